Background: an optimization exercise with open tools, aiming at a short achievable clock period and few clock cycles. Do not read the settings as production practice.
Function was checked by simulation only, so behaviour that the tests miss may differ from the original.
Runs are listed by start time; runs that overlapped did not see each other's results, and the first one shown may already differ from the original design.
Not every run is shown, and edits may drop behaviour that the tests do not exercise.
No activity file was given, so power comes from the tool's default toggle rates.

[design/flow/design.v]
package sha_pkg;
    localparam int WORD_W  = 32;
    localparam int BLOCK_BYTES = 64;
    localparam int ROUNDS  = 64;
    localparam int COUNT_W = 64;
    localparam logic [7:0] PAD_BYTE = 8'h80;
    localparam logic [5:0] LEN_POS  = 6'd56;
    typedef logic [WORD_W-1:0] word_t;
    typedef enum logic [2:0] {
        ST_COLLECT,
        ST_PAD,
        ST_ROUND,
        ST_FOLD,
        ST_EMIT
    } state_t;
    typedef struct packed {
        logic take_byte;
        logic write_pad;
        logic start_block;
        logic round_step;
        logic fold;
        logic restart;
        logic emit;
    } cmd_t;
    typedef struct packed {
        logic block_full;
        logic pad_done;
        logic rounds_done;
        logic final_block;
    } status_t;
    function automatic word_t init_h(input logic [2:0] i);
        case (i)
            3'd0: init_h = 32'h6a09e667;
            3'd1: init_h = 32'hbb67ae85;
            3'd2: init_h = 32'h3c6ef372;
            3'd3: init_h = 32'ha54ff53a;
            3'd4: init_h = 32'h510e527f;
            3'd5: init_h = 32'h9b05688c;
            3'd6: init_h = 32'h1f83d9ab;
            3'd7: init_h = 32'h5be0cd19;
        endcase
    endfunction
    function automatic word_t round_k(input logic [5:0] i);
        case (i)
            6'd0: round_k = 32'h428a2f98;
            6'd1: round_k = 32'h71374491;
            6'd2: round_k = 32'hb5c0fbcf;
            6'd3: round_k = 32'he9b5dba5;
            6'd4: round_k = 32'h3956c25b;
            6'd5: round_k = 32'h59f111f1;
            6'd6: round_k = 32'h923f82a4;
            6'd7: round_k = 32'hab1c5ed5;
            6'd8: round_k = 32'hd807aa98;
            6'd9: round_k = 32'h12835b01;
            6'd10: round_k = 32'h243185be;
            6'd11: round_k = 32'h550c7dc3;
            6'd12: round_k = 32'h72be5d74;
            6'd13: round_k = 32'h80deb1fe;
            6'd14: round_k = 32'h9bdc06a7;
            6'd15: round_k = 32'hc19bf174;
            6'd16: round_k = 32'he49b69c1;
            6'd17: round_k = 32'hefbe4786;
            6'd18: round_k = 32'h0fc19dc6;
            6'd19: round_k = 32'h240ca1cc;
            6'd20: round_k = 32'h2de92c6f;
            6'd21: round_k = 32'h4a7484aa;
            6'd22: round_k = 32'h5cb0a9dc;
            6'd23: round_k = 32'h76f988da;
            6'd24: round_k = 32'h983e5152;
            6'd25: round_k = 32'ha831c66d;
            6'd26: round_k = 32'hb00327c8;
            6'd27: round_k = 32'hbf597fc7;
            6'd28: round_k = 32'hc6e00bf3;
            6'd29: round_k = 32'hd5a79147;
            6'd30: round_k = 32'h06ca6351;
            6'd31: round_k = 32'h14292967;
            6'd32: round_k = 32'h27b70a85;
            6'd33: round_k = 32'h2e1b2138;
            6'd34: round_k = 32'h4d2c6dfc;
            6'd35: round_k = 32'h53380d13;
            6'd36: round_k = 32'h650a7354;
            6'd37: round_k = 32'h766a0abb;
            6'd38: round_k = 32'h81c2c92e;
            6'd39: round_k = 32'h92722c85;
            6'd40: round_k = 32'ha2bfe8a1;
            6'd41: round_k = 32'ha81a664b;
            6'd42: round_k = 32'hc24b8b70;
            6'd43: round_k = 32'hc76c51a3;
            6'd44: round_k = 32'hd192e819;
            6'd45: round_k = 32'hd6990624;
            6'd46: round_k = 32'hf40e3585;
            6'd47: round_k = 32'h106aa070;
            6'd48: round_k = 32'h19a4c116;
            6'd49: round_k = 32'h1e376c08;
            6'd50: round_k = 32'h2748774c;
            6'd51: round_k = 32'h34b0bcb5;
            6'd52: round_k = 32'h391c0cb3;
            6'd53: round_k = 32'h4ed8aa4a;
            6'd54: round_k = 32'h5b9cca4f;
            6'd55: round_k = 32'h682e6ff3;
            6'd56: round_k = 32'h748f82ee;
            6'd57: round_k = 32'h78a5636f;
            6'd58: round_k = 32'h84c87814;
            6'd59: round_k = 32'h8cc70208;
            6'd60: round_k = 32'h90befffa;
            6'd61: round_k = 32'ha4506ceb;
            6'd62: round_k = 32'hbef9a3f7;
            6'd63: round_k = 32'hc67178f2;
        endcase
    endfunction
    function automatic word_t sig0(input word_t x);
        sig0 = ((x >> 7) | (x << 25)) ^ ((x >> 18) | (x << 14)) ^ (x >> 3);
    endfunction
    function automatic word_t sig1(input word_t x);
        sig1 = ((x >> 17) | (x << 15)) ^ ((x >> 19) | (x << 13)) ^ (x >> 10);
    endfunction
    function automatic word_t bsig0(input word_t x);
        bsig0 = ((x >> 2) | (x << 30)) ^ ((x >> 13) | (x << 19)) ^ ((x >> 22) | (x << 10));
    endfunction
    function automatic word_t bsig1(input word_t x);
        bsig1 = ((x >> 6) | (x << 26)) ^ ((x >> 11) | (x << 21)) ^ ((x >> 25) | (x << 7));
    endfunction
endpackage
module sha_ctrl (
    input  logic    clk,
    input  logic    rst_n,
    input  logic    in_valid,
    input  logic    in_has_byte,
    input  logic    in_last,
    output logic    in_ready,
    output logic    out_valid,
    input  logic    out_ready,
    input  sha_pkg::status_t status,
    output sha_pkg::cmd_t    cmd
);
    sha_pkg::state_t state_reg, state_next;
    logic   closing_reg, closing_next;
    logic accept;
    assign accept = in_valid && in_ready;
    always_comb
    begin
        state_next   = state_reg;
        closing_next = closing_reg;
        unique case (state_reg)
            sha_pkg::ST_COLLECT:
            begin
                if (accept)
                begin
                    closing_next = in_last;
                    if (in_has_byte && status.block_full)
                        state_next = sha_pkg::ST_ROUND;
                    else if (in_last)
                        state_next = sha_pkg::ST_PAD;
                end
            end
            sha_pkg::ST_PAD:
            begin
                if (status.pad_done)
                    state_next = sha_pkg::ST_ROUND;
            end
            sha_pkg::ST_ROUND:
            begin
                if (status.rounds_done)
                    state_next = sha_pkg::ST_FOLD;
            end
            sha_pkg::ST_FOLD:
            begin
                if (!closing_reg)
                    state_next = sha_pkg::ST_COLLECT;
                else if (status.final_block)
                    state_next = sha_pkg::ST_EMIT;
                else
                    state_next = sha_pkg::ST_PAD;
            end
            sha_pkg::ST_EMIT:
            begin
                if (out_ready)
                begin
                    state_next   = sha_pkg::ST_COLLECT;
                    closing_next = 1'b0;
                end
            end
            default: state_next = sha_pkg::ST_COLLECT;
        endcase
    end
    always_comb
    begin
        cmd       = '0;
        in_ready  = 1'b0;
        out_valid = 1'b0;
        unique case (state_reg)
            sha_pkg::ST_COLLECT:
            begin
                in_ready      = 1'b1;
                cmd.take_byte = accept && in_has_byte;
                cmd.start_block = accept && in_has_byte && status.block_full;
            end
            sha_pkg::ST_PAD:
            begin
                cmd.write_pad   = 1'b1;
                cmd.start_block = status.pad_done;
            end
            sha_pkg::ST_ROUND: cmd.round_step = 1'b1;
            sha_pkg::ST_FOLD:  cmd.fold = 1'b1;
            sha_pkg::ST_EMIT:
            begin
                out_valid   = 1'b1;
                cmd.emit    = 1'b1;
                cmd.restart = out_ready;
            end
            default: cmd = '0;
        endcase
    end
    always_ff @(posedge clk or negedge rst_n)
    begin
        if (!rst_n)
        begin
            state_reg   <= sha_pkg::ST_COLLECT;
            closing_reg <= 1'b0;
        end
        else
        begin
            state_reg   <= state_next;
            closing_reg <= closing_next;
        end
    end
endmodule
module sha_datapath (
    input  logic        clk,
    input  logic        rst_n,
    input  logic [7:0]  data_byte,
    input  sha_pkg::cmd_t        cmd,
    output sha_pkg::status_t     status,
    output logic [63:0] digest_bits_255_192,
    output logic [63:0] digest_bits_191_128,
    output logic [63:0] digest_bits_127_64,
    output logic [63:0] digest_bits_63_0
);
    sha_pkg::word_t w_reg [16];
    sha_pkg::word_t h_reg [8];
    sha_pkg::word_t v_reg [8];
    logic [sha_pkg::COUNT_W-1:0] count_reg;
    logic [5:0] pad_pos_reg;
    logic [6:0] round_reg;
    logic       final_reg;
    logic pad_first_reg;
    logic fits;
    logic [5:0]  wr_pos;
    logic [7:0]  wr_byte;
    logic        wr_en;
    logic [63:0] bit_len;
    assign bit_len = {count_reg[sha_pkg::COUNT_W-4:0], 3'b000};
    always_comb
    begin
        wr_en   = 1'b0;
        wr_pos  = count_reg[5:0];
        wr_byte = data_byte;
        if (cmd.take_byte)
            wr_en = 1'b1;
        else if (cmd.write_pad)
        begin
            wr_en  = 1'b1;
            wr_pos = pad_first_reg ? count_reg[5:0] : pad_pos_reg;
            if (pad_first_reg)
                wr_byte = sha_pkg::PAD_BYTE;
            else if (pad_pos_reg >= sha_pkg::LEN_POS && final_reg)
                wr_byte = bit_len[6'(63 - 8 * (pad_pos_reg - sha_pkg::LEN_POS)) -: 8];
            else
                wr_byte = 8'h00;
        end
    end
    assign fits = (count_reg[5:0] < sha_pkg::LEN_POS);
    assign status.block_full  = (count_reg[5:0] == 6'd63);
    assign status.pad_done    = cmd.write_pad && (wr_pos == 6'd63);
    assign status.rounds_done = (round_reg == 7'(sha_pkg::ROUNDS - 1));
    assign status.final_block = final_reg && !pad_first_reg;
    sha_pkg::word_t s0w, s1w, t1, t2, wnew, wcur;
    assign wcur = w_reg[0];
    assign s0w  = sha_pkg::sig0(w_reg[1]);
    assign s1w  = sha_pkg::sig1(w_reg[14]);
    assign wnew = s1w + w_reg[9] + s0w + w_reg[0];
    assign t1 = v_reg[7] + sha_pkg::bsig1(v_reg[4]) + ((v_reg[4] & v_reg[5]) ^ (~v_reg[4] & v_reg[6]))
              + sha_pkg::round_k(round_reg[5:0]) + wcur;
    assign t2 = sha_pkg::bsig0(v_reg[0])
              + ((v_reg[0] & v_reg[1]) ^ (v_reg[0] & v_reg[2]) ^ (v_reg[1] & v_reg[2]));
    always_ff @(posedge clk)
    begin
        if (wr_en)
        begin
            for (int i = 0; i < 16; i++)
                for (int j = 0; j < 4; j++)
                    if (wr_pos == 6'(4 * i + j))
                        w_reg[i][31 - 8 * j -: 8] <= wr_byte;
        end
        else if (cmd.round_step)
        begin
            for (int i = 0; i < 15; i++)
                w_reg[i] <= w_reg[i+1];
            w_reg[15] <= wnew;
        end
        if (cmd.start_block)
            for (int i = 0; i < 8; i++)
                v_reg[i] <= h_reg[i];
        else if (cmd.round_step)
        begin
            v_reg[7] <= v_reg[6]; v_reg[6] <= v_reg[5]; v_reg[5] <= v_reg[4];
            v_reg[4] <= v_reg[3] + t1;
            v_reg[3] <= v_reg[2]; v_reg[2] <= v_reg[1]; v_reg[1] <= v_reg[0];
            v_reg[0] <= t1 + t2;
        end
    end
    always_ff @(posedge clk or negedge rst_n)
    begin
        if (!rst_n)
        begin
            for (int i = 0; i < 8; i++)
                h_reg[i] <= sha_pkg::init_h(3'(i));
            count_reg     <= '0;
            pad_pos_reg   <= '0;
            round_reg     <= '0;
            final_reg     <= 1'b0;
            pad_first_reg <= 1'b1;
        end
        else
        begin
            if (cmd.take_byte)
                count_reg <= count_reg + 1'b1;
            if (cmd.write_pad)
            begin
                if (pad_first_reg)
                begin
                    pad_first_reg <= 1'b0;
                    pad_pos_reg   <= count_reg[5:0] + 1'b1;
                    if (count_reg[5:0] == 6'd63)
                        final_reg <= 1'b0;
                    else
                        final_reg <= fits;
                end
                else
                    pad_pos_reg <= pad_pos_reg + 1'b1;
            end
            if (cmd.round_step)
                round_reg <= round_reg + 1'b1;
            else
                round_reg <= '0;
            if (cmd.fold)
            begin
                for (int i = 0; i < 8; i++)
                    h_reg[i] <= h_reg[i] + v_reg[i];
                pad_pos_reg <= '0;
                final_reg   <= 1'b1;
            end
            if (cmd.restart)
            begin
                for (int i = 0; i < 8; i++)
                h_reg[i] <= sha_pkg::init_h(3'(i));
                count_reg     <= '0;
                pad_pos_reg   <= '0;
                final_reg     <= 1'b0;
                pad_first_reg <= 1'b1;
            end
        end
    end
    assign digest_bits_255_192 = {h_reg[0], h_reg[1]};
    assign digest_bits_191_128 = {h_reg[2], h_reg[3]};
    assign digest_bits_127_64  = {h_reg[4], h_reg[5]};
    assign digest_bits_63_0    = {h_reg[6], h_reg[7]};
endmodule
module sha256_message_digest_unit (
    input  logic        clk,
    input  logic        rst_n,
    input  logic        in_valid,
    input  logic [7:0]  in_data_byte,
    input  logic        in_has_byte,
    input  logic        in_last,
    output logic        in_ready,
    output logic        out_valid,
    input  logic        out_ready,
    output logic [63:0] digest_bits_255_192,
    output logic [63:0] digest_bits_191_128,
    output logic [63:0] digest_bits_127_64,
    output logic [63:0] digest_bits_63_0
);
    sha_pkg::cmd_t    cmd;
    sha_pkg::status_t status;
    sha_ctrl u_ctrl (.clk(clk), .rst_n(rst_n), .in_valid(in_valid), .in_has_byte(in_has_byte),
        .in_last(in_last), .in_ready(in_ready), .out_valid(out_valid), .out_ready(out_ready),
        .status(status), .cmd(cmd));
    sha_datapath u_dp (.clk(clk), .rst_n(rst_n), .data_byte(in_data_byte), .cmd(cmd), .status(status),
        .digest_bits_255_192(digest_bits_255_192), .digest_bits_191_128(digest_bits_191_128),
        .digest_bits_127_64(digest_bits_127_64), .digest_bits_63_0(digest_bits_63_0));
endmodule
[design/flow/run.sh]
#!/bin/bash
# synth_recipe.tcl (not shown) runs the flow's synth.tcl, then flattens the netlist and writes it again
# the make line also repeats each setting of config.mk as NAME=value (left out here)
make -C /OpenROAD-flow-scripts/flow DESIGN_CONFIG=/design/flow/config.mk WORK_HOME=/design/flow/orfs CLKGATE_MAP_FILE= SYNTH_SCRIPT=/design/flow/synth_recipe.tcl finish
[design/flow/config.mk]
export PLATFORM = sky130hd
export DESIGN_NAME = sha256_message_digest_unit
export DESIGN_NICKNAME = sha256_message_digest_unit
export VERILOG_FILES = /design/flow/design.v
export SDC_FILE = /design/flow/constraint.sdc
export NUM_CORES = 4
export LEC_CHECK = 0
export CAP_MARGIN = 20
export CORE_MARGIN = 2
export CORE_UTILIZATION = 40
export SLEW_MARGIN = 20
[design/flow/constraint.sdc]
create_clock -name core_clock -period 15.0 [get_ports {clk}]
set_input_delay 3.0000 -clock core_clock [delete_from_list [all_inputs] [get_ports {clk}]]
set_output_delay 3.0000 -clock core_clock [all_outputs]
set_load 0.01 [all_outputs]
==> results of run 1 <==
synthesized netlist by cell type (40+ instances only):
| cell type | instances | area share (%) |
|---|---|---|
| a21o_1 | 683 | 7.0 |
| fa_1 | 195 | 5.4 |
| nand3_1 | 154 | 1.1 |
| o211ai_1 | 44 | 0.45 |
| and3_1 | 40 | 0.34 |
| nand2_1 | 453 | 2.3 |
| clkbuf_1 | 309 | 1.6 |
| or3_1 | 40 | 0.34 |
| edfxtp_1 | 768 | 32 |
| o21ai_0 | 533 | 3.7 |
| a31oi_1 | 53 | 0.45 |
| mux2_2 | 208 | 3.2 |
| dfstp_2 | 137 | 4.9 |
| o31ai_1 | 40 | 0.41 |
| o21bai_1 | 46 | 0.47 |
| a21oi_1 | 468 | 3.2 |
| inv_1 | 439 | 2.3 |
| o21a_1 | 61 | 0.63 |
| nor3_1 | 113 | 0.78 |
| buf_1 | 53 | 0.27 |
| dfrtp_1 | 199 | 6.8 |
| nor2_1 | 343 | 1.8 |
| ha_1 | 393 | 6.7 |
| xnor2_1 | 357 | 4.3 |
| nand2b_1 | 59 | 0.51 |
| xor2_1 | 264 | 3.2 |
| nor2b_1 | 50 | 0.43 |
path summary, 6_finish.rpt:
check	start	endpoint	cells after the start
max reg2reg	u_dp.round_reg[0]	u_dp.v_reg[0][30]	33
min in group asynchronous	rst_n	u_dp.h_reg[2][3]	1
max	u_dp.round_reg[0]	u_dp.v_reg[0][30]	33
min reg2reg	u_dp.w_reg[4][29]	u_dp.w_reg[3][29]	1
min	u_dp.w_reg[4][29]	u_dp.w_reg[3][29]	1
max in group asynchronous	rst_n	u_dp.h_reg[5][20]	3
stage by stage:
step                worst slack, ps  utilization [%]  power (mW)  instances
floorplan                      4009                -       10.55       6977
global placement               5531            43.13       13.25       9336
detailed placement             5338            43.14       13.33       9338
CTS                            5320            45.66       16.79       9587
global route                   4436            45.67       17.87       9589
finish                         5191            45.67       16.77       9590
final cells by class:
type,instances,share of cell area (%)
antenna,2,0.006057
tap,2370,3.589
inverter,442,2.008
multi-input combinational,5042,46.25
timing repair buffer,381,4.325
clock inverter,66,1.048
clock buffer,183,4.476
sequential,1104,38.30
cell families (layout without fill, tap and decap cells):
logic type,count (synthesis),count (layout)
flops,1104,1104
buf+inv,831,1072
mux,271,271
compound gates,2162,2162
xor+xnor,621,621
simple gates,1377,1377
fa+ha+maj,611,611
other cells,0,2
worst register-to-register path, delay by kind of cell (launching register included):
| family | cells | cell delay [ps] |
|---|---|---|
| xor+xnor | 2 | 440 |
| fa+ha+maj | 7 | 3350 |
| simple gates | 5 | 990 |
| buf+inv | 4 | 920 |
| flops | 1 | 320 |
| compound gates | 15 | 3500 |
cell usage in the layout (no fill, tap or decap), drive strengths merged, types with 41 or more instances in the layout:
master | Yosys | routed
edfxtp | 768 | 768
a21o | 683 | 683
o21ai | 534 | 534
a21oi | 468 | 468
nand2 | 453 | 453
inv | 439 | 441
ha | 393 | 393
xnor2 | 357 | 357
nor2 | 343 | 343
clkdlybuf4s50 | 0 | 270
xor2 | 264 | 264
mux2 | 208 | 208
dfrtp | 199 | 199
fa | 195 | 195
clkbuf | 310 | 183
nand3 | 155 | 155
dfstp | 137 | 137
nor3 | 115 | 115
buf | 79 | 111
o21a | 61 | 61
nand2b | 59 | 59
clkinv | 3 | 55
a31oi | 53 | 53
nor2b | 50 | 50
o21bai | 46 | 46
o211ai | 44 | 44
or3 | 41 | 41
routing by layer:
layer  global-route usage, %  share of wire (%)  vias to the layer above
met5                       0                  0                        -
met4                   11.72                4.6                        0
met3                   3.165                5.1                      422
met2                   44.45                 47                     1937
met1                   36.81                 43                    28170
li1                        -                  -                    25390
power by group:
part	internal, mW	total, mW	switching (mW)	leakage (nW)
registers	4.08	4.59	0.511	10.7
clock network	1.92	3.37	1.45	2.20
logic	3.68	8.81	5.13	23.5
total	9.67	16.8	7.09	36.3
==> key figures, run 1 <==
Finish
  • Post-route design area: 82630 um2
  • Max FFs per register: 512
  • Multi-input gate area in the final layout: 38220 um2
  • Final net count: 7707
  • Area Overhead vs Synth: 13.33%
  • FF+latch area: 31650 um2
  • Share of cells above drive strength 1: 10.10%
  • Fillcell total: 16860

Hold path
  • HP Class: reg2reg

Yosys
  • Simple logic cell fraction of the synthesized area: 8.835%
  • Largest family of logic cells by synthesized area: compound AO/OA/AOI/OAI gates
  • Post-synthesis compound-gate area fraction: 19.05%
  • Syn_area_per_cell: 10.45 um2
  • Adder-cell area share of the yosys netlist: 12.41%
  • Yosys cell types: 87
  • Post-synthesis mux area share: 4.507%
  • Async S/R FF share, synth: 30.43%
  • XOR/XNOR Fraction of Synth Area: 7.460%
  • Top FF cell, synth: edfxtp_1
  • Yosys reg bits: 1104
  • YS warnings: 5
  • Mapped Cells: 6977
  • Post-synth EDFFs: 768
  • Syn Nets: 7579
  • Sequential fraction of the synthesis area: 43.40%
  • Synthesized cell area: 72910 um2

Timing
  • RSZ-0062 raised after global routing: no
  • Final min period: 9809 ps
  • Setup TNS: 0 ps
  • # setup viols final: 0
  • Hold slack: 499.5 ps
  • Slew headroom: 16.44%
  • Fin. Hold Viols: 0
  • Period utilization: 65.40%
  • Pins Over Slew Limit: 0
  • Worst-Margin Slew: 1253 ps
  • Skew final: 37.89 ps
  • Max frequency: 101.9 MHz

Global routing
  • GRT Total Usage: 27.31%
  • Largest net degree at the start of global routing: 261
  • Overflow after GRT: 0
  • First-pass GRT wire length: 377600 um
  • Vias in the first global route: 54300
  • Initial antenna violation count: 4

Clocking
  • Postcts setup bufs: 0
  • CTS Sinks: 1104
  • CTS Root Cell: clkbuf_16
  • Resize count post-CTS: 0
  • Max Root-Sink Buffers: 3
  • CTS hold repair buffers: 0
  • CTS clk-pin slew, worst paths: 60 ps
  • CTS Buf Count: 134
  • CTS tree: done
  • Clk latency of the worst-skew pair: 820 ps
  • Maximum level of the CTS H-tree: 4

Setup path
  • WS Path Type: reg2reg
  • Critical Path RT: 15500 ps
  • Setup crit start kind: register
  • Critical path's top delay family: compound AO/OA/AOI/OAI gates
  • Worst path slowest cell: a221oi_1
  • CP dominant cell by count: a21oi_1
  • Worst Path Max Fanout: 19
  • Data arrival, critical path: 10310 ps
  • CP endpoint kind: register
  • Worst R2R Setup Slack: 5190 ps
  • Critical path buffers and inverters: 4
  • Crit-path max cell delay: 830 ps

Route
  • Iteration-0 DRC count of the detailed router: 4875
  • Antenna viol nets, final: 0
  • DR vias: 55910
  • WL per Instance: 26.99 um
  • Drt total wl: 258800 um
  • Vias per cell: 5.830
  • 1st-pass router iterations: 8
  • DRC Markers: 0

Power and ir drop
  • VDD IR max: 0.1724 mV
  • Pwr per Cell Area: 202.9 nW/um2
  • LEAKAGE: 36.33 nW

Floorplan
  • Core area: 180900 um2
  • Chip Width: 430.9 um
  • Die area: 185700 um2
  • FP Rows: 156
  • Die height: 430.9 um
  • IO Count: 272
  • Starting Density: 40.29%

Job
  • Max-cap check violation count: 0

Place
  • Placed cell area: 78050 um2
  • # port buffers: 271
  • Final HPWL DP: 190500 um
  • Global placement routability congestion: 0.9928

Outcome
  • Status: finished clean
Testbench counts, summed over its fixed seeds: cycles 77,217.
==> run 2, diff against run 1 <==
==> design/flow/design.v (replaced) <==
package sha_pkg;
    localparam int NCORE = 2;
    localparam logic [255:0] INIT_H = {32'h6a09e667, 32'hbb67ae85, 32'h3c6ef372, 32'ha54ff53a,
                                       32'h510e527f, 32'h9b05688c, 32'h1f83d9ab, 32'h5be0cd19};
    function automatic logic [31:0] round_k(input logic [5:0] i);
        case (i)
            6'd0: round_k = 32'h428a2f98;
            6'd1: round_k = 32'h71374491;
            6'd2: round_k = 32'hb5c0fbcf;
            6'd3: round_k = 32'he9b5dba5;
            6'd4: round_k = 32'h3956c25b;
            6'd5: round_k = 32'h59f111f1;
            6'd6: round_k = 32'h923f82a4;
            6'd7: round_k = 32'hab1c5ed5;
            6'd8: round_k = 32'hd807aa98;
            6'd9: round_k = 32'h12835b01;
            6'd10: round_k = 32'h243185be;
            6'd11: round_k = 32'h550c7dc3;
            6'd12: round_k = 32'h72be5d74;
            6'd13: round_k = 32'h80deb1fe;
            6'd14: round_k = 32'h9bdc06a7;
            6'd15: round_k = 32'hc19bf174;
            6'd16: round_k = 32'he49b69c1;
            6'd17: round_k = 32'hefbe4786;
            6'd18: round_k = 32'h0fc19dc6;
            6'd19: round_k = 32'h240ca1cc;
            6'd20: round_k = 32'h2de92c6f;
            6'd21: round_k = 32'h4a7484aa;
            6'd22: round_k = 32'h5cb0a9dc;
            6'd23: round_k = 32'h76f988da;
            6'd24: round_k = 32'h983e5152;
            6'd25: round_k = 32'ha831c66d;
            6'd26: round_k = 32'hb00327c8;
            6'd27: round_k = 32'hbf597fc7;
            6'd28: round_k = 32'hc6e00bf3;
            6'd29: round_k = 32'hd5a79147;
            6'd30: round_k = 32'h06ca6351;
            6'd31: round_k = 32'h14292967;
            6'd32: round_k = 32'h27b70a85;
            6'd33: round_k = 32'h2e1b2138;
            6'd34: round_k = 32'h4d2c6dfc;
            6'd35: round_k = 32'h53380d13;
            6'd36: round_k = 32'h650a7354;
            6'd37: round_k = 32'h766a0abb;
            6'd38: round_k = 32'h81c2c92e;
            6'd39: round_k = 32'h92722c85;
            6'd40: round_k = 32'ha2bfe8a1;
            6'd41: round_k = 32'ha81a664b;
            6'd42: round_k = 32'hc24b8b70;
            6'd43: round_k = 32'hc76c51a3;
            6'd44: round_k = 32'hd192e819;
            6'd45: round_k = 32'hd6990624;
            6'd46: round_k = 32'hf40e3585;
            6'd47: round_k = 32'h106aa070;
            6'd48: round_k = 32'h19a4c116;
            6'd49: round_k = 32'h1e376c08;
            6'd50: round_k = 32'h2748774c;
            6'd51: round_k = 32'h34b0bcb5;
            6'd52: round_k = 32'h391c0cb3;
            6'd53: round_k = 32'h4ed8aa4a;
            6'd54: round_k = 32'h5b9cca4f;
            6'd55: round_k = 32'h682e6ff3;
            6'd56: round_k = 32'h748f82ee;
            6'd57: round_k = 32'h78a5636f;
            6'd58: round_k = 32'h84c87814;
            6'd59: round_k = 32'h8cc70208;
            6'd60: round_k = 32'h90befffa;
            6'd61: round_k = 32'ha4506ceb;
            6'd62: round_k = 32'hbef9a3f7;
            6'd63: round_k = 32'hc67178f2;
        endcase
    endfunction
    function automatic logic [31:0] sig0(input logic [31:0] x);
        sig0 = {x[6:0], x[31:7]} ^ {x[17:0], x[31:18]} ^ {3'b000, x[31:3]};
    endfunction
    function automatic logic [31:0] sig1(input logic [31:0] x);
        sig1 = {x[16:0], x[31:17]} ^ {x[18:0], x[31:19]} ^ {10'b0, x[31:10]};
    endfunction
    function automatic logic [31:0] bsig0(input logic [31:0] x);
        bsig0 = {x[1:0], x[31:2]} ^ {x[12:0], x[31:13]} ^ {x[21:0], x[31:22]};
    endfunction
    function automatic logic [31:0] bsig1(input logic [31:0] x);
        bsig1 = {x[5:0], x[31:6]} ^ {x[10:0], x[31:11]} ^ {x[24:0], x[31:25]};
    endfunction
    function automatic logic [31:0] csa_s(input logic [31:0] x, input logic [31:0] y,
                                          input logic [31:0] z);
        csa_s = x ^ y ^ z;
    endfunction
    function automatic logic [31:0] csa_c(input logic [31:0] x, input logic [31:0] y,
                                          input logic [31:0] z);
        logic [31:0] m;
        m = (x & y) | (x & z) | (y & z);
        csa_c = {m[30:0], 1'b0};
    endfunction
endpackage
module sha_front #(
    parameter int NC = 2
) (
    input  logic          clk,
    input  logic          rst_n,
    input  logic          in_valid,
    input  logic [7:0]    in_data_byte,
    input  logic          in_has_byte,
    input  logic          in_last,
    output logic          in_ready,
    input  logic [NC-1:0] p_free,
    output logic [NC-1:0] ld,
    output logic [511:0]  ld_data,
    output logic          ld_final,
    output logic          ld_extra,
    output logic          ld_extra80,
    output logic [63:0]   ld_bitlen
);
    localparam int QD = 4;
    localparam int CW = (NC > 4) ? 3 : (NC > 2) ? 2 : 1;
    logic       cap_v, cap_hb, cap_last;
    logic [7:0] cap_d;
    logic [9:0] qmem [QD];
    logic [1:0] wptr, rptr;
    logic [2:0] qcnt;
    logic [511:0] sbuf;
    logic [5:0]   scnt;
    logic [60:0]  mlen;
    logic         sfull, sf_final, sf_extra, sf_extra80, sf_close;
    logic [CW-1:0] cur;
    always_ff @(posedge clk or negedge rst_n)
    begin
        if (!rst_n)
            cap_v <= 1'b0;
        else
            cap_v <= in_valid && in_ready;
    end
    always_ff @(posedge clk)
    begin
        cap_d    <= in_data_byte;
        cap_hb   <= in_has_byte;
        cap_last <= in_last;
    end
    logic       hd_hb, hd_last;
    logic [7:0] hd_d;
    assign {hd_hb, hd_last, hd_d} = qmem[rptr];
    logic pop, cur_free;
    assign cur_free = p_free[cur];
    assign pop      = (qcnt != 3'd0) && !sfull;
    logic [6:0]   k;
    logic [60:0]  mlen_n;
    logic [63:0]  bitlen_n;
    logic [511:0] snew;
    logic         complete, fin_fit, fin_extra;
    assign k        = {1'b0, scnt} + {6'd0, hd_hb};
    assign mlen_n   = mlen + {60'd0, hd_hb};
    assign bitlen_n = {mlen_n, 3'b000};
    assign complete = (hd_hb && scnt == 6'd63) || hd_last;
    assign fin_fit  = hd_last && (k <= 7'd55);
    assign fin_extra = hd_last && (k > 7'd55);
    always_comb
    begin
        for (int j = 0; j < 64; j++)
        begin
            if (hd_hb && scnt == 6'(j))
                snew[511 - 8 * j -: 8] = hd_d;
            else if (hd_last && k == 7'(j))
                snew[511 - 8 * j -: 8] = 8'h80;
            else if (hd_last && k < 7'(j))
            begin
                if (fin_fit && j >= 56)
                    snew[511 - 8 * j -: 8] = bitlen_n[63 - 8 * (j - 56) -: 8];
                else
                    snew[511 - 8 * j -: 8] = 8'h00;
            end
            else
                snew[511 - 8 * j -: 8] = sbuf[511 - 8 * j -: 8];
        end
    end
    logic xfer;
    assign xfer = cur_free && (sfull || (pop && complete));
    always_comb
    begin
        ld = '0;
        if (xfer)
            ld[cur] = 1'b1;
    end
    assign ld_data    = sfull ? sbuf : snew;
    assign ld_final   = sfull ? sf_final : fin_fit;
    assign ld_extra   = sfull ? sf_extra : fin_extra;
    assign ld_extra80 = sfull ? sf_extra80 : (k == 7'd64);
    assign ld_bitlen  = sfull ? {mlen, 3'b000} : bitlen_n;
    logic closing;
    assign closing = sfull ? sf_close : hd_last;
    always_ff @(posedge clk)
    begin
        if (pop)
            sbuf <= snew;
        if (cap_v)
            qmem[wptr] <= {cap_hb, cap_last, cap_d};
    end
    logic [2:0] qcnt_n;
    assign qcnt_n = qcnt + {2'd0, cap_v} - {2'd0, pop};
    always_ff @(posedge clk or negedge rst_n)
    begin
        if (!rst_n)
        begin
            wptr       <= '0;
            rptr       <= '0;
            qcnt       <= '0;
            in_ready   <= 1'b1;
            scnt       <= '0;
            mlen       <= '0;
            sfull      <= 1'b0;
            sf_final   <= 1'b0;
            sf_extra   <= 1'b0;
            sf_extra80 <= 1'b0;
            sf_close   <= 1'b0;
            cur        <= '0;
        end
        else
        begin
            if (cap_v)
                wptr <= wptr + 2'd1;
            if (pop)
                rptr <= rptr + 2'd1;
            qcnt     <= qcnt_n;
            in_ready <= ({1'b0, qcnt_n} + {3'd0, in_ready}) <= 4'(QD - 1);
            if (xfer)
            begin
                sfull <= 1'b0;
                scnt  <= '0;
                if (closing)
                begin
                    mlen <= '0;
                    cur  <= (cur == NC - 1) ? '0 : cur + 1'b1;
                end
                else
                    mlen <= sfull ? mlen : mlen_n;
            end
            else if (pop)
            begin
                mlen <= mlen_n;
                if (complete)
                begin
                    sfull      <= 1'b1;
                    sf_final   <= fin_fit;
                    sf_extra   <= fin_extra;
                    sf_extra80 <= (k == 7'd64);
                    sf_close   <= hd_last;
                end
                else
                    scnt <= scnt + {5'd0, hd_hb};
            end
        end
    end
endmodule
module sha_core (
    input  logic         clk,
    input  logic         rst_n,
    input  logic         ld,
    input  logic [511:0] ld_data,
    input  logic         ld_final,
    input  logic         ld_extra,
    input  logic         ld_extra80,
    input  logic [63:0]  ld_bitlen,
    output logic         p_free,
    output logic [255:0] dig,
    output logic         dig_valid,
    input  logic         dig_take
);
    localparam logic [1:0] C_IDLE  = 2'd0;
    localparam logic [1:0] C_ROUND = 2'd1;
    localparam logic [1:0] C_DONE  = 2'd2;
    logic [511:0] pbuf;
    logic         pfull, pfinal, pextra, pext80;
    logic [63:0]  plen;
    logic [1:0]   cstate;
    logic [5:0]   rnd;
    logic         blk_final;
    logic [31:0]  a, b, c, e, f, g;
    logic [31:0]  hh [8];
    logic [31:0]  w [16];
    logic [31:0]  kw, p, q;
    logic [255:0] dreg;
    logic         dvalid;
    assign p_free    = !pfull;
    assign dig       = dreg;
    assign dig_valid = dvalid;
    logic setup, last_rnd, pre_last;
    assign setup    = (cstate == C_IDLE) && pfull;
    assign last_rnd = (rnd == 6'd63);
    assign pre_last = (rnd == 6'd62);
    function automatic logic [31:0] pw(input logic [511:0] blk, input int i);
        pw = blk[511 - 32 * i -: 32];
    endfunction
    logic [31:0] s1, ch, s0, mj;
    logic [31:0] ex, ey, ax1, ay1, ax2, ay2, ax3, ay3;
    logic [31:0] a_n, e_n;
    assign s1 = sha_pkg::bsig1(e);
    assign ch = (e & f) ^ (~e & g);
    assign s0 = sha_pkg::bsig0(a);
    assign mj = (a & b) | (a & c) | (b & c);
    assign ex  = sha_pkg::csa_s(q, s1, ch);
    assign ey  = sha_pkg::csa_c(q, s1, ch);
    assign e_n = ex + ey;
    assign ax1 = sha_pkg::csa_s(p, s1, ch);
    assign ay1 = sha_pkg::csa_c(p, s1, ch);
    assign ax2 = sha_pkg::csa_s(ax1, ay1, s0);
    assign ay2 = sha_pkg::csa_c(ax1, ay1, s0);
    assign ax3 = sha_pkg::csa_s(ax2, ay2, mj);
    assign ay3 = sha_pkg::csa_c(ax2, ay2, mj);
    assign a_n = ax3 + ay3;
    logic [31:0] pa, qa, qx1, qy1, px, py, qx2, qy2;
    logic [31:0] p_n, q_n;
    assign pa  = pre_last ? hh[0] : 32'd0;
    assign qa  = pre_last ? hh[4] : 32'd0;
    assign px  = sha_pkg::csa_s(g, kw, pa);
    assign py  = sha_pkg::csa_c(g, kw, pa);
    assign p_n = px + py;
    assign qx1 = sha_pkg::csa_s(g, kw, c);
    assign qy1 = sha_pkg::csa_c(g, kw, c);
    assign qx2 = sha_pkg::csa_s(qx1, qy1, qa);
    assign qy2 = sha_pkg::csa_c(qx1, qy1, qa);
    assign q_n = qx2 + qy2;
    logic [31:0] wn, kw_n;
    logic [31:0] wx1, wy1, wx2, wy2, ws0, ws1;
    logic [5:0]  rnd2;
    assign rnd2 = rnd + 6'd2;
    assign ws0  = sha_pkg::sig0(w[1]);
    assign ws1  = sha_pkg::sig1(w[14]);
    assign wx1  = sha_pkg::csa_s(ws0, ws1, w[9]);
    assign wy1  = sha_pkg::csa_c(ws0, ws1, w[9]);
    assign wx2  = sha_pkg::csa_s(wx1, wy1, w[0]);
    assign wy2  = sha_pkg::csa_c(wx1, wy1, w[0]);
    assign wn   = wx2 + wy2;
    assign kw_n = sha_pkg::round_k(rnd2) + w[0];
    logic [31:0] m0, m1, m2, m9, m10, m14, m15;
    logic [31:0] w16, w17, p0, q0, kw1;
    assign m0  = pw(pbuf, 0);
    assign m1  = pw(pbuf, 1);
    assign m2  = pw(pbuf, 2);
    assign m9  = pw(pbuf, 9);
    assign m10 = pw(pbuf, 10);
    assign m14 = pw(pbuf, 14);
    assign m15 = pw(pbuf, 15);
    logic [31:0] s16, s17, x16, y16, x17, y17, u16, v16, u17, v17;
    logic [31:0] px0, py0, qx0, qy0;
    assign s16 = sha_pkg::sig1(m14);
    assign s17 = sha_pkg::sig1(m15);
    assign x16 = sha_pkg::csa_s(s16, m9, sha_pkg::sig0(m1));
    assign y16 = sha_pkg::csa_c(s16, m9, sha_pkg::sig0(m1));
    assign u16 = sha_pkg::csa_s(x16, y16, m0);
    assign v16 = sha_pkg::csa_c(x16, y16, m0);
    assign w16 = u16 + v16;
    assign x17 = sha_pkg::csa_s(s17, m10, sha_pkg::sig0(m2));
    assign y17 = sha_pkg::csa_c(s17, m10, sha_pkg::sig0(m2));
    assign u17 = sha_pkg::csa_s(x17, y17, m1);
    assign v17 = sha_pkg::csa_c(x17, y17, m1);
    assign w17 = u17 + v17;
    assign px0  = sha_pkg::csa_s(hh[7], 32'h428a2f98, m0);
    assign py0  = sha_pkg::csa_c(hh[7], 32'h428a2f98, m0);
    assign p0   = px0 + py0;
    assign qx0  = sha_pkg::csa_s(px0, py0, hh[3]);
    assign qy0  = sha_pkg::csa_c(px0, py0, hh[3]);
    assign q0   = qx0 + qy0;
    assign kw1 = 32'h71374491 + m1;
    always_ff @(posedge clk)
    begin
        if (setup)
        begin
            for (int i = 0; i < 14; i++)
                w[i] <= pw(pbuf, i + 2);
            w[14] <= w16;
            w[15] <= w17;
            p  <= p0;
            q  <= q0;
            kw <= kw1;
            a <= hh[0]; b <= hh[1]; c <= hh[2];
            e <= hh[4]; f <= hh[5]; g <= hh[6];
        end
        else
        begin
            for (int i = 0; i < 15; i++)
                w[i] <= w[i+1];
            w[15] <= wn;
            p  <= p_n;
            q  <= q_n;
            kw <= kw_n;
            a <= a_n; b <= a; c <= b;
            e <= e_n; f <= e; g <= f;
        end
    end
    always_ff @(posedge clk)
    begin
        if (ld)
            pbuf <= ld_data;
        else if (setup && pextra)
            pbuf <= {(pext80 ? 32'h80000000 : 32'h0), 416'd0, plen};
        if (ld)
            plen <= ld_bitlen;
    end
    always_ff @(posedge clk or negedge rst_n)
    begin
        if (!rst_n)
        begin
            pfull  <= 1'b0;
            pfinal <= 1'b0;
            pextra <= 1'b0;
            pext80 <= 1'b0;
        end
        else if (ld)
        begin
            pfull  <= 1'b1;
            pfinal <= ld_final;
            pextra <= ld_extra;
            pext80 <= ld_extra80;
        end
        else if (setup)
        begin
            if (pextra)
            begin
                pfinal <= 1'b1;
                pextra <= 1'b0;
            end
            else
                pfull <= 1'b0;
        end
    end
    always_ff @(posedge clk or negedge rst_n)
    begin
        if (!rst_n)
        begin
            cstate    <= C_IDLE;
            rnd       <= '0;
            blk_final <= 1'b0;
            for (int i = 0; i < 8; i++)
                hh[i] <= sha_pkg::INIT_H[255 - 32 * i -: 32];
        end
        else
        begin
            unique case (cstate)
                C_IDLE:
                begin
                    rnd <= '0;
                    if (pfull)
                    begin
                        cstate    <= C_ROUND;
                        blk_final <= pfinal;
                    end
                end
                C_ROUND:
                begin
                    rnd <= rnd + 6'd1;
                    if (last_rnd)
                    begin
                        hh[0] <= a_n;
                        hh[1] <= hh[1] + a;
                        hh[2] <= hh[2] + b;
                        hh[3] <= hh[3] + c;
                        hh[4] <= e_n;
                        hh[5] <= hh[5] + e;
                        hh[6] <= hh[6] + f;
                        hh[7] <= hh[7] + g;
                        cstate <= blk_final ? C_DONE : C_IDLE;
                    end
                end
                C_DONE:
                begin
                    if (!dvalid)
                    begin
                        for (int i = 0; i < 8; i++)
                            hh[i] <= sha_pkg::INIT_H[255 - 32 * i -: 32];
                        cstate <= C_IDLE;
                    end
                end
                default: cstate <= C_IDLE;
            endcase
        end
    end
    always_ff @(posedge clk)
    begin
        if (cstate == C_DONE && !dvalid)
            dreg <= {hh[0], hh[1], hh[2], hh[3], hh[4], hh[5], hh[6], hh[7]};
    end
    always_ff @(posedge clk or negedge rst_n)
    begin
        if (!rst_n)
            dvalid <= 1'b0;
        else if (cstate == C_DONE && !dvalid)
            dvalid <= 1'b1;
        else if (dig_take)
            dvalid <= 1'b0;
    end
endmodule
module sha256_message_digest_unit (
    input  logic        clk,
    input  logic        rst_n,
    input  logic        in_valid,
    input  logic [7:0]  in_data_byte,
    input  logic        in_has_byte,
    input  logic        in_last,
    output logic        in_ready,
    output logic        out_valid,
    input  logic        out_ready,
    output logic [63:0] digest_bits_255_192,
    output logic [63:0] digest_bits_191_128,
    output logic [63:0] digest_bits_127_64,
    output logic [63:0] digest_bits_63_0
);
    localparam int NC = sha_pkg::NCORE;
    localparam int CW = (NC > 4) ? 3 : (NC > 2) ? 2 : 1;
    logic [NC-1:0] p_free, ld, dig_valid, dig_take;
    logic [511:0]  ld_data;
    logic          ld_final, ld_extra, ld_extra80;
    logic [63:0]   ld_bitlen;
    logic [255:0]  dig [NC];
    sha_front #(.NC(NC)) u_front (
        .clk(clk), .rst_n(rst_n), .in_valid(in_valid), .in_data_byte(in_data_byte),
        .in_has_byte(in_has_byte), .in_last(in_last), .in_ready(in_ready),
        .p_free(p_free), .ld(ld), .ld_data(ld_data), .ld_final(ld_final), .ld_extra(ld_extra),
        .ld_extra80(ld_extra80), .ld_bitlen(ld_bitlen));
    for (genvar i = 0; i < NC; i++)
    begin : g_core
        sha_core u_core (
            .clk(clk), .rst_n(rst_n), .ld(ld[i]), .ld_data(ld_data), .ld_final(ld_final),
            .ld_extra(ld_extra), .ld_extra80(ld_extra80), .ld_bitlen(ld_bitlen),
            .p_free(p_free[i]), .dig(dig[i]), .dig_valid(dig_valid[i]), .dig_take(dig_take[i]));
    end
    logic [CW-1:0] turn;
    logic [255:0]          out_reg;
    logic                  fill;
    assign fill = !out_valid && dig_valid[turn];
    always_comb
    begin
        dig_take = '0;
        if (fill)
            dig_take[turn] = 1'b1;
    end
    always_ff @(posedge clk)
    begin
        if (fill)
            out_reg <= dig[turn];
    end
    always_ff @(posedge clk or negedge rst_n)
    begin
        if (!rst_n)
        begin
            out_valid <= 1'b0;
            turn      <= '0;
        end
        else if (fill)
        begin
            out_valid <= 1'b1;
            turn      <= (turn == NC - 1) ? '0 : turn + 1'b1;
        end
        else if (out_ready)
            out_valid <= 1'b0;
    end
    assign digest_bits_255_192 = out_reg[255:192];
    assign digest_bits_191_128 = out_reg[191:128];
    assign digest_bits_127_64  = out_reg[127:64];
    assign digest_bits_63_0    = out_reg[63:0];
endmodule
==> key figures, run 2 <==
Timing
  • Max frequency: 138.8 MHz (+36%)
  • Worst-Margin Slew: 1385 ps (+131.5 ps)
  • Setup TNS: 0 ps (unchanged)
  • Final min period: 7205 ps (-2605 ps)
  • Fin. Hold Viols: 0 (unchanged)
  • RSZ-0062 raised after global routing: no
  • Period utilization: 48.03% (-17 points)
  • Slew headroom: 7.674% (-8.8 points)
  • Skew final: 79.79 ps (+41.90 ps)
  • Pins Over Slew Limit: 0 (unchanged)
  • # setup viols final: 0 (unchanged)

Yosys
  • Ranking of synthesized cells by area: edfxtp_1, dfxtp_1, nand2_1
  • YS warnings: 62 (+57)
  • Yosys cell types: 105 (+21%)
  • Synth top area share: 28.79% (-2.8 points)
  • Top FF cell, synth: edfxtp_1
  • Synth top cells by count: nand2_1, edfxtp_1, nor2_1
  • Sequential fraction of the synthesis area: 47.52% (+4.1 points)
  • Yosys reg bits: 4700 (+330%)
  • Syn Nets: 27730 (+270%)
  • Count leader, synth: nand2_1
  • Post-synth EDFFs: 2466 (+220%)
  • Syn_area_per_cell: 9.998 um2 (-4.3%)
  • Synthesized cell area: 257200 um2 (+250%)
  • Post-synth top area cell: edfxtp_1
  • Mapped Cells: 25730 (+270%)
  • Async S/R FF share, synth: 13.28% (-17 points)

Route
  • 1st-pass router iterations: 7 (-1)
  • DR vias: 201600 (+260%)
  • DRC Markers: 0 (unchanged)
  • Vias per cell: 5.705 (-2.2%)
  • Antenna viol nets, final: 0 (unchanged)
  • Drt total wl: 1178000 um (+360%)
  • WL per Instance: 33.32 um (+23%)
  • Iteration-0 DRC count of the detailed router: 24920 (+410%)

Setup path
  • Worst r2r path cells: 21 (-36%)
  • Crit path capture: g_core[0].u_core.kw[31]
  • Data arrival, critical path: 8180 ps (-2130 ps)
  • Worst R2R Setup Slack: 7800 ps (+2600 ps)
  • Setup crit start kind: register
  • Reg2reg start: g_core[0].u_core.rnd[2]
  • Worst Path Max Fanout: 66 (+47)
  • Crit path from: g_core[0].u_core.rnd[2]
  • CP endpoint kind: register
  • Reg-to-Reg End: g_core[0].u_core.kw[31]
  • Critical Path RT: 15980 ps (+480 ps)
  • WS Path Type: reg2reg

Floorplan
  • Chip Width: 805.9 um (+87%)
  • Die height: 805.9 um (+87%)
  • FP Rows: 294 (+88%)
  • Core area: 640800 um2 (+250%)
  • Starting Density: 40.14% (-0.15 points)
  • Die area: 649500 um2 (+250%)
  • IO Count: 272 (unchanged)

Clocking
  • Clk latency of the worst-skew pair: 1160 ps (+340 ps)
  • CTS tree: done
  • CTS Sinks: 4700 (+330%)
  • CTS hold repair buffers: 0 (unchanged)
  • CTS Root Cell: clkbuf_16
  • Maximum level of the CTS H-tree: 6 (+2)
  • CTS clk-pin slew, worst paths: 60 ps (about the same)
  • CTS Buf Count: 536 (+300%)
  • Resize count post-CTS: 0 (unchanged)
  • Postcts setup bufs: 0 (unchanged)
  • Max Root-Sink Buffers: 4 (+1)

Global routing
  • Overflow after GRT: 0 (unchanged)
  • First-pass GRT wire length: 1582000 um (+320%)
  • Vias in the first global route: 189200 (+250%)
  • Initial antenna violation count: 205 (+201)
  • Largest net degree at the start of global routing: 178 (-32%)
  • GRT Total Usage: 35.17% (+7.9 points)

Place
  • Global placement routability congestion: 1.067 (+7.5%)
  • # port buffers: 271 (unchanged)
  • Final HPWL DP: 911800 um (+380%)

Finish
  • Fillcell total: 61330 (+260%)
  • Share of cells above drive strength 1: 7.780% (-2.3 points)
  • Multi-input gate area in the final layout: 125800 um2 (+230%)
  • FF+latch area: 122200 um2 (+290%)
  • Final net count: 27620 (+260%)
  • Most frequent cells in the layout: nand2_1, edfxtp_1, nor2_1, dfxtp_1, xnor2_1
  • Area Overhead vs Synth: 12.38%
  • Most common cell after layout, fill and taps aside: nand2_1

Job
  • Max-cap check violation count: 0 (unchanged)

Hold path
  • HP Class: reg2reg

Outcome
  • Status: finished clean
## run 2: changes by cell type in the layout (fill, tap and decap cells not counted), sizes merged, moves of 574 or more
cell,previous run,this run
inv,441,1374
nor2,343,1968
diode,2,681
ha,393,1100
nand2,453,5245
a21oi,468,1226
fa,195,887
xnor2,357,1400
dfxtp,0,1610
edfxtp,768,2466
clkbuf,183,757
o21ai,534,1303
## run 2: per-layer routing
metal | up-vias | track usage [%] | part of all wire (%)
li1 | 88650 | - | -
met4 | 50 | 29.69 | 10
met5 | - | 0 | 0.029
met1 | 100200 | 43.96 | 38
met3 | 2473 | 6.757 | 8.4
met2 | 10300 | 52.64 | 43
## run 2: worst min path at each step
stage / cells past startpoint / endpoint / slack [ps] / start
floorplan: 2 / g_core[0].u_core.w[14][0] / 400 / g_core[0].u_core.w[15][0]
global placement: 2 / g_core[1].u_core.w[4][18] / 400 / g_core[1].u_core.w[5][18]
detailed placement: 2 / g_core[1].u_core.w[5][16] / 400 / g_core[1].u_core.w[6][16]
CTS: 2 / g_core[0].u_core.w[11][9] / 420 / g_core[0].u_core.w[12][9]
global route: 2 / g_core[1].u_core.w[3][15] / 430 / g_core[1].u_core.w[4][15]
finish: 2 / g_core[0].u_core.w[5][7] / 410 / g_core[0].u_core.w[6][7]
## run 2: cell families after synthesis
| kind of cell | share of synthesized area [%] |
|---|---|
| mux | 3.198 |
| buf+inv | 3.810 |
| fa+ha+maj | 12.49 |
| flops | 47.52 |
| simple gates | 14.06 |
| compound gates | 12.07 |
| xor+xnor | 6.846 |
## run 2: cell type report
class                      instances  area share, %
inverter                        1348          1.755
timing repair buffer             605          1.886
sequential                      4700          42.29
tap                             8584          3.716
multi-input combinational      18430          43.50
antenna                          681         0.5895
clock buffer                     757          5.280
clock inverter                   240         0.9791
## run 2: worst max-delay path, stage by stage (launching register included)
cell       delay (ps)
dfrtp_1           320
buf_4             280
ha_1              280
inv_1              70
ha_2              710
buf_4             710
and2_1            510
o21ai_0           140
a311oi_1          400
a31oi_1           200
ha_1              400
a211oi_1          320
o21ai_0           170
a31oi_1           360
a211oi_1          170
o31ai_1           520
o21ai_0           330
a21oi_1           300
nor3_1             80
a2111oi_0         520
xnor2_1           190
a21oi_1            80
## run 2: metrics by stage
stage	util, %	cells	hold slack, ps	worst slack (ps)	instance area [um2]
2_1_floorplan	-	25730	398.9	593.4	257200
3_3_place_gp	42.01	33670	403.5	7659	269200
3_5_place_dp	42.01	33670	404.1	7775	269200
4_1_cts	44.84	34660	415.5	7831	287300
5_1_grt	45.08	35270	430.5	7198	288900
6_report	45.11	35350	405.3	7795	289100
Testbench counts for the RTL of run 2, summed over its fixed seeds: cycles 33,394.
Power of run 2 is not shown: default switching activity piles up to over one toggle a cycle in this logic, so the estimate is an artifact.
==> run 3, diff against run 2 <==
--- a/design/flow/config.mk
+++ b/design/flow/config.mk
@@ -7,2 +7,3 @@
 export LEC_CHECK = 0
+export ABC_CLOCK_PERIOD_IN_PS = 3000
 export CAP_MARGIN = 20
==> key figures, run 3 <==
Route
  • Vias per cell: 5.705 (unchanged)
  • Iteration-0 DRC count of the detailed router: 24920 (unchanged)
  • Antenna viol nets, final: 0 (unchanged)
  • WL per Instance: 33.32 um (unchanged)
  • 1st-pass router iterations: 7 (unchanged)
  • Drt total wl: 1178000 um (unchanged)
  • DRC Markers: 0 (unchanged)
  • DR vias: 201600 (unchanged)

Yosys
  • Synth top cells by count: nand2_1, edfxtp_1, nor2_1
  • Ranking of synthesized cells by area: edfxtp_1, dfxtp_1, nand2_1
  • Async S/R FF share, synth: 13.28% (unchanged)
  • Count leader, synth: nand2_1
  • Yosys cell types: 105 (unchanged)
  • Synth top area share: 28.79% (unchanged)
  • Mapped Cells: 25730 (unchanged)
  • Syn_area_per_cell: 9.998 um2 (unchanged)
  • Post-synth EDFFs: 2466 (unchanged)
  • Yosys reg bits: 4700 (unchanged)
  • Post-synth top area cell: edfxtp_1
  • Sequential fraction of the synthesis area: 47.52% (unchanged)
  • Synthesized cell area: 257200 um2 (unchanged)
  • YS warnings: 62 (unchanged)
  • Top FF cell, synth: edfxtp_1
  • Syn Nets: 27730 (unchanged)

Setup path
  • Critical Path RT: 15980 ps (about the same)
  • CP endpoint kind: register
  • Data arrival, critical path: 8180 ps (about the same)
  • Crit path from: g_core[0].u_core.rnd[2]
  • Total stage count of the critical path: 21 (unchanged)
  • Reg-to-Reg End: g_core[0].u_core.kw[31]
  • Worst Path Max Fanout: 66 (unchanged)
  • Crit-path max cell delay: 710 ps (about the same)
  • CP dominant cell by count: o21ai_0
  • Worst R2R Setup Slack: 7800 ps (about the same)
  • WS Path Type: reg2reg
  • Critical path's top delay family: compound AO/OA/AOI/OAI gates
  • Critical path buffers and inverters: 3 (unchanged)
  • Worst path slowest cell: ha_2
  • Reg2reg start: g_core[0].u_core.rnd[2]
  • Worst r2r path cells: 21 (unchanged)
  • Crit path capture: g_core[0].u_core.kw[31]
  • Setup crit start kind: register
  • Crit path cell chain: buf_4 > ha_1 > inv_1 > ha_2 > buf_4 > and2_1 > o21ai_0 > a311oi_1 > a31oi_1 > ha_1 > a211oi_1 > o21ai_0 > a31oi_1 > a211oi_1 > o31ai_1 > o21ai_0 > a21oi_1 > nor3_1 > a2111oi_0 > xnor2_1 > a21oi_1

Clocking
  • CTS clk-pin slew, worst paths: 60 ps (about the same)
  • Postcts setup bufs: 0 (unchanged)
  • CTS Sinks: 4700 (unchanged)
  • CTS Buf Count: 536 (unchanged)
  • CTS tree: done
  • Maximum level of the CTS H-tree: 6 (unchanged)
  • CTS Root Cell: clkbuf_16
  • Resize count post-CTS: 0 (unchanged)
  • Max Root-Sink Buffers: 4 (unchanged)
  • Clk latency of the worst-skew pair: 1160 ps (about the same)
  • CTS hold repair buffers: 0 (unchanged)

Timing
  • RSZ-0062 raised after global routing: no
  • Slew headroom: 7.674% (unchanged)
  • Skew final: 79.79 ps (unchanged)
  • Worst-Margin Slew: 1385 ps (unchanged)
  • Setup TNS: 0 ps (unchanged)
  • Pins Over Slew Limit: 0 (unchanged)
  • Fin. Hold Viols: 0 (unchanged)
  • # setup viols final: 0 (unchanged)
  • Max frequency: 138.8 MHz (unchanged)
  • Final min period: 7205 ps (unchanged)
  • Period utilization: 48.03% (unchanged)

Place
  • # port buffers: 271 (unchanged)
  • Global placement routability congestion: 1.067 (unchanged)
  • Final HPWL DP: 911800 um (unchanged)

Global routing
  • First-pass GRT wire length: 1582000 um (unchanged)
  • GRT Total Usage: 35.17% (unchanged)
  • Vias in the first global route: 189200 (unchanged)
  • Overflow after GRT: 0 (unchanged)
  • Initial antenna violation count: 205 (unchanged)
  • Largest net degree at the start of global routing: 178 (unchanged)

Finish
  • Most common cell after layout, fill and taps aside: nand2_1
  • Area Overhead vs Synth: 12.38% (unchanged)
  • Fillcell total: 61330 (unchanged)
  • Share of cells above drive strength 1: 7.780% (unchanged)
  • Most frequent cells in the layout: nand2_1, edfxtp_1, nor2_1, dfxtp_1, xnor2_1
  • Final net count: 27620 (unchanged)

Hold path
  • HP Class: reg2reg
  • HP Start: g_core[0].u_core.w[6][7]
  • Worst hold path depth: 2 (unchanged)

Floorplan
  • Starting Density: 40.14% (unchanged)
  • IO Count: 272 (unchanged)
  • Die height: 805.9 um (unchanged)
  • FP Rows: 294 (unchanged)
  • Die area: 649500 um2 (unchanged)
  • Core area: 640800 um2 (unchanged)
  • Chip Width: 805.9 um (unchanged)

Job
  • Max-cap check violation count: 0 (unchanged)

Outcome
  • Status: finished clean
## run 3: cell counts after synthesis
Identical to the previous run, type by type.
## run 3: per-layer routing
| layer | GRT usage, % | vias up | wire length, um |
|---|---|---|---|
| li1 | - | 88650 | - |
| met1 | 43.96 | 100200 | 449600 |
| met2 | 52.64 | 10300 | 508900 |
| met3 | 6.757 | 2473 | 99300 |
| met4 | 29.69 | 50 | 119700 |
| met5 | 0 | - | 347 |
## run 3: worst min path at each step
stage / endpoint / slack, ps
after floorplan: g_core[0].u_core.w[14][0] / 400
after global placement: g_core[1].u_core.w[4][18] / 400
after detailed placement: g_core[1].u_core.w[5][16] / 400
after CTS: g_core[0].u_core.w[11][9] / 420
after global routing: g_core[1].u_core.w[3][15] / 430
final: g_core[0].u_core.w[5][7] / 410
## run 3: logic make-up after synthesis
kind of cell             synth area share, %
buffers and inverters                  3.810
flip-flops                             47.52
AO/OA/AOI/OAI                          12.07
AND/OR/NAND/NOR                        14.06
multiplexers                           3.198
adder cells (fa/ha/maj)                12.49
XOR/XNOR                               6.846
## run 3: tightest hold or removal path, stage by stage (launching register included)
cell and delay [ps]:
dfxtp_1 310, nand2_1 50, nand2_1 50
## run 3: area by class of cell
type	count	area, um2	area share (%)
Multi-Input combinational cell	18430	125800	43.50
Sequential cell	4700	122200	42.29
Clock buffer	757	15260	5.280
Tap cell	8584	10740	3.716
Timing Repair Buffer	605	5450	1.886
Inverter	1348	5072	1.755
Clock inverter	240	2830	0.9791
Antenna cell	681	1704	0.5895
## run 3: per-stage QoR
step / setup WS, ps / cell area, um2 / hold slack [ps] / utilization [%] / instances
floorplan: 593.4 / 257200 / 398.9 / - / 25730
global placement: 7659 / 269200 / 403.5 / 42.01 / 33670
CTS: 7831 / 287300 / 415.5 / 44.84 / 34660
detailed placement: 7775 / 269200 / 404.1 / 42.01 / 33670
global route: 7198 / 288900 / 430.5 / 45.08 / 35270
finish: 7795 / 289100 / 405.3 / 45.11 / 35350
Power of run 3 is left out for the same reason.
==> run 4, diff against run 3 <==
--- a/design/flow/design.v
+++ b/design/flow/design.v
@@ -123,3 +123,2 @@
     logic [60:0]  mlen;
-    logic         sfull, sf_final, sf_extra, sf_extra80, sf_close;
     logic [CW-1:0] cur;
@@ -141,5 +140,8 @@
     assign {hd_hb, hd_last, hd_d} = qmem[rptr];
-    logic pop, cur_free;
-    assign cur_free = p_free[cur];
-    assign pop      = (qcnt != 3'd0) && !sfull;
+    logic brdy, b_final, b_extra, b_extra80;
+    logic [63:0] b_bitlen;
+    logic [CW-1:0] bcur;
+    logic pop, xfer;
+    assign xfer = brdy && p_free[bcur];
+    assign pop  = (qcnt != 3'd0) && (!brdy || p_free[bcur]);
     logic [6:0]   k;
@@ -174,4 +176,2 @@
     end
-    logic xfer;
-    assign xfer = cur_free && (sfull || (pop && complete));
     always_comb
@@ -180,11 +180,9 @@
         if (xfer)
-            ld[cur] = 1'b1;
+            ld[bcur] = 1'b1;
     end
-    assign ld_data    = sfull ? sbuf : snew;
-    assign ld_final   = sfull ? sf_final : fin_fit;
-    assign ld_extra   = sfull ? sf_extra : fin_extra;
-    assign ld_extra80 = sfull ? sf_extra80 : (k == 7'd64);
-    assign ld_bitlen  = sfull ? {mlen, 3'b000} : bitlen_n;
-    logic closing;
-    assign closing = sfull ? sf_close : hd_last;
+    assign ld_data    = sbuf;
+    assign ld_final   = b_final;
+    assign ld_extra   = b_extra;
+    assign ld_extra80 = b_extra80;
+    assign ld_bitlen  = b_bitlen;
     always_ff @(posedge clk)
@@ -195,2 +193,10 @@
             qmem[wptr] <= {cap_hb, cap_last, cap_d};
+        if (pop && complete)
+        begin
+            b_final   <= fin_fit;
+            b_extra   <= fin_extra;
+            b_extra80 <= (k == 7'd64);
+            b_bitlen  <= bitlen_n;
+            bcur      <= cur;
+        end
     end
@@ -202,14 +208,10 @@
         begin
-            wptr       <= '0;
-            rptr       <= '0;
-            qcnt       <= '0;
-            in_ready   <= 1'b1;
-            scnt       <= '0;
-            mlen       <= '0;
-            sfull      <= 1'b0;
-            sf_final   <= 1'b0;
-            sf_extra   <= 1'b0;
-            sf_extra80 <= 1'b0;
-            sf_close   <= 1'b0;
-            cur        <= '0;
+            wptr     <= '0;
+            rptr     <= '0;
+            qcnt     <= '0;
+            in_ready <= 1'b1;
+            scnt     <= '0;
+            mlen     <= '0;
+            brdy     <= 1'b0;
+            cur      <= '0;
         end
@@ -223,9 +225,12 @@
             in_ready <= ({1'b0, qcnt_n} + {3'd0, in_ready}) <= 4'(QD - 1);
-            if (xfer)
+            if (pop && complete)
+                brdy <= 1'b1;
+            else if (xfer)
+                brdy <= 1'b0;
+            if (pop)
             begin
-                sfull <= 1'b0;
-                scnt  <= '0;
-                if (closing)
+                if (hd_last)
                 begin
                     mlen <= '0;
+                    scnt <= '0;
                     cur  <= (cur == NC - 1) ? '0 : cur + 1'b1;
@@ -233,17 +238,6 @@
                 else
-                    mlen <= sfull ? mlen : mlen_n;
-            end
-            else if (pop)
-            begin
-                mlen <= mlen_n;
-                if (complete)
                 begin
-                    sfull      <= 1'b1;
-                    sf_final   <= fin_fit;
-                    sf_extra   <= fin_extra;
-                    sf_extra80 <= (k == 7'd64);
-                    sf_close   <= hd_last;
-                end
-                else
+                    mlen <= mlen_n;
                     scnt <= scnt + {5'd0, hd_hb};
+                end
             end
@@ -278,3 +272,6 @@
     logic [31:0]  w [16];
-    logic [31:0]  kw, p, q;
+    logic [31:0]  kwp, kwq, p, q;
+    logic         f61;
+    logic [31:0]  kreg;
+    logic [5:0]   rk;
     logic [255:0] dreg;
@@ -284,6 +281,5 @@
     assign dig_valid = dvalid;
-    logic setup, last_rnd, pre_last;
+    logic setup, last_rnd;
     assign setup    = (cstate == C_IDLE) && pfull;
     assign last_rnd = (rnd == 6'd63);
-    assign pre_last = (rnd == 6'd62);
     function automatic logic [31:0] pw(input logic [511:0] blk, input int i);
@@ -308,18 +304,10 @@
     assign a_n = ax3 + ay3;
-    logic [31:0] pa, qa, qx1, qy1, px, py, qx2, qy2;
+    logic [31:0] qx1, qy1;
     logic [31:0] p_n, q_n;
-    assign pa  = pre_last ? hh[0] : 32'd0;
-    assign qa  = pre_last ? hh[4] : 32'd0;
-    assign px  = sha_pkg::csa_s(g, kw, pa);
-    assign py  = sha_pkg::csa_c(g, kw, pa);
-    assign p_n = px + py;
-    assign qx1 = sha_pkg::csa_s(g, kw, c);
-    assign qy1 = sha_pkg::csa_c(g, kw, c);
-    assign qx2 = sha_pkg::csa_s(qx1, qy1, qa);
-    assign qy2 = sha_pkg::csa_c(qx1, qy1, qa);
-    assign q_n = qx2 + qy2;
-    logic [31:0] wn, kw_n;
+    assign p_n = g + kwp;
+    assign qx1 = sha_pkg::csa_s(g, kwq, c);
+    assign qy1 = sha_pkg::csa_c(g, kwq, c);
+    assign q_n = qx1 + qy1;
+    logic [31:0] wn, kwp_n, kwq_n, ha, hb, kx1, ky1, kx2, ky2;
     logic [31:0] wx1, wy1, wx2, wy2, ws0, ws1;
-    logic [5:0]  rnd2;
-    assign rnd2 = rnd + 6'd2;
     assign ws0  = sha_pkg::sig0(w[1]);
@@ -331,3 +319,10 @@
     assign wn   = wx2 + wy2;
-    assign kw_n = sha_pkg::round_k(rnd2) + w[0];
+    assign ha    = f61 ? hh[0] : 32'd0;
+    assign hb    = f61 ? hh[4] : 32'd0;
+    assign kx1   = sha_pkg::csa_s(kreg, w[0], ha);
+    assign ky1   = sha_pkg::csa_c(kreg, w[0], ha);
+    assign kwp_n = kx1 + ky1;
+    assign kx2   = sha_pkg::csa_s(kreg, w[0], hb);
+    assign ky2   = sha_pkg::csa_c(kreg, w[0], hb);
+    assign kwq_n = kx2 + ky2;
     logic [31:0] m0, m1, m2, m9, m10, m14, m15;
@@ -372,3 +367,7 @@
             q  <= q0;
-            kw <= kw1;
+            kwp <= kw1;
+            kwq <= kw1;
+            f61 <= 1'b0;
+            kreg <= 32'hb5c0fbcf;
+            rk <= 6'd3;
             a <= hh[0]; b <= hh[1]; c <= hh[2];
@@ -383,3 +382,7 @@
             q  <= q_n;
-            kw <= kw_n;
+            kwp <= kwp_n;
+            kwq <= kwq_n;
+            f61 <= (rnd == 6'd60);
+            kreg <= sha_pkg::round_k(rk);
+            rk <= rk + 6'd1;
             a <= a_n; b <= a; c <= b;
==> design/flow/flow/run.sh (new file) <==
#!/bin/bash
# standard ORFS layout (standard.sh: standard synthesis, floorplan, place, cts, route,
# finish) with repair_timing asked to leave 11 ns of setup slack at the 15 ns clock, so that
# the resizer keeps working on the paths the achieved period depends on
set -euo pipefail
bash standard.sh SETUP_SLACK_MARGIN=11 finish > make_finish.log 2>&1
==> design/flow/standard.sh (new file) <==
#!/bin/bash
# synth_recipe.tcl (not shown) runs the flow's synth.tcl, then flattens the netlist and writes it again
# the make line also repeats each setting of config.mk as NAME=value (left out here)
make -C /OpenROAD-flow-scripts/flow DESIGN_CONFIG=/design/flow/config.mk WORK_HOME=/design/flow/orfs CLKGATE_MAP_FILE= SYNTH_SCRIPT=/design/flow/synth_recipe.tcl "${@:-finish}"
--- a/design/flow/config.mk
+++ b/design/flow/config.mk
@@ -7,3 +7,2 @@
 export LEC_CHECK = 0
-export ABC_CLOCK_PERIOD_IN_PS = 3000
 export CAP_MARGIN = 20
removed: design/flow/run.sh
==> key figures, run 4 <==
Yosys
  • Count leader, synth: nand2_1
  • Yosys cell types: 119 (+13%)
  • Ranking of synthesized cells by area: edfxtp_1, dfxtp_1, nand2_1
  • YS warnings: 62 (unchanged)
  • Async S/R FF share, synth: 12.65% (-0.63 points)
  • Syn_area_per_cell: 10.23 um2 (+2.4%)
  • Mapped Cells: 25300 (-1.7%)
  • Synthesized cell area: 258900 um2 (+0.65%)
  • Sequential fraction of the synthesis area: 49.03% (+1.5 points)
  • Post-synth EDFFs: 2531 (+2.6%)
  • Post-synth top area cell: edfxtp_1
  • Top FF cell, synth: edfxtp_1
  • Yosys reg bits: 4903 (+4.3%)
  • Synth top cells by count: nand2_1, edfxtp_1, dfxtp_1
  • Syn Nets: 27370 (-1.3%)
  • Synth top area share: 29.36% (+0.57 points)

Timing
  • # setup viols final: 0 (unchanged)
  • Period utilization: 33.55% (-14 points)
  • Worst-Margin Slew: 1201 ps (-183.8 ps)
  • Fin. Hold Viols: 0 (unchanged)
  • Pins Over Slew Limit: 0 (unchanged)
  • Skew final: 85.95 ps (+6.154 ps)
  • Max frequency: 198.7 MHz (+43%)
  • Final WS setup: 9967 ps (+2172 ps)
  • Setup TNS: 0 ps (unchanged)
  • RSZ-0062 raised after global routing: yes
  • Final min period: 5033 ps (-2172 ps)
  • Slew headroom: 19.93% (+12 points)

Route
  • Drt total wl: 1207000 um (+2.5%)
  • WL per Instance: 33.83 um (+1.5%)
  • Vias per cell: 5.688 (-0.29%)
  • Iteration-0 DRC count of the detailed router: 24080 (-3.4%)
  • Antenna viol nets, final: 0 (unchanged)
  • DR vias: 202900 (+0.65%)
  • 1st-pass router iterations: 6 (-1)
  • DRC Markers: 0 (unchanged)

Global routing
  • Overflow after GRT: 0 (unchanged)
  • Largest net degree at the start of global routing: 179 (+0.56%)
  • GRT Total Usage: 35.49% (+0.32 points)
  • Vias in the first global route: 191600 (+1.3%)
  • First-pass GRT wire length: 1608000 um (+1.6%)
  • Initial antenna violation count: 210 (+2.4%)

Finish
  • Share of cells above drive strength 1: 16.53% (+8.8 points)
  • Post-route design area: 307600 um2 (+6.4%)
  • Most common cell after layout, fill and taps aside: nand2_1
  • Area Overhead vs Synth: 18.82%
  • Final net count: 28110 (+1.7%)
  • Final Core Density: 47.68% (+2.6 points)
  • Most frequent cells in the layout: nand2_1, edfxtp_1, dfxtp_1, nor2_1, xnor2_1

Place
  • # port buffers: 271 (unchanged)
  • Final HPWL DP: 912300 um (about the same)
  • Global placement routability congestion: 1.035 (-3.0%)
  • Post-Place Setup Slack: 9077 ps (+1302 ps)
  • Placed cell area: 271300 um2 (+0.78%)

Setup path
  • Crit path cell chain: buf_2
  • Worst R2R Setup Slack: 10050 ps (+2250 ps)
  • Critical path's top delay family: flip-flops
  • Worst Path Max Fanout: 1 (-98%)
  • Crit-path max cell delay: 680 ps (-30 ps)
  • Critical path buffers and inverters: 1 (-2)
  • Setup crit start kind: register
  • Reg-to-Reg End: g_core[1].u_core.a[30]
  • WS Path Type: reg2out
  • Critical Path RT: 12000 ps (-3980 ps)
  • CP endpoint kind: output pin
  • Worst r2r path cells: 16 (-24%)
  • Reg2reg start: g_core[1].u_core.e[18]
  • Data arrival, critical path: 2030 ps (-6150 ps)
  • Worst path slowest cell: edfxtp_1

Floorplan
  • Core area: 645200 um2 (+0.69%)
  • FP Rows: 295 (+0.34%)
  • Chip Width: 808.5 um (+0.32%)
  • Starting Density: 40.13% (about the same)
  • Die height: 808.5 um (+0.32%)
  • IO Count: 272 (unchanged)
  • Die area: 653700 um2 (+0.65%)

Clocking
  • Max Root-Sink Buffers: 4 (unchanged)
  • CTS clk-pin slew, worst paths: 60 ps (about the same)
  • Maximum level of the CTS H-tree: 6 (unchanged)
  • CTS Root Cell: clkbuf_16
  • CTS tree: done
  • CTS hold repair buffers: 0 (unchanged)
  • Clk latency of the worst-skew pair: 1130 ps (-30 ps)
  • CTS Buf Count: 559 (+4.3%)
  • CTS Sinks: 4903 (+4.3%)

Hold path
  • HP Class: reg2reg
  • HP Start: g_core[0].u_core.w[8][17]
  • Worst hold endpoint: g_core[0].u_core.w[7][17]
  • Worst hold path depth: 2 (unchanged)

Outcome
  • Status: finished clean

Job
  • Max-cap check violation count: 0 (unchanged)
run 4: changes by cell type in the layout (fill, tap and decap cells not counted), moves of 208 or more:
cell             previous run  this run
xnor2_1                  1395      1108
inv_1                    1339      1038
buf_2                       0       226
mux2i_1                   388        91
a21oi_1                  1219       998
a22o_1                    281        54
and3_1                    110       560
clkdlybuf4s50_1           270        12
buf_4                     316       792
xnor2_2                     5       213
o21ai_0                  1265       978
nor2_1                   1944      1283
and2_1                    138       608
run 4: cell families after synthesis:
| group | share of synthesized area, % |
|---|---|
| buf+inv | 3.295 |
| fa+ha+maj | 12.79 |
| flops | 49.03 |
| compound gates | 10.93 |
| simple gates | 15.53 |
| mux | 1.833 |
| xor+xnor | 6.597 |
run 4: metal layers:
| metal | up-vias | track usage, % | part of all wire (%) |
|---|---|---|---|
| met5 | - | 0 | 0.027 |
| met4 | 50 | 28.94 | 9.8 |
| met2 | 10270 | 53.78 | 44 |
| met1 | 101200 | 44.99 | 38 |
| li1 | 88870 | - | - |
| met3 | 2497 | 5.656 | 7.8 |
run 4: metrics by stage:
| step | std cells | hold slack (ps) |
|---|---|---|
| floorplan | 25300 | 391.8 |
| global route | 35560 | 416.0 |
| detailed placement | 33270 | 403.4 |
| finish | 35680 | 392.8 |
| global placement | 33270 | 401.8 |
| CTS | 34880 | 382.0 |
run 4: timing repair:
item                       4_1_cts  5_1_grt
setup endpoints to repair     2942     1820
setup buffers                  551      233
pin swaps                      537      554
resized for setup             2500      798
cloned                          17        5
run 4: worst max path at each step:
| stage | to | startpoint | cells after the start | slack, ps |
|---|---|---|---|---|
| 2_1_floorplan | out_reg[0] | turn | 4 | 9460 |
| 3_3_place_gp | g_core[0].u_core.hh[0][31] | g_core[0].u_core.e[26] | 20 | 9060 |
| 3_5_place_dp | g_core[0].u_core.hh[0][31] | g_core[0].u_core.e[26] | 20 | 9080 |
| 4_1_cts | digest_bits_63_0[26] | out_reg[26] | 1 | 9970 |
| 5_1_grt | g_core[0].u_core.hh[0][31] | g_core[0].u_core.e[12] | 22 | 9940 |
| 6_report | digest_bits_63_0[23] | out_reg[23] | 1 | 9970 |
run 4: worst reg2reg max path, delay by kind of cell (launching register included):
family / cells / cell delay [ps]
AND/OR/NAND/NOR: 1 / 320
AO/OA/AOI/OAI: 7 / 1480
adder cells (fa/ha/maj): 4 / 1710
buffers and inverters: 2 / 120
flip-flops: 1 / 670
multiplexers: 1 / 300
XOR/XNOR: 1 / 200
run 4: layout make-up:
| class | count | area, um2 |
|---|---|---|
| fillers | 60100 | 337600 |
| flip-flops and latches | 4903 | 127400 |
| multi-input cells | 18140 | 133400 |
| repair buffers | 1337 | 11840 |
| clock inverters | 262 | 3014 |
| well taps | 8613 | 10780 |
| diodes | 561 | 1404 |
| inverters | 1092 | 4140 |
| clock buffers | 776 | 15640 |
Testbench counts for the RTL of run 4, summed over its fixed seeds: cycles 33,402.
Power of run 4 is left out for the same reason.
==> run 5, diff against run 4 <==
--- a/design/flow/design.v
+++ b/design/flow/design.v
@@ -1,3 +1,3 @@
 package sha_pkg;
-    localparam int NCORE = 2;
+    localparam int NCORE = 3;
     localparam logic [255:0] INIT_H = {32'h6a09e667, 32'hbb67ae85, 32'h3c6ef372, 32'ha54ff53a,
@@ -94,2 +94,15 @@
     endfunction
+    function automatic logic [31:0] add32(input logic [31:0] x, input logic [31:0] y);
+        logic [31:0] g, p;
+        g = x & y;
+        p = x ^ y;
+        for (int l = 0; l < 5; l++)
+            for (int i = 0; i < 32; i++)
+                if (((i >> l) & 1) == 1)
+                begin
+                    g[i] = g[i] | (p[i] & g[((i >> l) << l) - 1]);
+                    p[i] = p[i] & p[((i >> l) << l) - 1];
+                end
+        add32 = x ^ y ^ {g[30:0], 1'b0};
+    endfunction
 endpackage
@@ -276,7 +289,5 @@
     logic [5:0]   rk;
-    logic [255:0] dreg;
-    logic         dvalid;
     assign p_free    = !pfull;
-    assign dig       = dreg;
-    assign dig_valid = dvalid;
+    assign dig       = {hh[0], hh[1], hh[2], hh[3], hh[4], hh[5], hh[6], hh[7]};
+    assign dig_valid = (cstate == C_DONE);
     logic setup, last_rnd;
@@ -296,16 +307,16 @@
     assign ey  = sha_pkg::csa_c(q, s1, ch);
-    assign e_n = ex + ey;
-    assign ax1 = sha_pkg::csa_s(p, s1, ch);
-    assign ay1 = sha_pkg::csa_c(p, s1, ch);
-    assign ax2 = sha_pkg::csa_s(ax1, ay1, s0);
-    assign ay2 = sha_pkg::csa_c(ax1, ay1, s0);
-    assign ax3 = sha_pkg::csa_s(ax2, ay2, mj);
-    assign ay3 = sha_pkg::csa_c(ax2, ay2, mj);
-    assign a_n = ax3 + ay3;
+    assign e_n = sha_pkg::add32(ex, ey);
+    assign ax1 = sha_pkg::csa_s(p, ch, mj);
+    assign ay1 = sha_pkg::csa_c(p, ch, mj);
+    assign ax2 = sha_pkg::csa_s(ax1, ay1, s1);
+    assign ay2 = sha_pkg::csa_c(ax1, ay1, s1);
+    assign ax3 = sha_pkg::csa_s(ax2, ay2, s0);
+    assign ay3 = sha_pkg::csa_c(ax2, ay2, s0);
+    assign a_n = sha_pkg::add32(ax3, ay3);
     logic [31:0] qx1, qy1;
     logic [31:0] p_n, q_n;
-    assign p_n = g + kwp;
+    assign p_n = sha_pkg::add32(g, kwp);
     assign qx1 = sha_pkg::csa_s(g, kwq, c);
     assign qy1 = sha_pkg::csa_c(g, kwq, c);
-    assign q_n = qx1 + qy1;
+    assign q_n = sha_pkg::add32(qx1, qy1);
     logic [31:0] wn, kwp_n, kwq_n, ha, hb, kx1, ky1, kx2, ky2;
@@ -318,3 +329,3 @@
     assign wy2  = sha_pkg::csa_c(wx1, wy1, w[0]);
-    assign wn   = wx2 + wy2;
+    assign wn   = sha_pkg::add32(wx2, wy2);
     assign ha    = f61 ? hh[0] : 32'd0;
@@ -323,6 +334,6 @@
     assign ky1   = sha_pkg::csa_c(kreg, w[0], ha);
-    assign kwp_n = kx1 + ky1;
+    assign kwp_n = sha_pkg::add32(kx1, ky1);
     assign kx2   = sha_pkg::csa_s(kreg, w[0], hb);
     assign ky2   = sha_pkg::csa_c(kreg, w[0], hb);
-    assign kwq_n = kx2 + ky2;
+    assign kwq_n = sha_pkg::add32(kx2, ky2);
     logic [31:0] m0, m1, m2, m9, m10, m14, m15;
@@ -344,3 +355,3 @@
     assign v16 = sha_pkg::csa_c(x16, y16, m0);
-    assign w16 = u16 + v16;
+    assign w16 = sha_pkg::add32(u16, v16);
     assign x17 = sha_pkg::csa_s(s17, m10, sha_pkg::sig0(m2));
@@ -349,9 +360,9 @@
     assign v17 = sha_pkg::csa_c(x17, y17, m1);
-    assign w17 = u17 + v17;
+    assign w17 = sha_pkg::add32(u17, v17);
     assign px0  = sha_pkg::csa_s(hh[7], 32'h428a2f98, m0);
     assign py0  = sha_pkg::csa_c(hh[7], 32'h428a2f98, m0);
-    assign p0   = px0 + py0;
+    assign p0   = sha_pkg::add32(px0, py0);
     assign qx0  = sha_pkg::csa_s(px0, py0, hh[3]);
     assign qy0  = sha_pkg::csa_c(px0, py0, hh[3]);
-    assign q0   = qx0 + qy0;
+    assign q0   = sha_pkg::add32(qx0, qy0);
     assign kw1 = 32'h71374491 + m1;
@@ -455,9 +466,9 @@
                         hh[0] <= a_n;
-                        hh[1] <= hh[1] + a;
-                        hh[2] <= hh[2] + b;
-                        hh[3] <= hh[3] + c;
+                        hh[1] <= sha_pkg::add32(hh[1], a);
+                        hh[2] <= sha_pkg::add32(hh[2], b);
+                        hh[3] <= sha_pkg::add32(hh[3], c);
                         hh[4] <= e_n;
-                        hh[5] <= hh[5] + e;
-                        hh[6] <= hh[6] + f;
-                        hh[7] <= hh[7] + g;
+                        hh[5] <= sha_pkg::add32(hh[5], e);
+                        hh[6] <= sha_pkg::add32(hh[6], f);
+                        hh[7] <= sha_pkg::add32(hh[7], g);
                         cstate <= blk_final ? C_DONE : C_IDLE;
@@ -467,3 +478,3 @@
                 begin
-                    if (!dvalid)
+                    if (dig_take)
                     begin
@@ -478,16 +489,2 @@
     end
-    always_ff @(posedge clk)
-    begin
-        if (cstate == C_DONE && !dvalid)
-            dreg <= {hh[0], hh[1], hh[2], hh[3], hh[4], hh[5], hh[6], hh[7]};
-    end
-    always_ff @(posedge clk or negedge rst_n)
-    begin
-        if (!rst_n)
-            dvalid <= 1'b0;
-        else if (cstate == C_DONE && !dvalid)
-            dvalid <= 1'b1;
-        else if (dig_take)
-            dvalid <= 1'b0;
-    end
 endmodule
@@ -537,7 +534,2 @@
     end
-    always_ff @(posedge clk)
-    begin
-        if (fill)
-            out_reg <= dig[turn];
-    end
     always_ff @(posedge clk or negedge rst_n)
@@ -548,2 +540,3 @@
             turn      <= '0;
+            out_reg   <= '0;
         end
@@ -551,2 +544,3 @@
         begin
+            out_reg   <= dig[turn];
             out_valid <= 1'b1;
--- a/design/flow/config.mk
+++ b/design/flow/config.mk
@@ -9,3 +9,4 @@
 export CORE_MARGIN = 2
-export CORE_UTILIZATION = 40
+export CORE_UTILIZATION = 60
+export PLACE_DENSITY = 0.7
 export SLEW_MARGIN = 20
==> key figures, run 5 <==
Floorplan
  • Die height: 747.6 um (-7.5%)
  • FP Rows: 273 (-7.5%)
  • Chip Width: 747.6 um (-7.5%)
  • Starting Density: 60.14% (+20 points)
  • IO Count: 272 (unchanged)

Clocking
  • CTS Root Cell: clkbuf_16
  • Max Root-Sink Buffers: 4 (unchanged)
  • Maximum level of the CTS H-tree: 6 (unchanged)
  • CTS Buf Count: 639 (+14%)
  • CTS Sinks: 6105 (+25%)

Global routing
  • GRT Total Usage: 60.77%
  • Vias in the first global route: 274400
  • Largest net degree at the start of global routing: 213
  • Overflow after GRT: 1
  • First-pass GRT wire length: 2317000 um

Place
  • # port buffers: 271 (unchanged)
  • Final HPWL DP: 1232000 um (+35%)
  • Global placement routability congestion: 1.184 (+14%)

Yosys
  • Mapped Cells: 33740 (+33%)
  • Yosys reg bits: 6105 (+25%)
  • Yosys cell types: 104 (-13%)
  • Post-synth top area cell: edfxtp_1
  • Synth top area share: 21.15% (-8.2 points)
  • Top FF cell, synth: dfxtp_1
  • Count leader, synth: nand2_1
  • Post-synth EDFFs: 2337 (-7.7%)
  • Syn_area_per_cell: 9.834 um2 (-3.9%)
  • YS warnings: 62 (unchanged)
  • Synthesized cell area: 331800 um2 (+28%)
  • Async S/R FF share, synth: 18.76% (+6.1 points)
  • Syn Nets: 36980 (+35%)
  • Sequential fraction of the synthesis area: 45.77% (-3.3 points)
  • Synth top cells by count: nand2_1, dfxtp_1, edfxtp_1
  • Ranking of synthesized cells by area: edfxtp_1, dfxtp_1, fa_1

Outcome
  • Stop stage: global routing (5_1_grt)
  • Error: [ERROR GRT-0116] Global routing finished with congestion. Check the congestion regions in the DRC Viewer.
  • Status: stopped before the end
run 5: changes by cell type after synthesis, sizes merged, moves of 256 or more:
cell	previous run	this run
dfxtp	1752	2623
a22oi	21	326
nand2	5361	8053
mux2	288	29
o21ai	1247	1770
clkbuf	1091	1596
inv	1089	1472
and3	568	91
xor2	580	836
and2	634	1626
ha	1172	1721
xnor2	1369	1917
dfrtp	347	736
fa	891	1510
run 5: cell families after synthesis:
group                    share of synthesized area [%]
buffers and inverters                            3.593
adder cells (fa/ha/maj)                          15.61
XOR/XNOR                                         7.270
multiplexers                                    0.6204
AO/OA/AOI/OAI                                    10.55
flip-flops                                       45.77
AND/OR/NAND/NOR                                  16.58
run 5: metrics by stage:
stage | instance area (um2) | setup slack, ps | instances
floorplan | 333200 | 9945 | 33740
global placement | 341600 | 8909 | 39930
detailed placement | 341700 | 8849 | 39940
CTS | 379500 | 9576 | 42020
run 5: per-layer routing:
metal / GRT overflow / GRT usage, %
met5: 0 / 3.602
met4: 1 / 63.98
met3: 0 / 31.10
met2: 0 / 80.25
met1: 0 / 67.39
run 5: worst max-delay path by stage:
stage,to,slack [ps],cells past startpoint
after global placement,g_core[0].u_core.hh[0][26],8910,4
after floorplan,g_core[0].u_core.a[30],9940,21
after CTS,g_core[0].u_core.a[30],9580,21
after detailed placement,g_core[0].u_core.hh[0][28],8850,4
run 5: timing repair:
item | 4_1_cts
hold endpoints to repair | 0
resized for setup | 3151
setup buffers | 865
pin swaps | 752
endpoints found under the setup margin | 4382
hold buffers | 0
cloned | 17
Testbench counts for the RTL of run 5, summed over its fixed seeds: cycles 32,777.
==> run 6, diff against run 5 <==
--- a/design/flow/design.v
+++ b/design/flow/design.v
@@ -1,3 +1,3 @@
 package sha_pkg;
-    localparam int NCORE = 3;
+    localparam int NCORE = 2;
     localparam logic [255:0] INIT_H = {32'h6a09e667, 32'hbb67ae85, 32'h3c6ef372, 32'ha54ff53a,
@@ -217,2 +217,6 @@
     assign qcnt_n = qcnt + {2'd0, cap_v} - {2'd0, pop};
+    always_ff @(posedge clk)
+    begin
+        in_ready <= (qcnt_n <= 3'(QD - 2)) || ((qcnt_n == 3'(QD - 1)) && !in_ready);
+    end
     always_ff @(posedge clk or negedge rst_n)
@@ -224,3 +228,2 @@
             qcnt     <= '0;
-            in_ready <= 1'b1;
             scnt     <= '0;
@@ -237,3 +240,2 @@
             qcnt     <= qcnt_n;
-            in_ready <= ({1'b0, qcnt_n} + {3'd0, in_ready}) <= 4'(QD - 1);
             if (pop && complete)
@@ -285,3 +287,4 @@
     logic [31:0]  w [16];
-    logic [31:0]  kwp, kwq, p, q;
+    logic [31:0]  kwp, kwq, q, wpart;
+    logic [31:0]  s11, s10, s01, s00, c11, c10, c01, c00;
     logic         f61;
@@ -299,3 +302,3 @@
     logic [31:0] s1, ch, s0, mj;
-    logic [31:0] ex, ey, ax1, ay1, ax2, ay2, ax3, ay3;
+    logic [31:0] ex, ey, ax1, ay1, ay2, ax3, ay3;
     logic [31:0] a_n, e_n;
@@ -307,75 +310,111 @@
     assign ey  = sha_pkg::csa_c(q, s1, ch);
-    assign e_n = sha_pkg::add32(ex, ey);
-    assign ax1 = sha_pkg::csa_s(p, ch, mj);
-    assign ay1 = sha_pkg::csa_c(p, ch, mj);
-    assign ax2 = sha_pkg::csa_s(ax1, ay1, s1);
-    assign ay2 = sha_pkg::csa_c(ax1, ay1, s1);
-    assign ax3 = sha_pkg::csa_s(ax2, ay2, s0);
-    assign ay3 = sha_pkg::csa_c(ax2, ay2, s0);
-    assign a_n = sha_pkg::add32(ax3, ay3);
+    assign e_n = ex + ey;
+    logic [31:0] sm, cm;
+    always_comb
+    begin
+        for (int i = 0; i < 32; i++)
+        begin
+            sm[i] = e[i] ? (a[i] ? s11[i] : s10[i]) : (a[i] ? s01[i] : s00[i]);
+            cm[i] = e[i] ? (a[i] ? c11[i] : c10[i]) : (a[i] ? c01[i] : c00[i]);
+        end
+    end
+    assign ax1 = sm;
+    assign ay1 = {cm[30:0], 1'b0};
+    logic [31:0] t4, co4;
+    always_comb
+    begin
+        for (int i = 0; i < 32; i++)
+        begin
+            t4[i]  = (ax1[i] ^ ay1[i]) ^ (s1[i] ^ s0[i]);
+            co4[i] = (ax1[i] & (ay1[i] | s1[i])) | (ay1[i] & s1[i]);
+            if (i == 0)
+            begin
+                ax3[i] = t4[i];
+                ay2[i] = t4[i] ? 1'b0 : s0[i];
+            end
+            else
+            begin
+                ax3[i] = t4[i] ^ co4[i-1];
+                ay2[i] = t4[i] ? co4[i-1] : s0[i];
+            end
+        end
+    end
+    assign ay3 = {ay2[30:0], 1'b0};
+    assign a_n = ax3 + ay3;
     logic [31:0] qx1, qy1;
     logic [31:0] p_n, q_n;
-    assign p_n = sha_pkg::add32(g, kwp);
+    assign p_n = g + kwp;
     assign qx1 = sha_pkg::csa_s(g, kwq, c);
     assign qy1 = sha_pkg::csa_c(g, kwq, c);
-    assign q_n = sha_pkg::add32(qx1, qy1);
+    assign q_n = qx1 + qy1;
+    logic [31:0] pn_x, f1_x, f0_x, o_x, n_x;
+    assign pn_x = setup ? p0 : p_n;
+    assign f1_x = setup ? hh[5] : e;
+    assign f0_x = setup ? hh[6] : f;
+    assign o_x  = setup ? (hh[1] | hh[2]) : (a | b);
+    assign n_x  = setup ? (hh[1] & hh[2]) : (a & b);
     logic [31:0] wn, kwp_n, kwq_n, ha, hb, kx1, ky1, kx2, ky2;
-    logic [31:0] wx1, wy1, wx2, wy2, ws0, ws1;
-    assign ws0  = sha_pkg::sig0(w[1]);
-    assign ws1  = sha_pkg::sig1(w[14]);
-    assign wx1  = sha_pkg::csa_s(ws0, ws1, w[9]);
-    assign wy1  = sha_pkg::csa_c(ws0, ws1, w[9]);
-    assign wx2  = sha_pkg::csa_s(wx1, wy1, w[0]);
-    assign wy2  = sha_pkg::csa_c(wx1, wy1, w[0]);
-    assign wn   = sha_pkg::add32(wx2, wy2);
+    logic [31:0] wx1, wy1, ws0, ws1;
+    logic [31:0] wpart_n;
+    assign ws0     = sha_pkg::sig0(w[2]);
+    assign ws1     = sha_pkg::sig1(w[14]);
+    assign wn      = ws1 + wpart;
+    assign wx1     = sha_pkg::csa_s(ws0, w[10], w[1]);
+    assign wy1     = sha_pkg::csa_c(ws0, w[10], w[1]);
+    assign wpart_n = wx1 + wy1;
     assign ha    = f61 ? hh[0] : 32'd0;
     assign hb    = f61 ? hh[4] : 32'd0;
-    assign kx1   = sha_pkg::csa_s(kreg, w[0], ha);
-    assign ky1   = sha_pkg::csa_c(kreg, w[0], ha);
-    assign kwp_n = sha_pkg::add32(kx1, ky1);
-    assign kx2   = sha_pkg::csa_s(kreg, w[0], hb);
-    assign ky2   = sha_pkg::csa_c(kreg, w[0], hb);
-    assign kwq_n = sha_pkg::add32(kx2, ky2);
-    logic [31:0] m0, m1, m2, m9, m10, m14, m15;
-    logic [31:0] w16, w17, p0, q0, kw1;
-    assign m0  = pw(pbuf, 0);
-    assign m1  = pw(pbuf, 1);
-    assign m2  = pw(pbuf, 2);
-    assign m9  = pw(pbuf, 9);
-    assign m10 = pw(pbuf, 10);
-    assign m14 = pw(pbuf, 14);
-    assign m15 = pw(pbuf, 15);
-    logic [31:0] s16, s17, x16, y16, x17, y17, u16, v16, u17, v17;
-    logic [31:0] px0, py0, qx0, qy0;
-    assign s16 = sha_pkg::sig1(m14);
-    assign s17 = sha_pkg::sig1(m15);
-    assign x16 = sha_pkg::csa_s(s16, m9, sha_pkg::sig0(m1));
-    assign y16 = sha_pkg::csa_c(s16, m9, sha_pkg::sig0(m1));
-    assign u16 = sha_pkg::csa_s(x16, y16, m0);
-    assign v16 = sha_pkg::csa_c(x16, y16, m0);
-    assign w16 = sha_pkg::add32(u16, v16);
-    assign x17 = sha_pkg::csa_s(s17, m10, sha_pkg::sig0(m2));
-    assign y17 = sha_pkg::csa_c(s17, m10, sha_pkg::sig0(m2));
-    assign u17 = sha_pkg::csa_s(x17, y17, m1);
-    assign v17 = sha_pkg::csa_c(x17, y17, m1);
-    assign w17 = sha_pkg::add32(u17, v17);
-    assign px0  = sha_pkg::csa_s(hh[7], 32'h428a2f98, m0);
-    assign py0  = sha_pkg::csa_c(hh[7], 32'h428a2f98, m0);
-    assign p0   = sha_pkg::add32(px0, py0);
-    assign qx0  = sha_pkg::csa_s(px0, py0, hh[3]);
-    assign qy0  = sha_pkg::csa_c(px0, py0, hh[3]);
-    assign q0   = sha_pkg::add32(qx0, qy0);
-    assign kw1 = 32'h71374491 + m1;
+    assign kx1   = sha_pkg::csa_s(kreg, w[2], ha);
+    assign ky1   = sha_pkg::csa_c(kreg, w[2], ha);
+    assign kwp_n = kx1 + ky1;
+    assign kx2   = sha_pkg::csa_s(kreg, w[2], hb);
+    assign ky2   = sha_pkg::csa_c(kreg, w[2], hb);
+    assign kwq_n = kx2 + ky2;
+    logic [31:0] km0r, kw1r, wp0r;
+    logic [31:0] l0, l1, xl, yl, km0_ld, kw1_ld, wp0_ld;
+    assign l0     = pw(ld_data, 0);
+    assign l1     = pw(ld_data, 1);
+    assign km0_ld = 32'h428a2f98 + l0;
+    assign kw1_ld = 32'h71374491 + l1;
+    assign xl     = sha_pkg::csa_s(pw(ld_data, 9), sha_pkg::sig0(l1), l0);
+    assign yl     = sha_pkg::csa_c(pw(ld_data, 9), sha_pkg::sig0(l1), l0);
+    assign wp0_ld = xl + yl;
     always_ff @(posedge clk)
     begin
+        if (ld)
+        begin
+            km0r <= km0_ld;
+            kw1r <= kw1_ld;
+            wp0r <= wp0_ld;
+        end
+        else if (setup && pextra)
+        begin
+            km0r <= pext80 ? 32'h428a2f98 + 32'h80000000 : 32'h428a2f98;
+            kw1r <= 32'h71374491;
+            wp0r <= pext80 ? 32'h80000000 : 32'h0;
+        end
+    end
+    logic [31:0] p0, q0, qx0, qy0;
+    assign p0  = hh[7] + km0r;
+    assign qx0 = sha_pkg::csa_s(hh[7], km0r, hh[3]);
+    assign qy0 = sha_pkg::csa_c(hh[7], km0r, hh[3]);
+    assign q0  = qx0 + qy0;
+    always_ff @(posedge clk)
+    begin
+        s11 <= pn_x ^ f1_x ^ o_x;
+        s10 <= pn_x ^ f1_x ^ n_x;
+        s01 <= pn_x ^ f0_x ^ o_x;
+        s00 <= pn_x ^ f0_x ^ n_x;
+        c11 <= (pn_x & f1_x) | (pn_x & o_x) | (f1_x & o_x);
+        c10 <= (pn_x & f1_x) | (pn_x & n_x) | (f1_x & n_x);
+        c01 <= (pn_x & f0_x) | (pn_x & o_x) | (f0_x & o_x);
+        c00 <= (pn_x & f0_x) | (pn_x & n_x) | (f0_x & n_x);
         if (setup)
         begin
-            for (int i = 0; i < 14; i++)
-                w[i] <= pw(pbuf, i + 2);
-            w[14] <= w16;
-            w[15] <= w17;
-            p  <= p0;
+            for (int i = 0; i < 16; i++)
+                w[i] <= pw(pbuf, i);
+            wpart <= wp0r;
             q  <= q0;
-            kwp <= kw1;
-            kwq <= kw1;
+            kwp <= kw1r;
+            kwq <= kw1r;
             f61 <= 1'b0;
@@ -391,3 +430,3 @@
             w[15] <= wn;
-            p  <= p_n;
+            wpart <= wpart_n;
             q  <= q_n;
@@ -466,9 +505,9 @@
                         hh[0] <= a_n;
-                        hh[1] <= sha_pkg::add32(hh[1], a);
-                        hh[2] <= sha_pkg::add32(hh[2], b);
-                        hh[3] <= sha_pkg::add32(hh[3], c);
+                        hh[1] <= hh[1] + a;
+                        hh[2] <= hh[2] + b;
+                        hh[3] <= hh[3] + c;
                         hh[4] <= e_n;
-                        hh[5] <= sha_pkg::add32(hh[5], e);
-                        hh[6] <= sha_pkg::add32(hh[6], f);
-                        hh[7] <= sha_pkg::add32(hh[7], g);
+                        hh[5] <= hh[5] + e;
+                        hh[6] <= hh[6] + f;
+                        hh[7] <= hh[7] + g;
                         cstate <= blk_final ? C_DONE : C_IDLE;
@@ -525,5 +564,5 @@
     logic [CW-1:0] turn;
-    logic [255:0]          out_reg;
-    logic                  fill;
-    assign fill = !out_valid && dig_valid[turn];
+    logic [255:0]  out_reg;
+    logic          hs, ov;
+    assign hs = ov && out_ready;
     always_comb
@@ -531,5 +570,9 @@
         dig_take = '0;
-        if (fill)
+        if (hs)
             dig_take[turn] = 1'b1;
     end
+    always_ff @(posedge clk)
+    begin
+        out_reg <= dig[turn];
+    end
     always_ff @(posedge clk or negedge rst_n)
@@ -538,14 +581,19 @@
         begin
-            out_valid <= 1'b0;
-            turn      <= '0;
-            out_reg   <= '0;
-        end
-        else if (fill)
-        begin
-            out_reg   <= dig[turn];
-            out_valid <= 1'b1;
-            turn      <= (turn == NC - 1) ? '0 : turn + 1'b1;
+            ov   <= 1'b0;
+            turn <= '0;
         end
-        else if (out_ready)
-            out_valid <= 1'b0;
+        else
+        begin
+            if (hs)
+            begin
+                ov   <= 1'b0;
+                turn <= (turn == NC - 1) ? '0 : turn + 1'b1;
+            end
+            else
+                ov <= dig_valid[turn];
+        end
+    end
+    always_ff @(posedge clk)
+    begin
+        out_valid <= hs ? 1'b0 : dig_valid[turn];
     end
--- a/design/flow/config.mk
+++ b/design/flow/config.mk
@@ -7,6 +7,5 @@
 export LEC_CHECK = 0
-export CAP_MARGIN = 20
+export CAP_MARGIN = 35
 export CORE_MARGIN = 2
-export CORE_UTILIZATION = 60
-export PLACE_DENSITY = 0.7
-export SLEW_MARGIN = 20
+export CORE_UTILIZATION = 40
+export SLEW_MARGIN = 30
==> key figures, run 6 <==
Place
  • # placed instances: 33780 (-15%)
  • # port buffers: 271 (unchanged)
  • Global placement routability congestion: 1.047 (-12%)
  • Final HPWL DP: 876000 um (-29%)

Timing
  • Pins Over Slew Limit: 0
  • Max frequency: 212.0 MHz
  • Setup TNS: 0 ps
  • Slew headroom: 23.56%
  • Period utilization: 31.45%
  • Worst-Margin Slew: 1142 ps
  • RSZ-0062 raised after global routing: yes
  • # setup viols final: 0
  • Fin. Hold Viols: 0
  • Final min period: 4717 ps
  • Skew final: 87.40 ps

Finish
  • Final net count: 28380
  • Most common cell after layout, fill and taps aside: nand2_1
  • Multi-input gate area in the final layout: 130300 um2
  • Most frequent cells in the layout: nand2_1, dfxtp_1, edfxtp_1, nor2_1, inv_1
  • Area Overhead vs Synth: 19.63%
  • Cell Count, Final, Fillers Out: 35760
  • Fillcell total: 58230
  • Share of cells above drive strength 1: 17.21%
  • FF+latch area: 122500 um2

Yosys
  • Yosys cell types: 103 (-0.96%)
  • Async S/R FF share, synth: 12.44% (-6.3 points)
  • Syn_area_per_cell: 9.760 um2 (-0.75%)
  • Yosys reg bits: 4958 (-19%)
  • Syn Nets: 27650 (-25%)
  • YS warnings: 62 (unchanged)
  • Synth top area share: 22.47% (+1.3 points)
  • Post-synth EDFFs: 1891 (-19%)
  • Synthesized cell area: 252700 um2 (-24%)
  • Ranking of synthesized cells by area: edfxtp_1, dfxtp_1, nand2_1
  • Mapped Cells: 25890 (-23%)
  • Sequential fraction of the synthesis area: 48.12% (+2.4 points)
  • Synth top cells by count: nand2_1, dfxtp_1, edfxtp_1
  • Count leader, synth: nand2_1
  • Post-synth top area cell: edfxtp_1
  • Top FF cell, synth: dfxtp_1

Floorplan
  • Die area: 638100 um2
  • Chip Width: 798.8 um (+6.9%)
  • Die height: 798.8 um (+6.9%)
  • Core area: 628800 um2
  • IO Count: 272 (unchanged)
  • Starting Density: 40.19% (-20 points)
  • FP Rows: 291 (+6.6%)

Route
  • 1st-pass router iterations: 8
  • Vias per cell: 5.714
  • Drt total wl: 1160000 um
  • Iteration-0 DRC count of the detailed router: 23040
  • Antenna viol nets, final: 0
  • DRC Markers: 0
  • DR vias: 204400
  • WL per Instance: 32.42 um

Outcome
  • Status: finished clean

Clocking
  • CTS Buf Count: 564 (-12%)
  • Maximum level of the CTS H-tree: 6 (unchanged)
  • CTS tree: done
  • Max Root-Sink Buffers: 4 (unchanged)
  • Clk latency of the worst-skew pair: 1150 ps
  • CTS Sinks: 4958 (-19%)
  • CTS hold repair buffers: 0 (unchanged)
  • CTS clk-pin slew, worst paths: 60 ps
  • CTS Root Cell: clkbuf_16

Setup path
  • Critical path buffers and inverters: 1
  • Worst path slowest cell: dfxtp_4
  • CP endpoint kind: output pin
  • Data arrival, critical path: 1720 ps
  • WS Path Type: reg2out
  • Reg2reg start: g_core[1].u_core.a[1]
  • Critical Path RT: 12000 ps
  • Crit-path max cell delay: 490 ps
  • Critical path's top delay family: flip-flops
  • Total stage count of the critical path: 1
  • Setup crit start kind: register
  • Worst r2r path cells: 21
  • Worst Path Max Fanout: 1
  • Crit path cell chain: buf_6
  • Crit path from: out_reg[149]

Global routing
  • Overflow after GRT: 0
  • First-pass GRT wire length: 1565000 um
  • Largest net degree at the start of global routing: 177
  • Vias in the first global route: 194900
  • GRT Total Usage: 35.13%
  • Initial antenna violation count: 146

Hold path
  • Worst hold path depth: 2
  • HP Class: reg2reg
  • HP Start: g_core[0].u_core.w[15][23]

Job
  • Max-cap check violation count: 0
[run 6: logic make-up after synthesis]
family | Yosys count | synth area share, %
adder cells (fa/ha/maj) | 1749 | 10.69
flip-flops | 4958 | 48.12
XOR/XNOR | 1811 | 6.288
multiplexers | 626 | 3.311
AO/OA/AOI/OAI | 4745 | 11.62
buffers and inverters | 2665 | 3.960
AND/OR/NAND/NOR | 9337 | 16.00
[run 6: worst paths after layout]
kind / to / slack [ps]
setup / recovery: digest_bits_191_128[21] / 10280
hold / removal: g_core[0].u_core.w[14][23] / 380
setup reg to reg: g_core[1].u_core.a[30] / 10530
hold reg to reg: g_core[0].u_core.w[14][23] / 380
max in group asynchronous: g_core[0].u_core.hh[4][9] / 11170
min in group asynchronous: g_core[1].u_core.hh[6][18] / 1840
[run 6: cell type report]
cell class | count | area share (%)
diodes | 307 | 0.2541
clock buffers | 794 | 5.343
clock inverters | 254 | 0.9825
inverters | 1455 | 1.859
multi-input cells | 18270 | 43.10
flip-flops and latches | 4958 | 40.52
well taps | 8350 | 3.456
repair buffers | 1372 | 4.482
repair inverters | 1 | 0.002897
[run 6: metal layers]
layer  global-route usage (%)  share of wire, %  up-vias  routed length, um
met4                    28.65                10       44             117200
met2                    54.04                44    10100             508700
met3                    6.221               7.9     2583              91390
met5                        0             0.026        -                296
li1                         -                 -    89910                  -
met1                    43.39                38   101700             442000
[run 6: what timing repair did]
action / CTS / global route
pin swaps: 434 / 420
resized for setup: 3014 / 701
cloned: 15 / 4
setup buffers: 419 / 179
endpoints found under the setup margin: 4309 / 1520
[run 6: stage by stage]
step / worst slack (ps) / hold WS [ps] / util, % / instance area [um2]
global route: 10270 / 395.1 / 48.04 / 302100
finish: 10280 / 383.1 / 48.08 / 302300
CTS: 10280 / 378.4 / 47.17 / 296600
global placement: 8532 / 403.3 / 42.18 / 265200
floorplan: 10960 / 398.9 / - / 252900
detailed placement: 8417 / 403.4 / 42.35 / 266300
Testbench counts for the RTL of run 6, summed over its fixed seeds: cycles 33,427.
Power of run 6 is left out for the same reason.
==> run 7, diff against run 6 <==
==> design/flow/flow/run.sh (replaced) <==
#!/bin/bash
# The standard layout (standard.sh: standard synthesis, floorplan, place, cts, route,
# finish) with repair_timing asked to leave 11 ns of setup slack at the 15 ns clock, and one
# step added after placement: each output port's buffer and the flip-flop that alone drives
# it are moved to the port's pin and the placement is legalized again (flow/tweak.tcl)
set -euo pipefail
R=orfs/results/${FLOW_PLATFORM}/sha256_message_digest_unit/base
bash standard.sh SETUP_SLACK_MARGIN=11 place > make_place.log 2>&1
ODB_IN=$R/3_place.odb ODB_OUT=$R/3_place_tweak.odb openroad -no_init -exit flow/tweak.tcl > tweak.log 2>&1
cp $R/3_place_tweak.odb $R/3_place.odb
bash standard.sh SETUP_SLACK_MARGIN=11 finish > make_finish.log 2>&1
==> design/flow/flow/tweak.tcl (new file) <==
# put each output port's buffer, and the flip-flop that alone drives it, at the port's pin
# (clamped into the core), then legalize
read_db $::env(ODB_IN)
set block [ord::get_db_block]
set core [$block getCoreArea]
set cx0 [$core xMin]; set cy0 [$core yMin]; set cx1 [expr {[$core xMax] - 20000}]; set cy1 [expr {[$core yMax] - 5440}]
set moved 0
foreach bterm [$block getBTerms] {
  if {[$bterm getIoType] ne "OUTPUT"} { continue }
  set net [$bterm getNet]
  if {$net eq "NULL"} { continue }
  set buf ""
  foreach it [$net getITerms] { if {[$it isOutputSignal]} { set buf [$it getInst] } }
  if {$buf eq ""} { continue }
  set bb [$bterm getBBox]
  set px [expr {([$bb xMin] + [$bb xMax]) / 2}]
  set py [expr {([$bb yMin] + [$bb yMax]) / 2}]
  set px [expr {max($cx0, min($cx1, $px))}]
  set py [expr {max($cy0, min($cy1, $py))}]
  $buf setLocation $px $py
  set bin ""
  foreach it [$buf getITerms] { if {[$it isInputSignal] && [[$it getNet] getSigType] eq "SIGNAL"} { set bin $it } }
  if {$bin eq ""} { continue }
  set n2 [$bin getNet]
  set drv ""
  set nload 0
  foreach it [$n2 getITerms] { if {[$it isOutputSignal]} { set drv [$it getInst] } else { incr nload } }
  if {$drv eq "" || $nload != 1} { continue }
  if {![[$drv getMaster] isSequential]} { continue }
  $drv setLocation $px $py
  incr moved
}
puts "moved $moved flip-flops with their output buffers to the pins"
detailed_placement
check_placement -verbose
write_db $::env(ODB_OUT)
==> key figures, run 7 <==
Global routing
  • First-pass GRT wire length: 1571000 um (+0.41%)
  • Largest net degree at the start of global routing: 177 (unchanged)
  • Vias in the first global route: 195100 (+0.11%)
  • Initial antenna violation count: 183 (+25%)
  • Overflow after GRT: 0 (unchanged)
  • GRT Total Usage: 35.27% (+0.14 points)

Timing
  • Slew headroom: 24.50% (+0.94 points)
  • Setup TNS: 0 ps (unchanged)
  • Final min period: 4621 ps (-96.10 ps)
  • Skew final: 86.35 ps (-1.051 ps)
  • Period utilization: 30.81% (-0.64 points)
  • Worst-Margin Slew: 1132 ps (-9.817 ps)
  • Fin. Hold Viols: 0 (unchanged)
  • RSZ-0062 raised after global routing: yes
  • # setup viols final: 0 (unchanged)
  • Max frequency: 216.4 MHz (+2.1%)
  • Pins Over Slew Limit: 0 (unchanged)

Setup path
  • Crit-path max cell delay: 350 ps (-140 ps)
  • Crit path cell chain: buf_2
  • Worst path slowest cell: dfxtp_1
  • WS Path Type: reg2out
  • Reg2reg start: g_core[0].u_core.a[14]
  • Data arrival, critical path: 1620 ps (-100 ps)
  • Crit path from: out_reg[215]
  • Worst Path Max Fanout: 1 (unchanged)
  • Setup crit start kind: register
  • Critical path's top delay family: flip-flops
  • Critical path buffers and inverters: 1 (unchanged)
  • Worst R2R Setup Slack: 10510 ps (-20 ps)
  • Critical Path RT: 12000 ps (about the same)
  • CP endpoint kind: output pin

Finish
  • Area Overhead vs Synth: 19.58% (about the same)
  • Most common cell after layout, fill and taps aside: nand2_1
  • Most frequent cells in the layout: nand2_1, dfxtp_1, edfxtp_1, nor2_1, inv_1
  • Multi-input gate area in the final layout: 130100 um2 (-0.13%)
  • FF+latch area: 122500 um2 (about the same)
  • Share of cells above drive strength 1: 17.12% (-0.096 points)
  • Final net count: 28370 (-0.039%)
  • Fillcell total: 58020 (-0.37%)

Yosys
  • Ranking of synthesized cells by area: edfxtp_1, dfxtp_1, nand2_1
  • Count leader, synth: nand2_1
  • Post-synth EDFFs: 1891 (unchanged)
  • Top FF cell, synth: dfxtp_1
  • Syn_area_per_cell: 9.760 um2 (unchanged)
  • Yosys cell types: 103 (unchanged)
  • Synth top cells by count: nand2_1, dfxtp_1, edfxtp_1
  • Post-synth top area cell: edfxtp_1
  • Sequential fraction of the synthesis area: 48.12% (unchanged)
  • Synth top area share: 22.47% (unchanged)
  • YS warnings: 62 (unchanged)
  • Mapped Cells: 25890 (unchanged)
  • Syn Nets: 27650 (unchanged)
  • Synthesized cell area: 252700 um2 (unchanged)
  • Yosys reg bits: 4958 (unchanged)
  • Async S/R FF share, synth: 12.44% (unchanged)

Clocking
  • Max Root-Sink Buffers: 4 (unchanged)
  • Clk latency of the worst-skew pair: 1160 ps (about the same)
  • CTS tree: done
  • CTS clk-pin slew, worst paths: 70 ps (about the same)
  • CTS Root Cell: clkbuf_16
  • CTS Buf Count: 562 (-0.35%)
  • CTS Sinks: 4958 (unchanged)
  • Maximum level of the CTS H-tree: 6 (unchanged)
  • CTS hold repair buffers: 0 (unchanged)

Route
  • Antenna viol nets, final: 0 (unchanged)
  • Iteration-0 DRC count of the detailed router: 22770 (-1.2%)
  • DR vias: 205000 (+0.30%)
  • Vias per cell: 5.728 (+0.25%)
  • DRC Markers: 0 (unchanged)
  • Drt total wl: 1166000 um (+0.57%)
  • WL per Instance: 32.59 um (+0.52%)
  • 1st-pass router iterations: 8 (unchanged)

Floorplan
  • Starting Density: 40.19% (unchanged)
  • Die area: 638100 um2 (unchanged)
  • Core area: 628800 um2 (unchanged)
  • Chip Width: 798.8 um (unchanged)
  • FP Rows: 291 (unchanged)
  • Die height: 798.8 um (unchanged)
  • IO Count: 272 (unchanged)

Job
  • Max-cap check violation count: 0 (unchanged)

Place
  • # port buffers: 271 (unchanged)
  • Final HPWL DP: 876000 um (unchanged)
  • Global placement routability congestion: 1.047 (unchanged)

Outcome
  • Status: finished clean

Hold path
  • HP Start: g_core[1].u_core.w[5][29]
  • HP Class: reg2reg
run 7: cell counts after synthesis:
No cell type changed its count.
run 7: tightest hold or removal path, cell delays in order (launching register included):
cell and delay [ps]:
dfxtp_1 300, nand2_1 40, nand2_1 50
run 7: repair_timing:
action	in CTS	in global routing
setup buffers	397	189
setup endpoints to repair	4291	1689
hold endpoints to repair	0	0
cloned	14	6
pin swaps	429	399
resized for setup	2853	769
run 7: cells by family after synthesis:
family / Yosys count / synth area share (%)
AOI/OAI and AO/OA: 4745 / 11.62
muxes: 626 / 3.311
DFF: 4958 / 48.12
xor gates and xnor gates: 1811 / 6.288
buffers and inverters: 2665 / 3.960
and+or+nand+nor: 9337 / 16.00
adders and majority gates: 1749 / 10.69
run 7: per-stage QoR:
stage | util, % | setup slack (ps) | instances | instance area, um2 | hold WS, ps
finish | 48.06 | 10380 | 35780 | 302200 | 381.6
global route | 48.02 | 10380 | 35690 | 301900 | 409.1
CTS | 47.06 | 10360 | 35230 | 295900 | 371.2
detailed placement | 42.35 | 8417 | 33780 | 266300 | 403.4
global placement | 42.18 | 8532 | 33730 | 265200 | 403.3
floorplan | - | 10960 | 25890 | 252900 | 398.9
run 7: layout make-up:
| class | instances | area share, % |
|---|---|---|
| Timing Repair inverter | 1 | 0.002898 |
| Inverter | 1455 | 1.859 |
| Sequential cell | 4958 | 40.55 |
| Antenna cell | 343 | 0.2841 |
| Clock buffer | 805 | 5.321 |
| Multi-Input combinational cell | 18270 | 43.07 |
| Clock inverter | 235 | 0.9913 |
| Tap cell | 8350 | 3.457 |
| Timing Repair Buffer | 1362 | 4.472 |
run 7: per-layer routing:
layer | track usage (%) | share of wire (%) | vias to the layer above
met5 | 0 | 0.030 | -
met3 | 6.209 | 8.2 | 2680
met2 | 54.44 | 44 | 10480
li1 | - | - | 90000
met1 | 43.60 | 38 | 101800
met4 | 28.34 | 9.9 | 54
run 7: final timing paths:
kind	endpoint	cells past startpoint
max	digest_bits_255_192[23]	1
min	g_core[1].u_core.w[4][29]	2
max reg2reg	g_core[0].u_core.a[30]	13
min reg2reg	g_core[1].u_core.w[4][29]	2
max in group asynchronous	g_core[0].u_core.hh[3][19]	4
min in group asynchronous	g_core[1].u_core.hh[6][20]	1
Power of run 7 is left out for the same reason.
==> run 8, diff against run 7 <==
--- a/design/flow/design.v
+++ b/design/flow/design.v
@@ -1,3 +1,3 @@
 package sha_pkg;
-    localparam int NCORE = 2;
+    localparam int NCORE = 3;
     localparam logic [255:0] INIT_H = {32'h6a09e667, 32'hbb67ae85, 32'h3c6ef372, 32'ha54ff53a,
==> key figures, run 8 <==
Place
  • Post-Place Setup Slack: 8157 ps (-260.2 ps)
  • Final HPWL DP: 1328000 um (+52%)
  • Global placement routability congestion: 1.038 (-0.88%)
  • # port buffers: 271 (unchanged)

Yosys
  • Synth top area share: 21.23% (-1.2 points)
  • Post-synthesis compound-gate area fraction: 12.21% (+0.58 points)
  • Async S/R FF share, synth: 12.76% (+0.32 points)
  • Yosys reg bits: 6958 (+40%)
  • Post-synthesis mux area share: 2.013% (-1.3 points)
  • Syn Nets: 39950 (+44%)
  • Syn_area_per_cell: 9.577 um2 (-1.9%)
  • Synthesized cell area: 357600 um2 (+42%)
  • Simple logic cell fraction of the synthesized area: 16.80% (+0.80 points)
  • Mapped Cells: 37340 (+44%)
  • XOR/XNOR Fraction of Synth Area: 6.446% (+0.16 points)
  • Ranking of synthesized cells by area: edfxtp_1, dfxtp_1, nand2_1
  • Largest family of logic cells by synthesized area: simple AND/OR/NAND/NOR gates
  • Count leader, synth: nand2_1
  • Post-synth top area cell: edfxtp_1
  • Top FF cell, synth: dfxtp_1
  • YS warnings: 62 (unchanged)
  • Synth top cells by count: nand2_1, dfxtp_1, edfxtp_1
  • Sequential fraction of the synthesis area: 47.41% (-0.71 points)
  • Post-synth EDFFs: 2529 (+34%)
  • Adder-cell area share of the yosys netlist: 11.26% (+0.57 points)
  • Yosys cell types: 110 (+6.8%)

Timing
  • RSZ-0062 raised after global routing: yes
  • Slew headroom: 13.25% (-11 points)
  • Pins Over Slew Limit: 0 (unchanged)
  • # setup viols final: 0 (unchanged)
  • Final WS setup: 10290 ps (-93.20 ps)
  • Period utilization: 31.43% (+0.62 points)
  • Worst-Margin Slew: 1301 ps (+168.8 ps)
  • Final min period: 4714 ps (+93.20 ps)
  • Fin. Hold Viols: 0 (unchanged)
  • Setup TNS: 0 ps (unchanged)
  • Max frequency: 212.1 MHz (-2.0%)
  • Skew final: 131.5 ps (+45.16 ps)

Finish
  • Most frequent cells in the layout: nand2_1, dfxtp_1, edfxtp_1, nor2_1, a21oi_1
  • Final net count: 41010 (+45%)
  • Area Overhead vs Synth: 19.65% (about the same)
  • Share of cells above drive strength 1: 16.84% (-0.28 points)
  • Most common cell after layout, fill and taps aside: nand2_1
  • Final Core Density: 47.98% (-0.072 points)
  • Fillcell total: 82880 (+43%)

Setup path
  • Crit path cell chain: buf_6
  • Worst R2R Setup Slack: 10440 ps (-70 ps)
  • Crit path from: u_front.in_ready
  • Data arrival, critical path: 1710 ps (+90 ps)
  • WS Path Type: reg2out
  • Setup crit start kind: register
  • Critical path's top delay family: flip-flops
  • Critical path buffers and inverters: 1 (unchanged)
  • Reg2reg start: g_core[1].u_core.a[3]
  • Worst path slowest cell: dfxtp_4
  • CP endpoint kind: output pin
  • Worst Path Max Fanout: 2 (+1)
  • Crit-path max cell delay: 410 ps (+60 ps)
  • Critical Path RT: 12000 ps (about the same)

Floorplan
  • Core area: 891800 um2 (+42%)
  • Chip Width: 949.6 um (+19%)
  • Die area: 901700 um2 (+41%)
  • Starting Density: 40.10% (-0.084 points)
  • IO Count: 272 (unchanged)
  • Die height: 949.6 um (+19%)
  • FP Rows: 347 (+19%)

Route
  • 1st-pass router iterations: 8 (unchanged)
  • Drt total wl: 1772000 um (+52%)
  • Iteration-0 DRC count of the detailed router: 37040 (+63%)
  • Vias per cell: 5.807 (+1.4%)
  • DR vias: 297700 (+45%)
  • DRC Markers: 0 (unchanged)
  • WL per Instance: 34.57 um (+6.1%)
  • Antenna viol nets, final: 0 (unchanged)

Hold path
  • HP Class: reg2reg
  • HP Start: g_core[1].u_core.w[12][9]

Clocking
  • CTS tree: done
  • Maximum level of the CTS H-tree: 6 (unchanged)
  • CTS Root Cell: clkbuf_16
  • CTS clk-pin slew, worst paths: 60 ps (about the same)
  • Clk latency of the worst-skew pair: 1280 ps (+120 ps)
  • CTS Sinks: 6958 (+40%)
  • Max Root-Sink Buffers: 4 (unchanged)
  • CTS Buf Count: 758 (+35%)

Job
  • Max-cap check violation count: 0 (unchanged)

Outcome
  • Status: finished clean

Global routing
  • GRT Total Usage: 37.77% (+2.5 points)
  • Initial antenna violation count: 233 (+27%)
  • Vias in the first global route: 281800 (+44%)
  • Overflow after GRT: 0 (unchanged)
  • Largest net degree at the start of global routing: 174 (-1.7%)
  • First-pass GRT wire length: 2360000 um (+50%)
[run 8: cell count changes after synthesis, moves of 643 or more]
cell and change:
dfxtp_1 +1091, nand2_1 +2742, nor2_1 +759, a21oi_1 +838
and3_1 +805, o21ai_0 +643
[run 8: worst paths after layout]
check                      cells after the start                          to
setup / recovery                               1                    in_ready
hold reg to reg                                2   g_core[1].u_core.w[11][9]
hold / removal                                 2   g_core[1].u_core.w[11][9]
max in group asynchronous                      4            u_front.mlen[49]
setup reg to reg                              21      g_core[1].u_core.a[31]
min in group asynchronous                      1  g_core[0].u_core.hh[2][24]
[run 8: routing by layer]
metal / vias up / track usage (%) / wire [um]
li1: 129900 / - / -
met1: 148600 / 48.65 / 685500
met5: - / 0 / 419
met3: 3541 / 7.161 / 161600
met2: 15570 / 55.44 / 743000
met4: 60 / 30.67 / 181700
[run 8: final cells by class]
type / instances / area (um2) / share of cell area (%)
Antenna cell: 319 / 798.3 / 0.1866
Clock buffer: 1088 / 21770 / 5.087
Clock inverter: 347 / 4619 / 1.080
Inverter: 1831 / 7157 / 1.673
Multi-Input combinational cell: 26730 / 186700 / 43.63
Sequential cell: 6958 / 171100 / 39.98
Tap cell: 11870 / 14850 / 3.470
Timing Repair Buffer: 2131 / 20960 / 4.898
[run 8: worst reg2reg max path, stage by stage, from the launching register on]
cell and delay (ps):
dfxtp_4 400, buf_12 120, xor2_1 290, xnor2_2 190, xnor2_2 200, xnor2_2 190
ha_4 290, ha_4 130, inv_2 40, fa_2 370, nor2b_2 150, o21ai_2 100
a2111oi_4 330, a211o_1 280, o211ai_1 170, o22ai_2 220, buf_4 160, a31oi_4 80
nand3b_1 150, a31oi_2 110, xnor2_1 160, mux2_2 270
[run 8: repair_timing]
item / CTS / global route
cloned: 36 / 13
gates resized for setup: 3428 / 1192
setup buffers: 614 / 330
pin swaps: 534 / 646
setup endpoints to repair: 5612 / 1985
hold buffers: 0 / 0
[run 8: cells by family (layout without fill, tap and decap cells)]
family	after synthesis	count (layout)
xor+xnor	2629	2629
fa+ha+maj	2618	2618
buf+inv	3676	5397
flops	6958	6958
mux	450	450
simple gates	13960	13980
other cells	0	319
compound gates	7058	7058
[run 8: through the flow]
stage / cells / area [um2] / hold WS, ps
after floorplan: 37340 / 359100 / 398.9
after global placement: 48310 / 375100 / 401.4
after detailed placement: 48500 / 377400 / 403.5
after CTS: 50590 / 418300 / 329.2
after global routing: 51170 / 427700 / 372.3
final: 51270 / 427900 / 333.2
Testbench counts for the RTL of run 8, summed over its fixed seeds: cycles 32,777.
Power of run 8 is left out for the same reason.
==> run 9, diff against run 8 <==
--- a/design/flow/design.v
+++ b/design/flow/design.v
@@ -1,3 +1,3 @@
 package sha_pkg;
-    localparam int NCORE = 3;
+    localparam int NCORE = 2;
     localparam logic [255:0] INIT_H = {32'h6a09e667, 32'hbb67ae85, 32'h3c6ef372, 32'ha54ff53a,
@@ -142,3 +142,3 @@
         else
-            cap_v <= in_valid && in_ready;
+            cap_v <= in_valid && rdy;
     end
@@ -217,2 +217,3 @@
     assign qcnt_n = qcnt + {2'd0, cap_v} - {2'd0, pop};
+    logic rdy;
     always_ff @(posedge clk)
@@ -220,2 +221,3 @@
         in_ready <= (qcnt_n <= 3'(QD - 2)) || ((qcnt_n == 3'(QD - 1)) && !in_ready);
+        rdy      <= (qcnt_n <= 3'(QD - 2)) || ((qcnt_n == 3'(QD - 1)) && !rdy);
     end
--- a/design/flow/flow/tweak.tcl
+++ b/design/flow/flow/tweak.tcl
@@ -27,3 +27,3 @@
   foreach it [$n2 getITerms] { if {[$it isOutputSignal]} { set drv [$it getInst] } else { incr nload } }
-  if {$drv eq "" || $nload != 1} { continue }
+  if {$drv eq "" || $nload > 2} { continue }
   if {![[$drv getMaster] isSequential]} { continue }
--- a/design/flow/config.mk
+++ b/design/flow/config.mk
@@ -10,2 +10,4 @@
 export CORE_UTILIZATION = 40
+export CTS_CLUSTER_DIAMETER = 120
+export CTS_CLUSTER_SIZE = 15
 export SLEW_MARGIN = 30
==> key figures, run 9 <==
Outcome
  • Status: finished clean

Setup path
  • Worst Path Max Fanout: 1 (-1)
  • Worst path slowest cell: dfxtp_2
  • Critical path buffers and inverters: 1 (unchanged)
  • Critical Path RT: 12000 ps (about the same)
  • WS Path Type: reg2out
  • Crit path cell chain: buf_6
  • Data arrival, critical path: 1510 ps (-200 ps)
  • Setup crit start kind: register
  • CP endpoint kind: output pin
  • Crit-path max cell delay: 350 ps (-60 ps)
  • Critical path's top delay family: flip-flops

Timing
  • RSZ-0062 raised after global routing: yes
  • Slew headroom: 20.85% (+7.6 points)
  • Fin. Hold Viols: 0 (unchanged)
  • Final WS setup: 10490 ps (+200.4 ps)
  • Max frequency: 221.5 MHz (+4.4%)
  • Final min period: 4514 ps (-200.4 ps)
  • Setup TNS: 0 ps (unchanged)
  • Period utilization: 30.09% (-1.3 points)
  • # setup viols final: 0 (unchanged)
  • Worst-Margin Slew: 1179 ps (-122.0 ps)
  • Skew final: 81.61 ps (-49.91 ps)
  • Pins Over Slew Limit: 0 (unchanged)

Yosys
  • Sequential fraction of the synthesis area: 48.50% (+1.1 points)
  • Yosys cell types: 109 (-0.91%)
  • YS warnings: 62 (unchanged)
  • Mapped Cells: 25580 (-32%)
  • Synth top cells by count: nand2_1, dfxtp_1, edfxtp_1
  • Async S/R FF share, synth: 12.44% (-0.32 points)
  • Post-synth EDFFs: 1891 (-25%)
  • Synthesized cell area: 250800 um2 (-30%)
  • Yosys reg bits: 4959 (-29%)
  • Synth top area share: 22.64% (+1.4 points)
  • Syn Nets: 27340 (-32%)
  • Count leader, synth: nand2_1
  • Syn_area_per_cell: 9.804 um2 (+2.4%)
  • Post-synth top area cell: edfxtp_1
  • Ranking of synthesized cells by area: edfxtp_1, dfxtp_1, nand2_1
  • Top FF cell, synth: dfxtp_1

Clocking
  • CTS clk-pin slew, worst paths: 80 ps (+20 ps)
  • CTS tree: done
  • CTS Sinks: 4959 (-29%)
  • CTS Root Cell: clkbuf_16
  • Clk latency of the worst-skew pair: 1100 ps (-180 ps)
  • Maximum level of the CTS H-tree: 5 (-1)
  • Max Root-Sink Buffers: 4 (unchanged)
  • CTS hold repair buffers: 0 (unchanged)
  • CTS Buf Count: 375 (-51%)

Global routing
  • Vias in the first global route: 187900 (-33%)
  • Initial antenna violation count: 161 (-31%)
  • GRT Total Usage: 32.82% (-5.0 points)
  • First-pass GRT wire length: 1469000 um (-38%)
  • Largest net degree at the start of global routing: 159 (-8.6%)
  • Overflow after GRT: 0 (unchanged)

Hold path
  • HP Class: reg2reg

Route
  • Antenna viol nets, final: 0 (unchanged)
  • Vias per cell: 5.691 (-2.0%)
  • WL per Instance: 30.92 um (-11%)
  • Iteration-0 DRC count of the detailed router: 22830 (-38%)
  • 1st-pass router iterations: 7 (-1)
  • DR vias: 198300 (-33%)
  • Drt total wl: 1077000 um (-39%)
  • DRC Markers: 0 (unchanged)

Finish
  • Most frequent cells in the layout: nand2_1, dfxtp_1, edfxtp_1, nor2_1, inv_1
  • Final net count: 27760 (-32%)
  • Share of cells above drive strength 1: 14.85% (-2.0 points)
  • Area Overhead vs Synth: 15.15%
  • Post-route design area: 288800 um2 (-33%)
  • Most common cell after layout, fill and taps aside: nand2_1

Job
  • Max-cap check violation count: 0 (unchanged)

Floorplan
  • IO Count: 272 (unchanged)
  • Die height: 795.8 um (-16%)
  • Chip Width: 795.8 um (-16%)
  • Core area: 624100 um2 (-30%)
  • Starting Density: 40.18% (+0.080 points)
  • Die area: 633300 um2 (-30%)
  • FP Rows: 290 (-16%)

Place
  • # port buffers: 271 (unchanged)
  • Placed cell area: 263500 um2 (-30%)
  • Post-Place Setup Slack: 8844 ps (+687.4 ps)
  • Global placement routability congestion: 1.060 (+2.1%)
  • Final HPWL DP: 803400 um (-39%)
-- run 9: cell types whose count changed after synthesis, moves of 368 or more --
cell and change:
a21oi_1 -887, and3_1 -811, clkbuf_1 -657, dfxtp_1 -1090, edfxtp_1 -638, ha_1 -517, inv_1 -368, nand2_1 -2796
nor2_1 -767, xnor2_1 -532
-- run 9: path summary, 6_finish.rpt --
kind | startpoint | end | slack (ps) | cells past startpoint
worst min-delay path | g_core[0].u_core.w[7][27] | g_core[0].u_core.w[6][27] | 380 | 2
worst max-delay path | out_reg[152] | digest_bits_191_128[24] | 10490 | 1
min in group asynchronous | rst_n | g_core[0].u_core.hh[1][14] | 1900 | 1
worst max register to register | g_core[0].u_core.a[10] | g_core[0].u_core.a[30] | 10560 | 17
max in group asynchronous | rst_n | g_core[1].u_core.hh[5][1] | 11200 | 3
worst min register to register | g_core[0].u_core.w[7][27] | g_core[0].u_core.w[6][27] | 380 | 2
-- run 9: kinds of logic after synthesis --
group	count (synthesis)	synth area share (%)
AO/OA/AOI/OAI	4548	11.13
buffers and inverters	2615	3.918
adder cells (fa/ha/maj)	1747	10.76
multiplexers	620	3.325
flip-flops	4959	48.50
AND/OR/NAND/NOR	9268	15.98
XOR/XNOR	1823	6.383
-- run 9: worst reg2reg max path, cell delays in order (launching register included) --
cell       delay, ps
dfxtp_1          340
buf_8            140
mux4_2           610
xnor2_1          190
xnor2_1          280
buf_4            170
xnor2_1           70
ha_1             300
a21o_1           210
a21o_1           190
a21oi_2          200
nor2_1            80
a211oi_2         240
o211ai_1         280
a2111oi_4        460
o31ai_2          120
xor2_1           170
mux2_2           270
-- run 9: cell type report --
class                           instances  area [um2]
Tap cell                             8322       10410
Clock buffer                          654       10540
Clock inverter                         35       584.3
Fill cell                           58760      335300
Inverter                             1458        5607
Multi-Input combinational cell      18010      126500
Antenna cell                          211       528.0
Sequential cell                      4959      122700
Timing Repair Buffer                 1199       11920
-- run 9: layer usage --
metal  up-vias  track usage, %  share of wire (%)
met2     10140           48.87                 42
met4        50           25.78                9.8
li1      87660               -                  -
met1     98140           41.92                 39
met3      2336           6.354                9.0
met5         -          0.1210              0.032
-- run 9: timing repair --
action | 4_1_cts | 5_1_grt
resized for setup | 2559 | 891
setup buffers | 352 | 188
endpoints found under the setup margin | 3042 | 1744
cloned | 18 | 1
pin swaps | 342 | 379
-- run 9: per-stage QoR --
step | hold slack (ps) | util (%) | instances
6_report | 377.1 | 46.27 | 34850
5_1_grt | 399.9 | 46.22 | 34720
4_1_cts | 373.6 | 45.29 | 34430
3_5_place_dp | 403.6 | 42.22 | 33370
3_3_place_gp | 403.8 | 42.05 | 33310
2_1_floorplan | 398.9 | - | 25580
Testbench counts for the RTL of run 9, summed over its fixed seeds: cycles 33,427.
Power of run 9 is left out for the same reason.
==> run 10, diff against run 9 <==
--- a/design/flow/config.mk
+++ b/design/flow/config.mk
@@ -9,3 +9,3 @@
 export CORE_MARGIN = 2
-export CORE_UTILIZATION = 40
+export CORE_UTILIZATION = 50
 export CTS_CLUSTER_DIAMETER = 120
==> key figures, run 10 <==
Timing
  • Pins Over Slew Limit: 0 (unchanged)
  • RSZ-0062 raised after global routing: yes
  • Slew headroom: 28.85% (+8.0 points)
  • # setup viols final: 0 (unchanged)
  • Setup TNS: 0 ps (unchanged)
  • Final min period: 4502 ps (-12.20 ps)
  • Skew final: 101.6 ps (+20.00 ps)
  • Fin. Hold Viols: 0 (unchanged)
  • Worst-Margin Slew: 1067 ps (-112.1 ps)
  • Max frequency: 222.1 MHz (+0.27%)
  • Period utilization: 30.01% (-0.081 points)

Floorplan
  • IO Count: 272 (unchanged)
  • Die height: 712.2 um (-11%)
  • Core area: 500300 um2 (-20%)
  • Starting Density: 50.13% (+9.9 points)
  • Die area: 507300 um2 (-20%)
  • Chip Width: 712.2 um (-11%)
  • FP Rows: 260 (-10%)

Yosys
  • Mapped Cells: 25580 (unchanged)
  • Post-synth top area cell: edfxtp_1
  • Synth top cells by count: nand2_1, dfxtp_1, edfxtp_1
  • Synthesized cell area: 250800 um2 (unchanged)
  • Async S/R FF share, synth: 12.44% (unchanged)
  • Syn Nets: 27340 (unchanged)
  • YS warnings: 62 (unchanged)
  • Yosys cell types: 109 (unchanged)
  • Post-synth EDFFs: 1891 (unchanged)
  • Syn_area_per_cell: 9.804 um2 (unchanged)
  • Count leader, synth: nand2_1
  • Top FF cell, synth: dfxtp_1
  • Yosys reg bits: 4959 (unchanged)
  • Synth top area share: 22.64% (unchanged)
  • Ranking of synthesized cells by area: edfxtp_1, dfxtp_1, nand2_1
  • Sequential fraction of the synthesis area: 48.50% (unchanged)

Global routing
  • Initial antenna violation count: 177 (+9.9%)
  • Overflow after GRT: 0 (unchanged)
  • Vias in the first global route: 185900 (-1.1%)
  • First-pass GRT wire length: 1463000 um (-0.38%)
  • Largest net degree at the start of global routing: 203 (+28%)
  • GRT Total Usage: 41.22% (+8.4 points)

Finish
  • Share of cells above drive strength 1: 14.87% (+0.023 points)
  • Most frequent cells in the layout: nand2_1, dfxtp_1, edfxtp_1, nor2_1, inv_1
  • Final net count: 27810 (+0.17%)
  • Area Overhead vs Synth: 14.57%
  • Most common cell after layout, fill and taps aside: nand2_1

Setup path
  • Worst path slowest cell: dfxtp_1
  • Worst r2r path cells: 20 (+3)
  • Worst R2R Setup Slack: 10600 ps (+40 ps)
  • Setup crit start kind: register
  • Crit path cell chain: buf_2
  • Critical path buffers and inverters: 1 (unchanged)
  • Reg-to-Reg End: g_core[1].u_core.a[29]
  • Worst Path Max Fanout: 1 (unchanged)
  • Reg2reg start: g_core[1].u_core.a[1]
  • Critical Path RT: 12000 ps (about the same)
  • Data arrival, critical path: 1500 ps (about the same)
  • Critical path's top delay family: flip-flops
  • WS Path Type: reg2out
  • Crit-path max cell delay: 330 ps (-20 ps)
  • CP endpoint kind: output pin

Clocking
  • CTS Root Cell: clkbuf_16
  • Maximum level of the CTS H-tree: 5 (unchanged)
  • CTS clk-pin slew, worst paths: 70 ps (about the same)
  • CTS hold repair buffers: 0 (unchanged)
  • CTS Sinks: 4959 (unchanged)
  • Max Root-Sink Buffers: 4 (unchanged)
  • Clk latency of the worst-skew pair: 1080 ps (-20 ps)
  • CTS tree: done
  • CTS Buf Count: 371 (-1.1%)

Outcome
  • Status: finished clean

Route
  • Drt total wl: 1081000 um (+0.36%)
  • Top sig layer: met5
  • Met2 wire length: 467800 um (+2.2%)
  • Antenna viol nets, final: 0 (unchanged)
  • DR vias: 198300 (+0.00050%)
  • Iteration-0 DRC count of the detailed router: 22620 (-0.89%)
  • DR WL met3: 93260 um (-3.4%)
  • WL per Instance: 32.54 um (+5.3%)
  • WL met1: 411400 um (-1.4%)
  • DRC Markers: 0 (unchanged)
  • 1st-pass router iterations: 9 (+2)
  • Vias per cell: 5.969 (+4.9%)

Job
  • Max-cap check violation count: 0 (unchanged)

Place
  • Final HPWL DP: 799800 um (-0.45%)
  • Global placement routability congestion: 1.048 (-1.1%)
  • # port buffers: 271 (unchanged)

Hold path
  • HP Start: g_core[1].u_core.w[5][11]
  • HP Class: reg2reg
  • Worst hold path depth: 2 (unchanged)
  • Worst hold endpoint: g_core[1].u_core.w[4][11]
-- run 10: cell counts after synthesis --
Identical to the previous run, type by type.
-- run 10: stage by stage --
step	hold WS (ps)	setup slack, ps	utilization [%]	instances	instance area (um2)
detailed placement	404.2	8222	52.25	31760	261400
CTS	382.6	10460	56.26	32820	281500
floorplan	398.9	10260	-	25580	250900
global route	410.0	10460	57.38	33120	287100
global placement	404.4	8274	52.11	31710	260700
finish	389.9	10500	57.43	33230	287300
-- run 10: worst max-delay path by stage --
stage | from | to | slack, ps | cells past startpoint
6_report | out_reg[209] | digest_bits_255_192[17] | 10500 | 1
3_3_place_gp | out_ready | g_core[0].u_core.hh[2][10] | 8270 | 7
5_1_grt | g_core[1].u_core.a[1] | g_core[1].u_core.a[29] | 10460 | 20
2_1_floorplan | g_core[0].u_core.a[1] | g_core[0].u_core.a[27] | 10260 | 19
3_5_place_dp | out_ready | g_core[0].u_core.hh[2][10] | 8220 | 7
4_1_cts | out_reg[174] | digest_bits_191_128[46] | 10460 | 1
-- run 10: repair_timing --
| action | in CTS | in global routing |
|---|---|---|
| pin swaps | 354 | 356 |
| endpoints found under the setup margin | 3316 | 1680 |
| setup buffers | 359 | 195 |
| gates cloned | 22 | 10 |
| gates resized for setup | 2685 | 764 |
-- run 10: cell families after synthesis --
family                     synth area share (%)
and+or+nand+nor                           15.98
DFF                                       48.50
AOI/OAI and AO/OA                         11.13
buffers and inverters                     3.918
xor gates and xnor gates                  6.383
adders and majority gates                 10.76
muxes                                     3.325
-- run 10: layout make-up --
cell class / instances / area (um2)
timing repair buffer: 1244 / 12430
clock inverter: 33 / 670.6
multi-input combinational: 18020 / 126800
tap: 6681 / 8359
inverter: 1458 / 5605
clock buffer: 652 / 10360
antenna: 186 / 465.4
fill: 43750 / 213000
sequential: 4959 / 122600
-- run 10: metal layers --
metal	GRT usage, %	up-vias
li1	-	87710
met1	52.37	98180
met2	61.84	10060
met3	7.246	2342
met4	33.77	36
met5	0	-
Power of run 10 is left out for the same reason.
==> run 11, diff against run 10 <==
--- a/design/flow/config.mk
+++ b/design/flow/config.mk
@@ -9,3 +9,3 @@
 export CORE_MARGIN = 2
-export CORE_UTILIZATION = 50
+export CORE_UTILIZATION = 55
 export CTS_CLUSTER_DIAMETER = 120
==> key figures, run 11 <==
Outcome
  • Status: finished clean

Timing
  • Max frequency: 220.5 MHz (-0.72%)
  • Fin. Hold Viols: 0 (unchanged)
  • RSZ-0062 raised after global routing: yes
  • Worst-Margin Slew: 1050 ps (-16.77 ps)
  • # setup viols final: 0 (unchanged)
  • Period utilization: 30.23% (+0.22 points)
  • Final min period: 4534 ps (+32.80 ps)
  • Skew final: 71.49 ps (-30.12 ps)
  • Pins Over Slew Limit: 0 (unchanged)
  • Setup TNS: 0 ps (unchanged)
  • Slew headroom: 29.97% (+1.1 points)

Place
  • Placed cell area: 260200 um2 (-0.46%)
  • # port buffers: 271 (unchanged)
  • Global placement routability congestion: 1.098 (+4.8%)
  • Final HPWL DP: 786700 um (-1.6%)

Yosys
  • Post-synthesis mux area share: 3.325% (unchanged)
  • Largest family of logic cells by synthesized area: simple AND/OR/NAND/NOR gates
  • YS warnings: 62 (unchanged)
  • Syn Nets: 27340 (unchanged)
  • Adder-cell area share of the yosys netlist: 10.76% (unchanged)
  • Post-synth EDFFs: 1891 (unchanged)
  • Post-synthesis compound-gate area fraction: 11.13% (unchanged)
  • Sequential fraction of the synthesis area: 48.50% (unchanged)
  • Yosys cell types: 109 (unchanged)
  • Synthesized cell area: 250800 um2 (unchanged)
  • Yosys reg bits: 4959 (unchanged)
  • Ranking of synthesized cells by area: edfxtp_1, dfxtp_1, nand2_1
  • Post-synth top area cell: edfxtp_1
  • Count leader, synth: nand2_1
  • Async S/R FF share, synth: 12.44% (unchanged)
  • Synth top cells by count: nand2_1, dfxtp_1, edfxtp_1
  • Simple logic cell fraction of the synthesized area: 15.98% (unchanged)
  • Synth top area share: 22.64% (unchanged)
  • Top FF cell, synth: dfxtp_1
  • Mapped Cells: 25580 (unchanged)
  • Syn_area_per_cell: 9.804 um2 (unchanged)
  • XOR/XNOR Fraction of Synth Area: 6.383% (unchanged)

Route
  • Antenna viol nets, final: 0 (unchanged)
  • DRC Markers: 0 (unchanged)
  • Drt total wl: 1065000 um (-1.5%)
  • 1st-pass router iterations: 7 (-2)
  • Iteration-0 DRC count of the detailed router: 26820 (+19%)
  • WL per Instance: 32.79 um (+0.78%)
  • DR vias: 200900 (+1.3%)
  • Vias per cell: 6.184 (+3.6%)

Finish
  • Share of cells above drive strength 1: 15.00% (+0.13 points)
  • Final Core Density: 63.08% (+5.6 points)
  • Most frequent cells in the layout: nand2_1, dfxtp_1, edfxtp_1, nor2_1, inv_1
  • Area Overhead vs Synth: 14.03%
  • Most common cell after layout, fill and taps aside: nand2_1
  • Final net count: 27790 (-0.079%)
  • Fillcell total: 37100 (-15%)
  • Post-route design area: 286000 um2 (-0.47%)

Setup path
  • Data arrival, critical path: 1530 ps (+30 ps)
  • Worst R2R Setup Slack: 10600 ps (about the same)
  • Critical path's top delay family: flip-flops
  • Critical path buffers and inverters: 1 (unchanged)
  • Worst path slowest cell: dfxtp_2
  • Setup crit start kind: register
  • Crit path cell chain: buf_6
  • Crit-path max cell delay: 370 ps (+40 ps)
  • WS Path Type: reg2out
  • Critical Path RT: 12000 ps (about the same)
  • Worst Path Max Fanout: 1 (unchanged)
  • CP endpoint kind: output pin

Clocking
  • CTS Root Cell: clkbuf_16
  • Maximum level of the CTS H-tree: 5 (unchanged)
  • CTS Sinks: 4959 (unchanged)
  • CTS tree: done
  • CTS Buf Count: 369 (-0.54%)
  • Clk latency of the worst-skew pair: 1070 ps (about the same)
  • Max Root-Sink Buffers: 4 (unchanged)
  • CTS hold repair buffers: 0 (unchanged)
  • CTS clk-pin slew, worst paths: 70 ps (about the same)

Floorplan
  • Die height: 679.3 um (-4.6%)
  • Core area: 453400 um2 (-9.4%)
  • IO Count: 272 (unchanged)
  • Die area: 461400 um2 (-9.0%)
  • Chip Width: 679.3 um (-4.6%)
  • Starting Density: 55.32% (+5.2 points)
  • FP Rows: 247 (-5.0%)

Global routing
  • Overflow after GRT: 0 (unchanged)
  • Initial antenna violation count: 176 (-0.56%)
  • Largest net degree at the start of global routing: 187 (-7.9%)
  • First-pass GRT wire length: 1448000 um (-1.1%)
  • GRT Total Usage: 44.84% (+3.6 points)
  • Vias in the first global route: 187400 (+0.84%)

Hold path
  • HP Class: reg2reg

Job
  • Max-cap check violation count: 0 (unchanged)
[run 11: cell counts after synthesis]
No cell type changed its count.
[run 11: cell families after synthesis]
family,count (synthesis)
DFF,4959
and+or+nand+nor,9268
muxes,620
AOI/OAI and AO/OA,4548
xor gates and xnor gates,1823
buffers and inverters,2615
adders and majority gates,1747
[run 11: timing repair]
item | CTS | global route
cloned | 21 | 3
setup buffers | 377 | 199
gates resized for setup | 2755 | 755
setup endpoints to repair | 3266 | 1451
pin swaps | 360 | 433
[run 11: layout make-up]
type                    instances  area (um2)  area share, %
diodes                        174       435.4         0.1523
multi-input cells           18020      126900          44.37
inverters                    1458        5600          1.958
repair buffers               1225       11940          4.173
well taps                    5976        7477          2.615
flip-flops and latches       4959      122700          42.91
clock buffers                 653       10400          3.635
clock inverters                26       538.0         0.1881
[run 11: path summary, 6_finish.rpt]
kind / cells after the start / from / to
worst max-delay path: 1 / out_reg[211] / digest_bits_255_192[19]
worst min-delay path: 2 / g_core[0].u_core.w[8][31] / g_core[0].u_core.w[7][31]
worst max register to register: 17 / g_core[1].u_core.a[15] / g_core[1].u_core.a[27]
worst min register to register: 2 / g_core[0].u_core.w[8][31] / g_core[0].u_core.w[7][31]
max in group asynchronous: 4 / rst_n / g_core[0].u_core.hh[7][15]
min in group asynchronous: 1 / rst_n / g_core[1].u_core.hh[1][26]
[run 11: metrics by stage]
step	cells	hold WS, ps	setup WS [ps]
6_report	32490	379.4	10470
5_1_grt	32400	413.2	10430
4_1_cts	32100	377.9	10450
3_5_place_dp	31020	404.1	8273
3_3_place_gp	30990	401.0	8206
2_1_floorplan	25580	398.9	10260
[run 11: metal layers]
metal  GRT usage, %  share of wire (%)  vias up
li1               -                  -    87660
met1          56.08                 36    98230
met2          65.73                 42    12010
met3          9.092                 10     2945
met4          40.53                 11       64
met5              0              0.046        -
Power of run 11 is left out for the same reason.

re-timing with driven ports:
The flow's constraints put no driver on any port. The routed layouts listed below were extracted and timed again, unchanged, in two steps.
Step 1 sets driving cells, clkbuf_16 on the clock port and buf_2 on the other inputs (assumed; they add their load-dependent delay and slew).
Step 2, shift: input delay + t, output delay - t, t = (earliest + latest rising clock arrival at the registers) / 2. This alone moves slack from input paths to output paths.
Slacks: no drivers / after step 1 / after step 2; pairs: no drivers / after step 1.
run	t, ns	setup WS [ns]	worst setup path after step 2
run 1	0.885	5.191 / 5.191 / 5.191	register to register
run 2	1.258	7.795 / 7.795 / 7.795	register to register
run 3	1.258	7.795 / 7.795 / 7.795	register to register
run 4	1.231	9.967 / 9.828 / 9.956	input, reset recovery
run 6	1.248	10.283 / 10.134 / 9.573	input to register
run 7	1.269	10.379 / 10.233 / 9.646	input to register
run 8	1.356	10.286 / 10.137 / 9.694	input to register
run 9	1.200	10.486 / 10.343 / 9.740	input to register
run 10	1.175	10.498 / 10.355 / 9.583	input to register
run 11	1.171	10.466 / 10.332 / 9.913	input to register
After both steps setup and hold are still met in every run listed. The setup slack of run 10, which loses most, moves by -0.143 ns with the drivers and by -0.915 ns with both steps. The worst setup slack also covers recovery checks on asynchronous resets.
